What follows belongs to an exercise in optimizing a design on an open flow for small area, a short achievable clock period and few clock cycles per item; a production flow would make more cautious choices.
Where RTL was checked, it was by simulation tests only, not by an equivalence proof against the original.
Order is by start time. A run may have started before the one above it ended, and the first run may already hold edits.
The series may have gaps, and a smaller design here may also do less where the tests do not look.
No functional check of the RTL was part of runs 3 and 4.
Power is estimated from default activity; no workload was simulated.

==> design/flow/design.v <==
package dsbs_pkg;
    localparam int PARTIAL_SLOTS   = 16;
    localparam int SINE_TABLE_BITS = 10;
    localparam int PHASE_BITS      = 24;
    localparam int SLOT_BITS   = $clog2(PARTIAL_SLOTS);
    localparam int TABLE_SIZE  = 1 << SINE_TABLE_BITS;
    localparam int QUARTER     = 1 << (SINE_TABLE_BITS - 2);
    localparam int LEVEL_BITS  = 16;
    localparam int SINE_BITS   = 16;
    localparam int SAMPLE_BITS = 20;
    localparam int PROD_BITS   = 34;   
    localparam int ACC_BITS    = SAMPLE_BITS + 15;
    localparam int OP_BITS        = 1;
    localparam int IN_SLOT_BITS   = 4;
    localparam int IN_STEP_BITS   = 24;
    localparam int CFG_BITS       = 4;
    localparam int S_TDATA_BITS   = 64;
    localparam int M_TDATA_BITS   = 24;
    localparam logic [LEVEL_BITS-1:0] UNITY = 16'h8000;
    typedef logic [PHASE_BITS-1:0]       phase_t;
    typedef logic [LEVEL_BITS-1:0]       level_t;
    typedef logic [SLOT_BITS-1:0]        slot_t;
    typedef logic signed [SINE_BITS-1:0] sine_t;
    typedef logic signed [PROD_BITS-1:0] prod_t;
    typedef logic signed [ACC_BITS-1:0]  acc_t;
    typedef enum logic [OP_BITS-1:0] {
        OP_LOAD = 1'b0,
        OP_TICK = 1'b1
    } op_t;
    typedef enum logic {
        MUL_DECAY = 1'b0,
        MUL_SINE  = 1'b1
    } mul_sel_t;
    typedef struct packed {
        logic  load;
        logic  advance;
        slot_t slot;
    } bank_ctl_t;
endpackage
module dsbs_sine_rom (
    input  logic                                      aclk,
    input  logic [dsbs_pkg::SINE_TABLE_BITS-1:0]       addr,
    output dsbs_pkg::sine_t                            data
);
    dsbs_pkg::sine_t rom [dsbs_pkg::TABLE_SIZE];
    initial begin
        $readmemh("dsbs_sine_rom.hex", rom);
    end
    dsbs_pkg::sine_t data_reg;
    always_ff @(posedge aclk) begin
        data_reg <= rom[addr];
    end
    assign data = data_reg;
endmodule
module dsbs_mul (
    input  dsbs_pkg::mul_sel_t sel,
    input  dsbs_pkg::level_t   level,
    input  dsbs_pkg::level_t   decay,
    input  dsbs_pkg::level_t   level_hold,
    input  dsbs_pkg::sine_t    sine,
    output dsbs_pkg::prod_t    product
);
    logic signed [dsbs_pkg::LEVEL_BITS:0] op_a;
    logic signed [dsbs_pkg::LEVEL_BITS:0] op_b;
    always_comb begin
        unique case (sel)
            dsbs_pkg::MUL_DECAY: begin
                op_a = signed'({1'b0, level});
                op_b = signed'({1'b0, decay});
            end
            dsbs_pkg::MUL_SINE: begin
                op_a = {sine[dsbs_pkg::SINE_BITS-1], sine};
                op_b = signed'({1'b0, level_hold});
            end
            default: begin
                op_a = '0;
                op_b = '0;
            end
        endcase
    end
    assign product = op_a * op_b;
endmodule
module dsbs_bank (
    input  logic                aclk,
    input  logic                aresetn,
    input  dsbs_pkg::bank_ctl_t ctl,
    input  dsbs_pkg::phase_t    load_inc,
    input  dsbs_pkg::level_t    load_level,
    input  dsbs_pkg::level_t    load_decay,
    input  dsbs_pkg::level_t    new_level,
    output dsbs_pkg::phase_t    rd_phase,
    output dsbs_pkg::level_t    rd_level,
    output dsbs_pkg::level_t    rd_decay
);
    dsbs_pkg::phase_t phase_reg [dsbs_pkg::PARTIAL_SLOTS];
    dsbs_pkg::phase_t inc_reg   [dsbs_pkg::PARTIAL_SLOTS];
    dsbs_pkg::level_t level_reg [dsbs_pkg::PARTIAL_SLOTS];
    dsbs_pkg::level_t decay_reg [dsbs_pkg::PARTIAL_SLOTS];
    always_ff @(posedge aclk) begin
        if (!aresetn) begin
            for (int i = 0; i < dsbs_pkg::PARTIAL_SLOTS; i++) begin
                phase_reg[i] <= '0;
            end
        end else if (ctl.load) begin
            phase_reg[ctl.slot] <= '0;
        end else if (ctl.advance) begin
            phase_reg[ctl.slot] <= phase_reg[ctl.slot] + inc_reg[ctl.slot];
        end
    end
    always_ff @(posedge aclk) begin
        if (ctl.load) begin
            inc_reg[ctl.slot]   <= load_inc;
            level_reg[ctl.slot] <= load_level;
            decay_reg[ctl.slot] <= load_decay;
        end else if (ctl.advance) begin
            level_reg[ctl.slot] <= new_level;
        end
    end
    assign rd_phase = phase_reg[ctl.slot];
    assign rd_level = level_reg[ctl.slot];
    assign rd_decay = decay_reg[ctl.slot];
endmodule
module damped_sine_bank_synth (
    input  logic                                aclk,
    input  logic                                aresetn,
    input  logic                                cfg_we,
    input  logic [dsbs_pkg::CFG_BITS-1:0]       cfg_wdata,    
    input  logic                                s_tvalid,
    output logic                                s_tready,
    input  logic [dsbs_pkg::S_TDATA_BITS-1:0]   s_tdata,      
    input  logic [dsbs_pkg::OP_BITS-1:0]        s_tuser,      
    output logic                                m_tvalid,
    input  logic                                m_tready,
    output logic [dsbs_pkg::M_TDATA_BITS-1:0]   m_tdata       
);
    typedef enum logic [1:0] {
        ST_IDLE,
        ST_FETCH,
        ST_MUL,
        ST_DONE
    } state_t;
    localparam int F_SLOT  = 0;
    localparam int F_STEP  = F_SLOT + dsbs_pkg::IN_SLOT_BITS;
    localparam int F_LEVEL = F_STEP + dsbs_pkg::IN_STEP_BITS;
    localparam int F_DECAY = F_LEVEL + dsbs_pkg::LEVEL_BITS;
    state_t                               state_reg;
    logic [dsbs_pkg::CFG_BITS-1:0]        active_reg;
    dsbs_pkg::slot_t                      idx_reg;
    dsbs_pkg::slot_t                      last_reg;
    dsbs_pkg::level_t                     level_hold_reg;
    dsbs_pkg::acc_t                       acc_reg;
    logic                                 m_tvalid_reg;
    logic [dsbs_pkg::SAMPLE_BITS-1:0]     sample_reg;
    logic [dsbs_pkg::IN_SLOT_BITS-1:0]    in_slot;
    logic [dsbs_pkg::IN_STEP_BITS-1:0]    in_step;
    dsbs_pkg::level_t                     in_level;
    dsbs_pkg::level_t                     in_decay;
    logic [31:0]                          slot_ext;
    logic                                 slot_ok;
    dsbs_pkg::level_t                     sat_level;
    dsbs_pkg::level_t                     sat_decay;
    logic                                 accept;
    logic                                 is_tick;
    logic [31:0]                          n_ext;
    dsbs_pkg::slot_t                      n_eff;
    dsbs_pkg::bank_ctl_t                  bank_ctl;
    dsbs_pkg::phase_t                     rd_phase;
    dsbs_pkg::level_t                     rd_level;
    dsbs_pkg::level_t                     rd_decay;
    dsbs_pkg::sine_t                      sine;
    dsbs_pkg::mul_sel_t                   mul_sel;
    dsbs_pkg::prod_t                      product;
    dsbs_pkg::level_t                     new_level;
    dsbs_pkg::acc_t                       acc_rnd;
    logic                                 out_free;
    assign in_slot  = s_tdata[F_SLOT  +: dsbs_pkg::IN_SLOT_BITS];
    assign in_step  = s_tdata[F_STEP  +: dsbs_pkg::IN_STEP_BITS];
    assign in_level = s_tdata[F_LEVEL +: dsbs_pkg::LEVEL_BITS];
    assign in_decay = s_tdata[F_DECAY +: dsbs_pkg::LEVEL_BITS];
    assign slot_ext  = 32'(in_slot);
    assign slot_ok   = (slot_ext < 32'(dsbs_pkg::PARTIAL_SLOTS));
    assign sat_level = (in_level > dsbs_pkg::UNITY) ? dsbs_pkg::UNITY : in_level;
    assign sat_decay = (in_decay > dsbs_pkg::UNITY) ? dsbs_pkg::UNITY : in_decay;
    assign s_tready = (state_reg == ST_IDLE);
    assign accept   = s_tvalid && s_tready;
    assign is_tick  = (s_tuser == dsbs_pkg::OP_TICK);
    assign n_ext = (32'(active_reg) > 32'(dsbs_pkg::PARTIAL_SLOTS - 1))
                 ? 32'(dsbs_pkg::PARTIAL_SLOTS - 1) : 32'(active_reg);
    assign n_eff = n_ext[dsbs_pkg::SLOT_BITS-1:0];
    assign bank_ctl.load    = accept && !is_tick && slot_ok;
    assign bank_ctl.advance = (state_reg == ST_FETCH);
    assign bank_ctl.slot    = (state_reg == ST_IDLE) ? slot_ext[dsbs_pkg::SLOT_BITS-1:0]
                                                     : idx_reg;
    dsbs_bank u_bank (
        .aclk       (aclk),
        .aresetn    (aresetn),
        .ctl        (bank_ctl),
        .load_inc   (dsbs_pkg::phase_t'(in_step)),
        .load_level (sat_level),
        .load_decay (sat_decay),
        .new_level  (new_level),
        .rd_phase   (rd_phase),
        .rd_level   (rd_level),
        .rd_decay   (rd_decay)
    );
    dsbs_sine_rom u_rom (
        .aclk (aclk),
        .addr (rd_phase[dsbs_pkg::PHASE_BITS-1 -: dsbs_pkg::SINE_TABLE_BITS]),
        .data (sine)
    );
    assign mul_sel = (state_reg == ST_FETCH) ? dsbs_pkg::MUL_DECAY : dsbs_pkg::MUL_SINE;
    dsbs_mul u_mul (
        .sel        (mul_sel),
        .level      (rd_level),
        .decay      (rd_decay),
        .level_hold (level_hold_reg),
        .sine       (sine),
        .product    (product)
    );
    assign new_level = product[15 +: dsbs_pkg::LEVEL_BITS];
    assign acc_rnd  = acc_reg + dsbs_pkg::acc_t'(16384);
    assign out_free = !m_tvalid_reg || m_tready;
    always_ff @(posedge aclk) begin
        if (!aresetn) begin
            active_reg <= dsbs_pkg::CFG_BITS'(1);
        end else if (cfg_we) begin
            active_reg <= cfg_wdata;
        end
    end
    always_ff @(posedge aclk) begin
        if (!aresetn) begin
            state_reg    <= ST_IDLE;
            m_tvalid_reg <= 1'b0;
            idx_reg      <= '0;
        end else begin
            if (state_reg == ST_DONE && out_free) begin
                m_tvalid_reg <= 1'b1;
            end else if (m_tready) begin
                m_tvalid_reg <= 1'b0;
            end
            unique case (state_reg)
                ST_IDLE: begin
                    if (accept && is_tick) begin
                        idx_reg  <= '0;
                        last_reg <= n_eff - 1'b1;
                        acc_reg  <= '0;
                        state_reg <= (n_eff == '0) ? ST_DONE : ST_FETCH;
                    end
                end
                ST_FETCH: begin
                    level_hold_reg <= rd_level;
                    state_reg      <= ST_MUL;
                end
                ST_MUL: begin
                    acc_reg <= acc_reg + dsbs_pkg::acc_t'(product);
                    idx_reg <= idx_reg + 1'b1;
                    state_reg <= (idx_reg == last_reg) ? ST_DONE : ST_FETCH;
                end
                ST_DONE: begin
                    if (out_free) begin
                        sample_reg   <= acc_rnd[15 +: dsbs_pkg::SAMPLE_BITS];
                        state_reg    <= ST_IDLE;
                    end
                end
                default: begin
                    state_reg <= ST_IDLE;
                end
            endcase
        end
    end
    assign m_tvalid = m_tvalid_reg;
    assign m_tdata  = {{(dsbs_pkg::M_TDATA_BITS - dsbs_pkg::SAMPLE_BITS){1'b0}}, sample_reg};
endmodule
==> design/flow/constraint.sdc <==
create_clock -name core_clock -period 14.0 [get_ports {aclk}]
set_input_delay 2.8000 -clock core_clock [delete_from_list [all_inputs] [get_ports {aclk}]]
set_output_delay 2.8000 -clock core_clock [all_outputs]
set_load 0.01 [all_outputs]
==> design/flow/dsbs_sine_rom.hex <==
0000
00c9
0192
025b
0324
03ed
04b6
057f
0648
0711
07d9
08a2
096b
0a33
0afb
0bc4
0c8c
0d54
0e1c
0ee4
0fab
1073
113a
1201
12c8
138f
1455
151c
15e2
16a8
176e
1833
18f9
19be
1a83
1b47
1c0c
1cd0
1d93
1e57
1f1a
1fdd
209f
2162
2224
22e5
23a7
2467
2528
25e8
26a8
2768
2827
28e5
29a4
2a62
2b1f
2bdc
2c99
2d55
2e11
2ecc
2f87
3042
30fc
31b5
326e
3327
33df
3497
354e
3604
36ba
3770
3825
38d9
398d
3a40
3af3
3ba5
3c57
3d08
3db8
3e68
3f17
3fc6
4074
4121
41ce
427a
4326
43d1
447b
4524
45cd
4675
471d
47c4
486a
490f
49b4
4a58
4afb
4b9e
4c40
4ce1
4d81
4e21
4ec0
4f5e
4ffb
5098
5134
51cf
5269
5303
539b
5433
54ca
5560
55f6
568a
571e
57b1
5843
58d4
5964
59f4
5a82
5b10
5b9d
5c29
5cb4
5d3e
5dc8
5e50
5ed7
5f5e
5fe4
6068
60ec
616f
61f1
6272
62f2
6371
63ef
646c
64e9
6564
65de
6657
66d0
6747
67bd
6832
68a7
691a
698c
69fd
6a6e
6add
6b4b
6bb8
6c24
6c8f
6cf9
6d62
6dca
6e31
6e97
6efb
6f5f
6fc2
7023
7083
70e3
7141
719e
71fa
7255
72af
7308
735f
73b6
740b
7460
74b3
7505
7556
75a6
75f4
7642
768e
76d9
7723
776c
77b4
77fb
7840
7885
78c8
790a
794a
798a
79c9
7a06
7a42
7a7d
7ab7
7aef
7b27
7b5d
7b92
7bc6
7bf9
7c2a
7c5a
7c89
7cb7
7ce4
7d0f
7d3a
7d63
7d8a
7db1
7dd6
7dfb
7e1e
7e3f
7e60
7e7f
7e9d
7eba
7ed6
7ef0
7f0a
7f22
7f38
7f4e
7f62
7f75
7f87
7f98
7fa7
7fb5
7fc2
7fce
7fd9
7fe2
7fea
7ff1
7ff6
7ffa
7ffe
7fff
7fff
7fff
7ffe
7ffa
7ff6
7ff1
7fea
7fe2
7fd9
7fce
7fc2
7fb5
7fa7
7f98
7f87
7f75
7f62
7f4e
7f38
7f22
7f0a
7ef0
7ed6
7eba
7e9d
7e7f
7e60
7e3f
7e1e
7dfb
7dd6
7db1
7d8a
7d63
7d3a
7d0f
7ce4
7cb7
7c89
7c5a
7c2a
7bf9
7bc6
7b92
7b5d
7b27
7aef
7ab7
7a7d
7a42
7a06
79c9
798a
794a
790a
78c8
7885
7840
77fb
77b4
776c
7723
76d9
768e
7642
75f4
75a6
7556
7505
74b3
7460
740b
73b6
735f
7308
72af
7255
71fa
719e
7141
70e3
7083
7023
6fc2
6f5f
6efb
6e97
6e31
6dca
6d62
6cf9
6c8f
6c24
6bb8
6b4b
6add
6a6e
69fd
698c
691a
68a7
6832
67bd
6747
66d0
6657
65de
6564
64e9
646c
63ef
6371
62f2
6272
61f1
616f
60ec
6068
5fe4
5f5e
5ed7
5e50
5dc8
5d3e
5cb4
5c29
5b9d
5b10
5a82
59f4
5964
58d4
5843
57b1
571e
568a
55f6
5560
54ca
5433
539b
5303
5269
51cf
5134
5098
4ffb
4f5e
4ec0
4e21
4d81
4ce1
4c40
4b9e
4afb
4a58
49b4
490f
486a
47c4
471d
4675
45cd
4524
447b
43d1
4326
427a
41ce
4121
4074
3fc6
3f17
3e68
3db8
3d08
3c57
3ba5
3af3
3a40
398d
38d9
3825
3770
36ba
3604
354e
3497
33df
3327
326e
31b5
30fc
3042
2f87
2ecc
2e11
2d55
2c99
2bdc
2b1f
2a62
29a4
28e5
2827
2768
26a8
25e8
2528
2467
23a7
22e5
2224
2162
209f
1fdd
1f1a
1e57
1d93
1cd0
1c0c
1b47
1a83
19be
18f9
1833
176e
16a8
15e2
151c
1455
138f
12c8
1201
113a
1073
0fab
0ee4
0e1c
0d54
0c8c
0bc4
0afb
0a33
096b
08a2
07d9
0711
0648
057f
04b6
03ed
0324
025b
0192
00c9
0000
ff37
fe6e
fda5
fcdc
fc13
fb4a
fa81
f9b8
f8ef
f827
f75e
f695
f5cd
f505
f43c
f374
f2ac
f1e4
f11c
f055
ef8d
eec6
edff
ed38
ec71
ebab
eae4
ea1e
e958
e892
e7cd
e707
e642
e57d
e4b9
e3f4
e330
e26d
e1a9
e0e6
e023
df61
de9e
dddc
dd1b
dc59
db99
dad8
da18
d958
d898
d7d9
d71b
d65c
d59e
d4e1
d424
d367
d2ab
d1ef
d134
d079
cfbe
cf04
ce4b
cd92
ccd9
cc21
cb69
cab2
c9fc
c946
c890
c7db
c727
c673
c5c0
c50d
c45b
c3a9
c2f8
c248
c198
c0e9
c03a
bf8c
bedf
be32
bd86
bcda
bc2f
bb85
badc
ba33
b98b
b8e3
b83c
b796
b6f1
b64c
b5a8
b505
b462
b3c0
b31f
b27f
b1df
b140
b0a2
b005
af68
aecc
ae31
ad97
acfd
ac65
abcd
ab36
aaa0
aa0a
a976
a8e2
a84f
a7bd
a72c
a69c
a60c
a57e
a4f0
a463
a3d7
a34c
a2c2
a238
a1b0
a129
a0a2
a01c
9f98
9f14
9e91
9e0f
9d8e
9d0e
9c8f
9c11
9b94
9b17
9a9c
9a22
99a9
9930
98b9
9843
97ce
9759
96e6
9674
9603
9592
9523
94b5
9448
93dc
9371
9307
929e
9236
91cf
9169
9105
90a1
903e
8fdd
8f7d
8f1d
8ebf
8e62
8e06
8dab
8d51
8cf8
8ca1
8c4a
8bf5
8ba0
8b4d
8afb
8aaa
8a5a
8a0c
89be
8972
8927
88dd
8894
884c
8805
87c0
877b
8738
86f6
86b6
8676
8637
85fa
85be
8583
8549
8511
84d9
84a3
846e
843a
8407
83d6
83a6
8377
8349
831c
82f1
82c6
829d
8276
824f
822a
8205
81e2
81c1
81a0
8181
8163
8146
812a
8110
80f6
80de
80c8
80b2
809e
808b
8079
8068
8059
804b
803e
8032
8027
801e
8016
800f
800a
8006
8002
8001
8001
8001
8002
8006
800a
800f
8016
801e
8027
8032
803e
804b
8059
8068
8079
808b
809e
80b2
80c8
80de
80f6
8110
812a
8146
8163
8181
81a0
81c1
81e2
8205
822a
824f
8276
829d
82c6
82f1
831c
8349
8377
83a6
83d6
8407
843a
846e
84a3
84d9
8511
8549
8583
85be
85fa
8637
8676
86b6
86f6
8738
877b
87c0
8805
884c
8894
88dd
8927
8972
89be
8a0c
8a5a
8aaa
8afb
8b4d
8ba0
8bf5
8c4a
8ca1
8cf8
8d51
8dab
8e06
8e62
8ebf
8f1d
8f7d
8fdd
903e
90a1
9105
9169
91cf
9236
929e
9307
9371
93dc
9448
94b5
9523
9592
9603
9674
96e6
9759
97ce
9843
98b9
9930
99a9
9a22
9a9c
9b17
9b94
9c11
9c8f
9d0e
9d8e
9e0f
9e91
9f14
9f98
a01c
a0a2
a129
a1b0
a238
a2c2
a34c
a3d7
a463
a4f0
a57e
a60c
a69c
a72c
a7bd
a84f
a8e2
a976
aa0a
aaa0
ab36
abcd
ac65
acfd
ad97
ae31
aecc
af68
b005
b0a2
b140
b1df
b27f
b31f
b3c0
b462
b505
b5a8
b64c
b6f1
b796
b83c
b8e3
b98b
ba33
badc
bb85
bc2f
bcda
bd86
be32
bedf
bf8c
c03a
c0e9
c198
c248
c2f8
c3a9
c45b
c50d
c5c0
c673
c727
c7db
c890
c946
c9fc
cab2
cb69
cc21
ccd9
cd92
ce4b
cf04
cfbe
d079
d134
d1ef
d2ab
d367
d424
d4e1
d59e
d65c
d71b
d7d9
d898
d958
da18
dad8
db99
dc59
dd1b
dddc
de9e
df61
e023
e0e6
e1a9
e26d
e330
e3f4
e4b9
e57d
e642
e707
e7cd
e892
e958
ea1e
eae4
ebab
ec71
ed38
edff
eec6
ef8d
f055
f11c
f1e4
f2ac
f374
f43c
f505
f5cd
f695
f75e
f827
f8ef
f9b8
fa81
fb4a
fc13
fcdc
fda5
fe6e
ff37
==> design/flow/config.mk <==
export PLATFORM = sky130hd
export DESIGN_NAME = damped_sine_bank_synth
export DESIGN_NICKNAME = damped_sine_bank_synth
export VERILOG_FILES = /design/flow/design.v
export SDC_FILE = /design/flow/constraint.sdc
export NUM_CORES = 4
export LEC_CHECK = 0
export CAP_MARGIN = 20
export CORE_MARGIN = 2
export CORE_UTILIZATION = 30
export SLEW_MARGIN = 20
export SYNTH_MEMORY_MAX_BITS = 32768
==> design/flow/run.sh <==
#!/bin/bash
# synth_recipe.tcl (not shown) runs the flow's synth.tcl, then flattens the netlist and writes it again
# the make line also repeats each setting of config.mk as NAME=value (left out here)
make -C /OpenROAD-flow-scripts/flow DESIGN_CONFIG=/design/flow/config.mk WORK_HOME=/design/flow/orfs CLKGATE_MAP_FILE= SYNTH_SCRIPT=/design/flow/synth_recipe.tcl finish
==> results list, run 1 <==
- The largest individual stage delay along the critical path comes from the cell sky130_fd_sc_hd__mux2i_4.
* Max Root-Sink Buffers: 3
* Cell count of the worst reg-to-reg path: 44
* 1st-iter DRT viols: 8955
- By instance count, the cell type seen most on the critical path is sky130_fd_sc_hd__fa_1.
* Fill count: 26150
* Type of element launching the critical path: input port
- Time the final worst path needs with I/O delays and setup: 13230 ps
* Flops & latches, synth: 1382
- Number of antenna-violating nets in the routed design: 0
- Using the TritonRoute via totals, the vias-per-cell ratio works out to 5.88.
- Final global-route overflow total: 0
- Of all flip-flops after synthesis, the portion carrying an async set or reset was 0.
* Worst-case clock skew: 68.8 ps
- Critical path's top delay family: adder cells
* Pre-antenna DRT Iters: 9
- At the placement stage, the worst setup path has a slack of 114 ps.
- Area taken by flip-flops and latches: 0.0412 mm²
* Buffers & Inverters on Critical Path: 10
* Number of antenna violations at the first check in global routing: 37
- CTS resizes: 0
- STA classifies the critical path endpoint as a flop.
- Hpwl dp: 220000 µm
- Pin count of the biggest net entering global routing: 101
* Setup slack after layout: 775 ps
* Mean cell area of the mapped netlist: 11.8 µm²
* Portion of synthesized cell area occupied by the leading cell type: 0.508
* Flip-flop cell with the highest count after synthesis: sky130_fd_sc_hd__edfxtp_1
* Placer Congestion: 1.09
- Setup violations remaining at the end of the flow were counted as 0.
* Post-CTS clock slew at the launch and capture registers of the worst setup and hold paths: 70 ps
- Yosys cell types: 102
- The region available for standard cell placement spans 0.265 mm².
* Slack of the worst reg-to-reg path: 1990 ps
- TritonCTS built the clock tree.
- After detailed routing, the number of remaining DRC violations is 0.
* Starting utilization of the core area: 0.302
- Measured against its own limit, the worst slew margin works out to 0.104.
* Share of synthesized area occupied by flip-flops and latches: 0.515
* Port buffer count: 91
* Routed length per instance: 31.8 µm
- Count of yosys warnings during synthesis: 4
- Across all hold checks on the routed design, the worst slack comes to 523 ps.
- Worst min-delay path startpoint: active_reg[0]
- Share of cells above drive strength 1: 0.163
- Counting instances, the worst hold path has a depth of 1.
* Vias after detailed routing: 61795
- Total global-route track usage: 0.240
- Inserted Clock Buffers: 137
- The via count of the first global-routing pass is 60240.
- In this run the critical register-to-register path is launched from state_reg[1].
* Setup TNS: 0 ps
- For hold timing, the worst endpoint is last_reg[0].
- Number of hold violations in the final report: 0
* Final period utilization: 0.945
- For this run, the share of the core covered by cells in the final layout is 0.343.
- The final layout contains 7407 nets.
- The multi-input combinational cells in the finished layout cover a total of 0.0355 mm².
- Horizontal die dimension: 521 µm
* Required time of the critical path: 14490 ps
- Top-level port count: 100
- Post-Synthesis Cells: 6777
- sky130_fd_sc_hd__edfxtp_1 takes more of the synthesized area than any other cell.
- The endpoint identified for the worst register-to-register timing path is acc_reg[33].
- Total wire length after detailed routing: 334000 µm
- At the later pin of the worst-skew pair, clock insertion delay measures 800 ps.
- Clk sinks: 1382
- Number of H-tree branching levels: 4
- Once the clock tree was built, the setup fixing pass inserted 0 buffers.
* Transition time at the pin with the least slew margin: 1340 ps
* Number of enable flip-flop cells after synthesis: 1355
- Category of the most critical setup path: in -> reg
* Final number of max-transition violations: 0
* Largest incremental delay on the critical path: 720 ps
- Post-CTS Hold Fix Bufs: 0
- Hold/Removal Path Class: reg -> reg
- Die Footprint: 0.271 mm²
* Total of max-cap violations: 0
* Achievable Freq: 75.6 MHz
- Unrepaired setup endpoints after global routing: false
- Synth top area cells: sky130_fd_sc_hd__edfxtp_1 (51%), sky130_fd_sc_hd__mux4_2 (8.2%), sky130_fd_sc_hd__fa_1 (7.0%)
- Outcome: no timing/DRC/antenna violations
- CTS Root Buffer Type: sky130_fd_sc_hd__clkbuf_16
- Row Count: 189
- Data on the critical path arrives at its endpoint at 13710 ps.
* Area added between synthesis and finish: 13.7%
- Synthesized cell area: 0.0800 mm²
- The first global-routing pass estimated 466000 µm of wire.
* Worst-path maximum fanout: 43
* Die span in y: 521 µm
## cell type report
cell class / count / share of cell area
clock buffer: 170 / 0.0390
timing repair buffer: 460 / 0.0429
antenna: 10 / 0.000275
multi-input combinational: 4469 / 0.390
clock inverter: 71 / 0.00831
sequential: 1382 / 0.453
inverter: 422 / 0.0175
tap: 3533 / 0.0486
## cell usage in the layout, fill, tap and decap left out, types with 28 or more instances in the layout
master / synthesis / routed
sky130_fd_sc_hd__a31oi_1: 130 / 130
sky130_fd_sc_hd__a2111oi_0: 28 / 28
sky130_fd_sc_hd__a211oi_1: 64 / 64
sky130_fd_sc_hd__o221ai_1: 38 / 38
sky130_fd_sc_hd__mux4_2: 293 / 293
sky130_fd_sc_hd__nand2_1: 629 / 617
sky130_fd_sc_hd__a21oi_1: 359 / 354
sky130_fd_sc_hd__xnor2_1: 71 / 71
sky130_fd_sc_hd__clkbuf_1: 254 / 33
sky130_fd_sc_hd__clkbuf_16: 0 / 137
sky130_fd_sc_hd__or2_2: 155 / 155
sky130_fd_sc_hd__clkinv_1: 3 / 34
sky130_fd_sc_hd__clkdlybuf4s50_1: 0 / 91
sky130_fd_sc_hd__nor2_1: 745 / 715
sky130_fd_sc_hd__mux2i_1: 59 / 56
sky130_fd_sc_hd__buf_4: 20 / 351
sky130_fd_sc_hd__a221oi_1: 29 / 29
sky130_fd_sc_hd__a311oi_1: 49 / 43
sky130_fd_sc_hd__nor3_1: 154 / 151
sky130_fd_sc_hd__edfxtp_1: 1355 / 1355
sky130_fd_sc_hd__a21o_1: 40 / 40
sky130_fd_sc_hd__and3_1: 109 / 107
sky130_fd_sc_hd__inv_1: 414 / 408
sky130_fd_sc_hd__ha_1: 180 / 176
sky130_fd_sc_hd__fa_1: 281 / 281
sky130_fd_sc_hd__o21ai_0: 274 / 266
sky130_fd_sc_hd__nand3_1: 163 / 163
sky130_fd_sc_hd__xor2_1: 43 / 41
sky130_fd_sc_hd__o22ai_1: 50 / 50
sky130_fd_sc_hd__o211ai_1: 61 / 61
sky130_fd_sc_hd__o311ai_0: 34 / 32
## metrics by stage
| stage | instances | cell area, µm² |
|---|---|---|
| 2_1_floorplan | 6780 | 80000 |
| 3_3_place_gp | 10265 | 86600 |
| 3_5_place_dp | 10266 | 86600 |
| 4_1_cts | 10507 | 90900 |
| 5_1_grt | 10508 | 90900 |
| 6_report | 10517 | 91000 |
## worst max path at each step
stage | from | endpoint | slack (ps) | cells after the start
floorplan | s_tdata[0] | acc_reg[33] | 920 | 45
global placement | s_tdata[1] | acc_reg[33] | 90 | 43
detailed placement | s_tdata[1] | acc_reg[33] | 110 | 43
CTS | s_tdata[1] | acc_reg[33] | 920 | 43
global route | s_tdata[0] | acc_reg[33] | 340 | 45
finish | s_tdata[1] | acc_reg[33] | 770 | 43
## logic make-up (layout without fill, tap and decap cells)
logic type               Yosys count  after routing  synth area share
AND/OR/NAND/NOR                 2129           2129             0.120
AO/OA/AOI/OAI                   1406           1406             0.115
flip-flops                      1382           1382             0.515
buffers and inverters            929           1123            0.0482
adder cells (fa/ha/maj)          461            461            0.0984
multiplexers                     355            355            0.0903
XOR/XNOR                         114            114            0.0125
other                              1             14         0.0000469
## metal layers
metal / wire length (µm) / GRT usage / vias up
met5: 184 / 0 / -
met4: 19200 / 0.115 / 24
met3: 37400 / 0.0667 / 981
met2: 145000 / 0.360 / 3995
met1: 133000 / 0.320 / 31525
li1: - / - / 25270
## Yosys cell counts, types with 16 or more instances
cell	count
sky130_fd_sc_hd__a31oi_1	130
sky130_fd_sc_hd__a21o_1	40
sky130_fd_sc_hd__o31ai_1	24
sky130_fd_sc_hd__nand2b_1	19
sky130_fd_sc_hd__mux4_2	293
sky130_fd_sc_hd__clkbuf_1	254
sky130_fd_sc_hd__xor2_1	43
sky130_fd_sc_hd__inv_1	414
sky130_fd_sc_hd__nor2_1	745
sky130_fd_sc_hd__nand4_1	21
sky130_fd_sc_hd__o21a_1	24
sky130_fd_sc_hd__a21oi_1	359
sky130_fd_sc_hd__and2_1	16
sky130_fd_sc_hd__fa_1	281
sky130_fd_sc_hd__buf_4	20
sky130_fd_sc_hd__o221ai_1	38
sky130_fd_sc_hd__mux2i_1	59
sky130_fd_sc_hd__or3_1	22
sky130_fd_sc_hd__a211oi_1	64
sky130_fd_sc_hd__and3_1	109
sky130_fd_sc_hd__a311oi_1	49
sky130_fd_sc_hd__edfxtp_1	1355
sky130_fd_sc_hd__xnor2_1	71
sky130_fd_sc_hd__buf_2	183
sky130_fd_sc_hd__o311ai_0	34
sky130_fd_sc_hd__a211o_1	17
sky130_fd_sc_hd__nor2b_1	24
sky130_fd_sc_hd__a22oi_1	16
sky130_fd_sc_hd__o21ai_0	274
sky130_fd_sc_hd__or2_2	155
sky130_fd_sc_hd__a2111oi_0	28
sky130_fd_sc_hd__o21bai_1	18
sky130_fd_sc_hd__nor3_1	154
sky130_fd_sc_hd__nand3_1	163
sky130_fd_sc_hd__nand2_1	629
sky130_fd_sc_hd__ha_1	180
sky130_fd_sc_hd__buf_1	41
sky130_fd_sc_hd__o211ai_1	61
sky130_fd_sc_hd__a221oi_1	29
sky130_fd_sc_hd__o22ai_1	50
sky130_fd_sc_hd__nor4_1	25
sky130_fd_sc_hd__dfxtp_1	27
Testbench counts, summed over its fixed seeds: cycles 63,449, items 2,312.
Power of run 1 is not shown: default switching activity piles up to over one toggle a cycle in this logic, so the estimate is an artifact.
==> inputs of run 2 (changes only) <==
==> design/flow/design.v (replaced) <==
package dsbs_pkg;
    localparam int LANES  = 5;                    
    localparam int GROUPS = 3;                    
    localparam logic [15:0] UNITY = 16'h8000;
endpackage
module dsbs_sine_rom (
    input  logic [9:0]  addr,
    output logic [14:0] mag,
    output logic        neg
);
    logic [8:0] qidx;
    assign qidx = addr[8] ? (9'd256 - {1'b0, addr[7:0]}) : {1'b0, addr[7:0]};
    assign neg  = addr[9];
    always_comb begin
        unique case (qidx)
            9'd0: mag = 15'd0;
            9'd1: mag = 15'd201;
            9'd2: mag = 15'd402;
            9'd3: mag = 15'd603;
            9'd4: mag = 15'd804;
            9'd5: mag = 15'd1005;
            9'd6: mag = 15'd1206;
            9'd7: mag = 15'd1407;
            9'd8: mag = 15'd1608;
            9'd9: mag = 15'd1809;
            9'd10: mag = 15'd2009;
            9'd11: mag = 15'd2210;
            9'd12: mag = 15'd2411;
            9'd13: mag = 15'd2611;
            9'd14: mag = 15'd2811;
            9'd15: mag = 15'd3012;
            9'd16: mag = 15'd3212;
            9'd17: mag = 15'd3412;
            9'd18: mag = 15'd3612;
            9'd19: mag = 15'd3812;
            9'd20: mag = 15'd4011;
            9'd21: mag = 15'd4211;
            9'd22: mag = 15'd4410;
            9'd23: mag = 15'd4609;
            9'd24: mag = 15'd4808;
            9'd25: mag = 15'd5007;
            9'd26: mag = 15'd5205;
            9'd27: mag = 15'd5404;
            9'd28: mag = 15'd5602;
            9'd29: mag = 15'd5800;
            9'd30: mag = 15'd5998;
            9'd31: mag = 15'd6195;
            9'd32: mag = 15'd6393;
            9'd33: mag = 15'd6590;
            9'd34: mag = 15'd6787;
            9'd35: mag = 15'd6983;
            9'd36: mag = 15'd7180;
            9'd37: mag = 15'd7376;
            9'd38: mag = 15'd7571;
            9'd39: mag = 15'd7767;
            9'd40: mag = 15'd7962;
            9'd41: mag = 15'd8157;
            9'd42: mag = 15'd8351;
            9'd43: mag = 15'd8546;
            9'd44: mag = 15'd8740;
            9'd45: mag = 15'd8933;
            9'd46: mag = 15'd9127;
            9'd47: mag = 15'd9319;
            9'd48: mag = 15'd9512;
            9'd49: mag = 15'd9704;
            9'd50: mag = 15'd9896;
            9'd51: mag = 15'd10088;
            9'd52: mag = 15'd10279;
            9'd53: mag = 15'd10469;
            9'd54: mag = 15'd10660;
            9'd55: mag = 15'd10850;
            9'd56: mag = 15'd11039;
            9'd57: mag = 15'd11228;
            9'd58: mag = 15'd11417;
            9'd59: mag = 15'd11605;
            9'd60: mag = 15'd11793;
            9'd61: mag = 15'd11980;
            9'd62: mag = 15'd12167;
            9'd63: mag = 15'd12354;
            9'd64: mag = 15'd12540;
            9'd65: mag = 15'd12725;
            9'd66: mag = 15'd12910;
            9'd67: mag = 15'd13095;
            9'd68: mag = 15'd13279;
            9'd69: mag = 15'd13463;
            9'd70: mag = 15'd13646;
            9'd71: mag = 15'd13828;
            9'd72: mag = 15'd14010;
            9'd73: mag = 15'd14192;
            9'd74: mag = 15'd14373;
            9'd75: mag = 15'd14553;
            9'd76: mag = 15'd14733;
            9'd77: mag = 15'd14912;
            9'd78: mag = 15'd15091;
            9'd79: mag = 15'd15269;
            9'd80: mag = 15'd15447;
            9'd81: mag = 15'd15624;
            9'd82: mag = 15'd15800;
            9'd83: mag = 15'd15976;
            9'd84: mag = 15'd16151;
            9'd85: mag = 15'd16326;
            9'd86: mag = 15'd16500;
            9'd87: mag = 15'd16673;
            9'd88: mag = 15'd16846;
            9'd89: mag = 15'd17018;
            9'd90: mag = 15'd17190;
            9'd91: mag = 15'd17361;
            9'd92: mag = 15'd17531;
            9'd93: mag = 15'd17700;
            9'd94: mag = 15'd17869;
            9'd95: mag = 15'd18037;
            9'd96: mag = 15'd18205;
            9'd97: mag = 15'd18372;
            9'd98: mag = 15'd18538;
            9'd99: mag = 15'd18703;
            9'd100: mag = 15'd18868;
            9'd101: mag = 15'd19032;
            9'd102: mag = 15'd19195;
            9'd103: mag = 15'd19358;
            9'd104: mag = 15'd19520;
            9'd105: mag = 15'd19681;
            9'd106: mag = 15'd19841;
            9'd107: mag = 15'd20001;
            9'd108: mag = 15'd20160;
            9'd109: mag = 15'd20318;
            9'd110: mag = 15'd20475;
            9'd111: mag = 15'd20632;
            9'd112: mag = 15'd20788;
            9'd113: mag = 15'd20943;
            9'd114: mag = 15'd21097;
            9'd115: mag = 15'd21251;
            9'd116: mag = 15'd21403;
            9'd117: mag = 15'd21555;
            9'd118: mag = 15'd21706;
            9'd119: mag = 15'd21856;
            9'd120: mag = 15'd22006;
            9'd121: mag = 15'd22154;
            9'd122: mag = 15'd22302;
            9'd123: mag = 15'd22449;
            9'd124: mag = 15'd22595;
            9'd125: mag = 15'd22740;
            9'd126: mag = 15'd22884;
            9'd127: mag = 15'd23028;
            9'd128: mag = 15'd23170;
            9'd129: mag = 15'd23312;
            9'd130: mag = 15'd23453;
            9'd131: mag = 15'd23593;
            9'd132: mag = 15'd23732;
            9'd133: mag = 15'd23870;
            9'd134: mag = 15'd24008;
            9'd135: mag = 15'd24144;
            9'd136: mag = 15'd24279;
            9'd137: mag = 15'd24414;
            9'd138: mag = 15'd24548;
            9'd139: mag = 15'd24680;
            9'd140: mag = 15'd24812;
            9'd141: mag = 15'd24943;
            9'd142: mag = 15'd25073;
            9'd143: mag = 15'd25202;
            9'd144: mag = 15'd25330;
            9'd145: mag = 15'd25457;
            9'd146: mag = 15'd25583;
            9'd147: mag = 15'd25708;
            9'd148: mag = 15'd25833;
            9'd149: mag = 15'd25956;
            9'd150: mag = 15'd26078;
            9'd151: mag = 15'd26199;
            9'd152: mag = 15'd26320;
            9'd153: mag = 15'd26439;
            9'd154: mag = 15'd26557;
            9'd155: mag = 15'd26674;
            9'd156: mag = 15'd26791;
            9'd157: mag = 15'd26906;
            9'd158: mag = 15'd27020;
            9'd159: mag = 15'd27133;
            9'd160: mag = 15'd27246;
            9'd161: mag = 15'd27357;
            9'd162: mag = 15'd27467;
            9'd163: mag = 15'd27576;
            9'd164: mag = 15'd27684;
            9'd165: mag = 15'd27791;
            9'd166: mag = 15'd27897;
            9'd167: mag = 15'd28002;
            9'd168: mag = 15'd28106;
            9'd169: mag = 15'd28209;
            9'd170: mag = 15'd28311;
            9'd171: mag = 15'd28411;
            9'd172: mag = 15'd28511;
            9'd173: mag = 15'd28610;
            9'd174: mag = 15'd28707;
            9'd175: mag = 15'd28803;
            9'd176: mag = 15'd28899;
            9'd177: mag = 15'd28993;
            9'd178: mag = 15'd29086;
            9'd179: mag = 15'd29178;
            9'd180: mag = 15'd29269;
            9'd181: mag = 15'd29359;
            9'd182: mag = 15'd29448;
            9'd183: mag = 15'd29535;
            9'd184: mag = 15'd29622;
            9'd185: mag = 15'd29707;
            9'd186: mag = 15'd29792;
            9'd187: mag = 15'd29875;
            9'd188: mag = 15'd29957;
            9'd189: mag = 15'd30038;
            9'd190: mag = 15'd30118;
            9'd191: mag = 15'd30196;
            9'd192: mag = 15'd30274;
            9'd193: mag = 15'd30350;
            9'd194: mag = 15'd30425;
            9'd195: mag = 15'd30499;
            9'd196: mag = 15'd30572;
            9'd197: mag = 15'd30644;
            9'd198: mag = 15'd30715;
            9'd199: mag = 15'd30784;
            9'd200: mag = 15'd30853;
            9'd201: mag = 15'd30920;
            9'd202: mag = 15'd30986;
            9'd203: mag = 15'd31050;
            9'd204: mag = 15'd31114;
            9'd205: mag = 15'd31177;
            9'd206: mag = 15'd31238;
            9'd207: mag = 15'd31298;
            9'd208: mag = 15'd31357;
            9'd209: mag = 15'd31415;
            9'd210: mag = 15'd31471;
            9'd211: mag = 15'd31527;
            9'd212: mag = 15'd31581;
            9'd213: mag = 15'd31634;
            9'd214: mag = 15'd31686;
            9'd215: mag = 15'd31737;
            9'd216: mag = 15'd31786;
            9'd217: mag = 15'd31834;
            9'd218: mag = 15'd31881;
            9'd219: mag = 15'd31927;
            9'd220: mag = 15'd31972;
            9'd221: mag = 15'd32015;
            9'd222: mag = 15'd32058;
            9'd223: mag = 15'd32099;
            9'd224: mag = 15'd32138;
            9'd225: mag = 15'd32177;
            9'd226: mag = 15'd32214;
            9'd227: mag = 15'd32251;
            9'd228: mag = 15'd32286;
            9'd229: mag = 15'd32319;
            9'd230: mag = 15'd32352;
            9'd231: mag = 15'd32383;
            9'd232: mag = 15'd32413;
            9'd233: mag = 15'd32442;
            9'd234: mag = 15'd32470;
            9'd235: mag = 15'd32496;
            9'd236: mag = 15'd32522;
            9'd237: mag = 15'd32546;
            9'd238: mag = 15'd32568;
            9'd239: mag = 15'd32590;
            9'd240: mag = 15'd32610;
            9'd241: mag = 15'd32629;
            9'd242: mag = 15'd32647;
            9'd243: mag = 15'd32664;
            9'd244: mag = 15'd32679;
            9'd245: mag = 15'd32693;
            9'd246: mag = 15'd32706;
            9'd247: mag = 15'd32718;
            9'd248: mag = 15'd32729;
            9'd249: mag = 15'd32738;
            9'd250: mag = 15'd32746;
            9'd251: mag = 15'd32753;
            9'd252: mag = 15'd32758;
            9'd253: mag = 15'd32762;
            9'd254: mag = 15'd32766;
            9'd255: mag = 15'd32767;
            9'd256: mag = 15'd32767;
            default: mag = 15'd0;
        endcase
    end
endmodule
module dsbs_decay_mul (
    input  logic [15:0] level,
    input  logic [15:0] decay,
    output logic [15:0] new_level
);
    logic [29:0] p;
    assign p = level[14:0] * decay[14:0];
    always_comb begin
        if (decay[15])      new_level = level;
        else if (level[15]) new_level = decay;
        else                new_level = {1'b0, p[29:15]};
    end
endmodule
module dsbs_sine_mul (
    input  logic [14:0] mag,
    input  logic [15:0] level,
    output logic [29:0] prod
);
    logic [29:0] p;
    assign p = mag * level[14:0];
    assign prod = level[15] ? {mag, 15'd0} : p;
endmodule
module dsbs_bank (
    input  logic        advance,      
    input  logic        load,         
    input  logic [23:0] load_step,
    input  logic [15:0] load_level,   
    input  logic [15:0] load_decay,   
    input  logic [79:0] rd,           
    output logic [79:0] wr
);
    logic [23:0] phase, step;
    logic [15:0] level, decay, new_level;
    assign {phase, step, level, decay} = rd;
    dsbs_decay_mul u_dmul (.level(level), .decay(decay), .new_level(new_level));
    always_comb begin
        if (load)         wr = {24'd0, load_step, load_level, load_decay};
        else if (advance) wr = {phase + step, step, new_level, decay};
        else              wr = rd;
    end
endmodule
module damped_sine_bank_synth (
    input  logic        aclk,
    input  logic        aresetn,
    input  logic        cfg_we,
    input  logic [3:0]  cfg_wdata,
    input  logic        s_tvalid,
    output logic        s_tready,
    input  logic [63:0] s_tdata,
    input  logic [0:0]  s_tuser,
    output logic        m_tvalid,
    input  logic        m_tready,
    output logic [23:0] m_tdata
);
    localparam int K = dsbs_pkg::LANES;
    logic [3:0]  active_reg;
    logic [1:0]  cur;             
    logic        ib_v;
    logic        ib_tick;
    logic [3:0]  ib_slot;
    logic [23:0] ib_step;
    logic [15:0] ib_level;
    logic [15:0] ib_decay;
    logic        win_act;         
    logic [1:0]  win_pos;
    logic [1:0]  outstanding;     
    logic [79:0] r0 [K];
    logic [79:0] r1 [K];
    logic [79:0] r2 [K];
    logic [79:0] wb [K];
    logic        start;
    logic        pass_v;
    logic [1:0]  pos;
    logic [3:0]  base;            
    logic [K-1:0] ld_hit;
    logic        ld_take;
    logic        ib_take;
    logic [K-1:0] act;
    logic [15:0] sat_level;
    logic [15:0] sat_decay;
    assign start   = ib_v && ib_tick && !win_act && (outstanding != 2'd2);
    assign pass_v  = win_act || start;
    assign pos     = start ? 2'd0 : win_pos;
    assign base    = (cur == 2'd0) ? 4'd0 : ((cur == 2'd1) ? 4'd5 : 4'd10);
    always_comb begin
        for (int j = 0; j < K; j++) begin
            ld_hit[j] = ib_v && !ib_tick && (ib_slot == base + 4'(j));
            act[j]    = pass_v && ((base + 4'(j)) < active_reg);
        end
    end
    assign ld_take  = ib_v && !ib_tick && ((|ld_hit) || (ib_slot == 4'd15));
    assign ib_take  = start || ld_take;
    assign s_tready = !ib_v || ib_take;
    assign sat_level = (ib_level > dsbs_pkg::UNITY) ? dsbs_pkg::UNITY : ib_level;
    assign sat_decay = (ib_decay > dsbs_pkg::UNITY) ? dsbs_pkg::UNITY : ib_decay;
    logic [14:0] mag  [K];
    logic        sneg [K];
    logic [14:0] p1_mag   [K];
    logic        p1_neg   [K];
    logic [15:0] p1_level [K];
    logic [29:0] prod     [K];
    logic [29:0] p2_prod  [K];
    logic        p2_neg   [K];
    for (genvar j = 0; j < K; j++) begin : g_lane
        dsbs_bank u_lane (
            .advance    (act[j]),
            .load       (ld_hit[j]),
            .load_step  (ib_step),
            .load_level (sat_level),
            .load_decay (sat_decay),
            .rd         (r0[j]),
            .wr         (wb[j])
        );
        dsbs_sine_rom u_rom (
            .addr (r0[j][79:70]),
            .mag  (mag[j]),
            .neg  (sneg[j])
        );
        dsbs_sine_mul u_smul (
            .mag   (p1_mag[j]),
            .level (p1_level[j]),
            .prod  (prod[j])
        );
        always_ff @(posedge aclk) begin
            r0[j] <= r1[j];
            r1[j] <= r2[j];
            r2[j] <= wb[j];
            p1_mag[j]   <= act[j] ? mag[j] : 15'd0;
            p1_neg[j]   <= act[j] && sneg[j];
            p1_level[j] <= r0[j][31:16];
            p2_prod[j]  <= prod[j];
            p2_neg[j]   <= p1_neg[j];
        end
    end
    logic p1_v, p1_first, p1_last;
    logic p2_v, p2_first, p2_last;
    logic signed [34:0] acc;
    logic signed [34:0] acc_next;
    always_comb begin
        acc_next = p2_first ? 35'sd16384 : acc;
        for (int j = 0; j < K; j++) begin
            acc_next = acc_next + (({35{p2_neg[j]}} ^ {5'd0, p2_prod[j]}) + 35'(p2_neg[j]));
        end
    end
    logic        hv, tv;
    logic [19:0] hd, td;
    logic        pop, push;
    logic [19:0] sample;
    assign pop    = hv && m_tready;
    assign push   = p2_v && p2_last;
    assign sample = acc_next[34:15];
    always_ff @(posedge aclk) begin
        if (!aresetn) begin
            active_reg  <= 4'd1;
            cur         <= 2'd0;
            ib_v        <= 1'b0;
            win_act     <= 1'b0;
            win_pos     <= 2'd0;
            outstanding <= 2'd0;
            p1_v        <= 1'b0;
            p2_v        <= 1'b0;
            hv          <= 1'b0;
            tv          <= 1'b0;
        end else begin
            if (cfg_we) active_reg <= cfg_wdata;
            cur <= (cur == 2'd2) ? 2'd0 : cur + 2'd1;
            if (s_tvalid && s_tready) ib_v <= 1'b1;
            else if (ib_take)         ib_v <= 1'b0;
            win_act <= pass_v && (pos != 2'd2);
            win_pos <= pos + 2'd1;
            outstanding <= outstanding + 2'(start) - 2'(pop);
            p1_v <= pass_v;
            p2_v <= p1_v;
            if (pop) begin
                hv <= tv || push;
                tv <= tv && push;
            end else begin
                hv <= hv || push;
                tv <= tv || (hv && push);
            end
        end
    end
    always_ff @(posedge aclk) begin
        if (s_tvalid && s_tready) begin
            ib_tick  <= s_tuser[0];
            ib_slot  <= s_tdata[3:0];
            ib_step  <= s_tdata[27:4];
            ib_level <= s_tdata[43:28];
            ib_decay <= s_tdata[59:44];
        end
        p1_first <= (pos == 2'd0);
        p1_last  <= (pos == 2'd2);
        p2_first <= p1_first;
        p2_last  <= p1_last;
        if (p2_v) acc <= acc_next;
        if (pop) begin
            hd <= tv ? td : sample;
            if (tv && push) td <= sample;
        end else begin
            if (!hv) hd <= sample;
            else if (push) td <= sample;
        end
    end
    assign m_tvalid = hv;
    assign m_tdata  = {4'd0, hd};
endmodule
removed: design/flow/dsbs_sine_rom.hex
==> results list, run 2 <==
- Outcome: no timing/DRC/antenna violations
- Port buffer count: 91
- Compared with the post-synthesis result, the final layout area differs by 9.23%.
- The number of clock buffers added by TritonCTS is 174.
* 1st-iter DRT viols: 10445
- Top-level port count: 100
* Total wire length after detailed routing: 454000 µm
- Of the synthesized area, sequential elements account for 0.235.
* Number of H-tree branching levels: 4
- Final period utilization: 0.523
- For the worst-skew pair, the clock arrives at the later sink with an insertion delay of 890 ps.
- Share of cells above drive strength 1: 0.0445
- TritonCTS built the clock tree.
- Category of the most critical setup path: reg -> reg
- The number of setup buffers added after CTS is 0.
* Share of synthesized cell area in full adder, half adder and majority cells: 0.345
* Post-route DRC: 0
- Die span in y: 707 µm
- Total setup violations reported at the end of the flow: 0
- Total power after layout: 32700 µW
* Area fraction in and, or, nand and nor cells after synthesis: 0.166
- Horizontal die dimension: 707 µm
- Final net count: 19360
- Area of all placed cells without fillers: 0.162 mm²
- Proportion of power drawn by combinational gates: 0.597
- Routed length per instance: 19.8 µm
- CTS Root Buffer Type: sky130_fd_sc_hd__clkbuf_16
- Number of hold violations in the final report: 0
* Row Count: 258
- Area taken by flip-flops and latches: 0.0348 mm²
- Post-CTS clock slew at the launch and capture registers of the worst setup and hold paths: 70 ps
* Signal arrival time at the worst endpoint: 8040 ps
- Total leakage power: 0.0737 µW
- Leaving out fill and tap cells, the most frequent cell in the layout is sky130_fd_sc_hd__nand2_1.
- Achievable Freq: 137 MHz
- The die covers 0.499 mm².
- Area used by multi-input combinational logic: 0.102 mm²
* Hpwl dp: 335000 µm
* Via count of the first global-routing pass: 118479
- Max Root-Sink Buffers: 4
- Area of placed instances: 0.156 mm²
- The floorplan step defined a core boundary enclosing 0.493 mm².
- Power density normalized to cell area: 202 mW/mm²
* Time the final worst path needs with I/O delays and setup: 7320 ps
- Commonest cells after routing, fill and taps aside: sky130_fd_sc_hd__nand2_1 (2418), sky130_fd_sc_hd__inv_1 (2214), sky130_fd_sc_hd__fa_1 (1805)
- Yosys mapped the design onto 107 distinct sky130hd cell types.
- Cell type contributing the most total cell area after synthesis: sky130_fd_sc_hd__fa_1
* Commonest cells in the synthesized netlist: sky130_fd_sc_hd__nand2_1 (2424), sky130_fd_sc_hd__inv_1 (2217), sky130_fd_sc_hd__fa_1 (1805), sky130_fd_sc_hd__dfxtp_1 (1535), sky130_fd_sc_hd__and2_1 (1217)
- The layout has 51111 filler cells.
* Switching share of power: 0.505
- The first global-routing pass estimated 705000 µm of wire.
* Number of antenna violations at the first check in global routing: 48
- OpenSTA, run right after detailed placement, puts the worst setup slack at 6720 ps.
* Hold/Removal Path Class: reg -> reg
- Before antenna repair, the detailed router went through 7 iterations.
- Unrepaired setup endpoints after global routing: false
- Highest ir drop seen on vdd: 193 µV
- In this run the cell area of the synthesized design comes to 0.148 mm².
* Count of yosys warnings during synthesis: 24
- The number of max-slew violations in the final report came to 0.
* Post-CTS Hold Fix Bufs: 0
- Adding up every negative setup slack in the final design gives 0 ps.
- Flip-flop cell with the highest count after synthesis: sky130_fd_sc_hd__dfxtp_1
- Final global-route overflow total: 0
- At the end of the flow the core is filled with cells to 0.328.
* Setup slack after layout: 6680 ps
- Total global-route track usage: 0.179
- Worst-case clock skew: 93.6 ps
* Placer Congestion: 0.966
* Fraction of synthesis flops using an asynchronous set or reset pin: 0
- Fraction of synthesized cell area in xor and xnor cells: 0.0308
- Of the total power, the clock network draws 0.148.
* CTS resizes: 0
- Yosys attributes the largest share of cell area to sky130_fd_sc_hd__fa_1 (24%), sky130_fd_sc_hd__dfxtp_1 (21%), sky130_fd_sc_hd__ha_1 (10%).
- Post-Synthesis Cells: 16726
* Mean cell area of the mapped netlist: 8.86 µm²
- Net switching power of the design: 16500 µW
- The worst setup path is launched from a flop.
* Portion of synthesized cell area occupied by the leading cell type: 0.244
* Number of enable flip-flop cells after synthesis: 136
- Vias after detailed routing: 117454
* Pin count of the biggest net entering global routing: 92
- Required time of the critical path: 14710 ps
* Number of antenna-violating nets in the routed design: 0
* Flops & latches, synth: 1671
- Total of max-cap violations: 0
* Starting utilization of the core area: 0.301
- At the pin with the least slew margin, the transition time is 1280 ps.
- Part of the power in registers: 0.255
- The most common cell in the synthesized netlist is sky130_fd_sc_hd__nand2_1.
- After detailed routing, the number of vias per cell comes to 5.12.
- Pint: 16200 µW
- By area, the combinational part of the netlist is dominated by adder cells.
* Fraction of the mapped netlist area in compound gates: 0.133
* Worst-path maximum fanout: 15
- STA classifies the critical path endpoint as a flop.
- Headroom to the max-slew limit came out at 0.143.
- Clk sinks: 1671
- Multiplexer area fraction after synthesis: 0.00750
## run 2: changes by cell type in the layout (fill, tap and decap cells not counted), moves of 1199 or more
cell	delta
sky130_fd_sc_hd__inv_1	+1806
sky130_fd_sc_hd__nand2_1	+1801
sky130_fd_sc_hd__fa_1	+1524
sky130_fd_sc_hd__dfxtp_1	+1498
sky130_fd_sc_hd__edfxtp_1	-1219
sky130_fd_sc_hd__and2_1	+1199
## run 2: metal layers
metal,share of wire,GRT usage,up-vias
met4,0.037,0.0611,10
li1,-,-,53670
met1,0.44,0.248,58310
met5,0.00016,0,-
met3,0.080,0.0300,872
met2,0.44,0.282,4592
## run 2: cell families (layout without fill, tap and decap cells)
group	after synthesis	in the layout
simple gates	5239	5239
buf+inv	3190	2886
compound gates	3025	3025
fa+ha+maj	3001	3001
flops	1671	1671
xor+xnor	516	516
mux	83	83
other cells	1	14
## run 2: final cells by class
type	instances	area share
Multi-Input combinational cell	11868	0.628
Sequential cell	1671	0.215
Inverter	2230	0.0517
Tap cell	6500	0.0503
Clock buffer	228	0.0307
Timing Repair Buffer	340	0.0174
Clock inverter	88	0.00652
Antenna cell	10	0.000155
## run 2: per-stage QoR
| stage | hold slack, ps | instances |
|---|---|---|
| 2_1_floorplan | 310 | 16729 |
| 3_3_place_gp | 309 | 22605 |
| 3_5_place_dp | 312 | 22608 |
| 4_1_cts | 257 | 22924 |
| 5_1_grt | 271 | 22927 |
| 6_report | 273 | 22935 |
## run 2: final timing paths
path                       start             end  slack (ps)  cells past startpoint
hold / removal         r1[1][22]       r0[1][22]         270                      0
setup reg to reg  p1_level[1][4]  p2_prod[1][29]        6680                     20
setup / recovery  p1_level[1][4]  p2_prod[1][29]        6680                     20
hold reg to reg        r1[1][22]       r0[1][22]         270                      0
## run 2: critical path, stage by stage (launching register included)
cell and delay [ps]:
sky130_fd_sc_hd__dfxtp_1 990, sky130_fd_sc_hd__nand2_1 180, sky130_fd_sc_hd__fa_1 560, sky130_fd_sc_hd__inv_1 50
sky130_fd_sc_hd__fa_1 470, sky130_fd_sc_hd__fa_1 500, sky130_fd_sc_hd__fa_1 510, sky130_fd_sc_hd__fa_1 510
sky130_fd_sc_hd__inv_1 60, sky130_fd_sc_hd__fa_1 470, sky130_fd_sc_hd__inv_1 40, sky130_fd_sc_hd__ha_1 380
sky130_fd_sc_hd__nand4_1 170, sky130_fd_sc_hd__a221oi_1 490, sky130_fd_sc_hd__o211ai_1 200, sky130_fd_sc_hd__o311ai_0 580
sky130_fd_sc_hd__nand3_1 210, sky130_fd_sc_hd__a31oi_1 230, sky130_fd_sc_hd__a21oi_1 100, sky130_fd_sc_hd__xnor2_1 130
sky130_fd_sc_hd__mux2_2 260
## run 2: power groups by stage
stage,Combinational (µW),Sequential (µW),Clock (µW)
floorplan,13900,7060,0
global placement,19000,8380,0
detailed placement,19100,8420,0
CTS,19200,8320,4950
global route,21500,8510,5130
finish,19500,8340,4840
Testbench counts for the RTL of run 2, summed over its fixed seeds: cycles 7,365, items 2,312.
--- run 3: outline of the changes from run 2 ---
design/flow/design.v: 482 -> 2199 lines; modules unchanged: 1
  dsbs_level_cs: new, 426 lines, not shown
  dsbs_sine_cs: new, 482 lines, not shown
  dsbs_acc_cs: new, 778 lines, shown in part
  dsbs_bank: edited, 19 -> 71 lines
  damped_sine_bank_synth: edited, 165 -> 167 lines
  removed: dsbs_decay_mul, dsbs_sine_mul
  code outside the modules changed too, not shown
==> module dsbs_acc_cs as of run 3, first 26 of 778 lines <==
module dsbs_acc_cs (
    input  logic [419:0] rows,    
    output logic [34:0] sum_a,
    output logic [34:0] sum_b
);
    logic ac_w0, ac_w1, ac_w2, ac_w3, ac_w4, ac_w5, ac_w6, ac_w7;
    logic ac_w8, ac_w9, ac_w10, ac_w11, ac_w12, ac_w13, ac_w14, ac_w15;
    logic ac_w16, ac_w17, ac_w18, ac_w19, ac_w20, ac_w21, ac_w22, ac_w23;
    logic ac_w24, ac_w25, ac_w26, ac_w27, ac_w28, ac_w29, ac_w30, ac_w31;
    logic ac_w32, ac_w33, ac_w34, ac_w35, ac_w36, ac_w37, ac_w38, ac_w39;
    logic ac_w40, ac_w41, ac_w42, ac_w43, ac_w44, ac_w45, ac_w46, ac_w47;
    logic ac_w48, ac_w49, ac_w50, ac_w51, ac_w52, ac_w53, ac_w54, ac_w55;
    logic ac_w56, ac_w57, ac_w58, ac_w59, ac_w60, ac_w61, ac_w62, ac_w63;
    logic ac_w64, ac_w65, ac_w66, ac_w67, ac_w68, ac_w69, ac_w70, ac_w71;
    logic ac_w72, ac_w73, ac_w74, ac_w75, ac_w76, ac_w77, ac_w78, ac_w79;
    logic ac_w80, ac_w81, ac_w82, ac_w83, ac_w84, ac_w85, ac_w86, ac_w87;
    logic ac_w88, ac_w89, ac_w90, ac_w91, ac_w92, ac_w93, ac_w94, ac_w95;
    logic ac_w96, ac_w97, ac_w98, ac_w99, ac_w100, ac_w101, ac_w102, ac_w103;
    logic ac_w104, ac_w105, ac_w106, ac_w107, ac_w108, ac_w109, ac_w110, ac_w111;
    logic ac_w112, ac_w113, ac_w114, ac_w115, ac_w116, ac_w117, ac_w118, ac_w119;
    logic ac_w120, ac_w121, ac_w122, ac_w123, ac_w124, ac_w125, ac_w126, ac_w127;
    logic ac_w128, ac_w129, ac_w130, ac_w131, ac_w132, ac_w133, ac_w134, ac_w135;
    logic ac_w136, ac_w137, ac_w138, ac_w139, ac_w140, ac_w141, ac_w142, ac_w143;
    logic ac_w144, ac_w145, ac_w146, ac_w147, ac_w148, ac_w149, ac_w150, ac_w151;
    logic ac_w152, ac_w153, ac_w154, ac_w155, ac_w156, ac_w157, ac_w158, ac_w159;
    logic ac_w160, ac_w161, ac_w162, ac_w163, ac_w164, ac_w165, ac_w166, ac_w167;
==> module dsbs_bank as of run 3 <==
module dsbs_bank (
    input  logic        aclk,
    input  logic        advance,      
    input  logic        load,         
    input  logic [23:0] load_step,
    input  logic [15:0] load_level,   
    input  logic [15:0] load_decay,   
    output logic [34:0] prod_a,       
    output logic [34:0] prod_b
);
    logic [23:0] h_phase, h_step;
    logic [15:0] h_level, h_decay, h_new_level;
    logic [34:0] h_pa, h_pb;
    logic [23:0] t_phase, t_step;
    logic [15:0] t_level, t_decay;
    logic [23:0] m_phase, m_step;
    logic [15:0] m_level, m_decay;
    logic [15:0] m_sine;
    logic [14:0] m_hi_a, m_hi_b;
    logic        m_cin;
    always_ff @(posedge aclk) begin
        if (load) begin
            t_phase <= 24'd0;
            t_step  <= load_step;
            t_level <= load_level;
            t_decay <= load_decay;
        end else begin
            t_phase <= advance ? h_phase + h_step : h_phase;
            t_step  <= h_step;
            t_level <= advance ? h_new_level : h_level;
            t_decay <= h_decay;
        end
    end
    logic [14:0] mag;
    logic        neg;
    logic [14:0] hi_a, hi_b;
    logic        cin;
    dsbs_sine_rom u_rom (.addr(t_phase[23:14]), .mag(mag), .neg(neg));
    dsbs_level_cs u_lcs (.level(t_level), .decay(t_decay), .hi_a(hi_a), .hi_b(hi_b), .cin(cin));
    always_ff @(posedge aclk) begin
        m_phase <= t_phase;
        m_step  <= t_step;
        m_level <= t_level;
        m_decay <= t_decay;
        m_sine  <= neg ? -{1'b0, mag} : {1'b0, mag};
        m_hi_a  <= hi_a;
        m_hi_b  <= hi_b;
        m_cin   <= cin;
    end
    logic [14:0] lv_sum;
    logic [15:0] new_level;
    logic [34:0] pa, pb;
    assign lv_sum = m_hi_a + m_hi_b + 15'(m_cin);
    always_comb begin
        if (m_decay[15])      new_level = m_level;
        else if (m_level[15]) new_level = m_decay;
        else                  new_level = {1'b0, lv_sum};
    end
    dsbs_sine_cs u_scs (.sine(m_sine), .level(m_level), .row_a(pa), .row_b(pb));
    always_ff @(posedge aclk) begin
        h_phase     <= m_phase;
        h_step      <= m_step;
        h_level     <= m_level;
        h_decay     <= m_decay;
        h_new_level <= new_level;
        h_pa        <= pa;
        h_pb        <= pb;
    end
    assign prod_a = advance ? h_pa : 35'd0;
    assign prod_b = advance ? h_pb : 35'd0;
endmodule
==> module damped_sine_bank_synth as of run 3 <==
module damped_sine_bank_synth (
    input  logic        aclk,
    input  logic        aresetn,
    input  logic        cfg_we,
    input  logic [3:0]  cfg_wdata,
    input  logic        s_tvalid,
    output logic        s_tready,
    input  logic [63:0] s_tdata,
    input  logic [0:0]  s_tuser,
    output logic        m_tvalid,
    input  logic        m_tready,
    output logic [23:0] m_tdata
);
    localparam int K = dsbs_pkg::LANES;
    logic [3:0]   active_reg;
    logic [1:0]   cur;           
    logic         ready_reg;
    logic         ib_v;
    logic         ib_tick;
    logic [1:0]   ib_grp;        
    logic [K-1:0] ib_lane;
    logic [23:0]  ib_step;
    logic [15:0]  ib_level;
    logic [15:0]  ib_decay;
    logic         pv;            
    logic [1:0]   ppos;          
    logic [1:0]   outstanding;   
    logic [K-1:0] act;           
    logic         fin;           
    function automatic logic take_fn(input logic v, input logic tick, input logic [1:0] grp,
                                     input logic p_v, input logic [1:0] p_pos,
                                     input logic [1:0] outst, input logic [1:0] c);
        logic start_ok;
        start_ok = !(p_v && (p_pos != 2'd2)) && (outst != 2'd2);
        take_fn = v && (tick ? start_ok : ((grp == c) || (grp == 2'd3)));
    endfunction
    function automatic logic [1:0] grp_of(input logic [3:0] slot);
        if (slot < 4'd5)       grp_of = 2'd0;
        else if (slot < 4'd10) grp_of = 2'd1;
        else if (slot < 4'd15) grp_of = 2'd2;
        else                   grp_of = 2'd3;
    endfunction
    function automatic logic [K-1:0] lane_of(input logic [3:0] slot);
        logic [3:0] l;
        if (slot < 4'd5)       l = slot;
        else if (slot < 4'd10) l = slot - 4'd5;
        else if (slot < 4'd15) l = slot - 4'd10;
        else                   l = 4'd15;
        for (int j = 0; j < K; j++) lane_of[j] = (l == 4'(j));
    endfunction
    logic take, start, ld_take, pop, accept;
    logic [K-1:0] ld_hit;
    assign take    = take_fn(ib_v, ib_tick, ib_grp, pv, ppos, outstanding, cur);
    assign start   = take && ib_tick;
    assign ld_take = take && !ib_tick;
    assign ld_hit  = ld_take ? ib_lane : '0;
    assign pop     = m_tvalid && m_tready;
    assign accept  = s_tvalid && ready_reg;
    assign s_tready = ready_reg;
    logic         ib_v_n, tick_n, pv_n;
    logic [1:0]   grp_n, ppos_n, outst_n, cur_n;
    logic [K-1:0] act_n;
    logic [3:0]   base_n;
    assign ib_v_n  = accept || (ib_v && !take);
    assign tick_n  = accept ? s_tuser[0] : ib_tick;
    assign grp_n   = accept ? grp_of(s_tdata[3:0]) : ib_grp;
    assign pv_n    = start || (pv && (ppos != 2'd2));
    assign ppos_n  = start ? 2'd0 : ppos + 2'd1;
    assign outst_n = outstanding + 2'(start) - 2'(pop);
    assign cur_n   = (cur == 2'd2) ? 2'd0 : cur + 2'd1;
    assign base_n  = (cur_n == 2'd0) ? 4'd0 : ((cur_n == 2'd1) ? 4'd5 : 4'd10);
    always_comb begin
        for (int j = 0; j < K; j++) act_n[j] = pv_n && ((base_n + 4'(j)) < active_reg);
    end
    always_ff @(posedge aclk) begin
        if (!aresetn) begin
            active_reg  <= 4'd1;
            cur         <= 2'd0;
            ready_reg   <= 1'b1;
            ib_v        <= 1'b0;
            pv          <= 1'b0;
            ppos        <= 2'd0;
            outstanding <= 2'd0;
            fin         <= 1'b0;
            act         <= '0;
        end else begin
            act         <= act_n;
            if (cfg_we) active_reg <= cfg_wdata;
            cur         <= cur_n;
            ready_reg   <= !ib_v_n || take_fn(ib_v_n, tick_n, grp_n, pv_n, ppos_n, outst_n, cur_n);
            ib_v        <= ib_v_n;
            pv          <= pv_n;
            ppos        <= ppos_n;
            outstanding <= outst_n;
            fin         <= pv && (ppos == 2'd2);
        end
    end
    always_ff @(posedge aclk) begin
        if (accept) begin
            ib_tick  <= s_tuser[0];
            ib_grp   <= grp_of(s_tdata[3:0]);
            ib_lane  <= lane_of(s_tdata[3:0]);
            ib_step  <= s_tdata[27:4];
            ib_level <= s_tdata[43:28];
            ib_decay <= s_tdata[59:44];
        end
    end
    logic [15:0] sat_level;
    logic [15:0] sat_decay;
    logic [12*35-1:0] rows;
    assign sat_level = (ib_level > dsbs_pkg::UNITY) ? dsbs_pkg::UNITY : ib_level;
    assign sat_decay = (ib_decay > dsbs_pkg::UNITY) ? dsbs_pkg::UNITY : ib_decay;
    for (genvar j = 0; j < K; j++) begin : g_lane
        dsbs_bank u_lane (
            .aclk       (aclk),
            .advance    (act[j]),
            .load       (ld_hit[j]),
            .load_step  (ib_step),
            .load_level (sat_level),
            .load_decay (sat_decay),
            .prod_a     (rows[(2*j)*35 +: 35]),
            .prod_b     (rows[(2*j+1)*35 +: 35])
        );
    end
    logic [34:0] acc_a, acc_b, sum_a, sum_b;
    logic        first;
    assign first = pv && (ppos == 2'd0);
    assign rows[(2*K)*35 +: 35]   = first ? 35'd16384 : acc_a;
    assign rows[(2*K+1)*35 +: 35] = first ? 35'd0 : acc_b;
    dsbs_acc_cs u_acc (.rows(rows), .sum_a(sum_a), .sum_b(sum_b));
    always_ff @(posedge aclk) begin
        acc_a <= sum_a;
        acc_b <= sum_b;
    end
    logic        hv, tv;
    logic [19:0] hd, td;
    logic        push;
    logic [34:0] total;
    logic [19:0] sample;
    assign push   = fin;
    assign total  = acc_a + acc_b;
    assign sample = total[34:15];
    always_ff @(posedge aclk) begin
        if (!aresetn) begin
            hv <= 1'b0;
            tv <= 1'b0;
        end else if (pop) begin
            hv <= tv || push;
            tv <= tv && push;
        end else begin
            hv <= hv || push;
            tv <= tv || (hv && push);
        end
    end
    always_ff @(posedge aclk) begin
        if (pop) begin
            if (tv) hd <= td;
            else if (push) hd <= sample;
            if (tv && push) td <= sample;
        end else begin
            if (!hv && push) hd <= sample;
            else if (hv && push) td <= sample;
        end
    end
    assign m_tvalid = hv;
    assign m_tdata  = {4'd0, hd};
endmodule
--- a/design/flow/config.mk
+++ b/design/flow/config.mk
@@ -6,7 +6,8 @@
 export NUM_CORES = 4
 export LEC_CHECK = 0
+export ABC_AREA = 1
 export CAP_MARGIN = 20
 export CORE_MARGIN = 2
-export CORE_UTILIZATION = 30
+export CORE_UTILIZATION = 40
 export SLEW_MARGIN = 20
 export SYNTH_MEMORY_MAX_BITS = 32768
==> results list, run 3 <==
- The die covers 0.394 mm².
* Outcome: no timing/DRC/antenna violations
* Time the final worst path needs with I/O delays and setup: 5780 ps
- After synthesis, the most frequently instantiated cells are sky130_fd_sc_hd__nand2_1 (6041), sky130_fd_sc_hd__inv_1 (4767), sky130_fd_sc_hd__fa_1 (2143), sky130_fd_sc_hd__dfxtp_1 (1904), sky130_fd_sc_hd__nand3_1 (1079).
- The final layout contains routed wiring with a total length of 501000 µm.
- Post-CTS clock slew at the launch and capture registers of the worst setup and hold paths: 70 ps
- The worst setup path is launched from a flop.
* Die span in y: 628 µm
* Top-level port count: 100
- Synth top area cells: sky130_fd_sc_hd__fa_1 (28%), sky130_fd_sc_hd__dfxtp_1 (24%), sky130_fd_sc_hd__nand2_1 (15%)
* Most frequent standard cell in the layout excluding fill and tap cells: sky130_fd_sc_hd__nand2_1
- 1st-iter DRT viols: 11869
* Share of cells above drive strength 1: 0.0414
* Vias after detailed routing: 126617
* Worst-Skew Late Latency: 960 ps
- In the global route stage, met3 resource usage came out at 0.0477.
- Setup violations remaining at the end of the flow were counted as 0.
* Pin count of the biggest net entering global routing: 77
* Final period utilization: 0.413
- Post-CTS Hold Fix Bufs: 0
* TritonCTS clock tree: built
* Row Count: 229
- Area added between synthesis and finish: 8.20%
- Placeable Area: 0.388 mm²
- Unrepaired setup endpoints after global routing: false
- Area of all placed cells without fillers: 0.168 mm²
- Total global-route track usage: 0.253
- In the routed design, unresolved DRC markers number 0.
- Flip-flop count of the largest register after layout: 155
- Worst hold path cell count: 0
- Placer Congestion: 0.971
- The pre-antenna-repair detailed-routing pass consisted of 7 iterations.
- Mean cell area of the mapped netlist: 7.70 µm²
- Fraction of synthesis flops using an asynchronous set or reset pin: 0
- The initial antenna violation count was 31.
* Horizontal die dimension: 628 µm
- For this run, global-route usage on met2 was measured as 0.397.
- CTS Root Buffer Type: sky130_fd_sc_hd__clkbuf_16
* Via count of the first global-routing pass: 126127
* Number of antenna-violating nets in the routed design: 0
* Cell count of the worst reg-to-reg path: 24
- Leading cell type by number of instances after synthesis: sky130_fd_sc_hd__nand2_1
- The worst setup path is captured at a flop.
* Final net count: 22651
- The count of buffers added on input and output ports is 91.
- Final global-route overflow total: 0
- The number of max-slew violations in the final report came to 0.
- The synthesized design contains 2005 register bits.
- The number of clock buffers added by TritonCTS is 210.
* Synthesized cell area: 0.156 mm²
- Clk sinks: 2005
* Routed length per instance: 19.9 µm
* Vias per cell: 5.02
- The synthesized design contains 101 enable-type register cells.
* Number of hold violations in the final report: 0
- Adding up every negative setup slack in the final design gives 0 ps.
* Hpwl dp: 370000 µm
- Along the worst path, the maximum fanout reaches 29.
* First-pass GRT wire length: 763000 µm
- The cell count after synthesis came out at 20204.
- Worst hold margin: 263 ps
* Met1 Use GR: 0.348
- Yosys cell types: 67
- Count of yosys warnings during synthesis: 3
- Commonest cells after routing, fill and taps aside: sky130_fd_sc_hd__nand2_1 (6035), sky130_fd_sc_hd__inv_1 (4763), sky130_fd_sc_hd__fa_1 (2143)
* Cell type contributing the most total cell area after synthesis: sky130_fd_sc_hd__fa_1
* Max Root-Sink Buffers: 4
* Portion of synthesized cell area occupied by the leading cell type: 0.276
- On the final layout, the worst clock skew is 144 ps.
- met2 is the most crowded layer.
* Total of max-cap violations: 0
* Category of the most critical setup path: reg -> reg
- The initial utilization of the core area, before any placement, comes to 0.401.
* Number of H-tree branching levels: 4
- Placed Instances: 24852
* Share of synthesized area occupied by flip-flops and latches: 0.264
- Final Non-Filler Cells: 25247
* Headroom to the max-slew limit: 0.194
- More flip-flops sit in one register than any other, and that register is g_lane.u_lane.h_pa.
- In this run the post-CTS setup repair buffer count came out at 0.
- Flip-flop cell with the highest count after synthesis: sky130_fd_sc_hd__dfxtp_1
* Transition time at the pin with the least slew margin: 1200 ps
- STA puts the critical path data arrival time at 6450 ps.
- Required time of the critical path: 14670 ps
- Achievable Freq: 173 MHz
- Hold/Removal Path Class: reg -> reg
* CTS resizes: 0
* Area of placed instances: 0.161 mm²
run 3: changes by cell type in the layout (fill, tap and decap cells not counted), sizes merged, moves of 124 or more:
| cell | before | now |
|---|---|---|
| a211oi | 185 | 10 |
| a21o | 156 | 20 |
| a21oi | 728 | 578 |
| and2 | 1218 | 5 |
| dfxtp | 1535 | 1904 |
| fa | 1805 | 2143 |
| ha | 1196 | 566 |
| inv | 2243 | 4818 |
| nand2 | 2425 | 6086 |
| nand3 | 246 | 1093 |
| nor3 | 226 | 38 |
| o211ai | 213 | 89 |
| xnor2 | 311 | 60 |
run 3: final cells by class:
| class | instances | area [µm²] |
|---|---|---|
| Multi-Input combinational cell | 12457 | 92500 |
| Antenna cell | 19 | 47.5 |
| Inverter | 4812 | 18100 |
| Sequential cell | 2005 | 41200 |
| Clock buffer | 275 | 5960 |
| Clock inverter | 100 | 1020 |
| Fill cell | 39009 | 220000 |
| Timing Repair Buffer | 382 | 3100 |
| Tap cell | 5197 | 6500 |
run 3: routing by layer:
layer / vias up / part of all wire
met5: - / 0.000062
met4: 4 / 0.040
met3: 1099 / 0.092
met2: 5472 / 0.44
met1: 61474 / 0.42
li1: 58568 / -
run 3: worst max-delay path, stage by stage, from the launching register on:
cell                      delay (ps)
sky130_fd_sc_hd__dfxtp_1         670
sky130_fd_sc_hd__inv_2           270
sky130_fd_sc_hd__ha_1            380
sky130_fd_sc_hd__inv_4           160
sky130_fd_sc_hd__nand3_2         170
sky130_fd_sc_hd__nand2_2         590
sky130_fd_sc_hd__inv_1           200
sky130_fd_sc_hd__buf_4           290
sky130_fd_sc_hd__ha_1            270
sky130_fd_sc_hd__or2_2           290
sky130_fd_sc_hd__nand2_1          80
sky130_fd_sc_hd__nand3_1         130
sky130_fd_sc_hd__nand3_2         120
sky130_fd_sc_hd__nand2_1          60
sky130_fd_sc_hd__nand2_1          50
sky130_fd_sc_hd__nand2_1          50
sky130_fd_sc_hd__nor2_1          230
sky130_fd_sc_hd__nand2_1         190
sky130_fd_sc_hd__nand2_2         150
sky130_fd_sc_hd__ha_1            200
sky130_fd_sc_hd__nand3_2         120
sky130_fd_sc_hd__inv_1           100
sky130_fd_sc_hd__nand2_1          60
sky130_fd_sc_hd__nand2_1          70
sky130_fd_sc_hd__xor2_1          650
run 3: kinds of logic after synthesis:
group           count (synthesis)  synth area share
buf+inv                      5745             0.142
compound gates               1571            0.0561
xor+xnor                      168           0.00945
other cells                     1         0.0000241
fa+ha+maj                    2709             0.321
simple gates                 8005             0.207
flops                        2005             0.264
run 3: path summary, 6_finish.rpt:
check	end	slack, ps	from
max reg2reg	g_lane[0].u_lane.m_sine[8]	8220	g_lane[0].u_lane.t_phase[14]
min	g_lane[4].u_lane.m_phase[1]	260	g_lane[4].u_lane.t_phase[1]
min reg2reg	g_lane[4].u_lane.m_phase[1]	260	g_lane[4].u_lane.t_phase[1]
max	g_lane[0].u_lane.m_sine[8]	8220	g_lane[0].u_lane.t_phase[14]
run 3: through the flow:
| step | setup slack [ps] | utilization |
|---|---|---|
| after floorplan | 8980 | - |
| after global placement | 8440 | 0.416 |
| after detailed placement | 8430 | 0.416 |
| after CTS | 8380 | 0.434 |
| after global routing | 8080 | 0.434 |
| final | 8220 | 0.434 |
Power of run 3 is not shown: the default activity estimate is doubtful for this run.
==> inputs of run 4 (changes only) <==
--- a/design/flow/config.mk
+++ b/design/flow/config.mk
@@ -7,7 +7,7 @@
 export LEC_CHECK = 0
 export ABC_AREA = 1
-export CAP_MARGIN = 20
+export CAP_MARGIN = 60
 export CORE_MARGIN = 2
 export CORE_UTILIZATION = 40
-export SLEW_MARGIN = 20
+export SLEW_MARGIN = 60
 export SYNTH_MEMORY_MAX_BITS = 32768
==> results list, run 4 <==
- Outcome: no timing/DRC/antenna violations
* Horizontal die dimension: 628 µm
* Total setup buffers inserted after CTS: 0
- The top cell types in the final layout, fill and taps aside, are sky130_fd_sc_hd__nand2_1 (6013), sky130_fd_sc_hd__inv_1 (4753), sky130_fd_sc_hd__fa_1 (2143).
- Yosys printed 3 warnings.
- Hpwl dp: 372000 µm
- In the global route stage, met2 resource usage came out at 0.396.
- For this run, the register share of the synthesized area comes to 0.264.
- Commonest cells in the synthesized netlist: sky130_fd_sc_hd__nand2_1 (6041), sky130_fd_sc_hd__inv_1 (4767), sky130_fd_sc_hd__fa_1 (2143), sky130_fd_sc_hd__dfxtp_1 (1904), sky130_fd_sc_hd__nand3_1 (1079)
- The worst setup path is captured at a flop.
* Most frequent standard cell in the layout excluding fill and tap cells: sky130_fd_sc_hd__nand2_1
* Pin count of the biggest net entering global routing: 77
- Unrepaired setup endpoints after global routing: false
* Fill count: 39019
* Number of hold violations in the final report: 0
* Most frequent CP cell: sky130_fd_sc_hd__nand2_1
* Required time of the critical path: 14720 ps
* Fraction of synthesis flops using an asynchronous set or reset pin: 0
- Final number of max-transition violations: 0
- Signal arrival time at the worst endpoint: 5980 ps
* Post-CTS clock slew at the launch and capture registers of the worst setup and hold paths: 70 ps
* Pre-antenna DRT Iters: 9
- The multi-input combinational cells in the finished layout cover a total of 0.0928 mm².
- Final global-route overflow total: 0
- The floorplan has 229 rows.
- The number of placed instances, taps included, is 24883.
* Die Footprint: 0.394 mm²
* Total global-route track usage: 0.254
* Worst-case clock skew: 152 ps
- Area of all placed cells without fillers: 0.170 mm²
- Final period utilization: 0.375
- Yosys cell types: 67
- Number of H-tree branching levels: 4
- Registers take 0.0414 mm².
- Port buffering added 91 buffers.
- Vias after detailed routing: 126723
* Crit-path cells: inv_2 -> ha_1 -> inv_4 -> nand3_2 -> nand2_4 -> inv_1 -> buf_4 -> ha_1 -> or2_2 -> nand2_1 -> nand3_1 -> nand3_2 -> nand2_1 -> nand2_1 -> nand2_1 -> nor2_1 -> nand2_1 -> nand2_2 -> ha_1 -> nand3_2 -> inv_1 -> nand2_1 -> nand2_1 -> xor2_2
- For this design the top-level I/O count stands at 100.
* Hold/Removal Path Class: reg -> reg
- Total wire length after detailed routing: 501000 µm
- Type of element launching the critical path: flop
* Post-Synthesis Cells: 20204
- Synthesized cell area: 0.156 mm²
- Final Non-Filler Cells: 25282
* Placeable Area: 0.388 mm²
* Die span in y: 628 µm
- Number of antenna-violating nets in the routed design: 0
- Buffers inserted during clock tree synthesis total 210.
- For the worst-skew pair, the clock arrives at the later sink with an insertion delay of 990 ps.
* Setup TNS: 0 ps
- Placer Congestion: 0.971
- Clock tree synthesis selected as its root buffer the cell sky130_fd_sc_hd__clkbuf_16.
- Number of enable flip-flop cells after synthesis: 101
- Buffers & Inverters on Critical Path: 5
- Share of cells above drive strength 1: 0.0520
- At the pin with the least slew margin, the transition time is 654 ps.
- First-pass GRT wire length: 764000 µm
- Time the final worst path needs with I/O delays and setup: 5250 ps
* Worst-path maximum fanout: 29
- After detailed routing, the average wire length per cell comes to 19.8 µm.
- For this design, the sink count on the clock tree is 2005.
- The clock passes through at most 4 buffers.
- A synthesized cell averages 7.70 µm².
* Final net count: 22685
* Post-CTS Hold Fix Bufs: 0
* Flip-flop cell with the highest count after synthesis: sky130_fd_sc_hd__dfxtp_1
- Peak-usage layer in the global routing report: met2
- Flip-flop count of the largest register after layout: 155
- Portion of synthesized cell area occupied by the leading cell type: 0.276
* Flops & latches, synth: 2005
* Area added between synthesis and finish: 9.00%
* Number of antenna violations at the first check in global routing: 18
- Met3 Usage GRT: 0.0466
- Based on the critical path, the design can be clocked at up to 190 MHz.
- Setup violations remaining at the end of the flow were counted as 0.
- The initial utilization of the core area, before any placement, comes to 0.401.
- Critical path's top delay family: simple AND/OR/NAND/NOR gates
* Max stage delay cell, worst path: sky130_fd_sc_hd__dfxtp_1
- On the worst path, the slowest cell contributes a delay of 630 ps.
* Post-route DRC: 0
- Top reg by flops: g_lane.u_lane.h_pa
* Category of the most critical setup path: reg -> reg
- In this run the cell area measured after placement is 0.162 mm².
- Among all cell types in the netlist, the one instantiated most often is sky130_fd_sc_hd__nand2_1.
- Measured against its own limit, the worst slew margin works out to 0.559.
* Met1 Use GR: 0.349
* Total of max-cap violations: 0
* TritonCTS clock tree: built
- In this run, post-CTS repair resized a total of 0 instances.
- Of all cell types, the one taking the most synthesized area is sky130_fd_sc_hd__fa_1.
- Vias per cell: 5.01
- Synth top area cells: sky130_fd_sc_hd__fa_1 (28%), sky130_fd_sc_hd__dfxtp_1 (24%), sky130_fd_sc_hd__nand2_1 (15%)
* 1st-iter DRT viols: 12476
- The via count of the first global-routing pass was 126135.
## run 4: changes by cell type in the layout (fill, tap and decap cells not counted), moves of 14 or more
cell,delta
sky130_fd_sc_hd__dfxtp_2,+130
sky130_fd_sc_hd__buf_6,+21
sky130_fd_sc_hd__nand2_2,+14
sky130_fd_sc_hd__nand2_1,-22
sky130_fd_sc_hd__dfxtp_1,-135
sky130_fd_sc_hd__clkinv_2,-17
## run 4: kinds of logic after synthesis
group	count (synthesis)	share of synthesized area
and+or+nand+nor	8005	0.207
adders and majority gates	2709	0.321
AOI/OAI and AO/OA	1571	0.0561
buffers and inverters	5745	0.142
DFF	2005	0.264
xor gates and xnor gates	168	0.00945
other	1	0.0000241
## run 4: area by class of cell
type | count | area share
Multi-Input combinational cell | 12457 | 0.547
Sequential cell | 2005 | 0.244
Inverter | 4812 | 0.107
Tap cell | 5197 | 0.0383
Clock buffer | 287 | 0.0356
Timing Repair Buffer | 416 | 0.0221
Clock inverter | 89 | 0.00644
Antenna cell | 19 | 0.000280
## run 4: worst paths after layout
kind,startpoint,endpoint,slack [ps],cells after the start
setup reg to reg,g_lane[0].u_lane.t_phase[14],g_lane[0].u_lane.m_sine[8],8750,24
hold / removal,g_lane[0].u_lane.t_step[17],g_lane[0].u_lane.m_step[17],220,0
hold reg to reg,g_lane[0].u_lane.t_step[17],g_lane[0].u_lane.m_step[17],220,0
setup / recovery,g_lane[0].u_lane.t_phase[14],g_lane[0].u_lane.m_sine[8],8750,24
## run 4: layer usage
metal  vias to the layer above  part of all wire
met2                      5526              0.44
met5                         -          0.000018
met4                         2             0.043
li1                      58629                 -
met1                     61490              0.42
met3                      1076             0.094
## run 4: metrics by stage
stage	setup slack [ps]	hold slack, ps	util
final	8750	222	0.437
after detailed placement	8760	312	0.418
after CTS	8820	217	0.437
after floorplan	8980	310	-
after global routing	8510	240	0.437
after global placement	8440	310	0.416
Power of run 4 is not shown: the default activity estimate is doubtful for this run.
==> run 5: too many edits to list; what changed since run 4 <==
design/flow/design.v: 2199 -> 2247 lines; modules unchanged: 1
  dsbs_sine_rom: edited, 271 -> 267 lines
  dsbs_level_cs: edited, 426 -> 419 lines
  dsbs_sine_cs: edited, 482 -> 517 lines, shown in part
  dsbs_bank: edited, 71 -> 76 lines
  damped_sine_bank_synth: edited, 167 -> 186 lines
==> module dsbs_sine_rom, changes in run 5 <==
@@ -1,10 +1,6 @@
 module dsbs_sine_rom (
-    input  logic [9:0]  addr,
-    output logic [14:0] mag,
-    output logic        neg
+    input  logic [8:0]  qidx,
+    output logic [14:0] mag
 );
-    logic [8:0] qidx;
-    assign qidx = addr[8] ? (9'd256 - {1'b0, addr[7:0]}) : {1'b0, addr[7:0]};
-    assign neg  = addr[9];
     always_comb begin
         unique case (qidx)
==> module dsbs_level_cs, changes in run 5 <==
@@ -2,7 +2,6 @@
     input  logic [15:0] level,
     input  logic [15:0] decay,
-    output logic [14:0] hi_a,
-    output logic [14:0] hi_b,
-    output logic        cin
+    output logic [29:0] row_a,
+    output logic [29:0] row_b
 );
     logic lv_w0, lv_w1, lv_w2, lv_w3, lv_w4, lv_w5, lv_w6, lv_w7;
@@ -416,11 +415,5 @@
     assign lv_w362 = (level[13] & decay[14]) ^ (level[14] & decay[13]) ^ lv_w359;
     assign lv_w363 = ((level[13] & decay[14]) & (level[14] & decay[13])) | ((level[13] & decay[14]) & lv_w359) | ((level[14] & decay[13]) & lv_w359);
-    logic [29:0] ra, rb;
-    logic [15:0] lo;
-    assign ra = {1'b0, (level[14] & decay[14]), lv_w361, lv_w357, lv_w351, lv_w343, lv_w333, lv_w321, lv_w307, lv_w291, lv_w273, lv_w253, lv_w231, lv_w207, lv_w181, lv_w155, lv_w131, lv_w109, lv_w106, lv_w71, lv_w68, lv_w52, lv_w38, lv_w26, lv_w16, lv_w8, lv_w2, (level[2] & decay[0]), (level[0] & decay[1]), (level[0] & decay[0])};
-    assign rb = {1'b0, lv_w363, lv_w362, lv_w360, lv_w356, lv_w350, lv_w342, lv_w332, lv_w320, lv_w306, lv_w290, lv_w272, lv_w252, lv_w230, lv_w206, lv_w180, lv_w154, lv_w130, lv_w108, lv_w88, lv_w70, lv_w54, lv_w40, lv_w28, lv_w18, lv_w10, lv_w4, lv_w0, (level[1] & decay[0]), 1'b0};
-    assign lo = {1'b0, ra[14:0]} + {1'b0, rb[14:0]};
-    assign hi_a = ra[29:15];
-    assign hi_b = rb[29:15];
-    assign cin  = lo[15];
+    assign row_a = {1'b0, (level[14] & decay[14]), lv_w361, lv_w357, lv_w351, lv_w343, lv_w333, lv_w321, lv_w307, lv_w291, lv_w273, lv_w253, lv_w231, lv_w207, lv_w181, lv_w155, lv_w131, lv_w109, lv_w106, lv_w71, lv_w68, lv_w52, lv_w38, lv_w26, lv_w16, lv_w8, lv_w2, (level[2] & decay[0]), (level[0] & decay[1]), (level[0] & decay[0])};
+    assign row_b = {1'b0, lv_w363, lv_w362, lv_w360, lv_w356, lv_w350, lv_w342, lv_w332, lv_w320, lv_w306, lv_w290, lv_w272, lv_w252, lv_w230, lv_w206, lv_w180, lv_w154, lv_w130, lv_w108, lv_w88, lv_w70, lv_w54, lv_w40, lv_w28, lv_w18, lv_w10, lv_w4, lv_w0, (level[1] & decay[0]), 1'b0};
 endmodule
==> module dsbs_sine_cs, changes in run 5, first 26 of 749 lines <==
@@ -1,4 +1,5 @@
 module dsbs_sine_cs (
-    input  logic [15:0] sine,
+    input  logic [14:0] mag,
+    input  logic        neg,
     input  logic [15:0] level,
     output logic [34:0] row_a,
@@ -57,41 +58,45 @@
     logic sn_w400, sn_w401, sn_w402, sn_w403, sn_w404, sn_w405, sn_w406, sn_w407;
     logic sn_w408, sn_w409, sn_w410, sn_w411, sn_w412, sn_w413, sn_w414, sn_w415;
-    logic sn_w416, sn_w417, sn_w418, sn_w419;
-    assign sn_w0 = (sine[2] & level[0]) ^ (sine[1] & level[1]);
-    assign sn_w1 = (sine[2] & level[0]) & (sine[1] & level[1]);
-    assign sn_w2 = (sine[3] & level[0]) ^ (sine[2] & level[1]) ^ (sine[1] & level[2]);
-    assign sn_w3 = ((sine[3] & level[0]) & (sine[2] & level[1])) | ((sine[3] & level[0]) & (sine[1] & level[2])) | ((sine[2] & level[1]) & (sine[1] & level[2]));
-    assign sn_w4 = (sine[0] & level[3]) ^ sn_w1;
-    assign sn_w5 = (sine[0] & level[3]) & sn_w1;
-    assign sn_w6 = (sine[4] & level[0]) ^ (sine[3] & level[1]) ^ (sine[2] & level[2]);
-    assign sn_w7 = ((sine[4] & level[0]) & (sine[3] & level[1])) | ((sine[4] & level[0]) & (sine[2] & level[2])) | ((sine[3] & level[1]) & (sine[2] & level[2]));
-    assign sn_w8 = (sine[1] & level[3]) ^ (sine[0] & level[4]) ^ sn_w3;
-    assign sn_w9 = ((sine[1] & level[3]) & (sine[0] & level[4])) | ((sine[1] & level[3]) & sn_w3) | ((sine[0] & level[4]) & sn_w3);
+    logic sn_w416, sn_w417, sn_w418, sn_w419, sn_w420, sn_w421, sn_w422, sn_w423;
+    logic sn_w424, sn_w425, sn_w426, sn_w427, sn_w428, sn_w429, sn_w430, sn_w431;
+    logic sn_w432, sn_w433, sn_w434, sn_w435, sn_w436, sn_w437, sn_w438, sn_w439;
+    logic sn_w440, sn_w441, sn_w442, sn_w443, sn_w444, sn_w445, sn_w446, sn_w447;
+    logic sn_w448, sn_w449;
==> module dsbs_bank as of run 5 <==
module dsbs_bank (
    input  logic        aclk,
    input  logic        advance,      
    input  logic        load,         
    input  logic [23:0] load_step,
    input  logic [15:0] load_level,   
    input  logic [15:0] load_decay,   
    output logic [34:0] prod_a,       
    output logic [34:0] prod_b
);
    logic [23:0] h_phase, h_step;
    logic [15:0] h_level, h_decay, h_new_level;
    logic [34:0] h_pa, h_pb;
    logic [23:0] t_phase, t_step;
    logic [15:0] t_level, t_decay;
    logic [8:0]  t_qidx;
    logic        t_neg;
    logic [23:0] m_phase, m_step;
    logic [15:0] m_level, m_decay;
    logic [14:0] m_mag;
    logic        m_neg;
    logic [29:0] m_la, m_lb;
    logic [23:0] phase_n;
    logic [7:0]  r;
    assign phase_n = load ? 24'd0 : (advance ? h_phase + h_step : h_phase);
    assign r       = phase_n[21:14];
    always_ff @(posedge aclk) begin
        t_phase <= phase_n;
        t_qidx  <= phase_n[22] ? (9'd256 - {1'b0, r}) : {1'b0, r};
        t_neg   <= phase_n[23];
        if (load) begin
            t_step  <= load_step;
            t_level <= load_level;
            t_decay <= load_decay;
        end else begin
            t_step  <= h_step;
            t_level <= advance ? h_new_level : h_level;
            t_decay <= h_decay;
        end
    end
    logic [14:0] mag;
    logic [29:0] la, lb;
    dsbs_sine_rom u_rom (.qidx(t_qidx), .mag(mag));
    dsbs_level_cs u_lcs (.level(t_level), .decay(t_decay), .row_a(la), .row_b(lb));
    always_ff @(posedge aclk) begin
        m_phase <= t_phase;
        m_step  <= t_step;
        m_level <= t_level;
        m_decay <= t_decay;
        m_mag   <= mag;
        m_neg   <= t_neg;
        m_la    <= la;
        m_lb    <= lb;
    end
    logic [29:0] lv_sum;
    logic [15:0] new_level;
    logic [34:0] pa, pb;
    assign lv_sum = m_la + m_lb;
    always_comb begin
        if (m_decay[15])      new_level = m_level;
        else if (m_level[15]) new_level = m_decay;
        else                  new_level = {1'b0, lv_sum[29:15]};
    end
    dsbs_sine_cs u_scs (.mag(m_mag), .neg(m_neg), .level(m_level), .row_a(pa), .row_b(pb));
    always_ff @(posedge aclk) begin
        h_phase     <= m_phase;
        h_step      <= m_step;
        h_level     <= m_level;
        h_decay     <= m_decay;
        h_new_level <= new_level;
        h_pa        <= pa;
        h_pb        <= pb;
    end
    assign prod_a = advance ? h_pa : 35'd0;
    assign prod_b = advance ? h_pb : 35'd0;
endmodule
==> module damped_sine_bank_synth as of run 5 <==
module damped_sine_bank_synth (
    input  logic        aclk,
    input  logic        aresetn,
    input  logic        cfg_we,
    input  logic [3:0]  cfg_wdata,
    input  logic        s_tvalid,
    output logic        s_tready,
    input  logic [63:0] s_tdata,
    input  logic [0:0]  s_tuser,
    output logic        m_tvalid,
    input  logic        m_tready,
    output logic [23:0] m_tdata
);
    localparam int K = dsbs_pkg::LANES;
    logic [3:0]   active_reg;
    logic [1:0]   cur;           
    logic         ready_reg;     
    logic         pv;            
    logic [1:0]   ppos;          
    logic [1:0]   outstanding;   
    logic [K-1:0] act;           
    logic         fin;           
    logic         q_v     [2];
    logic         q_tick  [2];
    logic [1:0]   q_grp   [2];   
    logic [K-1:0] q_lane  [2];
    logic [23:0]  q_step  [2];
    logic [15:0]  q_level [2];
    logic [15:0]  q_decay [2];
    function automatic logic [1:0] grp_of(input logic [3:0] slot);
        if (slot < 4'd5)       grp_of = 2'd0;
        else if (slot < 4'd10) grp_of = 2'd1;
        else if (slot < 4'd15) grp_of = 2'd2;
        else                   grp_of = 2'd3;
    endfunction
    function automatic logic [K-1:0] lane_of(input logic [3:0] slot);
        logic [3:0] l;
        if (slot < 4'd5)       l = slot;
        else if (slot < 4'd10) l = slot - 4'd5;
        else if (slot < 4'd15) l = slot - 4'd10;
        else                   l = 4'd15;
        for (int j = 0; j < K; j++) lane_of[j] = (l == 4'(j));
    endfunction
    logic start_ok, ld_ok, take0, take1, start, pop, accept;
    logic [K-1:0] ld_hit;
    assign start_ok = !(pv && (ppos != 2'd2)) && (outstanding != 2'd2);
    assign ld_ok    = (q_grp[0] == cur) || (q_grp[0] == 2'd3);
    assign take0    = q_v[0] && (q_tick[0] ? start_ok : ld_ok);
    assign take1    = take0 && !q_tick[0] && q_v[1] && q_tick[1] && start_ok;
    assign start    = (take0 && q_tick[0]) || take1;
    assign ld_hit   = (take0 && !q_tick[0]) ? q_lane[0] : '0;
    assign pop      = m_tvalid && m_tready;
    assign accept   = s_tvalid && ready_reg;
    assign s_tready = ready_reg;
    logic         pv_n;
    logic [1:0]   ppos_n, outst_n, cur_n;
    logic [K-1:0] act_n;
    logic [3:0]   base_n;
    logic [1:0]   cnt, cnt_left, cnt_n;
    assign cnt      = 2'(q_v[0]) + 2'(q_v[1]);
    assign cnt_left = cnt - 2'(take0) - 2'(take1);
    assign cnt_n    = cnt_left + 2'(accept);
    assign pv_n     = start || (pv && (ppos != 2'd2));
    assign ppos_n   = start ? 2'd0 : ppos + 2'd1;
    assign outst_n  = outstanding + 2'(start) - 2'(pop);
    assign cur_n    = (cur == 2'd2) ? 2'd0 : cur + 2'd1;
    assign base_n   = (cur_n == 2'd0) ? 4'd0 : ((cur_n == 2'd1) ? 4'd5 : 4'd10);
    always_comb begin
        for (int j = 0; j < K; j++) act_n[j] = pv_n && ((base_n + 4'(j)) < active_reg);
    end
    always_ff @(posedge aclk) begin
        if (!aresetn) begin
            active_reg  <= 4'd1;
            cur         <= 2'd0;
            ready_reg   <= 1'b1;
            q_v[0]      <= 1'b0;
            q_v[1]      <= 1'b0;
            pv          <= 1'b0;
            ppos        <= 2'd0;
            outstanding <= 2'd0;
            fin         <= 1'b0;
            act         <= '0;
        end else begin
            if (cfg_we) active_reg <= cfg_wdata;
            cur         <= cur_n;
            ready_reg   <= (cnt_n != 2'd2);
            q_v[0]      <= (cnt_n != 2'd0);
            q_v[1]      <= (cnt_n == 2'd2);
            pv          <= pv_n;
            ppos        <= ppos_n;
            outstanding <= outst_n;
            fin         <= pv && (ppos == 2'd2);
            act         <= act_n;
        end
    end
    logic         in_tick;
    logic [1:0]   in_grp;
    logic [K-1:0] in_lane;
    assign in_tick = s_tuser[0];
    assign in_grp  = grp_of(s_tdata[3:0]);
    assign in_lane = lane_of(s_tdata[3:0]);
    always_ff @(posedge aclk) begin
        if (take0 && q_v[1] && !take1) begin
            q_tick[0]  <= q_tick[1];
            q_grp[0]   <= q_grp[1];
            q_lane[0]  <= q_lane[1];
            q_step[0]  <= q_step[1];
            q_level[0] <= q_level[1];
            q_decay[0] <= q_decay[1];
        end else if (cnt_left == 2'd0) begin
            q_tick[0]  <= in_tick;
            q_grp[0]   <= in_grp;
            q_lane[0]  <= in_lane;
            q_step[0]  <= s_tdata[27:4];
            q_level[0] <= s_tdata[43:28];
            q_decay[0] <= s_tdata[59:44];
        end
        if (cnt_left == 2'd1) begin
            q_tick[1]  <= in_tick;
            q_grp[1]   <= in_grp;
            q_lane[1]  <= in_lane;
            q_step[1]  <= s_tdata[27:4];
            q_level[1] <= s_tdata[43:28];
            q_decay[1] <= s_tdata[59:44];
        end
    end
    logic [15:0] sat_level;
    logic [15:0] sat_decay;
    logic [12*35-1:0] rows;
    assign sat_level = (q_level[0] > dsbs_pkg::UNITY) ? dsbs_pkg::UNITY : q_level[0];
    assign sat_decay = (q_decay[0] > dsbs_pkg::UNITY) ? dsbs_pkg::UNITY : q_decay[0];
    for (genvar j = 0; j < K; j++) begin : g_lane
        dsbs_bank u_lane (
            .aclk       (aclk),
            .advance    (act[j]),
            .load       (ld_hit[j]),
            .load_step  (q_step[0]),
            .load_level (sat_level),
            .load_decay (sat_decay),
            .prod_a     (rows[(2*j)*35 +: 35]),
            .prod_b     (rows[(2*j+1)*35 +: 35])
        );
    end
    logic [34:0] acc_a, acc_b, sum_a, sum_b;
    logic        first;
    assign first = pv && (ppos == 2'd0);
    assign rows[(2*K)*35 +: 35]   = first ? 35'd16384 : acc_a;
    assign rows[(2*K+1)*35 +: 35] = first ? 35'd0 : acc_b;
    dsbs_acc_cs u_acc (.rows(rows), .sum_a(sum_a), .sum_b(sum_b));
    always_ff @(posedge aclk) begin
        acc_a <= sum_a;
        acc_b <= sum_b;
    end
    logic        hv, tv;
    logic [19:0] hd, td;
    logic        push;
    logic [34:0] total;
    logic [19:0] sample;
    assign push   = fin;
    assign total  = acc_a + acc_b;
    assign sample = total[34:15];
    always_ff @(posedge aclk) begin
        if (!aresetn) begin
            hv <= 1'b0;
            tv <= 1'b0;
        end else if (pop) begin
            hv <= tv || push;
            tv <= tv && push;
        end else begin
            hv <= hv || push;
            tv <= tv || (hv && push);
        end
    end
    always_ff @(posedge aclk) begin
        if (pop) begin
            if (tv) hd <= td;
            else if (push) hd <= sample;
            if (tv && push) td <= sample;
        end else begin
            if (!hv && push) hd <= sample;
            else if (hv && push) td <= sample;
        end
    end
    assign m_tvalid = hv;
    assign m_tdata  = {4'd0, hd};
endmodule
==> results list, run 5 <==
* Transition time at the pin with the least slew margin: 681 ps
- Flops & latches, synth: 2245
- Dividing the final minimum period by the clock period gives 0.368.
- The die is 639 µm tall.
- Post-Place Worst Slack: 8920 ps
- Via count of the first global-routing pass: 133608
* Placeable Area: 0.402 mm²
- The initial utilization of the core area, before any placement, comes to 0.401.
* 1st-iter DRT viols: 13666
* Top-level port count: 100
- After detailed routing, the number of vias per cell comes to 5.19.
- After synthesis, the netlist uses 67 different library cells.
- Synth top area cells: sky130_fd_sc_hd__fa_1 (27%), sky130_fd_sc_hd__dfxtp_1 (26%), sky130_fd_sc_hd__nand2_1 (12%)
- Time the final worst path needs with I/O delays and setup: 5150 ps
* Total of max-cap violations: 0
- Port buffer count: 91
- Vias after detailed routing: 132255
* Signal arrival time at the worst endpoint: 5890 ps
- Horizontal die dimension: 639 µm
* Mean cell area of the mapped netlist: 8.03 µm²
* Number of antenna-violating nets in the routed design: 0
- Clk sinks: 2245
- In this run the cell area of the synthesized design comes to 0.161 mm².
- Of the synthesized area, sequential elements account for 0.289.
- TritonCTS clock tree: built
* Flip-flop cell with the highest count after synthesis: sky130_fd_sc_hd__dfxtp_1
- Once routing completed, OpenROAD measured the worst setup slack at 8850 ps.
- Setup violations remaining at the end of the flow were counted as 0.
* Final global-route overflow total: 0
* Count of yosys warnings during synthesis: 17
- Clock-pin slew was measured on the worst setup and hold paths at 60 ps.
- Number of antenna violations at the first check in global routing: 30
- Post-CTS timing repair inserted 0 buffers for setup.
* Number of enable flip-flop cells after synthesis: 168
* Post-Synthesis Cells: 20048
* Category of the most critical setup path: reg -> reg
- Total global-route track usage: 0.278
- Most frequent standard cell in the layout excluding fill and tap cells: sky130_fd_sc_hd__nand2_1
- Final Non-Filler Cells: 25492
- Worst-Skew Late Latency: 1000 ps
* CP startpoint: g_lane[0].u_lane.m_phase[23]
* Placed Instances: 25040
* Placer Congestion: 1.01
- The worst hold path belongs to the class reg -> reg.
- Hpwl dp: 435000 µm
* Unrepaired setup endpoints after global routing: false
* Worst-case clock skew: 129 ps
- Achievable Freq: 194 MHz
- From synthesis to final layout, the design area changed by 10.3%.
- Share of cells above drive strength 1: 0.0541
* Number of H-tree branching levels: 4
- Total wire length after detailed routing: 568000 µm
* Post-route DRC: 0
- First-pass GRT wire length: 854000 µm
- The number of failing hold endpoints at the final stage came to 0.
- The first detailed-routing pass ran for 6 iterations.
- CTS placed an instance of sky130_fd_sc_hd__clkbuf_16 at the clock tree root.
- For this run, the post-layout net count is 22833.
- Commonest cells after routing, fill and taps aside: sky130_fd_sc_hd__nand2_1 (5120), sky130_fd_sc_hd__inv_1 (4144), sky130_fd_sc_hd__fa_1 (2212)
- For the worst setup path, the data required time is 14730 ps.
* Headroom to the max-slew limit: 0.541
- Final number of max-transition violations: 0
- Leading cell type by number of instances after synthesis: sky130_fd_sc_hd__nand2_1
* Commonest cells in the synthesized netlist: sky130_fd_sc_hd__nand2_1 (5152), sky130_fd_sc_hd__inv_1 (4170), sky130_fd_sc_hd__fa_1 (2212), sky130_fd_sc_hd__dfxtp_1 (2077), sky130_fd_sc_hd__nor2_1 (1654)
* Post-CTS Hold Fix Bufs: 0
- CTS resizes: 0
* Row Count: 233
* Outcome: no timing/DRC/antenna violations
- No sink is reached through more buffers than the 4 on the longest clock path.
- Routed length per instance: 22.3 µm
* Setup TNS: 0 ps
- In this run the critical register-to-register path is launched from g_lane[0].u_lane.m_phase[23].
* Pin count of the biggest net entering global routing: 79
- The synthesized design spends more area on one cell type than any other, namely sky130_fd_sc_hd__fa_1.
* Portion of synthesized cell area occupied by the leading cell type: 0.275
* Capturing element type of the critical path: flop
- The tightest hold path in the finished design has a slack of 224 ps.
- In this run the most critical hold path is launched from g_lane[0].u_lane.t_step[6].
- Along the worst path, the maximum fanout reaches 47.
- The die covers 0.408 mm².
- TritonCTS created 235 clock buffers.
- Type of element launching the critical path: flop
* Fraction of synthesis flops using an asynchronous set or reset pin: 0
* Fill count: 40218
run 5: cell type report:
cell class / instances / area [µm²] / share of cell area
Sequential cell: 2245 / 46700 / 0.263
Clock buffer: 328 / 6870 / 0.0387
Multi-Input combinational cell: 12816 / 95900 / 0.540
Tap cell: 5287 / 6620 / 0.0372
Antenna cell: 8 / 20.0 / 0.000113
Inverter: 4259 / 16000 / 0.0901
Clock inverter: 108 / 1390 / 0.00782
Timing Repair Buffer: 441 / 4080 / 0.0230
run 5: worst paths after layout:
path / endpoint / slack [ps] / cells after the start
max: g_lane[0].u_lane.h_pb[15] / 8850 / 14
min: g_lane[0].u_lane.m_step[6] / 220 / 0
max reg2reg: g_lane[0].u_lane.h_pb[15] / 8850 / 14
min reg2reg: g_lane[0].u_lane.m_step[6] / 220 / 0
run 5: cells by family after synthesis:
kind of cell / share of synthesized area
xor+xnor: 0.00761
compound gates: 0.0777
flops: 0.289
fa+ha+maj: 0.318
buf+inv: 0.118
simple gates: 0.190
other cells: 0.0000233
run 5: critical path, stage by stage (launching register included):
cell and delay, ps:
sky130_fd_sc_hd__dfxtp_1 300, sky130_fd_sc_hd__buf_4 280, sky130_fd_sc_hd__or2_2 350, sky130_fd_sc_hd__nand2_1 370
sky130_fd_sc_hd__clkinv_1 530, sky130_fd_sc_hd__nand2_1 220, sky130_fd_sc_hd__fa_1 470, sky130_fd_sc_hd__fa_1 440
sky130_fd_sc_hd__inv_1 90, sky130_fd_sc_hd__fa_1 410, sky130_fd_sc_hd__inv_1 80, sky130_fd_sc_hd__fa_1 440
sky130_fd_sc_hd__fa_1 380, sky130_fd_sc_hd__inv_1 110, sky130_fd_sc_hd__fa_1 470
run 5: routing by layer:
| metal | wire length (µm) | vias to the layer above | GRT usage |
|---|---|---|---|
| met5 | 148 | - | 0 |
| met4 | 27500 | 18 | 0.117 |
| met3 | 50300 | 1263 | 0.0491 |
| met2 | 250000 | 5981 | 0.431 |
| met1 | 240000 | 64853 | 0.381 |
| li1 | - | 60140 | - |
run 5: metrics by stage:
| stage | util | cell area [µm²] |
|---|---|---|
| after floorplan | - | 161000 |
| after global placement | 0.418 | 168000 |
| after detailed placement | 0.421 | 169000 |
| after CTS | 0.441 | 177000 |
| after global routing | 0.442 | 178000 |
| final | 0.442 | 178000 |
Testbench counts for the RTL of run 5, summed over its fixed seeds: cycles 7,215, items 2,312.
Power of run 5 is not shown: default switching activity piles up to over one toggle a cycle in this logic, so the estimate is an artifact.
==> inputs of run 6 (changes only) <==
--- a/design/flow/design.v
+++ b/design/flow/design.v
@@ -1987,4 +1987,5 @@
     input  logic        aclk,
     input  logic        advance,      
+    input  logic        advance_next,  
     input  logic        load,         
     input  logic [23:0] load_step,
@@ -1995,5 +1996,5 @@
 );
     logic [23:0] h_phase, h_step;
-    logic [15:0] h_level, h_decay, h_new_level;
+    logic [15:0] h_level, h_decay;
     logic [34:0] h_pa, h_pb;
     logic [23:0] t_phase, t_step;
@@ -2008,5 +2009,5 @@
     logic [23:0] phase_n;
     logic [7:0]  r;
-    assign phase_n = load ? 24'd0 : (advance ? h_phase + h_step : h_phase);
+    assign phase_n = load ? 24'd0 : h_phase;
     assign r       = phase_n[21:14];
     always_ff @(posedge aclk) begin
@@ -2020,5 +2021,5 @@
         end else begin
             t_step  <= h_step;
-            t_level <= advance ? h_new_level : h_level;
+            t_level <= h_level;
             t_decay <= h_decay;
         end
@@ -2049,11 +2050,10 @@
     dsbs_sine_cs u_scs (.mag(m_mag), .neg(m_neg), .level(m_level), .row_a(pa), .row_b(pb));
     always_ff @(posedge aclk) begin
-        h_phase     <= m_phase;
-        h_step      <= m_step;
-        h_level     <= m_level;
-        h_decay     <= m_decay;
-        h_new_level <= new_level;
-        h_pa        <= pa;
-        h_pb        <= pb;
+        h_phase <= advance_next ? m_phase + m_step : m_phase;
+        h_step  <= m_step;
+        h_level <= advance_next ? new_level : m_level;
+        h_decay <= m_decay;
+        h_pa    <= pa;
+        h_pb    <= pb;
     end
     assign prod_a = advance ? h_pa : 35'd0;
@@ -2195,4 +2195,5 @@
             .aclk       (aclk),
             .advance    (act[j]),
+            .advance_next (act_n[j]),
             .load       (ld_hit[j]),
             .load_step  (q_step[0]),
--- a/design/flow/config.mk
+++ b/design/flow/config.mk
@@ -7,7 +7,7 @@
 export LEC_CHECK = 0
 export ABC_AREA = 1
-export CAP_MARGIN = 60
+export CAP_MARGIN = 80
 export CORE_MARGIN = 2
-export CORE_UTILIZATION = 40
-export SLEW_MARGIN = 60
+export CORE_UTILIZATION = 50
+export SLEW_MARGIN = 80
 export SYNTH_MEMORY_MAX_BITS = 32768
==> results list, run 6 <==
- The run finished with no timing, DRC or antenna violations.
* Fraction of synthesis flops using an asynchronous set or reset pin: 0
* Achievable Freq: 212 MHz
* Max Root-Sink Buffers: 4
* Placer Congestion: 1.01
- Measured against the total synthesized area, the mux share comes to 0.
- Final net count: 23650
- Area added between synthesis and finish: 13.4%
- Die span in y: 571 µm
* Worst hold path cell count: 0
- After layout, the minimum clock period comes to 4720 ps.
* Flops & latches, synth: 2165
* Worst-case clock skew: 107 ps
- By area, the combinational part of the netlist is dominated by adder cells.
- Capturing element type of the critical path: output port
* Max stage delay cell, worst path: sky130_fd_sc_hd__clkdlybuf4s50_1
- After detailed placement, the design holds a cell count of 24870.
- Synth top area cells: sky130_fd_sc_hd__fa_1 (28%), sky130_fd_sc_hd__dfxtp_1 (25%), sky130_fd_sc_hd__nand2_1 (14%)
- Adding up every negative setup slack in the final design gives 0 ps.
- The routed layout has 134710 vias.
* Number of enable flip-flop cells after synthesis: 168
* Yosys cell types: 58
- Synthesis produced 20619 cells.
- Top-level port count: 100
- Setup violations remaining at the end of the flow were counted as 0.
- CTS saw 2165 sinks.
- Cell count of the worst reg-to-reg path: 14
- TritonCTS clock tree: built
- Largest incremental delay on the critical path: 570 ps
- Pin count of the biggest net entering global routing: 45
* Most frequent standard cell in the layout excluding fill and tap cells: sky130_fd_sc_hd__nand2_1
- For this block, the initial DRC count from the detailed router was 12467.
- Among cell families on the critical path, the largest total delay comes from buffers and inverters.
* Final global-route overflow total: 0
* Slack of the worst reg-to-reg path: 9280 ps
- Area used by multi-input combinational logic: 0.0996 mm²
- R2r endpoint: g_lane[0].u_lane.h_pb[19]
- For the worst setup path, the data arrival time is 1920 ps.
- Number of antenna-violating nets in the routed design: 0
* CTS resizes: 0
- Dividing the detail-routed via count by the number of cells gives 5.31.
- Critical R2R Launch: g_lane[0].u_lane.m_phase[23]
- Mean cell area of the mapped netlist: 7.80 µm²
- The initial antenna violation count is 25.
- The final layout contains routed wiring with a total length of 576000 µm.
- TritonCTS created 231 clock buffers.
- Hpwl dp: 454000 µm
- Final number of max-transition violations: 0
- In the finished design, the share of the clock period the worst path needs comes to 0.337.
- Post-CTS Hold Fix Bufs: 0
- Total of max-cap violations: 0
- Cell type contributing the most total cell area after synthesis: sky130_fd_sc_hd__fa_1
- Via count of the first global-routing pass: 135932
- Synthesized cell area: 0.161 mm²
* Port buffer count: 91
- Post-route DRC: 0
- Total global-route track usage: 0.355
- Of the total synthesized cell area, the portion taken by full adders, half adders and majority gates is 0.318.
- First-pass GRT wire length: 863000 µm
- Fraction of the mapped netlist area in compound gates: 0.0583
- The pre-antenna-repair detailed-routing pass consisted of 8 iterations.
- Count of yosys warnings during synthesis: 17
- CTS Root Buffer Type: sky130_fd_sc_hd__clkbuf_16
- Of all nets on the critical path, the largest fanout is 1.
- The worst hold path terminates at g_lane[1].u_lane.m_phase[6].
- Final Non-Filler Cells: 25361
* Routed length per instance: 22.7 µm
- For this configuration, the core starts out at a cell density of 0.502.
* Commonest cells after routing, fill and taps aside: sky130_fd_sc_hd__nand2_1 (5871), sky130_fd_sc_hd__inv_1 (4038), sky130_fd_sc_hd__fa_1 (2212)
- The number of failing hold endpoints at the final stage is 0.
- Among all flip-flop cells after synthesis, the most frequent one is sky130_fd_sc_hd__dfxtp_1.
- The setup path with the least slack is of type reg -> out.
* Post-CTS clock slew at the launch and capture registers of the worst setup and hold paths: 60 ps
- Total setup buffers inserted after CTS: 0
* Worst min-delay path startpoint: g_lane[1].u_lane.t_phase[6]
- Area taken by flip-flops and latches: 0.0455 mm²
- The signal on the critical path passes through clkdlybuf4s50_1.
* Horizontal die dimension: 571 µm
- Unrepaired setup endpoints after global routing: false
* Hold/Removal Path Class: reg -> reg
- The most common cell in the synthesized netlist is sky130_fd_sc_hd__nand2_1.
* Row Count: 208
- Area fraction in and, or, nand and nor cells after synthesis: 0.220
- Die Footprint: 0.326 mm²
- Buffers & Inverters on Critical Path: 1
* Worst-Skew Late Latency: 960 ps
* Type of element launching the critical path: flop
* Share of synthesized area occupied by flip-flops and latches: 0.280
- Counting the fill cells in the layout gives 30250.
- Portion of synthesized cell area occupied by the leading cell type: 0.275
- By count the netlist is led by sky130_fd_sc_hd__nand2_1 (6066), sky130_fd_sc_hd__inv_1 (4195), sky130_fd_sc_hd__fa_1 (2212), sky130_fd_sc_hd__dfxtp_1 (1997), sky130_fd_sc_hd__nor2_1 (1653).
- Number of H-tree branching levels: 4
- Data on the critical path is required at its endpoint by 11200 ps.
* Placeable Area: 0.321 mm²
- Of the cells placed in the final design, the portion with a size suffix greater than 1 is 0.0929.
* Fraction of synthesized cell area in xor and xnor cells: 0.00582
## run 6: per-stage QoR
stage               hold slack, ps  setup slack, ps  utilization  area (µm²)
floorplan                      310             6860            -      161000
global route                   302             9140        0.569      182000
global placement               310             8650        0.519      167000
finish                         300             9280        0.569      182000
CTS                            292             9240        0.567      182000
detailed placement             312             8940        0.541      174000
## run 6: layer usage
layer | global-route usage | vias up | part of all wire
li1 | - | 61891 | -
met1 | 0.473 | 65514 | 0.41
met2 | 0.559 | 5983 | 0.45
met3 | 0.0659 | 1312 | 0.087
met4 | 0.166 | 10 | 0.054
met5 | 0 | - | 0.00012
## run 6: final cells by class
class,count,area share
diodes,44,0.000604
inverters,4257,0.0888
well taps,4305,0.0295
clock inverters,110,0.00785
repair buffers,679,0.0409
clock buffers,320,0.0369
flip-flops and latches,2165,0.249
multi-input cells,13481,0.546
## run 6: how the worst max path moves through the flow
stage,from,endpoint,slack (ps),depth (start not counted)
after floorplan,ppos[0],q_decay[0][0],6860,14
after global placement,aresetn,act[3],8650,4
after detailed placement,s_tdata[1],q_lane[0][4],8940,11
after CTS,ready_reg,s_tready,9240,1
after global routing,g_lane[0].u_lane.m_phase[23],g_lane[0].u_lane.h_pb[19],9140,14
final,hd[7],m_tdata[7],9280,1
## run 6: cell families (layout without fill, tap and decap cells)
logic type / count (synthesis) / count (layout)
adder cells (fa/ha/maj): 2761 / 2761
XOR/XNOR: 107 / 107
AO/OA/AOI/OAI: 1700 / 1700
buffers and inverters: 4976 / 5366
other: 1 / 48
flip-flops: 2165 / 2165
AND/OR/NAND/NOR: 8909 / 8909
## run 6: worst register-to-register path, delay by kind of cell (launching register included)
family | cells | cell delay (ps)
fa+ha+maj | 6 | 2750
buf+inv | 5 | 810
simple gates | 3 | 650
flops | 1 | 320
Testbench counts for the RTL of run 6, summed over its fixed seeds: cycles 7,215, items 2,312.
Power of run 6 is not shown: the default activity estimate is doubtful for this run.
==> inputs of run 7 (changes only) <==
--- a/design/flow/design.v
+++ b/design/flow/design.v
@@ -273,6 +273,7 @@
     input  logic [15:0] level,
     input  logic [15:0] decay,
-    output logic [29:0] row_a,
-    output logic [29:0] row_b
+    output logic [14:0] hi_a,
+    output logic [14:0] hi_b,
+    output logic        cin
 );
     logic lv_w0, lv_w1, lv_w2, lv_w3, lv_w4, lv_w5, lv_w6, lv_w7;
@@ -686,9 +687,15 @@
     assign lv_w362 = (level[13] & decay[14]) ^ (level[14] & decay[13]) ^ lv_w359;
     assign lv_w363 = ((level[13] & decay[14]) & (level[14] & decay[13])) | ((level[13] & decay[14]) & lv_w359) | ((level[14] & decay[13]) & lv_w359);
-    assign row_a = {1'b0, (level[14] & decay[14]), lv_w361, lv_w357, lv_w351, lv_w343, lv_w333, lv_w321, lv_w307, lv_w291, lv_w273, lv_w253, lv_w231, lv_w207, lv_w181, lv_w155, lv_w131, lv_w109, lv_w106, lv_w71, lv_w68, lv_w52, lv_w38, lv_w26, lv_w16, lv_w8, lv_w2, (level[2] & decay[0]), (level[0] & decay[1]), (level[0] & decay[0])};
-    assign row_b = {1'b0, lv_w363, lv_w362, lv_w360, lv_w356, lv_w350, lv_w342, lv_w332, lv_w320, lv_w306, lv_w290, lv_w272, lv_w252, lv_w230, lv_w206, lv_w180, lv_w154, lv_w130, lv_w108, lv_w88, lv_w70, lv_w54, lv_w40, lv_w28, lv_w18, lv_w10, lv_w4, lv_w0, (level[1] & decay[0]), 1'b0};
+    logic [29:0] ra, rb;
+    logic [15:0] lo;
+    assign ra = {1'b0, (level[14] & decay[14]), lv_w361, lv_w357, lv_w351, lv_w343, lv_w333, lv_w321, lv_w307, lv_w291, lv_w273, lv_w253, lv_w231, lv_w207, lv_w181, lv_w155, lv_w131, lv_w109, lv_w106, lv_w71, lv_w68, lv_w52, lv_w38, lv_w26, lv_w16, lv_w8, lv_w2, (level[2] & decay[0]), (level[0] & decay[1]), (level[0] & decay[0])};
+    assign rb = {1'b0, lv_w363, lv_w362, lv_w360, lv_w356, lv_w350, lv_w342, lv_w332, lv_w320, lv_w306, lv_w290, lv_w272, lv_w252, lv_w230, lv_w206, lv_w180, lv_w154, lv_w130, lv_w108, lv_w88, lv_w70, lv_w54, lv_w40, lv_w28, lv_w18, lv_w10, lv_w4, lv_w0, (level[1] & decay[0]), 1'b0};
+    assign lo = {1'b0, ra[14:0]} + {1'b0, rb[14:0]};
+    assign hi_a = ra[29:15];
+    assign hi_b = rb[29:15];
+    assign cin  = lo[15];
 endmodule
 module dsbs_sine_cs (
-    input  logic [14:0] mag,
+    input  logic [14:0] x,            
     input  logic        neg,
     input  logic [15:0] level,
@@ -753,28 +760,28 @@
     logic sn_w440, sn_w441, sn_w442, sn_w443, sn_w444, sn_w445, sn_w446, sn_w447;
     logic sn_w448, sn_w449;
-    assign sn_w0 = ((mag[1] ^ neg) & level[0]) ^ ((mag[0] ^ neg) & level[1]);
-    assign sn_w1 = ((mag[1] ^ neg) & level[0]) & ((mag[0] ^ neg) & level[1]);
-    assign sn_w2 = ((mag[2] ^ neg) & level[0]) ^ ((mag[1] ^ neg) & level[1]) ^ ((mag[0] ^ neg) & level[2]);
-    assign sn_w3 = (((mag[2] ^ neg) & level[0]) & ((mag[1] ^ neg) & level[1])) | (((mag[2] ^ neg) & level[0]) & ((mag[0] ^ neg) & level[2])) | (((mag[1] ^ neg) & level[1]) & ((mag[0] ^ neg) & level[2]));
+    assign sn_w0 = (x[1] & level[0]) ^ (x[0] & level[1]);
+    assign sn_w1 = (x[1] & level[0]) & (x[0] & level[1]);
+    assign sn_w2 = (x[2] & level[0]) ^ (x[1] & level[1]) ^ (x[0] & level[2]);
+    assign sn_w3 = ((x[2] & level[0]) & (x[1] & level[1])) | ((x[2] & level[0]) & (x[0] & level[2])) | ((x[1] & level[1]) & (x[0] & level[2]));
     assign sn_w4 = (neg & level[2]) ^ sn_w1;
     assign sn_w5 = (neg & level[2]) & sn_w1;
-    assign sn_w6 = ((mag[3] ^ neg) & level[0]) ^ ((mag[2] ^ neg) & level[1]) ^ ((mag[1] ^ neg) & level[2]);
-    assign sn_w7 = (((mag[3] ^ neg) & level[0]) & ((mag[2] ^ neg) & level[1])) | (((mag[3] ^ neg) & level[0]) & ((mag[1] ^ neg) & level[2])) | (((mag[2] ^ neg) & level[1]) & ((mag[1] ^ neg) & level[2]));
-    assign sn_w8 = ((mag[0] ^ neg) & level[3]) ^ (neg & level[3]) ^ sn_w3;
-    assign sn_w9 = (((mag[0] ^ neg) & level[3]) & (neg & level[3])) | (((mag[0] ^ neg) & level[3]) & sn_w3) | ((neg & level[3]) & sn_w3);
+    assign sn_w6 = (x[3] & level[0]) ^ (x[2] & level[1]) ^ (x[1] & level[2]);
+    assign sn_w7 = ((x[3] & level[0]) & (x[2] & level[1])) | ((x[3] & level[0]) & (x[1] & level[2])) | ((x[2] & level[1]) & (x[1] & level[2]));
+    assign sn_w8 = (x[0] & level[3]) ^ (neg & level[3]) ^ sn_w3;
+    assign sn_w9 = ((x[0] & level[3]) & (neg & level[3])) | ((x[0] & level[3]) & sn_w3) | ((neg & level[3]) & sn_w3);
     assign sn_w10 = sn_w5 ^ sn_w6;
     assign sn_w11 = sn_w5 & sn_w6;
-    assign sn_w12 = ((mag[4] ^ neg) & level[0]) ^ ((mag[3] ^ neg) & level[1]) ^ ((mag[2] ^ neg) & level[2]);
-    assign sn_w13 = (((mag[4] ^ neg) & level[0]) & ((mag[3] ^ neg) & level[1])) | (((mag[4] ^ neg) & level[0]) & ((mag[2] ^ neg) & level[2])) | (((mag[3] ^ neg) & level[1]) & ((mag[2] ^ neg) & level[2]));
-    assign sn_w14 = ((mag[1] ^ neg) & level[3]) ^ ((mag[0] ^ neg) & level[4]) ^ (neg & level[4]);
-    assign sn_w15 = (((mag[1] ^ neg) & level[3]) & ((mag[0] ^ neg) & level[4])) | (((mag[1] ^ neg) & level[3]) & (neg & level[4])) | (((mag[0] ^ neg) & level[4]) & (neg & level[4]));
+    assign sn_w12 = (x[4] & level[0]) ^ (x[3] & level[1]) ^ (x[2] & level[2]);
+    assign sn_w13 = ((x[4] & level[0]) & (x[3] & level[1])) | ((x[4] & level[0]) & (x[2] & level[2])) | ((x[3] & level[1]) & (x[2] & level[2]));
+    assign sn_w14 = (x[1] & level[3]) ^ (x[0] & level[4]) ^ (neg & level[4]);
+    assign sn_w15 = ((x[1] & level[3]) & (x[0] & level[4])) | ((x[1] & level[3]) & (neg & level[4])) | ((x[0] & level[4]) & (neg & level[4]));
     assign sn_w16 = sn_w7 ^ sn_w12 ^ sn_w14;
     assign sn_w17 = (sn_w7 & sn_w12) | (sn_w7 & sn_w14) | (sn_w12 & sn_w14);
     assign sn_w18 = sn_w11 ^ sn_w9;
     assign sn_w19 = sn_w11 & sn_w9;
-    assign sn_w20 = ((mag[5] ^ neg) & level[0]) ^ ((mag[4] ^ neg) & level[1]) ^ ((mag[3] ^ neg) & level[2]);
-    assign sn_w21 = (((mag[5] ^ neg) & level[0]) & ((mag[4] ^ neg) & level[1])) | (((mag[5] ^ neg) & level[0]) & ((mag[3] ^ neg) & level[2])) | (((mag[4] ^ neg) & level[1]) & ((mag[3] ^ neg) & level[2]));
-    assign sn_w22 = ((mag[2] ^ neg) & level[3]) ^ ((mag[1] ^ neg) & level[4]) ^ ((mag[0] ^ neg) & level[5]);
-    assign sn_w23 = (((mag[2] ^ neg) & level[3]) & ((mag[1] ^ neg) & level[4])) | (((mag[2] ^ neg) & level[3]) & ((mag[0] ^ neg) & level[5])) | (((mag[1] ^ neg) & level[4]) & ((mag[0] ^ neg) & level[5]));
+    assign sn_w20 = (x[5] & level[0]) ^ (x[4] & level[1]) ^ (x[3] & level[2]);
+    assign sn_w21 = ((x[5] & level[0]) & (x[4] & level[1])) | ((x[5] & level[0]) & (x[3] & level[2])) | ((x[4] & level[1]) & (x[3] & level[2]));
+    assign sn_w22 = (x[2] & level[3]) ^ (x[1] & level[4]) ^ (x[0] & level[5]);
+    assign sn_w23 = ((x[2] & level[3]) & (x[1] & level[4])) | ((x[2] & level[3]) & (x[0] & level[5])) | ((x[1] & level[4]) & (x[0] & level[5]));
     assign sn_w24 = (neg & level[5]) ^ sn_w13 ^ sn_w15;
     assign sn_w25 = ((neg & level[5]) & sn_w13) | ((neg & level[5]) & sn_w15) | (sn_w13 & sn_w15);
@@ -783,10 +790,10 @@
     assign sn_w28 = sn_w24 ^ sn_w19;
     assign sn_w29 = sn_w24 & sn_w19;
-    assign sn_w30 = ((mag[6] ^ neg) & level[0]) ^ ((mag[5] ^ neg) & level[1]) ^ ((mag[4] ^ neg) & level[2]);
-    assign sn_w31 = (((mag[6] ^ neg) & level[0]) & ((mag[5] ^ neg) & level[1])) | (((mag[6] ^ neg) & level[0]) & ((mag[4] ^ neg) & level[2])) | (((mag[5] ^ neg) & level[1]) & ((mag[4] ^ neg) & level[2]));
-    assign sn_w32 = ((mag[3] ^ neg) & level[3]) ^ ((mag[2] ^ neg) & level[4]) ^ ((mag[1] ^ neg) & level[5]);
-    assign sn_w33 = (((mag[3] ^ neg) & level[3]) & ((mag[2] ^ neg) & level[4])) | (((mag[3] ^ neg) & level[3]) & ((mag[1] ^ neg) & level[5])) | (((mag[2] ^ neg) & level[4]) & ((mag[1] ^ neg) & level[5]));
-    assign sn_w34 = ((mag[0] ^ neg) & level[6]) ^ (neg & level[6]) ^ sn_w21;
-    assign sn_w35 = (((mag[0] ^ neg) & level[6]) & (neg & level[6])) | (((mag[0] ^ neg) & level[6]) & sn_w21) | ((neg & level[6]) & sn_w21);
+    assign sn_w30 = (x[6] & level[0]) ^ (x[5] & level[1]) ^ (x[4] & level[2]);
+    assign sn_w31 = ((x[6] & level[0]) & (x[5] & level[1])) | ((x[6] & level[0]) & (x[4] & level[2])) | ((x[5] & level[1]) & (x[4] & level[2]));
+    assign sn_w32 = (x[3] & level[3]) ^ (x[2] & level[4]) ^ (x[1] & level[5]);
+    assign sn_w33 = ((x[3] & level[3]) & (x[2] & level[4])) | ((x[3] & level[3]) & (x[1] & level[5])) | ((x[2] & level[4]) & (x[1] & level[5]));
+    assign sn_w34 = (x[0] & level[6]) ^ (neg & level[6]) ^ sn_w21;
+    assign sn_w35 = ((x[0] & level[6]) & (neg & level[6])) | ((x[0] & level[6]) & sn_w21) | ((neg & level[6]) & sn_w21);
     assign sn_w36 = sn_w23 ^ sn_w30 ^ sn_w32;
     assign sn_w37 = (sn_w23 & sn_w30) | (sn_w23 & sn_w32) | (sn_w30 & sn_w32);
@@ -795,10 +802,10 @@
     assign sn_w40 = sn_w27 ^ sn_w29;
     assign sn_w41 = sn_w27 & sn_w29;
-    assign sn_w42 = ((mag[7] ^ neg) & level[0]) ^ ((mag[6] ^ neg) & level[1]) ^ ((mag[5] ^ neg) & level[2]);
-    assign sn_w43 = (((mag[7] ^ neg) & level[0]) & ((mag[6] ^ neg) & level[1])) | (((mag[7] ^ neg) & level[0]) & ((mag[5] ^ neg) & level[2])) | (((mag[6] ^ neg) & level[1]) & ((mag[5] ^ neg) & level[2]));
-    assign sn_w44 = ((mag[4] ^ neg) & level[3]) ^ ((mag[3] ^ neg) & level[4]) ^ ((mag[2] ^ neg) & level[5]);
-    assign sn_w45 = (((mag[4] ^ neg) & level[3]) & ((mag[3] ^ neg) & level[4])) | (((mag[4] ^ neg) & level[3]) & ((mag[2] ^ neg) & level[5])) | (((mag[3] ^ neg) & level[4]) & ((mag[2] ^ neg) & level[5]));
-    assign sn_w46 = ((mag[1] ^ neg) & level[6]) ^ ((mag[0] ^ neg) & level[7]) ^ (neg & level[7]);
-    assign sn_w47 = (((mag[1] ^ neg) & level[6]) & ((mag[0] ^ neg) & level[7])) | (((mag[1] ^ neg) & level[6]) & (neg & level[7])) | (((mag[0] ^ neg) & level[7]) & (neg & level[7]));
+    assign sn_w42 = (x[7] & level[0]) ^ (x[6] & level[1]) ^ (x[5] & level[2]);
+    assign sn_w43 = ((x[7] & level[0]) & (x[6] & level[1])) | ((x[7] & level[0]) & (x[5] & level[2])) | ((x[6] & level[1]) & (x[5] & level[2]));
+    assign sn_w44 = (x[4] & level[3]) ^ (x[3] & level[4]) ^ (x[2] & level[5]);
+    assign sn_w45 = ((x[4] & level[3]) & (x[3] & level[4])) | ((x[4] & level[3]) & (x[2] & level[5])) | ((x[3] & level[4]) & (x[2] & level[5]));
+    assign sn_w46 = (x[1] & level[6]) ^ (x[0] & level[7]) ^ (neg & level[7]);
+    assign sn_w47 = ((x[1] & level[6]) & (x[0] & level[7])) | ((x[1] & level[6]) & (neg & level[7])) | ((x[0] & level[7]) & (neg & level[7]));
     assign sn_w48 = sn_w31 ^ sn_w33 ^ sn_w42;
     assign sn_w49 = (sn_w31 & sn_w33) | (sn_w31 & sn_w42) | (sn_w33 & sn_w42);
@@ -809,10 +816,10 @@
     assign sn_w54 = sn_w39 ^ sn_w41;
     assign sn_w55 = sn_w39 & sn_w41;
-    assign sn_w56 = ((mag[8] ^ neg) & level[0]) ^ ((mag[7] ^ neg) & level[1]) ^ ((mag[6] ^ neg) & level[2]);
-    assign sn_w57 = (((mag[8] ^ neg) & level[0]) & ((mag[7] ^ neg) & level[1])) | (((mag[8] ^ neg) & level[0]) & ((mag[6] ^ neg) & level[2])) | (((mag[7] ^ neg) & level[1]) & ((mag[6] ^ neg) & level[2]));
-    assign sn_w58 = ((mag[5] ^ neg) & level[3]) ^ ((mag[4] ^ neg) & level[4]) ^ ((mag[3] ^ neg) & level[5]);
-    assign sn_w59 = (((mag[5] ^ neg) & level[3]) & ((mag[4] ^ neg) & level[4])) | (((mag[5] ^ neg) & level[3]) & ((mag[3] ^ neg) & level[5])) | (((mag[4] ^ neg) & level[4]) & ((mag[3] ^ neg) & level[5]));
-    assign sn_w60 = ((mag[2] ^ neg) & level[6]) ^ ((mag[1] ^ neg) & level[7]) ^ ((mag[0] ^ neg) & level[8]);
-    assign sn_w61 = (((mag[2] ^ neg) & level[6]) & ((mag[1] ^ neg) & level[7])) | (((mag[2] ^ neg) & level[6]) & ((mag[0] ^ neg) & level[8])) | (((mag[1] ^ neg) & level[7]) & ((mag[0] ^ neg) & level[8]));
+    assign sn_w56 = (x[8] & level[0]) ^ (x[7] & level[1]) ^ (x[6] & level[2]);
+    assign sn_w57 = ((x[8] & level[0]) & (x[7] & level[1])) | ((x[8] & level[0]) & (x[6] & level[2])) | ((x[7] & level[1]) & (x[6] & level[2]));
+    assign sn_w58 = (x[5] & level[3]) ^ (x[4] & level[4]) ^ (x[3] & level[5]);
+    assign sn_w59 = ((x[5] & level[3]) & (x[4] & level[4])) | ((x[5] & level[3]) & (x[3] & level[5])) | ((x[4] & level[4]) & (x[3] & level[5]));
+    assign sn_w60 = (x[2] & level[6]) ^ (x[1] & level[7]) ^ (x[0] & level[8]);
+    assign sn_w61 = ((x[2] & level[6]) & (x[1] & level[7])) | ((x[2] & level[6]) & (x[0] & level[8])) | ((x[1] & level[7]) & (x[0] & level[8]));
     assign sn_w62 = (neg & level[8]) ^ sn_w43 ^ sn_w45;
     assign sn_w63 = ((neg & level[8]) & sn_w43) | ((neg & level[8]) & sn_w45) | (sn_w43 & sn_w45);
@@ -825,12 +832,12 @@
     assign sn_w70 = sn_w53 ^ sn_w55;
     assign sn_w71 = sn_w53 & sn_w55;
-    assign sn_w72 = ((mag[9] ^ neg) & level[0]) ^ ((mag[8] ^ neg) & level[1]) ^ ((mag[7] ^ neg) & level[2]);
-    assign sn_w73 = (((mag[9] ^ neg) & level[0]) & ((mag[8] ^ neg) & level[1])) | (((mag[9] ^ neg) & level[0]) & ((mag[7] ^ neg) & level[2])) | (((mag[8] ^ neg) & level[1]) & ((mag[7] ^ neg) & level[2]));
-    assign sn_w74 = ((mag[6] ^ neg) & level[3]) ^ ((mag[5] ^ neg) & level[4]) ^ ((mag[4] ^ neg) & level[5]);
-    assign sn_w75 = (((mag[6] ^ neg) & level[3]) & ((mag[5] ^ neg) & level[4])) | (((mag[6] ^ neg) & level[3]) & ((mag[4] ^ neg) & level[5])) | (((mag[5] ^ neg) & level[4]) & ((mag[4] ^ neg) & level[5]));
-    assign sn_w76 = ((mag[3] ^ neg) & level[6]) ^ ((mag[2] ^ neg) & level[7]) ^ ((mag[1] ^ neg) & level[8]);
-    assign sn_w77 = (((mag[3] ^ neg) & level[6]) & ((mag[2] ^ neg) & level[7])) | (((mag[3] ^ neg) & level[6]) & ((mag[1] ^ neg) & level[8])) | (((mag[2] ^ neg) & level[7]) & ((mag[1] ^ neg) & level[8]));
-    assign sn_w78 = ((mag[0] ^ neg) & level[9]) ^ (neg & level[9]) ^ sn_w57;
-    assign sn_w79 = (((mag[0] ^ neg) & level[9]) & (neg & level[9])) | (((mag[0] ^ neg) & level[9]) & sn_w57) | ((neg & level[9]) & sn_w57);
+    assign sn_w72 = (x[9] & level[0]) ^ (x[8] & level[1]) ^ (x[7] & level[2]);
+    assign sn_w73 = ((x[9] & level[0]) & (x[8] & level[1])) | ((x[9] & level[0]) & (x[7] & level[2])) | ((x[8] & level[1]) & (x[7] & level[2]));
+    assign sn_w74 = (x[6] & level[3]) ^ (x[5] & level[4]) ^ (x[4] & level[5]);
+    assign sn_w75 = ((x[6] & level[3]) & (x[5] & level[4])) | ((x[6] & level[3]) & (x[4] & level[5])) | ((x[5] & level[4]) & (x[4] & level[5]));
+    assign sn_w76 = (x[3] & level[6]) ^ (x[2] & level[7]) ^ (x[1] & level[8]);
+    assign sn_w77 = ((x[3] & level[6]) & (x[2] & level[7])) | ((x[3] & level[6]) & (x[1] & level[8])) | ((x[2] & level[7]) & (x[1] & level[8]));
+    assign sn_w78 = (x[0] & level[9]) ^ (neg & level[9]) ^ sn_w57;
+    assign sn_w79 = ((x[0] & level[9]) & (neg & level[9])) | ((x[0] & level[9]) & sn_w57) | ((neg & level[9]) & sn_w57);
     assign sn_w80 = sn_w59 ^ sn_w61 ^ sn_w72;
     assign sn_w81 = (sn_w59 & sn_w61) | (sn_w59 & sn_w72) | (sn_w61 & sn_w72);
@@ -843,12 +850,12 @@
     assign sn_w88 = sn_w69 ^ sn_w86;
     assign sn_w89 = sn_w69 & sn_w86;
-    assign sn_w90 = ((mag[10] ^ neg) & level[0]) ^ ((mag[9] ^ neg) & level[1]) ^ ((mag[8] ^ neg) & level[2]);
-    assign sn_w91 = (((mag[10] ^ neg) & level[0]) & ((mag[9] ^ neg) & level[1])) | (((mag[10] ^ neg) & level[0]) & ((mag[8] ^ neg) & level[2])) | (((mag[9] ^ neg) & level[1]) & ((mag[8] ^ neg) & level[2]));
-    assign sn_w92 = ((mag[7] ^ neg) & level[3]) ^ ((mag[6] ^ neg) & level[4]) ^ ((mag[5] ^ neg) & level[5]);
-    assign sn_w93 = (((mag[7] ^ neg) & level[3]) & ((mag[6] ^ neg) & level[4])) | (((mag[7] ^ neg) & level[3]) & ((mag[5] ^ neg) & level[5])) | (((mag[6] ^ neg) & level[4]) & ((mag[5] ^ neg) & level[5]));
-    assign sn_w94 = ((mag[4] ^ neg) & level[6]) ^ ((mag[3] ^ neg) & level[7]) ^ ((mag[2] ^ neg) & level[8]);
-    assign sn_w95 = (((mag[4] ^ neg) & level[6]) & ((mag[3] ^ neg) & level[7])) | (((mag[4] ^ neg) & level[6]) & ((mag[2] ^ neg) & level[8])) | (((mag[3] ^ neg) & level[7]) & ((mag[2] ^ neg) & level[8]));
-    assign sn_w96 = ((mag[1] ^ neg) & level[9]) ^ ((mag[0] ^ neg) & level[10]) ^ (neg & level[10]);
-    assign sn_w97 = (((mag[1] ^ neg) & level[9]) & ((mag[0] ^ neg) & level[10])) | (((mag[1] ^ neg) & level[9]) & (neg & level[10])) | (((mag[0] ^ neg) & level[10]) & (neg & level[10]));
+    assign sn_w90 = (x[10] & level[0]) ^ (x[9] & level[1]) ^ (x[8] & level[2]);
+    assign sn_w91 = ((x[10] & level[0]) & (x[9] & level[1])) | ((x[10] & level[0]) & (x[8] & level[2])) | ((x[9] & level[1]) & (x[8] & level[2]));
+    assign sn_w92 = (x[7] & level[3]) ^ (x[6] & level[4]) ^ (x[5] & level[5]);
+    assign sn_w93 = ((x[7] & level[3]) & (x[6] & level[4])) | ((x[7] & level[3]) & (x[5] & level[5])) | ((x[6] & level[4]) & (x[5] & level[5]));
+    assign sn_w94 = (x[4] & level[6]) ^ (x[3] & level[7]) ^ (x[2] & level[8]);
+    assign sn_w95 = ((x[4] & level[6]) & (x[3] & level[7])) | ((x[4] & level[6]) & (x[2] & level[8])) | ((x[3] & level[7]) & (x[2] & level[8]));
+    assign sn_w96 = (x[1] & level[9]) ^ (x[0] & level[10]) ^ (neg & level[10]);
+    assign sn_w97 = ((x[1] & level[9]) & (x[0] & level[10])) | ((x[1] & level[9]) & (neg & level[10])) | ((x[0] & level[10]) & (neg & level[10]));
     assign sn_w98 = sn_w73 ^ sn_w75 ^ sn_w77;
     assign sn_w99 = (sn_w73 & sn_w75) | (sn_w73 & sn_w77) | (sn_w75 & sn_w77);
@@ -863,12 +870,12 @@
     assign sn_w108 = sn_w87 ^ sn_w89;
     assign sn_w109 = sn_w87 & sn_w89;
-    assign sn_w110 = ((mag[11] ^ neg) & level[0]) ^ ((mag[10] ^ neg) & level[1]) ^ ((mag[9] ^ neg) & level[2]);
-    assign sn_w111 = (((mag[11] ^ neg) & level[0]) & ((mag[10] ^ neg) & level[1])) | (((mag[11] ^ neg) & level[0]) & ((mag[9] ^ neg) & level[2])) | (((mag[10] ^ neg) & level[1]) & ((mag[9] ^ neg) & level[2]));
-    assign sn_w112 = ((mag[8] ^ neg) & level[3]) ^ ((mag[7] ^ neg) & level[4]) ^ ((mag[6] ^ neg) & level[5]);
-    assign sn_w113 = (((mag[8] ^ neg) & level[3]) & ((mag[7] ^ neg) & level[4])) | (((mag[8] ^ neg) & level[3]) & ((mag[6] ^ neg) & level[5])) | (((mag[7] ^ neg) & level[4]) & ((mag[6] ^ neg) & level[5]));
-    assign sn_w114 = ((mag[5] ^ neg) & level[6]) ^ ((mag[4] ^ neg) & level[7]) ^ ((mag[3] ^ neg) & level[8]);
-    assign sn_w115 = (((mag[5] ^ neg) & level[6]) & ((mag[4] ^ neg) & level[7])) | (((mag[5] ^ neg) & level[6]) & ((mag[3] ^ neg) & level[8])) | (((mag[4] ^ neg) & level[7]) & ((mag[3] ^ neg) & level[8]));
-    assign sn_w116 = ((mag[2] ^ neg) & level[9]) ^ ((mag[1] ^ neg) & level[10]) ^ ((mag[0] ^ neg) & level[11]);
-    assign sn_w117 = (((mag[2] ^ neg) & level[9]) & ((mag[1] ^ neg) & level[10])) | (((mag[2] ^ neg) & level[9]) & ((mag[0] ^ neg) & level[11])) | (((mag[1] ^ neg) & level[10]) & ((mag[0] ^ neg) & level[11]));
+    assign sn_w110 = (x[11] & level[0]) ^ (x[10] & level[1]) ^ (x[9] & level[2]);
+    assign sn_w111 = ((x[11] & level[0]) & (x[10] & level[1])) | ((x[11] & level[0]) & (x[9] & level[2])) | ((x[10] & level[1]) & (x[9] & level[2]));
+    assign sn_w112 = (x[8] & level[3]) ^ (x[7] & level[4]) ^ (x[6] & level[5]);
+    assign sn_w113 = ((x[8] & level[3]) & (x[7] & level[4])) | ((x[8] & level[3]) & (x[6] & level[5])) | ((x[7] & level[4]) & (x[6] & level[5]));
+    assign sn_w114 = (x[5] & level[6]) ^ (x[4] & level[7]) ^ (x[3] & level[8]);
+    assign sn_w115 = ((x[5] & level[6]) & (x[4] & level[7])) | ((x[5] & level[6]) & (x[3] & level[8])) | ((x[4] & level[7]) & (x[3] & level[8]));
+    assign sn_w116 = (x[2] & level[9]) ^ (x[1] & level[10]) ^ (x[0] & level[11]);
+    assign sn_w117 = ((x[2] & level[9]) & (x[1] & level[10])) | ((x[2] & level[9]) & (x[0] & level[11])) | ((x[1] & level[10]) & (x[0] & level[11]));
     assign sn_w118 = (neg & level[11]) ^ sn_w91 ^ sn_w93;
     assign sn_w119 = ((neg & level[11]) & sn_w91) | ((neg & level[11]) & sn_w93) | (sn_w91 & sn_w93);
@@ -885,14 +892,14 @@
     assign sn_w130 = sn_w107 ^ sn_w128;
     assign sn_w131 = sn_w107 & sn_w128;
-    assign sn_w132 = ((mag[12] ^ neg) & level[0]) ^ ((mag[11] ^ neg) & level[1]) ^ ((mag[10] ^ neg) & level[2]);
-    assign sn_w133 = (((mag[12] ^ neg) & level[0]) & ((mag[11] ^ neg) & level[1])) | (((mag[12] ^ neg) & level[0]) & ((mag[10] ^ neg) & level[2])) | (((mag[11] ^ neg) & level[1]) & ((mag[10] ^ neg) & level[2]));
-    assign sn_w134 = ((mag[9] ^ neg) & level[3]) ^ ((mag[8] ^ neg) & level[4]) ^ ((mag[7] ^ neg) & level[5]);
-    assign sn_w135 = (((mag[9] ^ neg) & level[3]) & ((mag[8] ^ neg) & level[4])) | (((mag[9] ^ neg) & level[3]) & ((mag[7] ^ neg) & level[5])) | (((mag[8] ^ neg) & level[4]) & ((mag[7] ^ neg) & level[5]));
-    assign sn_w136 = ((mag[6] ^ neg) & level[6]) ^ ((mag[5] ^ neg) & level[7]) ^ ((mag[4] ^ neg) & level[8]);
-    assign sn_w137 = (((mag[6] ^ neg) & level[6]) & ((mag[5] ^ neg) & level[7])) | (((mag[6] ^ neg) & level[6]) & ((mag[4] ^ neg) & level[8])) | (((mag[5] ^ neg) & level[7]) & ((mag[4] ^ neg) & level[8]));
-    assign sn_w138 = ((mag[3] ^ neg) & level[9]) ^ ((mag[2] ^ neg) & level[10]) ^ ((mag[1] ^ neg) & level[11]);
-    assign sn_w139 = (((mag[3] ^ neg) & level[9]) & ((mag[2] ^ neg) & level[10])) | (((mag[3] ^ neg) & level[9]) & ((mag[1] ^ neg) & level[11])) | (((mag[2] ^ neg) & level[10]) & ((mag[1] ^ neg) & level[11]));
-    assign sn_w140 = ((mag[0] ^ neg) & level[12]) ^ (neg & level[12]) ^ sn_w111;
-    assign sn_w141 = (((mag[0] ^ neg) & level[12]) & (neg & level[12])) | (((mag[0] ^ neg) & level[12]) & sn_w111) | ((neg & level[12]) & sn_w111);
+    assign sn_w132 = (x[12] & level[0]) ^ (x[11] & level[1]) ^ (x[10] & level[2]);
+    assign sn_w133 = ((x[12] & level[0]) & (x[11] & level[1])) | ((x[12] & level[0]) & (x[10] & level[2])) | ((x[11] & level[1]) & (x[10] & level[2]));
+    assign sn_w134 = (x[9] & level[3]) ^ (x[8] & level[4]) ^ (x[7] & level[5]);
+    assign sn_w135 = ((x[9] & level[3]) & (x[8] & level[4])) | ((x[9] & level[3]) & (x[7] & level[5])) | ((x[8] & level[4]) & (x[7] & level[5]));
+    assign sn_w136 = (x[6] & level[6]) ^ (x[5] & level[7]) ^ (x[4] & level[8]);
+    assign sn_w137 = ((x[6] & level[6]) & (x[5] & level[7])) | ((x[6] & level[6]) & (x[4] & level[8])) | ((x[5] & level[7]) & (x[4] & level[8]));
+    assign sn_w138 = (x[3] & level[9]) ^ (x[2] & level[10]) ^ (x[1] & level[11]);
+    assign sn_w139 = ((x[3] & level[9]) & (x[2] & level[10])) | ((x[3] & level[9]) & (x[1] & level[11])) | ((x[2] & level[10]) & (x[1] & level[11]));
+    assign sn_w140 = (x[0] & level[12]) ^ (neg & level[12]) ^ sn_w111;
+    assign sn_w141 = ((x[0] & level[12]) & (neg & level[12])) | ((x[0] & level[12]) & sn_w111) | ((neg & level[12]) & sn_w111);
     assign sn_w142 = sn_w113 ^ sn_w115 ^ sn_w117;
     assign sn_w143 = (sn_w113 & sn_w115) | (sn_w113 & sn_w117) | (sn_w115 & sn_w117);
@@ -909,14 +916,14 @@
     assign sn_w154 = sn_w129 ^ sn_w152;
     assign sn_w155 = sn_w129 & sn_w152;
-    assign sn_w156 = ((mag[13] ^ neg) & level[0]) ^ ((mag[12] ^ neg) & level[1]) ^ ((mag[11] ^ neg) & level[2]);
-    assign sn_w157 = (((mag[13] ^ neg) & level[0]) & ((mag[12] ^ neg) & level[1])) | (((mag[13] ^ neg) & level[0]) & ((mag[11] ^ neg) & level[2])) | (((mag[12] ^ neg) & level[1]) & ((mag[11] ^ neg) & level[2]));
-    assign sn_w158 = ((mag[10] ^ neg) & level[3]) ^ ((mag[9] ^ neg) & level[4]) ^ ((mag[8] ^ neg) & level[5]);
-    assign sn_w159 = (((mag[10] ^ neg) & level[3]) & ((mag[9] ^ neg) & level[4])) | (((mag[10] ^ neg) & level[3]) & ((mag[8] ^ neg) & level[5])) | (((mag[9] ^ neg) & level[4]) & ((mag[8] ^ neg) & level[5]));
-    assign sn_w160 = ((mag[7] ^ neg) & level[6]) ^ ((mag[6] ^ neg) & level[7]) ^ ((mag[5] ^ neg) & level[8]);
-    assign sn_w161 = (((mag[7] ^ neg) & level[6]) & ((mag[6] ^ neg) & level[7])) | (((mag[7] ^ neg) & level[6]) & ((mag[5] ^ neg) & level[8])) | (((mag[6] ^ neg) & level[7]) & ((mag[5] ^ neg) & level[8]));
-    assign sn_w162 = ((mag[4] ^ neg) & level[9]) ^ ((mag[3] ^ neg) & level[10]) ^ ((mag[2] ^ neg) & level[11]);
-    assign sn_w163 = (((mag[4] ^ neg) & level[9]) & ((mag[3] ^ neg) & level[10])) | (((mag[4] ^ neg) & level[9]) & ((mag[2] ^ neg) & level[11])) | (((mag[3] ^ neg) & level[10]) & ((mag[2] ^ neg) & level[11]));
-    assign sn_w164 = ((mag[1] ^ neg) & level[12]) ^ ((mag[0] ^ neg) & level[13]) ^ (neg & level[13]);
-    assign sn_w165 = (((mag[1] ^ neg) & level[12]) & ((mag[0] ^ neg) & level[13])) | (((mag[1] ^ neg) & level[12]) & (neg & level[13])) | (((mag[0] ^ neg) & level[13]) & (neg & level[13]));
+    assign sn_w156 = (x[13] & level[0]) ^ (x[12] & level[1]) ^ (x[11] & level[2]);
+    assign sn_w157 = ((x[13] & level[0]) & (x[12] & level[1])) | ((x[13] & level[0]) & (x[11] & level[2])) | ((x[12] & level[1]) & (x[11] & level[2]));
+    assign sn_w158 = (x[10] & level[3]) ^ (x[9] & level[4]) ^ (x[8] & level[5]);
+    assign sn_w159 = ((x[10] & level[3]) & (x[9] & level[4])) | ((x[10] & level[3]) & (x[8] & level[5])) | ((x[9] & level[4]) & (x[8] & level[5]));
+    assign sn_w160 = (x[7] & level[6]) ^ (x[6] & level[7]) ^ (x[5] & level[8]);
+    assign sn_w161 = ((x[7] & level[6]) & (x[6] & level[7])) | ((x[7] & level[6]) & (x[5] & level[8])) | ((x[6] & level[7]) & (x[5] & level[8]));
+    assign sn_w162 = (x[4] & level[9]) ^ (x[3] & level[10]) ^ (x[2] & level[11]);
+    assign sn_w163 = ((x[4] & level[9]) & (x[3] & level[10])) | ((x[4] & level[9]) & (x[2] & level[11])) | ((x[3] & level[10]) & (x[2] & level[11]));
+    assign sn_w164 = (x[1] & level[12]) ^ (x[0] & level[13]) ^ (neg & level[13]);
+    assign sn_w165 = ((x[1] & level[12]) & (x[0] & level[13])) | ((x[1] & level[12]) & (neg & level[13])) | ((x[0] & level[13]) & (neg & level[13]));
     assign sn_w166 = sn_w133 ^ sn_w135 ^ sn_w137;
     assign sn_w167 = (sn_w133 & sn_w135) | (sn_w133 & sn_w137) | (sn_w135 & sn_w137);
@@ -935,14 +942,14 @@
     assign sn_w180 = sn_w153 ^ sn_w178;
     assign sn_w181 = sn_w153 & sn_w178;
-    assign sn_w182 = ((mag[14] ^ neg) & level[0]) ^ ((mag[13] ^ neg) & level[1]) ^ ((mag[12] ^ neg) & level[2]);
-    assign sn_w183 = (((mag[14] ^ neg) & level[0]) & ((mag[13] ^ neg) & level[1])) | (((mag[14] ^ neg) & level[0]) & ((mag[12] ^ neg) & level[2])) | (((mag[13] ^ neg) & level[1]) & ((mag[12] ^ neg) & level[2]));
-    assign sn_w184 = ((mag[11] ^ neg) & level[3]) ^ ((mag[10] ^ neg) & level[4]) ^ ((mag[9] ^ neg) & level[5]);
-    assign sn_w185 = (((mag[11] ^ neg) & level[3]) & ((mag[10] ^ neg) & level[4])) | (((mag[11] ^ neg) & level[3]) & ((mag[9] ^ neg) & level[5])) | (((mag[10] ^ neg) & level[4]) & ((mag[9] ^ neg) & level[5]));
-    assign sn_w186 = ((mag[8] ^ neg) & level[6]) ^ ((mag[7] ^ neg) & level[7]) ^ ((mag[6] ^ neg) & level[8]);
-    assign sn_w187 = (((mag[8] ^ neg) & level[6]) & ((mag[7] ^ neg) & level[7])) | (((mag[8] ^ neg) & level[6]) & ((mag[6] ^ neg) & level[8])) | (((mag[7] ^ neg) & level[7]) & ((mag[6] ^ neg) & level[8]));
-    assign sn_w188 = ((mag[5] ^ neg) & level[9]) ^ ((mag[4] ^ neg) & level[10]) ^ ((mag[3] ^ neg) & level[11]);
-    assign sn_w189 = (((mag[5] ^ neg) & level[9]) & ((mag[4] ^ neg) & level[10])) | (((mag[5] ^ neg) & level[9]) & ((mag[3] ^ neg) & level[11])) | (((mag[4] ^ neg) & level[10]) & ((mag[3] ^ neg) & level[11]));
-    assign sn_w190 = ((mag[2] ^ neg) & level[12]) ^ ((mag[1] ^ neg) & level[13]) ^ ((mag[0] ^ neg) & level[14]);
-    assign sn_w191 = (((mag[2] ^ neg) & level[12]) & ((mag[1] ^ neg) & level[13])) | (((mag[2] ^ neg) & level[12]) & ((mag[0] ^ neg) & level[14])) | (((mag[1] ^ neg) & level[13]) & ((mag[0] ^ neg) & level[14]));
+    assign sn_w182 = (x[14] & level[0]) ^ (x[13] & level[1]) ^ (x[12] & level[2]);
+    assign sn_w183 = ((x[14] & level[0]) & (x[13] & level[1])) | ((x[14] & level[0]) & (x[12] & level[2])) | ((x[13] & level[1]) & (x[12] & level[2]));
+    assign sn_w184 = (x[11] & level[3]) ^ (x[10] & level[4]) ^ (x[9] & level[5]);
+    assign sn_w185 = ((x[11] & level[3]) & (x[10] & level[4])) | ((x[11] & level[3]) & (x[9] & level[5])) | ((x[10] & level[4]) & (x[9] & level[5]));
+    assign sn_w186 = (x[8] & level[6]) ^ (x[7] & level[7]) ^ (x[6] & level[8]);
+    assign sn_w187 = ((x[8] & level[6]) & (x[7] & level[7])) | ((x[8] & level[6]) & (x[6] & level[8])) | ((x[7] & level[7]) & (x[6] & level[8]));
+    assign sn_w188 = (x[5] & level[9]) ^ (x[4] & level[10]) ^ (x[3] & level[11]);
+    assign sn_w189 = ((x[5] & level[9]) & (x[4] & level[10])) | ((x[5] & level[9]) & (x[3] & level[11])) | ((x[4] & level[10]) & (x[3] & level[11]));
+    assign sn_w190 = (x[2] & level[12]) ^ (x[1] & level[13]) ^ (x[0] & level[14]);
+    assign sn_w191 = ((x[2] & level[12]) & (x[1] & level[13])) | ((x[2] & level[12]) & (x[0] & level[14])) | ((x[1] & level[13]) & (x[0] & level[14]));
     assign sn_w192 = (neg & level[14]) ^ sn_w157 ^ sn_w159;
     assign sn_w193 = ((neg & level[14]) & sn_w157) | ((neg & level[14]) & sn_w159) | (sn_w157 & sn_w159);
@@ -963,16 +970,16 @@
     assign sn_w208 = sn_w179 ^ sn_w206;
     assign sn_w209 = sn_w179 & sn_w206;
-    assign sn_w210 = (~(neg & level[0])) ^ ((mag[14] ^ neg) & level[1]) ^ ((mag[13] ^ neg) & level[2]);
-    assign sn_w211 = ((~(neg & level[0])) & ((mag[14] ^ neg) & level[1])) | ((~(neg & level[0])) & ((mag[13] ^ neg) & level[2])) | (((mag[14] ^ neg) & level[1]) & ((mag[13] ^ neg) & level[2]));
-    assign sn_w212 = ((mag[12] ^ neg) & level[3]) ^ ((mag[11] ^ neg) & level[4]) ^ ((mag[10] ^ neg) & level[5]);
-    assign sn_w213 = (((mag[12] ^ neg) & level[3]) & ((mag[11] ^ neg) & level[4])) | (((mag[12] ^ neg) & level[3]) & ((mag[10] ^ neg) & level[5])) | (((mag[11] ^ neg) & level[4]) & ((mag[10] ^ neg) & level[5]));
-    assign sn_w214 = ((mag[9] ^ neg) & level[6]) ^ ((mag[8] ^ neg) & level[7]) ^ ((mag[7] ^ neg) & level[8]);
-    assign sn_w215 = (((mag[9] ^ neg) & level[6]) & ((mag[8] ^ neg) & level[7])) | (((mag[9] ^ neg) & level[6]) & ((mag[7] ^ neg) & level[8])) | (((mag[8] ^ neg) & level[7]) & ((mag[7] ^ neg) & level[8]));
-    assign sn_w216 = ((mag[6] ^ neg) & level[9]) ^ ((mag[5] ^ neg) & level[10]) ^ ((mag[4] ^ neg) & level[11]);
-    assign sn_w217 = (((mag[6] ^ neg) & level[9]) & ((mag[5] ^ neg) & level[10])) | (((mag[6] ^ neg) & level[9]) & ((mag[4] ^ neg) & level[11])) | (((mag[5] ^ neg) & level[10]) & ((mag[4] ^ neg) & level[11]));
-    assign sn_w218 = ((mag[3] ^ neg) & level[12]) ^ ((mag[2] ^ neg) & level[13]) ^ ((mag[1] ^ neg) & level[14]);
-    assign sn_w219 = (((mag[3] ^ neg) & level[12]) & ((mag[2] ^ neg) & level[13])) | (((mag[3] ^ neg) & level[12]) & ((mag[1] ^ neg) & level[14])) | (((mag[2] ^ neg) & level[13]) & ((mag[1] ^ neg) & level[14]));
-    assign sn_w220 = ((mag[0] ^ neg) & level[15]) ^ (neg & level[15]) ^ 1'b1;
-    assign sn_w221 = (((mag[0] ^ neg) & level[15]) & (neg & level[15])) | (((mag[0] ^ neg) & level[15]) & 1'b1) | ((neg & level[15]) & 1'b1);
+    assign sn_w210 = (~(neg & level[0])) ^ (x[14] & level[1]) ^ (x[13] & level[2]);
+    assign sn_w211 = ((~(neg & level[0])) & (x[14] & level[1])) | ((~(neg & level[0])) & (x[13] & level[2])) | ((x[14] & level[1]) & (x[13] & level[2]));
+    assign sn_w212 = (x[12] & level[3]) ^ (x[11] & level[4]) ^ (x[10] & level[5]);
+    assign sn_w213 = ((x[12] & level[3]) & (x[11] & level[4])) | ((x[12] & level[3]) & (x[10] & level[5])) | ((x[11] & level[4]) & (x[10] & level[5]));
+    assign sn_w214 = (x[9] & level[6]) ^ (x[8] & level[7]) ^ (x[7] & level[8]);
+    assign sn_w215 = ((x[9] & level[6]) & (x[8] & level[7])) | ((x[9] & level[6]) & (x[7] & level[8])) | ((x[8] & level[7]) & (x[7] & level[8]));
+    assign sn_w216 = (x[6] & level[9]) ^ (x[5] & level[10]) ^ (x[4] & level[11]);
+    assign sn_w217 = ((x[6] & level[9]) & (x[5] & level[10])) | ((x[6] & level[9]) & (x[4] & level[11])) | ((x[5] & level[10]) & (x[4] & level[11]));
+    assign sn_w218 = (x[3] & level[12]) ^ (x[2] & level[13]) ^ (x[1] & level[14]);
+    assign sn_w219 = ((x[3] & level[12]) & (x[2] & level[13])) | ((x[3] & level[12]) & (x[1] & level[14])) | ((x[2] & level[13]) & (x[1] & level[14]));
+    assign sn_w220 = (x[0] & level[15]) ^ (neg & level[15]) ^ 1'b1;
+    assign sn_w221 = ((x[0] & level[15]) & (neg & level[15])) | ((x[0] & level[15]) & 1'b1) | ((neg & level[15]) & 1'b1);
     assign sn_w222 = sn_w183 ^ sn_w185 ^ sn_w187;
     assign sn_w223 = (sn_w183 & sn_w185) | (sn_w183 & sn_w187) | (sn_w185 & sn_w187);
@@ -993,14 +1000,14 @@
     assign sn_w238 = sn_w234 ^ sn_w207 ^ sn_w236;
     assign sn_w239 = (sn_w234 & sn_w207) | (sn_w234 & sn_w236) | (sn_w207 & sn_w236);
-    assign sn_w240 = (~(neg & level[1])) ^ ((mag[14] ^ neg) & level[2]) ^ ((mag[13] ^ neg) & level[3]);
-    assign sn_w241 = ((~(neg & level[1])) & ((mag[14] ^ neg) & level[2])) | ((~(neg & level[1])) & ((mag[13] ^ neg) & level[3])) | (((mag[14] ^ neg) & level[2]) & ((mag[13] ^ neg) & level[3]));
-    assign sn_w242 = ((mag[12] ^ neg) & level[4]) ^ ((mag[11] ^ neg) & level[5]) ^ ((mag[10] ^ neg) & level[6]);
-    assign sn_w243 = (((mag[12] ^ neg) & level[4]) & ((mag[11] ^ neg) & level[5])) | (((mag[12] ^ neg) & level[4]) & ((mag[10] ^ neg) & level[6])) | (((mag[11] ^ neg) & level[5]) & ((mag[10] ^ neg) & level[6]));
-    assign sn_w244 = ((mag[9] ^ neg) & level[7]) ^ ((mag[8] ^ neg) & level[8]) ^ ((mag[7] ^ neg) & level[9]);
-    assign sn_w245 = (((mag[9] ^ neg) & level[7]) & ((mag[8] ^ neg) & level[8])) | (((mag[9] ^ neg) & level[7]) & ((mag[7] ^ neg) & level[9])) | (((mag[8] ^ neg) & level[8]) & ((mag[7] ^ neg) & level[9]));
-    assign sn_w246 = ((mag[6] ^ neg) & level[10]) ^ ((mag[5] ^ neg) & level[11]) ^ ((mag[4] ^ neg) & level[12]);
-    assign sn_w247 = (((mag[6] ^ neg) & level[10]) & ((mag[5] ^ neg) & level[11])) | (((mag[6] ^ neg) & level[10]) & ((mag[4] ^ neg) & level[12])) | (((mag[5] ^ neg) & level[11]) & ((mag[4] ^ neg) & level[12]));
-    assign sn_w248 = ((mag[3] ^ neg) & level[13]) ^ ((mag[2] ^ neg) & level[14]) ^ ((mag[1] ^ neg) & level[15]);
-    assign sn_w249 = (((mag[3] ^ neg) & level[13]) & ((mag[2] ^ neg) & level[14])) | (((mag[3] ^ neg) & level[13]) & ((mag[1] ^ neg) & level[15])) | (((mag[2] ^ neg) & level[14]) & ((mag[1] ^ neg) & level[15]));
+    assign sn_w240 = (~(neg & level[1])) ^ (x[14] & level[2]) ^ (x[13] & level[3]);
+    assign sn_w241 = ((~(neg & level[1])) & (x[14] & level[2])) | ((~(neg & level[1])) & (x[13] & level[3])) | ((x[14] & level[2]) & (x[13] & level[3]));
+    assign sn_w242 = (x[12] & level[4]) ^ (x[11] & level[5]) ^ (x[10] & level[6]);
+    assign sn_w243 = ((x[12] & level[4]) & (x[11] & level[5])) | ((x[12] & level[4]) & (x[10] & level[6])) | ((x[11] & level[5]) & (x[10] & level[6]));
+    assign sn_w244 = (x[9] & level[7]) ^ (x[8] & level[8]) ^ (x[7] & level[9]);
+    assign sn_w245 = ((x[9] & level[7]) & (x[8] & level[8])) | ((x[9] & level[7]) & (x[7] & level[9])) | ((x[8] & level[8]) & (x[7] & level[9]));
+    assign sn_w246 = (x[6] & level[10]) ^ (x[5] & level[11]) ^ (x[4] & level[12]);
+    assign sn_w247 = ((x[6] & level[10]) & (x[5] & level[11])) | ((x[6] & level[10]) & (x[4] & level[12])) | ((x[5] & level[11]) & (x[4] & level[12]));
+    assign sn_w248 = (x[3] & level[13]) ^ (x[2] & level[14]) ^ (x[1] & level[15]);
+    assign sn_w249 = ((x[3] & level[13]) & (x[2] & level[14])) | ((x[3] & level[13]) & (x[1] & level[15])) | ((x[2] & level[14]) & (x[1] & level[15]));
     assign sn_w250 = sn_w211 ^ sn_w213 ^ sn_w215;
     assign sn_w251 = (sn_w211 & sn_w213) | (sn_w211 & sn_w215) | (sn_w213 & sn_w215);
@@ -1021,14 +1028,14 @@
     assign sn_w266 = sn_w262 ^ sn_w237 ^ sn_w264;
     assign sn_w267 = (sn_w262 & sn_w237) | (sn_w262 & sn_w264) | (sn_w237 & sn_w264);
-    assign sn_w268 = (~(neg & level[2])) ^ ((mag[14] ^ neg) & level[3]) ^ ((mag[13] ^ neg) & level[4]);
-    assign sn_w269 = ((~(neg & level[2])) & ((mag[14] ^ neg) & level[3])) | ((~(neg & level[2])) & ((mag[13] ^ neg) & level[4])) | (((mag[14] ^ neg) & level[3]) & ((mag[13] ^ neg) & level[4]));
-    assign sn_w270 = ((mag[12] ^ neg) & level[5]) ^ ((mag[11] ^ neg) & level[6]) ^ ((mag[10] ^ neg) & level[7]);
-    assign sn_w271 = (((mag[12] ^ neg) & level[5]) & ((mag[11] ^ neg) & level[6])) | (((mag[12] ^ neg) & level[5]) & ((mag[10] ^ neg) & level[7])) | (((mag[11] ^ neg) & level[6]) & ((mag[10] ^ neg) & level[7]));
-    assign sn_w272 = ((mag[9] ^ neg) & level[8]) ^ ((mag[8] ^ neg) & level[9]) ^ ((mag[7] ^ neg) & level[10]);
-    assign sn_w273 = (((mag[9] ^ neg) & level[8]) & ((mag[8] ^ neg) & level[9])) | (((mag[9] ^ neg) & level[8]) & ((mag[7] ^ neg) & level[10])) | (((mag[8] ^ neg) & level[9]) & ((mag[7] ^ neg) & level[10]));
-    assign sn_w274 = ((mag[6] ^ neg) & level[11]) ^ ((mag[5] ^ neg) & level[12]) ^ ((mag[4] ^ neg) & level[13]);
-    assign sn_w275 = (((mag[6] ^ neg) & level[11]) & ((mag[5] ^ neg) & level[12])) | (((mag[6] ^ neg) & level[11]) & ((mag[4] ^ neg) & level[13])) | (((mag[5] ^ neg) & level[12]) & ((mag[4] ^ neg) & level[13]));
-    assign sn_w276 = ((mag[3] ^ neg) & level[14]) ^ ((mag[2] ^ neg) & level[15]) ^ sn_w241;
-    assign sn_w277 = (((mag[3] ^ neg) & level[14]) & ((mag[2] ^ neg) & level[15])) | (((mag[3] ^ neg) & level[14]) & sn_w241) | (((mag[2] ^ neg) & level[15]) & sn_w241);
+    assign sn_w268 = (~(neg & level[2])) ^ (x[14] & level[3]) ^ (x[13] & level[4]);
+    assign sn_w269 = ((~(neg & level[2])) & (x[14] & level[3])) | ((~(neg & level[2])) & (x[13] & level[4])) | ((x[14] & level[3]) & (x[13] & level[4]));
+    assign sn_w270 = (x[12] & level[5]) ^ (x[11] & level[6]) ^ (x[10] & level[7]);
+    assign sn_w271 = ((x[12] & level[5]) & (x[11] & level[6])) | ((x[12] & level[5]) & (x[10] & level[7])) | ((x[11] & level[6]) & (x[10] & level[7]));
+    assign sn_w272 = (x[9] & level[8]) ^ (x[8] & level[9]) ^ (x[7] & level[10]);
+    assign sn_w273 = ((x[9] & level[8]) & (x[8] & level[9])) | ((x[9] & level[8]) & (x[7] & level[10])) | ((x[8] & level[9]) & (x[7] & level[10]));
+    assign sn_w274 = (x[6] & level[11]) ^ (x[5] & level[12]) ^ (x[4] & level[13]);
+    assign sn_w275 = ((x[6] & level[11]) & (x[5] & level[12])) | ((x[6] & level[11]) & (x[4] & level[13])) | ((x[5] & level[12]) & (x[4] & level[13]));
+    assign sn_w276 = (x[3] & level[14]) ^ (x[2] & level[15]) ^ sn_w241;
+    assign sn_w277 = ((x[3] & level[14]) & (x[2] & level[15])) | ((x[3] & level[14]) & sn_w241) | ((x[2] & level[15]) & sn_w241);
     assign sn_w278 = sn_w243 ^ sn_w245 ^ sn_w247;
     assign sn_w279 = (sn_w243 & sn_w245) | (sn_w243 & sn_w247) | (sn_w245 & sn_w247);
@@ -1047,14 +1054,14 @@
     assign sn_w292 = sn_w288 ^ sn_w265 ^ sn_w290;
     assign sn_w293 = (sn_w288 & sn_w265) | (sn_w288 & sn_w290) | (sn_w265 & sn_w290);
-    assign sn_w294 = (~(neg & level[3])) ^ ((mag[14] ^ neg) & level[4]) ^ ((mag[13] ^ neg) & level[5]);
-    assign sn_w295 = ((~(neg & level[3])) & ((mag[14] ^ neg) & level[4])) | ((~(neg & level[3])) & ((mag[13] ^ neg) & level[5])) | (((mag[14] ^ neg) & level[4]) & ((mag[13] ^ neg) & level[5]));
-    assign sn_w296 = ((mag[12] ^ neg) & level[6]) ^ ((mag[11] ^ neg) & level[7]) ^ ((mag[10] ^ neg) & level[8]);
-    assign sn_w297 = (((mag[12] ^ neg) & level[6]) & ((mag[11] ^ neg) & level[7])) | (((mag[12] ^ neg) & level[6]) & ((mag[10] ^ neg) & level[8])) | (((mag[11] ^ neg) & level[7]) & ((mag[10] ^ neg) & level[8]));
-    assign sn_w298 = ((mag[9] ^ neg) & level[9]) ^ ((mag[8] ^ neg) & level[10]) ^ ((mag[7] ^ neg) & level[11]);
-    assign sn_w299 = (((mag[9] ^ neg) & level[9]) & ((mag[8] ^ neg) & level[10])) | (((mag[9] ^ neg) & level[9]) & ((mag[7] ^ neg) & level[11])) | (((mag[8] ^ neg) & level[10]) & ((mag[7] ^ neg) & level[11]));
-    assign sn_w300 = ((mag[6] ^ neg) & level[12]) ^ ((mag[5] ^ neg) & level[13]) ^ ((mag[4] ^ neg) & level[14]);
-    assign sn_w301 = (((mag[6] ^ neg) & level[12]) & ((mag[5] ^ neg) & level[13])) | (((mag[6] ^ neg) & level[12]) & ((mag[4] ^ neg) & level[14])) | (((mag[5] ^ neg) & level[13]) & ((mag[4] ^ neg) & level[14]));
-    assign sn_w302 = ((mag[3] ^ neg) & level[15]) ^ sn_w269 ^ sn_w271;
-    assign sn_w303 = (((mag[3] ^ neg) & level[15]) & sn_w269) | (((mag[3] ^ neg) & level[15]) & sn_w271) | (sn_w269 & sn_w271);
+    assign sn_w294 = (~(neg & level[3])) ^ (x[14] & level[4]) ^ (x[13] & level[5]);
+    assign sn_w295 = ((~(neg & level[3])) & (x[14] & level[4])) | ((~(neg & level[3])) & (x[13] & level[5])) | ((x[14] & level[4]) & (x[13] & level[5]));
+    assign sn_w296 = (x[12] & level[6]) ^ (x[11] & level[7]) ^ (x[10] & level[8]);
+    assign sn_w297 = ((x[12] & level[6]) & (x[11] & level[7])) | ((x[12] & level[6]) & (x[10] & level[8])) | ((x[11] & level[7]) & (x[10] & level[8]));
+    assign sn_w298 = (x[9] & level[9]) ^ (x[8] & level[10]) ^ (x[7] & level[11]);
+    assign sn_w299 = ((x[9] & level[9]) & (x[8] & level[10])) | ((x[9] & level[9]) & (x[7] & level[11])) | ((x[8] & level[10]) & (x[7] & level[11]));
+    assign sn_w300 = (x[6] & level[12]) ^ (x[5] & level[13]) ^ (x[4] & level[14]);
+    assign sn_w301 = ((x[6] & level[12]) & (x[5] & level[13])) | ((x[6] & level[12]) & (x[4] & level[14])) | ((x[5] & level[13]) & (x[4] & level[14]));
+    assign sn_w302 = (x[3] & level[15]) ^ sn_w269 ^ sn_w271;
+    assign sn_w303 = ((x[3] & level[15]) & sn_w269) | ((x[3] & level[15]) & sn_w271) | (sn_w269 & sn_w271);
     assign sn_w304 = sn_w273 ^ sn_w275 ^ sn_w294;
     assign sn_w305 = (sn_w273 & sn_w275) | (sn_w273 & sn_w294) | (sn_w275 & sn_w294);
@@ -1071,12 +1078,12 @@
     assign sn_w316 = sn_w312 ^ sn_w291 ^ sn_w314;
     assign sn_w317 = (sn_w312 & sn_w291) | (sn_w312 & sn_w314) | (sn_w291 & sn_w314);
-    assign sn_w318 = (~(neg & level[4])) ^ ((mag[14] ^ neg) & level[5]) ^ ((mag[13] ^ neg) & level[6]);
-    assign sn_w319 = ((~(neg & level[4])) & ((mag[14] ^ neg) & level[5])) | ((~(neg & level[4])) & ((mag[13] ^ neg) & level[6])) | (((mag[14] ^ neg) & level[5]) & ((mag[13] ^ neg) & level[6]));
-    assign sn_w320 = ((mag[12] ^ neg) & level[7]) ^ ((mag[11] ^ neg) & level[8]) ^ ((mag[10] ^ neg) & level[9]);
-    assign sn_w321 = (((mag[12] ^ neg) & level[7]) & ((mag[11] ^ neg) & level[8])) | (((mag[12] ^ neg) & level[7]) & ((mag[10] ^ neg) & level[9])) | (((mag[11] ^ neg) & level[8]) & ((mag[10] ^ neg) & level[9]));
-    assign sn_w322 = ((mag[9] ^ neg) & level[10]) ^ ((mag[8] ^ neg) & level[11]) ^ ((mag[7] ^ neg) & level[12]);
-    assign sn_w323 = (((mag[9] ^ neg) & level[10]) & ((mag[8] ^ neg) & level[11])) | (((mag[9] ^ neg) & level[10]) & ((mag[7] ^ neg) & level[12])) | (((mag[8] ^ neg) & level[11]) & ((mag[7] ^ neg) & level[12]));
-    assign sn_w324 = ((mag[6] ^ neg) & level[13]) ^ ((mag[5] ^ neg) & level[14]) ^ ((mag[4] ^ neg) & level[15]);
-    assign sn_w325 = (((mag[6] ^ neg) & level[13]) & ((mag[5] ^ neg) & level[14])) | (((mag[6] ^ neg) & level[13]) & ((mag[4] ^ neg) & level[15])) | (((mag[5] ^ neg) & level[14]) & ((mag[4] ^ neg) & level[15]));
+    assign sn_w318 = (~(neg & level[4])) ^ (x[14] & level[5]) ^ (x[13] & level[6]);
+    assign sn_w319 = ((~(neg & level[4])) & (x[14] & level[5])) | ((~(neg & level[4])) & (x[13] & level[6])) | ((x[14] & level[5]) & (x[13] & level[6]));
+    assign sn_w320 = (x[12] & level[7]) ^ (x[11] & level[8]) ^ (x[10] & level[9]);
+    assign sn_w321 = ((x[12] & level[7]) & (x[11] & level[8])) | ((x[12] & level[7]) & (x[10] & level[9])) | ((x[11] & level[8]) & (x[10] & level[9]));
+    assign sn_w322 = (x[9] & level[10]) ^ (x[8] & level[11]) ^ (x[7] & level[12]);
+    assign sn_w323 = ((x[9] & level[10]) & (x[8] & level[11])) | ((x[9] & level[10]) & (x[7] & level[12])) | ((x[8] & level[11]) & (x[7] & level[12]));
+    assign sn_w324 = (x[6] & level[13]) ^ (x[5] & level[14]) ^ (x[4] & level[15]);
+    assign sn_w325 = ((x[6] & level[13]) & (x[5] & level[14])) | ((x[6] & level[13]) & (x[4] & level[15])) | ((x[5] & level[14]) & (x[4] & level[15]));
     assign sn_w326 = sn_w295 ^ sn_w297 ^ sn_w299;
     assign sn_w327 = (sn_w295 & sn_w297) | (sn_w295 & sn_w299) | (sn_w297 & sn_w299);
@@ -1093,12 +1100,12 @@
     assign sn_w338 = sn_w334 ^ sn_w315 ^ sn_w336;
     assign sn_w339 = (sn_w334 & sn_w315) | (sn_w334 & sn_w336) | (sn_w315 & sn_w336);
-    assign sn_w340 = (~(neg & level[5])) ^ ((mag[14] ^ neg) & level[6]) ^ ((mag[13] ^ neg) & level[7]);
-    assign sn_w341 = ((~(neg & level[5])) & ((mag[14] ^ neg) & level[6])) | ((~(neg & level[5])) & ((mag[13] ^ neg) & level[7])) | (((mag[14] ^ neg) & level[6]) & ((mag[13] ^ neg) & level[7]));
-    assign sn_w342 = ((mag[12] ^ neg) & level[8]) ^ ((mag[11] ^ neg) & level[9]) ^ ((mag[10] ^ neg) & level[10]);
-    assign sn_w343 = (((mag[12] ^ neg) & level[8]) & ((mag[11] ^ neg) & level[9])) | (((mag[12] ^ neg) & level[8]) & ((mag[10] ^ neg) & level[10])) | (((mag[11] ^ neg) & level[9]) & ((mag[10] ^ neg) & level[10]));
-    assign sn_w344 = ((mag[9] ^ neg) & level[11]) ^ ((mag[8] ^ neg) & level[12]) ^ ((mag[7] ^ neg) & level[13]);
-    assign sn_w345 = (((mag[9] ^ neg) & level[11]) & ((mag[8] ^ neg) & level[12])) | (((mag[9] ^ neg) & level[11]) & ((mag[7] ^ neg) & level[13])) | (((mag[8] ^ neg) & level[12]) & ((mag[7] ^ neg) & level[13]));
-    assign sn_w346 = ((mag[6] ^ neg) & level[14]) ^ ((mag[5] ^ neg) & level[15]) ^ sn_w319;
-    assign sn_w347 = (((mag[6] ^ neg) & level[14]) & ((mag[5] ^ neg) & level[15])) | (((mag[6] ^ neg) & level[14]) & sn_w319) | (((mag[5] ^ neg) & level[15]) & sn_w319);
+    assign sn_w340 = (~(neg & level[5])) ^ (x[14] & level[6]) ^ (x[13] & level[7]);
+    assign sn_w341 = ((~(neg & level[5])) & (x[14] & level[6])) | ((~(neg & level[5])) & (x[13] & level[7])) | ((x[14] & level[6]) & (x[13] & level[7]));
+    assign sn_w342 = (x[12] & level[8]) ^ (x[11] & level[9]) ^ (x[10] & level[10]);
+    assign sn_w343 = ((x[12] & level[8]) & (x[11] & level[9])) | ((x[12] & level[8]) & (x[10] & level[10])) | ((x[11] & level[9]) & (x[10] & level[10]));
+    assign sn_w344 = (x[9] & level[11]) ^ (x[8] & level[12]) ^ (x[7] & level[13]);
+    assign sn_w345 = ((x[9] & level[11]) & (x[8] & level[12])) | ((x[9] & level[11]) & (x[7] & level[13])) | ((x[8] & level[12]) & (x[7] & level[13]));
+    assign sn_w346 = (x[6] & level[14]) ^ (x[5] & level[15]) ^ sn_w319;
+    assign sn_w347 = ((x[6] & level[14]) & (x[5] & level[15])) | ((x[6] & level[14]) & sn_w319) | ((x[5] & level[15]) & sn_w319);
     assign sn_w348 = sn_w321 ^ sn_w323 ^ sn_w325;
     assign sn_w349 = (sn_w321 & sn_w323) | (sn_w321 & sn_w325) | (sn_w323 & sn_w325);
@@ -1113,12 +1120,12 @@
     assign sn_w358 = sn_w354 ^ sn_w356 ^ sn_w337;
     assign sn_w359 = (sn_w354 & sn_w356) | (sn_w354 & sn_w337) | (sn_w356 & sn_w337);
-    assign sn_w360 = (~(neg & level[6])) ^ ((mag[14] ^ neg) & level[7]) ^ ((mag[13] ^ neg) & level[8]);
-    assign sn_w361 = ((~(neg & level[6])) & ((mag[14] ^ neg) & level[7])) | ((~(neg & level[6])) & ((mag[13] ^ neg) & level[8])) | (((mag[14] ^ neg) & level[7]) & ((mag[13] ^ neg) & level[8]));
-    assign sn_w362 = ((mag[12] ^ neg) & level[9]) ^ ((mag[11] ^ neg) & level[10]) ^ ((mag[10] ^ neg) & level[11]);
-    assign sn_w363 = (((mag[12] ^ neg) & level[9]) & ((mag[11] ^ neg) & level[10])) | (((mag[12] ^ neg) & level[9]) & ((mag[10] ^ neg) & level[11])) | (((mag[11] ^ neg) & level[10]) & ((mag[10] ^ neg) & level[11]));
-    assign sn_w364 = ((mag[9] ^ neg) & level[12]) ^ ((mag[8] ^ neg) & level[13]) ^ ((mag[7] ^ neg) & level[14]);
-    assign sn_w365 = (((mag[9] ^ neg) & level[12]) & ((mag[8] ^ neg) & level[13])) | (((mag[9] ^ neg) & level[12]) & ((mag[7] ^ neg) & level[14])) | (((mag[8] ^ neg) & level[13]) & ((mag[7] ^ neg) & level[14]));
-    assign sn_w366 = ((mag[6] ^ neg) & level[15]) ^ sn_w341 ^ sn_w343;
-    assign sn_w367 = (((mag[6] ^ neg) & level[15]) & sn_w341) | (((mag[6] ^ neg) & level[15]) & sn_w343) | (sn_w341 & sn_w343);
+    assign sn_w360 = (~(neg & level[6])) ^ (x[14] & level[7]) ^ (x[13] & level[8]);
+    assign sn_w361 = ((~(neg & level[6])) & (x[14] & level[7])) | ((~(neg & level[6])) & (x[13] & level[8])) | ((x[14] & level[7]) & (x[13] & level[8]));
+    assign sn_w362 = (x[12] & level[9]) ^ (x[11] & level[10]) ^ (x[10] & level[11]);
+    assign sn_w363 = ((x[12] & level[9]) & (x[11] & level[10])) | ((x[12] & level[9]) & (x[10] & level[11])) | ((x[11] & level[10]) & (x[10] & level[11]));
+    assign sn_w364 = (x[9] & level[12]) ^ (x[8] & level[13]) ^ (x[7] & level[14]);
+    assign sn_w365 = ((x[9] & level[12]) & (x[8] & level[13])) | ((x[9] & level[12]) & (x[7] & level[14])) | ((x[8] & level[13]) & (x[7] & level[14]));
+    assign sn_w366 = (x[6] & level[15]) ^ sn_w341 ^ sn_w343;
+    assign sn_w367 = ((x[6] & level[15]) & sn_w341) | ((x[6] & level[15]) & sn_w343) | (sn_w341 & sn_w343);
     assign sn_w368 = sn_w345 ^ sn_w360 ^ sn_w362;
     assign sn_w369 = (sn_w345 & sn_w360) | (sn_w345 & sn_w362) | (sn_w360 & sn_w362);
@@ -1131,10 +1138,10 @@
     assign sn_w376 = sn_w355 ^ sn_w374 ^ sn_w357;
     assign sn_w377 = (sn_w355 & sn_w374) | (sn_w355 & sn_w357) | (sn_w374 & sn_w357);
-    assign sn_w378 = (~(neg & level[7])) ^ ((mag[14] ^ neg) & level[8]) ^ ((mag[13] ^ neg) & level[9]);
-    assign sn_w379 = ((~(neg & level[7])) & ((mag[14] ^ neg) & level[8])) | ((~(neg & level[7])) & ((mag[13] ^ neg) & level[9])) | (((mag[14] ^ neg) & level[8]) & ((mag[13] ^ neg) & level[9]));
-    assign sn_w380 = ((mag[12] ^ neg) & level[10]) ^ ((mag[11] ^ neg) & level[11]) ^ ((mag[10] ^ neg) & level[12]);
-    assign sn_w381 = (((mag[12] ^ neg) & level[10]) & ((mag[11] ^ neg) & level[11])) | (((mag[12] ^ neg) & level[10]) & ((mag[10] ^ neg) & level[12])) | (((mag[11] ^ neg) & level[11]) & ((mag[10] ^ neg) & level[12]));
-    assign sn_w382 = ((mag[9] ^ neg) & level[13]) ^ ((mag[8] ^ neg) & level[14]) ^ ((mag[7] ^ neg) & level[15]);
-    assign sn_w383 = (((mag[9] ^ neg) & level[13]) & ((mag[8] ^ neg) & level[14])) | (((mag[9] ^ neg) & level[13]) & ((mag[7] ^ neg) & level[15])) | (((mag[8] ^ neg) & level[14]) & ((mag[7] ^ neg) & level[15]));
+    assign sn_w378 = (~(neg & level[7])) ^ (x[14] & level[8]) ^ (x[13] & level[9]);
+    assign sn_w379 = ((~(neg & level[7])) & (x[14] & level[8])) | ((~(neg & level[7])) & (x[13] & level[9])) | ((x[14] & level[8]) & (x[13] & level[9]));
+    assign sn_w380 = (x[12] & level[10]) ^ (x[11] & level[11]) ^ (x[10] & level[12]);
+    assign sn_w381 = ((x[12] & level[10]) & (x[11] & level[11])) | ((x[12] & level[10]) & (x[10] & level[12])) | ((x[11] & level[11]) & (x[10] & level[12]));
+    assign sn_w382 = (x[9] & level[13]) ^ (x[8] & level[14]) ^ (x[7] & level[15]);
+    assign sn_w383 = ((x[9] & level[13]) & (x[8] & level[14])) | ((x[9] & level[13]) & (x[7] & level[15])) | ((x[8] & level[14]) & (x[7] & level[15]));
     assign sn_w384 = sn_w361 ^ sn_w363 ^ sn_w365;
     assign sn_w385 = (sn_w361 & sn_w363) | (sn_w361 & sn_w365) | (sn_w363 & sn_w365);
@@ -1147,10 +1154,10 @@
     assign sn_w392 = sn_w388 ^ sn_w375 ^ sn_w390;
     assign sn_w393 = (sn_w388 & sn_w375) | (sn_w388 & sn_w390) | (sn_w375 & sn_w390);
-    assign sn_w394 = (~(neg & level[8])) ^ ((mag[14] ^ neg) & level[9]) ^ ((mag[13] ^ neg) & level[10]);
-    assign sn_w395 = ((~(neg & level[8])) & ((mag[14] ^ neg) & level[9])) | ((~(neg & level[8])) & ((mag[13] ^ neg) & level[10])) | (((mag[14] ^ neg) & level[9]) & ((mag[13] ^ neg) & level[10]));
-    assign sn_w396 = ((mag[12] ^ neg) & level[11]) ^ ((mag[11] ^ neg) & level[12]) ^ ((mag[10] ^ neg) & level[13]);
-    assign sn_w397 = (((mag[12] ^ neg) & level[11]) & ((mag[11] ^ neg) & level[12])) | (((mag[12] ^ neg) & level[11]) & ((mag[10] ^ neg) & level[13])) | (((mag[11] ^ neg) & level[12]) & ((mag[10] ^ neg) & level[13]));
-    assign sn_w398 = ((mag[9] ^ neg) & level[14]) ^ ((mag[8] ^ neg) & level[15]) ^ sn_w379;
-    assign sn_w399 = (((mag[9] ^ neg) & level[14]) & ((mag[8] ^ neg) & level[15])) | (((mag[9] ^ neg) & level[14]) & sn_w379) | (((mag[8] ^ neg) & level[15]) & sn_w379);
+    assign sn_w394 = (~(neg & level[8])) ^ (x[14] & level[9]) ^ (x[13] & level[10]);
+    assign sn_w395 = ((~(neg & level[8])) & (x[14] & level[9])) | ((~(neg & level[8])) & (x[13] & level[10])) | ((x[14] & level[9]) & (x[13] & level[10]));
+    assign sn_w396 = (x[12] & level[11]) ^ (x[11] & level[12]) ^ (x[10] & level[13]);
+    assign sn_w397 = ((x[12] & level[11]) & (x[11] & level[12])) | ((x[12] & level[11]) & (x[10] & level[13])) | ((x[11] & level[12]) & (x[10] & level[13]));
+    assign sn_w398 = (x[9] & level[14]) ^ (x[8] & level[15]) ^ sn_w379;
+    assign sn_w399 = ((x[9] & level[14]) & (x[8] & level[15])) | ((x[9] & level[14]) & sn_w379) | ((x[8] & level[15]) & sn_w379);
     assign sn_w400 = sn_w381 ^ sn_w383 ^ sn_w394;
     assign sn_w401 = (sn_w381 & sn_w383) | (sn_w381 & sn_w394) | (sn_w383 & sn_w394);
@@ -1161,10 +1168,10 @@
     assign sn_w406 = sn_w402 ^ sn_w391 ^ sn_w404;
     assign sn_w407 = (sn_w402 & sn_w391) | (sn_w402 & sn_w404) | (sn_w391 & sn_w404);
-    assign sn_w408 = (~(neg & level[9])) ^ ((mag[14] ^ neg) & level[10]) ^ ((mag[13] ^ neg) & level[11]);
-    assign sn_w409 = ((~(neg & level[9])) & ((mag[14] ^ neg) & level[10])) | ((~(neg & level[9])) & ((mag[13] ^ neg) & level[11])) | (((mag[14] ^ neg) & level[10]) & ((mag[13] ^ neg) & level[11]));
-    assign sn_w410 = ((mag[12] ^ neg) & level[12]) ^ ((mag[11] ^ neg) & level[13]) ^ ((mag[10] ^ neg) & level[14]);
-    assign sn_w411 = (((mag[12] ^ neg) & level[12]) & ((mag[11] ^ neg) & level[13])) | (((mag[12] ^ neg) & level[12]) & ((mag[10] ^ neg) & level[14])) | (((mag[11] ^ neg) & level[13]) & ((mag[10] ^ neg) & level[14]));
-    assign sn_w412 = ((mag[9] ^ neg) & level[15]) ^ sn_w395 ^ sn_w397;
-    assign sn_w413 = (((mag[9] ^ neg) & level[15]) & sn_w395) | (((mag[9] ^ neg) & level[15]) & sn_w397) | (sn_w395 & sn_w397);
+    assign sn_w408 = (~(neg & level[9])) ^ (x[14] & level[10]) ^ (x[13] & level[11]);
+    assign sn_w409 = ((~(neg & level[9])) & (x[14] & level[10])) | ((~(neg & level[9])) & (x[13] & level[11])) | ((x[14] & level[10]) & (x[13] & level[11]));
+    assign sn_w410 = (x[12] & level[12]) ^ (x[11] & level[13]) ^ (x[10] & level[14]);
+    assign sn_w411 = ((x[12] & level[12]) & (x[11] & level[13])) | ((x[12] & level[12]) & (x[10] & level[14])) | ((x[11] & level[13]) & (x[10] & level[14]));
+    assign sn_w412 = (x[9] & level[15]) ^ sn_w395 ^ sn_w397;
+    assign sn_w413 = ((x[9] & level[15]) & sn_w395) | ((x[9] & level[15]) & sn_w397) | (sn_w395 & sn_w397);
     assign sn_w414 = sn_w408 ^ sn_w410 ^ sn_w399;
     assign sn_w415 = (sn_w408 & sn_w410) | (sn_w408 & sn_w399) | (sn_w410 & sn_w399);
@@ -1173,8 +1180,8 @@
     assign sn_w418 = sn_w414 ^ sn_w405 ^ sn_w416;
     assign sn_w419 = (sn_w414 & sn_w405) | (sn_w414 & sn_w416) | (sn_w405 & sn_w416);
-    assign sn_w420 = (~(neg & level[10])) ^ ((mag[14] ^ neg) & level[11]) ^ ((mag[13] ^ neg) & level[12]);
-    assign sn_w421 = ((~(neg & level[10])) & ((mag[14] ^ neg) & level[11])) | ((~(neg & level[10])) & ((mag[13] ^ neg) & level[12])) | (((mag[14] ^ neg) & level[11]) & ((mag[13] ^ neg) & level[12]));
-    assign sn_w422 = ((mag[12] ^ neg) & level[13]) ^ ((mag[11] ^ neg) & level[14]) ^ ((mag[10] ^ neg) & level[15]);
-    assign sn_w423 = (((mag[12] ^ neg) & level[13]) & ((mag[11] ^ neg) & level[14])) | (((mag[12] ^ neg) & level[13]) & ((mag[10] ^ neg) & level[15])) | (((mag[11] ^ neg) & level[14]) & ((mag[10] ^ neg) & level[15]));
+    assign sn_w420 = (~(neg & level[10])) ^ (x[14] & level[11]) ^ (x[13] & level[12]);
+    assign sn_w421 = ((~(neg & level[10])) & (x[14] & level[11])) | ((~(neg & level[10])) & (x[13] & level[12])) | ((x[14] & level[11]) & (x[13] & level[12]));
+    assign sn_w422 = (x[12] & level[13]) ^ (x[11] & level[14]) ^ (x[10] & level[15]);
+    assign sn_w423 = ((x[12] & level[13]) & (x[11] & level[14])) | ((x[12] & level[13]) & (x[10] & level[15])) | ((x[11] & level[14]) & (x[10] & level[15]));
     assign sn_w424 = sn_w409 ^ sn_w411 ^ sn_w420;
     assign sn_w425 = (sn_w409 & sn_w411) | (sn_w409 & sn_w420) | (sn_w411 & sn_w420);
@@ -1183,25 +1190,25 @@
     assign sn_w428 = sn_w415 ^ sn_w426 ^ sn_w417;
     assign sn_w429 = (sn_w415 & sn_w426) | (sn_w415 & sn_w417) | (sn_w426 & sn_w417);
-    assign sn_w430 = (~(neg & level[11])) ^ ((mag[14] ^ neg) & level[12]) ^ ((mag[13] ^ neg) & level[13]);
-    assign sn_w431 = ((~(neg & level[11])) & ((mag[14] ^ neg) & level[12])) | ((~(neg & level[11])) & ((mag[13] ^ neg) & level[13])) | (((mag[14] ^ neg) & level[12]) & ((mag[13] ^ neg) & level[13]));
-    assign sn_w432 = ((mag[12] ^ neg) & level[14]) ^ ((mag[11] ^ neg) & level[15]) ^ sn_w421;
-    assign sn_w433 = (((mag[12] ^ neg) & level[14]) & ((mag[11] ^ neg) & level[15])) | (((mag[12] ^ neg) & level[14]) & sn_w421) | (((mag[11] ^ neg) & level[15]) & sn_w421);
+    assign sn_w430 = (~(neg & level[11])) ^ (x[14] & level[12]) ^ (x[13] & level[13]);
+    assign sn_w431 = ((~(neg & level[11])) & (x[14] & level[12])) | ((~(neg & level[11])) & (x[13] & level[13])) | ((x[14] & level[12]) & (x[13] & level[13]));
+    assign sn_w432 = (x[12] & level[14]) ^ (x[11] & level[15]) ^ sn_w421;
+    assign sn_w433 = ((x[12] & level[14]) & (x[11] & level[15])) | ((x[12] & level[14]) & sn_w421) | ((x[11] & level[15]) & sn_w421);
     assign sn_w434 = sn_w423 ^ sn_w430 ^ sn_w425;
     assign sn_w435 = (sn_w423 & sn_w430) | (sn_w423 & sn_w425) | (sn_w430 & sn_w425);
     assign sn_w436 = sn_w432 ^ sn_w427 ^ sn_w434;
     assign sn_w437 = (sn_w432 & sn_w427) | (sn_w432 & sn_w434) | (sn_w427 & sn_w434);
-    assign sn_w438 = (~(neg & level[12])) ^ ((mag[14] ^ neg) & level[13]) ^ ((mag[13] ^ neg) & level[14]);
-    assign sn_w439 = ((~(neg & level[12])) & ((mag[14] ^ neg) & level[13])) | ((~(neg & level[12])) & ((mag[13] ^ neg) & level[14])) | (((mag[14] ^ neg) & level[13]) & ((mag[13] ^ neg) & level[14]));
-    assign sn_w440 = ((mag[12] ^ neg) & level[15]) ^ sn_w431 ^ sn_w438;
-    assign sn_w441 = (((mag[12] ^ neg) & level[15]) & sn_w431) | (((mag[12] ^ neg) & level[15]) & sn_w438) | (sn_w431 & sn_w438);
+    assign sn_w438 = (~(neg & level[12])) ^ (x[14] & level[13]) ^ (x[13] & level[14]);
+    assign sn_w439 = ((~(neg & level[12])) & (x[14] & level[13])) | ((~(neg & level[12])) & (x[13] & level[14])) | ((x[14] & level[13]) & (x[13] & level[14]));
+    assign sn_w440 = (x[12] & level[15]) ^ sn_w431 ^ sn_w438;
+    assign sn_w441 = ((x[12] & level[15]) & sn_w431) | ((x[12] & level[15]) & sn_w438) | (sn_w431 & sn_w438);
     assign sn_w442 = sn_w433 ^ sn_w440 ^ sn_w435;
     assign sn_w443 = (sn_w433 & sn_w440) | (sn_w433 & sn_w435) | (sn_w440 & sn_w435);
-    assign sn_w444 = (~(neg & level[13])) ^ ((mag[14] ^ neg) & level[14]) ^ ((mag[13] ^ neg) & level[15]);
-    assign sn_w445 = ((~(neg & level[13])) & ((mag[14] ^ neg) & level[14])) | ((~(neg & level[13])) & ((mag[13] ^ neg) & level[15])) | (((mag[14] ^ neg) & level[14]) & ((mag[13] ^ neg) & level[15]));
+    assign sn_w444 = (~(neg & level[13])) ^ (x[14] & level[14]) ^ (x[13] & level[15]);
+    assign sn_w445 = ((~(neg & level[13])) & (x[14] & level[14])) | ((~(neg & level[13])) & (x[13] & level[15])) | ((x[14] & level[14]) & (x[13] & level[15]));
     assign sn_w446 = sn_w439 ^ sn_w444 ^ sn_w441;
     assign sn_w447 = (sn_w439 & sn_w444) | (sn_w439 & sn_w441) | (sn_w444 & sn_w441);
-    assign sn_w448 = (~(neg & level[14])) ^ ((mag[14] ^ neg) & level[15]) ^ sn_w445;
-    assign sn_w449 = ((~(neg & level[14])) & ((mag[14] ^ neg) & level[15])) | ((~(neg & level[14])) & sn_w445) | (((mag[14] ^ neg) & level[15]) & sn_w445);
-    assign row_a = {1'b1, 1'b1, 1'b1, 1'b1, (~(neg & level[15])), sn_w447, sn_w443, sn_w437, sn_w429, sn_w419, sn_w407, sn_w393, sn_w377, sn_w359, sn_w339, sn_w317, sn_w293, sn_w267, sn_w239, sn_w209, sn_w181, sn_w155, sn_w131, sn_w109, sn_w106, sn_w71, sn_w68, sn_w52, sn_w38, sn_w26, sn_w16, sn_w8, sn_w2, (neg & level[1]), ((mag[0] ^ neg) & level[0])};
+    assign sn_w448 = (~(neg & level[14])) ^ (x[14] & level[15]) ^ sn_w445;
+    assign sn_w449 = ((~(neg & level[14])) & (x[14] & level[15])) | ((~(neg & level[14])) & sn_w445) | ((x[14] & level[15]) & sn_w445);
+    assign row_a = {1'b1, 1'b1, 1'b1, 1'b1, (~(neg & level[15])), sn_w447, sn_w443, sn_w437, sn_w429, sn_w419, sn_w407, sn_w393, sn_w377, sn_w359, sn_w339, sn_w317, sn_w293, sn_w267, sn_w239, sn_w209, sn_w181, sn_w155, sn_w131, sn_w109, sn_w106, sn_w71, sn_w68, sn_w52, sn_w38, sn_w26, sn_w16, sn_w8, sn_w2, (neg & level[1]), (x[0] & level[0])};
     assign row_b = {1'b0, 1'b0, 1'b0, 1'b0, sn_w449, sn_w448, sn_w446, sn_w442, sn_w436, sn_w428, sn_w418, sn_w406, sn_w392, sn_w376, sn_w358, sn_w338, sn_w316, sn_w292, sn_w266, sn_w238, sn_w208, sn_w180, sn_w154, sn_w130, sn_w108, sn_w88, sn_w70, sn_w54, sn_w40, sn_w28, sn_w18, sn_w10, sn_w4, sn_w0, (neg & level[0])};
 endmodule
@@ -2004,7 +2011,8 @@
     logic [23:0] m_phase, m_step;
     logic [15:0] m_level, m_decay;
-    logic [14:0] m_mag;
+    logic [14:0] m_x;              
     logic        m_neg;
-    logic [29:0] m_la, m_lb;
+    logic [14:0] m_hi_a, m_hi_b;
+    logic        m_cin;
     logic [23:0] phase_n;
     logic [7:0]  r;
@@ -2026,7 +2034,8 @@
     end
     logic [14:0] mag;
-    logic [29:0] la, lb;
+    logic [14:0] hi_a, hi_b;
+    logic        cin;
     dsbs_sine_rom u_rom (.qidx(t_qidx), .mag(mag));
-    dsbs_level_cs u_lcs (.level(t_level), .decay(t_decay), .row_a(la), .row_b(lb));
+    dsbs_level_cs u_lcs (.level(t_level), .decay(t_decay), .hi_a(hi_a), .hi_b(hi_b), .cin(cin));
     always_ff @(posedge aclk) begin
         m_phase <= t_phase;
@@ -2034,19 +2043,20 @@
         m_level <= t_level;
         m_decay <= t_decay;
-        m_mag   <= mag;
+        m_x     <= mag ^ {15{t_neg}};
         m_neg   <= t_neg;
-        m_la    <= la;
-        m_lb    <= lb;
+        m_hi_a  <= hi_a;
+        m_hi_b  <= hi_b;
+        m_cin   <= cin;
     end
-    logic [29:0] lv_sum;
+    logic [14:0] lv_sum;
     logic [15:0] new_level;
     logic [34:0] pa, pb;
-    assign lv_sum = m_la + m_lb;
+    assign lv_sum = m_hi_a + m_hi_b + 15'(m_cin);
     always_comb begin
         if (m_decay[15])      new_level = m_level;
         else if (m_level[15]) new_level = m_decay;
-        else                  new_level = {1'b0, lv_sum[29:15]};
+        else                  new_level = {1'b0, lv_sum};
     end
-    dsbs_sine_cs u_scs (.mag(m_mag), .neg(m_neg), .level(m_level), .row_a(pa), .row_b(pb));
+    dsbs_sine_cs u_scs (.x(m_x), .neg(m_neg), .level(m_level), .row_a(pa), .row_b(pb));
     always_ff @(posedge aclk) begin
         h_phase <= advance_next ? m_phase + m_step : m_phase;
--- a/design/flow/config.mk
+++ b/design/flow/config.mk
@@ -7,7 +7,7 @@
 export LEC_CHECK = 0
 export ABC_AREA = 1
-export CAP_MARGIN = 80
+export CAP_MARGIN = 60
 export CORE_MARGIN = 2
 export CORE_UTILIZATION = 50
-export SLEW_MARGIN = 80
+export SLEW_MARGIN = 60
 export SYNTH_MEMORY_MAX_BITS = 32768
==> results list, run 7 <==
* Total global-route track usage: 0.341
* Signal arrival time at the worst endpoint: 1870 ps
- Setup TNS: 0 ps
- Yosys mapped a number of flops with a built-in enable equal to 168.
- Clock-pin slew was measured on the worst setup and hold paths at 60 ps.
- The worst register-to-register path ends at g_lane[0].u_lane.m_cin.
* Commonest cells after routing, fill and taps aside: sky130_fd_sc_hd__nand2_1 (6482), sky130_fd_sc_hd__inv_1 (4765), sky130_fd_sc_hd__fa_1 (2222)
* Post-Synthesis Cells: 20611
- The initial utilization of the core area, before any placement, comes to 0.503.
- The run finished with no timing, DRC or antenna violations.
* Crit path capture: m_tdata[18]
* Share of synthesized area occupied by flip-flops and latches: 0.266
- Fill count: 30288
- No sink is reached through more buffers than the 4 on the longest clock path.
- TritonCTS clock tree: built
- Port buffer count: 91
* Post-CTS Hold Fix Bufs: 0
- CTS Root Buffer Type: sky130_fd_sc_hd__clkbuf_16
- Cell type contributing the most total cell area after synthesis: sky130_fd_sc_hd__fa_1
- Relative to the synthesized area, the layout overhead comes to 8.65%.
* Transition time at the pin with the least slew margin: 636 ps
* Buffers & Inverters on Critical Path: 1
- Pin count of the biggest net entering global routing: 73
- Count of yosys warnings during synthesis: 17
* Flip-flop cell with the highest count after synthesis: sky130_fd_sc_hd__dfxtp_1
- In this run the number of H-tree levels came out at 4.
- Counting the buffers created by CTS gives 216.
- The number of max-slew violations in the final report came to 0.
- Averaged over all synthesized cells, the footprint is 7.71 µm².
* Row Count: 206
- Clk sinks: 2030
* Headroom to the max-slew limit: 0.571
- Data on the critical path is required at its endpoint by 11200 ps.
- In this run, distinct cell masters in the synthesized netlist total 67.
* Number of antenna violations at the first check in global routing: 40
* Flops & latches, synth: 2030
- The worst register-to-register path begins at g_lane[0].u_lane.t_decay[5].
* Portion of synthesized cell area occupied by the leading cell type: 0.280
- The later pin in the worst-skew pair is clocked with a latency of 950 ps.
- Achievable Freq: 214 MHz
- Time the final worst path needs with I/O delays and setup: 4670 ps
- The critical path in this run is classified as reg -> out.
* Top-level port count: 100
- CP startpoint: hd[18]
* Final Non-Filler Cells: 24765
- Horizontal die dimension: 568 µm
* Final global-route overflow total: 0
- Via count of the first global-routing pass: 130675
- Cell count of the worst reg-to-reg path: 14
* Fraction of synthesis flops using an asynchronous set or reset pin: 0
- Total wire length after detailed routing: 547000 µm
- Dividing the final minimum period by the clock period gives 0.334.
- Slack of the worst reg-to-reg path: 9340 ps
* Most frequent standard cell in the layout excluding fill and tap cells: sky130_fd_sc_hd__nand2_1
- Setup repair after global routing left no endpoint under its margin.
- For this block, the via count after detailed routing is 129680.
- Fraction of the core area covered by cells at the end of the flow: 0.547
* Total setup violations reported at the end of the flow: 0
- The cell family contributing the most delay on the critical path is buffers and inverters.
- Dividing the detail-routed via count by the number of cells gives 5.24.
- 1st-iter DRT viols: 12589
- Synth top area cells: sky130_fd_sc_hd__fa_1 (28%), sky130_fd_sc_hd__dfxtp_1 (23%), sky130_fd_sc_hd__nand2_1 (15%)
* Post-route DRC: 0
* Commonest cells in the synthesized netlist: sky130_fd_sc_hd__nand2_1 (6490), sky130_fd_sc_hd__inv_1 (4786), sky130_fd_sc_hd__fa_1 (2222), sky130_fd_sc_hd__dfxtp_1 (1862), sky130_fd_sc_hd__nand3_1 (863)
- Max stage delay cell, worst path: sky130_fd_sc_hd__clkdlybuf4s50_1
- First-pass GRT wire length: 824000 µm
- STA classifies the critical path startpoint as a flop.
- Total setup buffers inserted after CTS: 0
* Placed Instances: 24330
* Total of max-cap violations: 0
- The largest single stage delay on the critical path is 570 ps.
* Critical path depth in cells: 1
- Hpwl dp: 409000 µm
- Number of hold violations in the final report: 0
- Once detail routing completed, the nets flagged for antenna violations numbered 0.
- In this run the standard cell core region covers 0.315 mm².
- Die span in y: 568 µm
- The congestion estimate from routability-driven global placement came to 1.01.
- The worst hold path passes through 0 cells.
- After detailed routing, the average wire length per cell comes to 22.1 µm.
- Gates resized during post-CTS repair numbered 0.
- Worst-path maximum fanout: 1
- Traced cell by cell, the critical path runs through clkdlybuf4s50_1.
* Worst-case clock skew: 115 ps
* Synthesized cell area: 0.159 mm²
- Yosys instantiated no cell more often than sky130_fd_sc_hd__nand2_1.
- Capturing element type of the critical path: output port
- The final layout contains 23223 nets.
* Hold/Removal Path Class: reg -> reg
- The floorplan step defined a die boundary enclosing 0.322 mm².
- The pre-antenna-repair detailed-routing pass consisted of 6 iterations.
- Share of cells above drive strength 1: 0.0541
[run 7: worst min path at each step]
stage                                 start                           end  slack (ps)
2_1_floorplan  g_lane[0].u_lane.t_decay[15]  g_lane[0].u_lane.m_decay[15]         310
3_3_place_gp    g_lane[1].u_lane.t_step[14]   g_lane[1].u_lane.m_step[14]         310
3_5_place_dp   g_lane[1].u_lane.t_level[15]  g_lane[1].u_lane.m_level[15]         310
6_report         g_lane[1].u_lane.t_step[1]    g_lane[1].u_lane.m_step[1]         280
4_1_cts          g_lane[1].u_lane.t_step[1]    g_lane[1].u_lane.m_step[1]         270
5_1_grt          g_lane[1].u_lane.t_step[1]    g_lane[1].u_lane.m_step[1]         290
[run 7: cell families (layout without fill, tap and decap cells)]
group	count (synthesis)	after routing	share of synthesized area
compound gates	1456	1456	0.0516
fa+ha+maj	2756	2756	0.322
other cells	1	32	0.0000236
buf+inv	5745	5708	0.138
xor+xnor	153	153	0.00844
simple gates	8447	8447	0.212
mux	23	23	0.00145
flops	2030	2030	0.266
[run 7: layer usage]
layer	share of wire	vias to the layer above	track usage
met3	0.094	1096	0.0709
li1	-	59803	-
met5	0.000088	-	0
met4	0.047	6	0.144
met2	0.44	5797	0.521
met1	0.42	62978	0.469
[run 7: cell type report]
type	count	area (µm²)	share of cell area
antenna	28	70.1	0.000406
clock buffer	281	6120	0.0355
clock inverter	121	1570	0.00912
inverter	4837	18200	0.105
multi-input combinational	12839	94900	0.550
sequential	2030	42500	0.246
tap	4160	5200	0.0302
timing repair buffer	469	4010	0.0232
[run 7: through the flow]
step	hold slack (ps)	area (µm²)	worst slack, ps
2_1_floorplan	310	159000	6970
3_3_place_gp	310	164000	8880
3_5_place_dp	312	165000	8890
4_1_cts	272	172000	9210
5_1_grt	294	173000	9190
6_report	276	173000	9330
Testbench counts for the RTL of run 7, summed over its fixed seeds: cycles 7,215, items 2,312.
Power of run 7 is not shown: the default activity estimate is doubtful for this run.
==> inputs of run 8 (changes only) <==
--- a/design/flow/config.mk
+++ b/design/flow/config.mk
@@ -7,7 +7,7 @@
 export LEC_CHECK = 0
 export ABC_AREA = 1
-export CAP_MARGIN = 60
+export CAP_MARGIN = 80
 export CORE_MARGIN = 2
-export CORE_UTILIZATION = 50
-export SLEW_MARGIN = 60
+export CORE_UTILIZATION = 60
+export SLEW_MARGIN = 80
 export SYNTH_MEMORY_MAX_BITS = 32768
==> results list, run 8 <==
- Pre-antenna DRT Iters: 9
- Adding up every negative setup slack in the final design gives 0 ps.
- Flip-flop cell with the highest count after synthesis: sky130_fd_sc_hd__dfxtp_1
* Synth top area cells: sky130_fd_sc_hd__fa_1 (28%), sky130_fd_sc_hd__dfxtp_1 (23%), sky130_fd_sc_hd__nand2_1 (15%)
- In the final layout, flip-flops and latches occupy 0.0430 mm².
* First-pass GRT wire length: 793000 µm
* 1st-iter DRT viols: 14252
- Counting along the longest clock path gives a buffer depth of 4.
* Die Footprint: 0.269 mm²
* Most frequent standard cell in the layout excluding fill and tap cells: sky130_fd_sc_hd__nand2_1
- Dividing the final minimum period by the clock period gives 0.330.
- Input and output buffers added on the ports amount to 91.
- Setup violations remaining at the end of the flow were counted as 0.
* Worst-case clock skew: 163 ps
- The number of buffers and inverters on the critical path is 1.
- The H-tree generated during clock tree synthesis spans 4 levels.
- Leading cell type by number of instances after synthesis: sky130_fd_sc_hd__nand2_1
* Post-Synthesis Cells: 20611
* Share of synthesized area occupied by flip-flops and latches: 0.266
* Fill count: 22187
- Worst-path maximum fanout: 1
- Largest incremental delay on the critical path: 560 ps
- Final net count: 23399
- Row Count: 188
- Commonest cells after routing, fill and taps aside: sky130_fd_sc_hd__nand2_1 (6351), sky130_fd_sc_hd__inv_1 (4725), sky130_fd_sc_hd__fa_1 (2218)
* Area used by multi-input combinational logic: 0.0968 mm²
- After clock tree synthesis, the setup repair step added 0 buffers.
* Type of element launching the critical path: flop
- Critical path's top delay family: buffers and inverters
* Placeable Area: 0.263 mm²
- On the critical path, the stage with the largest delay is an instance of sky130_fd_sc_hd__clkdlybuf4s50_1.
* Final number of max-transition violations: 0
* Synthesized cell area: 0.159 mm²
- Crit-path cells: clkdlybuf4s50_1
- The via count of the first global-routing pass is 132584.
- From left edge to right edge, the die measures 519 µm.
- Entering global routing, the biggest net connects 40 pins.
* Category of the most critical setup path: reg -> out
- Post-CTS clock slew at the launch and capture registers of the worst setup and hold paths: 60 ps
- Signal arrival time at the worst endpoint: 1820 ps
* Achievable Freq: 216 MHz
- Mean cell area of the mapped netlist: 7.71 µm²
* Unrepaired setup endpoints after global routing: false
- Capturing element type of the critical path: output port
- The flow ran to the end and the layout has no timing, DRC or antenna violations.
- Counting distinct cell types in the post-synthesis netlist gives 67.
- Commonest cells in the synthesized netlist: sky130_fd_sc_hd__nand2_1 (6490), sky130_fd_sc_hd__inv_1 (4786), sky130_fd_sc_hd__fa_1 (2222), sky130_fd_sc_hd__dfxtp_1 (1862), sky130_fd_sc_hd__nand3_1 (863)
* CTS resizes: 0
- The count of nets left with antenna violations once routing finished came out at 0.
- The tool flagged a number of max-cap violations equal to 0.
- Share of cells above drive strength 1: 0.0812
- Worst-Skew Late Latency: 950 ps
* Inserted Clock Buffers: 218
- For this run, the total global-route usage over all layers was measured as 0.388.
* Flops & latches, synth: 2030
- Hold/Removal Path Class: reg -> reg
- Required time of the critical path: 11200 ps
- The initial utilization of the core area, before any placement, comes to 0.605.
* Die span in y: 519 µm
* Post-CTS Hold Fix Bufs: 0
- TritonCTS built the clock tree.
* Clk sinks: 2030
- Hpwl dp: 390000 µm
* Post-route DRC: 0
* Count of yosys warnings during synthesis: 17
- Cell type contributing the most total cell area after synthesis: sky130_fd_sc_hd__fa_1
- Number of enable flip-flop cells after synthesis: 168
- Vias after detailed routing: 132360
- The total overflow left after global routing is 0.
* Total wire length after detailed routing: 521000 µm
- After detailed routing, the number of vias per cell comes to 5.44.
- The initial antenna violation count is 41.
- Top-level port count: 100
* Portion of synthesized cell area occupied by the leading cell type: 0.280
* Routed length per instance: 21.4 µm
- Number of hold violations in the final report: 0
* CTS Root Buffer Type: sky130_fd_sc_hd__clkbuf_16
- The routed design could run at a clock period as short as 4620 ps.
- Fraction of synthesis flops using an asynchronous set or reset pin: 0
- Area added between synthesis and finish: 11.3%
* Placer Congestion: 1.03
-- run 8: cell counts after synthesis --
Identical to the previous run, type by type.
-- run 8: final cells by class --
class,instances,share of cell area
Tap cell,3515,0.0249
Antenna cell,56,0.000792
Inverter,4837,0.104
Clock buffer,295,0.0342
Timing Repair Buffer,643,0.0394
Clock inverter,101,0.00650
Sequential cell,2030,0.243
Multi-Input combinational cell,12839,0.547
-- run 8: worst paths after layout --
check | start | endpoint | slack, ps | cells after the start
min | g_lane[2].u_lane.t_phase[15] | g_lane[2].u_lane.m_phase[15] | 290 | 0
max reg2reg | g_lane[0].u_lane.t_level[8] | g_lane[0].u_lane.m_cin | 9380 | 15
min reg2reg | g_lane[2].u_lane.t_phase[15] | g_lane[2].u_lane.m_phase[15] | 290 | 0
max | hd[18] | m_tdata[18] | 9380 | 1
-- run 8: routing by layer --
| metal | share of wire | GRT usage |
|---|---|---|
| met1 | 0.39 | 0.515 |
| met2 | 0.44 | 0.586 |
| met3 | 0.12 | 0.102 |
| met4 | 0.060 | 0.201 |
| met5 | 0.00058 | 0.00124 |
-- run 8: cells by family after synthesis --
family,after synthesis,share of synthesized area
xor+xnor,153,0.00844
fa+ha+maj,2756,0.322
simple gates,8447,0.212
mux,23,0.00145
flops,2030,0.266
buf+inv,5745,0.138
compound gates,1456,0.0516
other cells,1,0.0000236
-- run 8: stage by stage --
step,hold slack (ps),instance area [µm²],utilization,instances,worst slack [ps]
floorplan,310,159000,-,20614,6970
global placement,310,163000,0.619,23600,8960
detailed placement,312,169000,0.643,23842,8930
CTS,280,176000,0.670,24238,9330
global route,283,177000,0.673,24297,9250
finish,286,177000,0.673,24316,9380
Power of run 8 is not shown: the default activity estimate is doubtful for this run.
==> inputs of run 9 (changes only) <==
--- a/design/flow/design.v
+++ b/design/flow/design.v
@@ -273,6 +273,6 @@
     input  logic [15:0] level,
     input  logic [15:0] decay,
-    output logic [14:0] hi_a,
-    output logic [14:0] hi_b,
+    output logic [19:0] hi_a,
+    output logic [19:0] hi_b,
     output logic        cin
 );
@@ -688,11 +688,11 @@
     assign lv_w363 = ((level[13] & decay[14]) & (level[14] & decay[13])) | ((level[13] & decay[14]) & lv_w359) | ((level[14] & decay[13]) & lv_w359);
     logic [29:0] ra, rb;
-    logic [15:0] lo;
+    logic [10:0] lo;
     assign ra = {1'b0, (level[14] & decay[14]), lv_w361, lv_w357, lv_w351, lv_w343, lv_w333, lv_w321, lv_w307, lv_w291, lv_w273, lv_w253, lv_w231, lv_w207, lv_w181, lv_w155, lv_w131, lv_w109, lv_w106, lv_w71, lv_w68, lv_w52, lv_w38, lv_w26, lv_w16, lv_w8, lv_w2, (level[2] & decay[0]), (level[0] & decay[1]), (level[0] & decay[0])};
     assign rb = {1'b0, lv_w363, lv_w362, lv_w360, lv_w356, lv_w350, lv_w342, lv_w332, lv_w320, lv_w306, lv_w290, lv_w272, lv_w252, lv_w230, lv_w206, lv_w180, lv_w154, lv_w130, lv_w108, lv_w88, lv_w70, lv_w54, lv_w40, lv_w28, lv_w18, lv_w10, lv_w4, lv_w0, (level[1] & decay[0]), 1'b0};
-    assign lo = {1'b0, ra[14:0]} + {1'b0, rb[14:0]};
-    assign hi_a = ra[29:15];
-    assign hi_b = rb[29:15];
-    assign cin  = lo[15];
+    assign lo = {1'b0, ra[9:0]} + {1'b0, rb[9:0]};
+    assign hi_a = ra[29:10];
+    assign hi_b = rb[29:10];
+    assign cin  = lo[10];
 endmodule
 module dsbs_sine_cs (
@@ -2013,5 +2013,5 @@
     logic [14:0] m_x;              
     logic        m_neg;
-    logic [14:0] m_hi_a, m_hi_b;
+    logic [19:0] m_hi_a, m_hi_b;
     logic        m_cin;
     logic [23:0] phase_n;
@@ -2034,5 +2034,5 @@
     end
     logic [14:0] mag;
-    logic [14:0] hi_a, hi_b;
+    logic [19:0] hi_a, hi_b;
     logic        cin;
     dsbs_sine_rom u_rom (.qidx(t_qidx), .mag(mag));
@@ -2049,12 +2049,12 @@
         m_cin   <= cin;
     end
-    logic [14:0] lv_sum;
+    logic [19:0] lv_sum;
     logic [15:0] new_level;
     logic [34:0] pa, pb;
-    assign lv_sum = m_hi_a + m_hi_b + 15'(m_cin);
+    assign lv_sum = m_hi_a + m_hi_b + 20'(m_cin);
     always_comb begin
         if (m_decay[15])      new_level = m_level;
         else if (m_level[15]) new_level = m_decay;
-        else                  new_level = {1'b0, lv_sum};
+        else                  new_level = {1'b0, lv_sum[19:5]};
     end
     dsbs_sine_cs u_scs (.x(m_x), .neg(m_neg), .level(m_level), .row_a(pa), .row_b(pb));
--- a/design/flow/config.mk
+++ b/design/flow/config.mk
@@ -7,7 +7,7 @@
 export LEC_CHECK = 0
 export ABC_AREA = 1
-export CAP_MARGIN = 80
+export CAP_MARGIN = 60
 export CORE_MARGIN = 2
-export CORE_UTILIZATION = 60
-export SLEW_MARGIN = 80
+export CORE_UTILIZATION = 50
+export SLEW_MARGIN = 60
 export SYNTH_MEMORY_MAX_BITS = 32768
==> results list, run 9 <==
* Outcome: no timing/DRC/antenna violations
- Yosys attributes the largest share of cell area to sky130_fd_sc_hd__fa_1 (28%), sky130_fd_sc_hd__dfxtp_1 (24%), sky130_fd_sc_hd__nand2_1 (16%).
* Routed length per instance: 21.9 µm
- Number of antenna violations at the first check in global routing: 32
- Critical path depth in cells: 1
- The first global-routing pass estimated 821000 µm of wire.
* Capturing element type of the critical path: output port
* Top-level port count: 100
- Crit-path cells: clkdlybuf4s50_1
* Post-route DRC: 0
* R2r endpoint: acc_b[16]
- Mean cell area of the mapped netlist: 7.71 µm²
* Flip-flop cell with the highest count after synthesis: sky130_fd_sc_hd__dfxtp_1
- Unrepaired setup endpoints after global routing: false
- Final global-route overflow total: 0
- Required time of the critical path: 11200 ps
* Slack of the worst reg-to-reg path: 9800 ps
- The floorplan step set the die width to 568 µm.
- The number of max-slew violations in the final report was 0.
* CTS Root Buffer Type: sky130_fd_sc_hd__clkbuf_16
* Via count of the first global-routing pass: 131526
* Worst-Skew Late Latency: 940 ps
- Setup total negative slack on the finished layout was measured at 0 ps.
- CTS resizes: 0
* Clk sinks: 2080
- Starting utilization of the core area: 0.502
* Total wire length after detailed routing: 544000 µm
- After clock tree synthesis, the clock-pin slew on the worst setup and hold paths is 60 ps.
- Grouping stages by cell kind, the critical path spends the most delay in buffers and inverters.
* Vias after detailed routing: 131099
- Crit path capture: m_tdata[17]
- Port buffer count: 91
- In this run the cell area of the synthesized design comes to 0.159 mm².
- Based on the critical path, the design can be clocked at up to 211 MHz.
- Once detail routing completed, the nets flagged for antenna violations numbered 0.
* Critical R2R Launch: ppos[0]
- The synthesized design contains 2080 register bits.
- The floorplan has 207 rows.
- The clock arrives with 98.5 ps of skew.
- Yosys instantiated no cell more often than sky130_fd_sc_hd__nand2_1.
* Type of element launching the critical path: flop
- The worst register-to-register path has a depth of 13.
- The congestion estimate from routability-driven global placement came to 1.01.
- Of the post-synthesis cell area, the dominant cell type holds 0.278.
- 1st-iter DRT viols: 13242
- Time the final worst path needs with I/O delays and setup: 4740 ps
- Die Footprint: 0.323 mm²
- TritonCTS built the clock tree.
- Leaving out fill and tap cells, the most frequent cell in the layout is sky130_fd_sc_hd__nand2_1.
- Of the available clock period, the critical path in the final layout requires 0.338.
* Vias per cell: 5.28
- The clock tree synthesis step divided the H-tree into 4 levels.
- Worst hold margin: 295 ps
* Worst-path maximum fanout: 1
- Clock tree synthesis inserted a total of 222 buffers.
- The largest individual stage delay along the critical path comes from the cell sky130_fd_sc_hd__clkdlybuf4s50_1.
* Total global-route track usage: 0.338
- Number of hold violations in the final report: 0
- Measured against its own limit, the worst slew margin works out to 0.565.
- In the synthesized netlist the async set-or-reset flop fraction comes to 0.
- On the worst path, the slowest cell contributes a delay of 580 ps.
* Hpwl dp: 405000 µm
- Post-Synthesis Cells: 20656
- Buffers & Inverters on Critical Path: 1
- CP startpoint: hd[17]
- The final layout contains 23253 nets.
- For this run, the number of Yosys warnings is 17.
- Category of the most critical setup path: reg -> out
* Die span in y: 568 µm
- Cell type contributing the most total cell area after synthesis: sky130_fd_sc_hd__fa_1
- Transition time at the pin with the least slew margin: 651 ps
- Once layout is complete, the cells apart from fillers number 24817.
* Max Root-Sink Buffers: 4
* Pin count of the biggest net entering global routing: 73
- The path class of the tightest hold or removal check is reg -> reg.
- Post-CTS Hold Fix Bufs: 0
- The number of setup buffers added after CTS is 0.
* Signal arrival time at the worst endpoint: 1940 ps
- Number of enable flip-flop cells after synthesis: 168
* Yosys cell types: 61
* Total of max-cap violations: 0
- Compared with the post-synthesis result, the final layout area differs by 8.73%.
- Before antenna repair, the detailed router went through 7 iterations.
- Share of cells above drive strength 1: 0.0518
* Placed Instances: 24379
- Commonest cells after routing, fill and taps aside: sky130_fd_sc_hd__nand2_1 (6762), sky130_fd_sc_hd__inv_1 (4414), sky130_fd_sc_hd__fa_1 (2212)
- Setup violations remaining at the end of the flow were counted as 0.
* Share of synthesized area occupied by flip-flops and latches: 0.272
- Counting instances in the post-synthesis netlist gives the leading cell types as sky130_fd_sc_hd__nand2_1 (6773), sky130_fd_sc_hd__inv_1 (4434), sky130_fd_sc_hd__fa_1 (2212), sky130_fd_sc_hd__dfxtp_1 (1912), sky130_fd_sc_hd__nand3_1 (927).
* Placeable Area: 0.318 mm²
## run 9: changes by cell type after synthesis, moves of 24 or more
cell and delta:
sky130_fd_sc_hd__dfxtp_1 +50, sky130_fd_sc_hd__clkbuf_1 +57, sky130_fd_sc_hd__nor3_1 -24, sky130_fd_sc_hd__nand2_1 +283, sky130_fd_sc_hd__inv_1 -352, sky130_fd_sc_hd__o21ai_2 -26, sky130_fd_sc_hd__nor2_1 +51, sky130_fd_sc_hd__nand3_1 +64
## run 9: worst min path at each step
stage	start	endpoint	depth (start not counted)
3_5_place_dp	g_lane[3].u_lane.t_step[18]	g_lane[3].u_lane.m_step[18]	0
5_1_grt	g_lane[2].u_lane.t_phase[5]	g_lane[2].u_lane.m_phase[5]	0
6_report	g_lane[2].u_lane.t_step[22]	g_lane[2].u_lane.m_step[22]	0
2_1_floorplan	g_lane[0].u_lane.t_decay[15]	g_lane[0].u_lane.m_decay[15]	0
3_3_place_gp	g_lane[4].u_lane.t_step[0]	g_lane[4].u_lane.m_step[0]	0
4_1_cts	g_lane[2].u_lane.t_phase[16]	g_lane[2].u_lane.m_phase[16]	0
## run 9: layer usage
metal	wire, µm	vias up	GRT usage	part of all wire
met5	71	-	0	0.00013
met4	26300	12	0.146	0.048
met3	52900	1167	0.0723	0.097
met2	236000	5987	0.515	0.43
met1	228000	63534	0.464	0.42
li1	-	60399	-	-
## run 9: kinds of logic after synthesis
group,share of synthesized area
buffers and inverters,0.129
XOR/XNOR,0.00753
flip-flops,0.272
AND/OR/NAND/NOR,0.220
adder cells (fa/ha/maj),0.320
multiplexers,0.0000629
AO/OA/AOI/OAI,0.0515
other,0.0000235
## run 9: stage by stage
stage               setup WS (ps)  utilization  area, µm²
floorplan                    6950            -     159000
global placement             8850        0.517     164000
detailed placement           8810        0.520     165000
CTS                          9160        0.545     173000
global route                 9240        0.545     173000
finish                       9260        0.545     173000
## run 9: area by class of cell
class / count / area, µm²
Antenna cell: 26 / 65.1
Inverter: 4474 / 16800
Timing Repair Buffer: 462 / 3940
Sequential cell: 2080 / 43500
Clock buffer: 307 / 6420
Clock inverter: 100 / 1260
Multi-Input combinational cell: 13188 / 95900
Fill cell: 30519 / 144000
Tap cell: 4180 / 5230
Testbench counts for the RTL of run 9, summed over its fixed seeds: cycles 7,215, items 2,312.
Power of run 9 is not shown: the default activity estimate is doubtful for this run.
==> inputs of run 10 (changes only) <==
--- a/design/flow/config.mk
+++ b/design/flow/config.mk
@@ -7,7 +7,7 @@
 export LEC_CHECK = 0
 export ABC_AREA = 1
-export CAP_MARGIN = 60
+export CAP_MARGIN = 40
 export CORE_MARGIN = 2
 export CORE_UTILIZATION = 50
-export SLEW_MARGIN = 60
+export SLEW_MARGIN = 40
 export SYNTH_MEMORY_MAX_BITS = 32768
==> results list, run 10 <==
- The flow ran to the end and the layout has no timing, DRC or antenna violations.
- The synthesized design contains 2080 register bits.
* Fraction of the core area covered by cells at the end of the flow: 0.543
* Number of antenna violations at the first check in global routing: 45
- Cell count of the worst reg-to-reg path: 13
- STA puts the critical path data arrival time at 1930 ps.
* Die span in y: 568 µm
- In this run the tightest slew margin relative to its limit is 0.378.
- Hpwl dp: 403000 µm
* Placer Congestion: 1.01
- Clk sinks: 2080
- The number of setup buffers added after CTS is 0.
- Post-route DRC: 0
- Vias after detailed routing: 131050
- TritonCTS clock tree: built
- Port buffer count: 91
* Routed length per instance: 21.9 µm
- The worst hold path was traced through 0 stages.
* Critical path's top delay family: buffers and inverters
- The worst register-to-register path has a setup slack of 9420 ps.
* Crit path capture: m_tdata[18]
* Share of cells above drive strength 1: 0.0448
- The later pin in the worst-skew pair is clocked with a latency of 940 ps.
- The signal on the critical path passes through clkdlybuf4s50_1.
- Total global-route track usage: 0.337
* Type of element launching the critical path: flop
- Starting utilization of the core area: 0.502
* Via count of the first global-routing pass: 131083
* Fill count: 30455
* Worst min-delay path startpoint: g_lane[2].u_lane.t_phase[15]
* Capturing element type of the critical path: output port
- Data on the critical path is required at its endpoint by 11200 ps.
- The first TritonRoute pass finished after 9 iterations.
* Cell type contributing the most total cell area after synthesis: sky130_fd_sc_hd__fa_1
- In this run the number of cells on the critical path is 1.
- The number of buffers and inverters on the critical path is 1.
* Final net count: 23216
- Largest incremental delay on the critical path: 580 ps
- Inserted Clock Buffers: 223
* Top-level port count: 100
* Final period utilization: 0.338
- The number of max-slew violations in the final report was 0.
- Hold repair after CTS inserted 0 buffers.
- Worst-case clock skew: 83.8 ps
- Horizontal die dimension: 568 µm
* First-pass GRT wire length: 818000 µm
- Of all nets on the critical path, the largest fanout is 1.
* Placeable Area: 0.318 mm²
- Pin count of the biggest net entering global routing: 73
- Using the TritonRoute via totals, the vias-per-cell ratio works out to 5.28.
- Across the run, the number of max-cap violations was 0.
* Mean cell area of the mapped netlist: 7.71 µm²
- Sorting the synthesized cells by area gives the leading types as sky130_fd_sc_hd__fa_1 (28%), sky130_fd_sc_hd__dfxtp_1 (24%), sky130_fd_sc_hd__nand2_1 (16%).
* Commonest cells after routing, fill and taps aside: sky130_fd_sc_hd__nand2_1 (6771), sky130_fd_sc_hd__inv_1 (4427), sky130_fd_sc_hd__fa_1 (2212)
- Setup TNS: 0 ps
* Share of synthesized area occupied by flip-flops and latches: 0.272
- In this run the worst setup path begins at hd[18].
- Derived from the worst setup path, the maximum achievable clock frequency is 211 MHz.
* Max stage delay cell, worst path: sky130_fd_sc_hd__clkdlybuf4s50_1
- The share of synthesized area in the top cell type comes to 0.278.
* Category of the most critical setup path: reg -> out
- Post-Synthesis Cells: 20656
* Row Count: 207
- 1st-iter DRT viols: 13790
* Leading cell type by number of instances after synthesis: sky130_fd_sc_hd__nand2_1
- Final global-route overflow total: 0
- CTS Root Buffer Type: sky130_fd_sc_hd__clkbuf_16
* CTS resizes: 0
- Max Root-Sink Buffers: 4
- Critical R2R Launch: ppos[0]
* Most frequent standard cell in the layout excluding fill and tap cells: sky130_fd_sc_hd__nand2_1
* R2r endpoint: acc_b[16]
- The final layout contains routed wiring with a total length of 544000 µm.
- Post-CTS clock slew at the launch and capture registers of the worst setup and hold paths: 60 ps
- Counting flops with a built-in enable in the synthesized netlist gives 168.
- Number of antenna-violating nets in the routed design: 0
- Fraction of synthesis flops using an asynchronous set or reset pin: 0
- Unrepaired setup endpoints after global routing: false
- Total setup violations reported at the end of the flow: 0
* Transition time at the pin with the least slew margin: 929 ps
- The path class of the tightest hold or removal check is reg -> reg.
- Time the final worst path needs with I/O delays and setup: 4730 ps
- The most used flip-flop cell after synthesis is sky130_fd_sc_hd__dfxtp_1.
* Area added between synthesis and finish: 8.33%
* Number of H-tree branching levels: 4
- For this run, the number of Yosys warnings is 17.
- Number of hold violations in the final report: 0
- Yosys cell types: 61
- Synthesized cell area: 0.159 mm²
- Die Footprint: 0.323 mm²
- After synthesis, the most frequently instantiated cells are sky130_fd_sc_hd__nand2_1 (6773), sky130_fd_sc_hd__inv_1 (4434), sky130_fd_sc_hd__fa_1 (2212), sky130_fd_sc_hd__dfxtp_1 (1912), sky130_fd_sc_hd__nand3_1 (927).
[run 10: changes by cell type in the layout (fill, tap and decap cells not counted), sizes merged]
cell	previous run	this run
bufinv	21	26
clkinv	68	79
buf	368	333
inv	4472	4469
diode	26	44
clkbuf	310	297
[run 10: logic make-up (layout without fill, tap and decap cells)]
family / after synthesis / in the layout / synth area share
flops: 2080 / 2080 / 0.272
compound gates: 1472 / 1472 / 0.0515
mux: 1 / 1 / 0.0000629
buf+inv: 5391 / 5308 / 0.129
xor+xnor: 137 / 137 / 0.00753
other cells: 1 / 48 / 0.0000235
fa+ha+maj: 2751 / 2751 / 0.320
simple gates: 8823 / 8823 / 0.220
[run 10: layer usage]
metal / global-route usage / vias up / wire, µm
met1: 0.466 / 63523 / 229000
met2: 0.513 / 5949 / 237000
li1: - / 60327 / -
met3: 0.0699 / 1237 / 51800
met4: 0.145 / 14 / 26000
met5: 0 / - / 91
[run 10: layout make-up]
type / instances / area, µm² / area share
multi-input cells: 13188 / 95700 / 0.555
flip-flops and latches: 2080 / 43400 / 0.252
inverters: 4474 / 16800 / 0.0974
clock buffers: 297 / 6380 / 0.0370
well taps: 4180 / 5230 / 0.0303
repair buffers: 424 / 3460 / 0.0200
clock inverters: 113 / 1450 / 0.00841
diodes: 44 / 110 / 0.000638
[run 10: metrics by stage]
step | worst slack, ps | hold slack (ps) | cell area [µm²] | instances
2_1_floorplan | 6950 | 310 | 159000 | 20659
3_3_place_gp | 8850 | 310 | 164000 | 24340
3_5_place_dp | 8820 | 312 | 164000 | 24345
4_1_cts | 9190 | 261 | 172000 | 24755
5_1_grt | 9220 | 262 | 172000 | 24771
6_report | 9270 | 280 | 173000 | 24800
[run 10: how the worst min path moves through the flow]
stage	slack [ps]	to
2_1_floorplan	310	g_lane[0].u_lane.m_decay[15]
3_3_place_gp	310	g_lane[4].u_lane.m_step[0]
3_5_place_dp	310	g_lane[2].u_lane.m_step[17]
4_1_cts	260	g_lane[2].u_lane.m_phase[15]
5_1_grt	260	g_lane[2].u_lane.m_phase[15]
6_report	280	g_lane[2].u_lane.m_phase[15]
[run 10: worst reg2reg max path, delay by kind of cell (launching register included)]
| family | cells | cell delay (ps) |
|---|---|---|
| flip-flops | 1 | 320 |
| adder cells (fa/ha/maj) | 6 | 2530 |
| buffers and inverters | 5 | 1160 |
| AND/OR/NAND/NOR | 2 | 480 |
Power of run 10 is not shown: the default activity estimate is doubtful for this run.
==> inputs of run 11 (changes only) <==
--- a/design/flow/config.mk
+++ b/design/flow/config.mk
@@ -7,7 +7,9 @@
 export LEC_CHECK = 0
 export ABC_AREA = 1
-export CAP_MARGIN = 40
+export CAP_MARGIN = 60
 export CORE_MARGIN = 2
 export CORE_UTILIZATION = 50
-export SLEW_MARGIN = 40
+export CTS_CLUSTER_DIAMETER = 100
+export CTS_CLUSTER_SIZE = 30
+export SLEW_MARGIN = 60
 export SYNTH_MEMORY_MAX_BITS = 32768
==> results list, run 11 <==
* Placeable Area: 0.318 mm²
- In this run the post-CTS setup repair buffer count came out at 0.
- Synth top area cells: sky130_fd_sc_hd__fa_1 (28%), sky130_fd_sc_hd__dfxtp_1 (24%), sky130_fd_sc_hd__nand2_1 (16%)
* Hpwl dp: 405000 µm
* Worst-Skew Late Latency: 930 ps
- Cell type contributing the most total cell area after synthesis: sky130_fd_sc_hd__fa_1
- Yosys cell types: 61
* Port buffer count: 91
- Together, buffers and inverters on the worst path number 1.
- The die is 568 µm tall.
* Die Footprint: 0.323 mm²
- Leading cell type by number of instances after synthesis: sky130_fd_sc_hd__nand2_1
- 1st-iter DRT viols: 13810
- The final route contains 130039 vias.
* Top-level port count: 100
- Fraction of synthesis flops using an asynchronous set or reset pin: 0
* Via count of the first global-routing pass: 130085
- Signal arrival time at the worst endpoint: 1960 ps
* Worst-path maximum fanout: 1
* Total wire length after detailed routing: 541000 µm
* Post-Synthesis Cells: 20656
- Row Count: 207
* Achievable Freq: 210 MHz
- At the end of the flow, the number of nets in the layout was 23136.
- Horizontal die dimension: 568 µm
- Count of yosys warnings during synthesis: 17
- The worst setup path is launched from a flop.
- TritonCTS clock tree: built
* Total global-route track usage: 0.336
- For this run, the share of the core covered by cells in the final layout is 0.532.
- STA puts the critical path data required time at 11200 ps.
- Pin count of the biggest net entering global routing: 73
- Post-CTS Hold Fix Bufs: 0
- Area of all placed cells without fillers: 0.169 mm²
- For the pin with the worst max-slew slack, the measured transition is 677 ps.
- Number of antenna-violating nets in the routed design: 0
- Inserted Clock Buffers: 105
- The tightest hold path in the finished design has a slack of 309 ps.
- Clk sinks: 2080
- Leaving out fill and tap cells, the most frequent cell in the layout is sky130_fd_sc_hd__nand2_1.
- Area added between synthesis and finish: 6.14%
- Mean cell area of the mapped netlist: 7.71 µm²
- Unrepaired setup endpoints after global routing: false
- Clock-pin slew was measured on the worst setup and hold paths at 110 ps.
- The number of max-slew violations in the final report is 0.
- Number of antenna violations at the first check in global routing: 32
* Starting utilization of the core area: 0.502
- The worst register-to-register path begins at ppos[0].
- For this run, design rule violations remaining after detail routing come to 0.
- In this run the most critical hold path is launched from g_lane[1].u_lane.m_decay[9].
* CTS Root Buffer Type: sky130_fd_sc_hd__clkbuf_16
- The worst setup path is captured at an output port.
* Max Root-Sink Buffers: 4
- Commonest cells after routing, fill and taps aside: sky130_fd_sc_hd__nand2_1 (6762), sky130_fd_sc_hd__inv_1 (4414), sky130_fd_sc_hd__fa_1 (2212)
* Final global-route overflow total: 0
- The clock arrives with 106 ps of skew.
* Max stage delay cell, worst path: sky130_fd_sc_hd__clkdlybuf4s50_1
- Number of enable flip-flop cells after synthesis: 168
- The share of synthesized area in the top cell type comes to 0.278.
- Placer Congestion: 1.01
* Fill count: 30928
- Routed length per instance: 22.0 µm
* Category of the most critical setup path: reg -> out
- The cell area that synthesis handed to floorplanning was 0.159 mm².
- Area of placed instances: 0.165 mm²
- The routed design could run at a clock period as short as 4760 ps.
- Final period utilization: 0.340
* Number of H-tree branching levels: 3
* Share of cells above drive strength 1: 0.0418
- CTS resizes: 0
* Hold/Removal Path Class: reg -> reg
* Total setup violations reported at the end of the flow: 0
- Flops & latches, synth: 2080
- Headroom to the max-slew limit: 0.548
* Critical path's top delay family: buffers and inverters
- Sorting the synthesized cells by how often they occur yields sky130_fd_sc_hd__nand2_1 (6773), sky130_fd_sc_hd__inv_1 (4434), sky130_fd_sc_hd__fa_1 (2212), sky130_fd_sc_hd__dfxtp_1 (1912), sky130_fd_sc_hd__nand3_1 (927).
* Outcome: no timing/DRC/antenna violations
- Vias per cell: 5.29
* CP startpoint: hd[17]
- Traced cell by cell, the critical path runs through clkdlybuf4s50_1.
- The number of failing hold endpoints at the final stage came to 0.
- Setup TNS: 0 ps
- Pre-antenna DRT Iters: 7
* Total of max-cap violations: 0
- The first global-routing pass estimated 815000 µm of wire.
- Flip-flop cell with the highest count after synthesis: sky130_fd_sc_hd__dfxtp_1
- Share of synthesized area occupied by flip-flops and latches: 0.272
* Largest incremental delay on the critical path: 580 ps
## run 11: cell counts after synthesis
Identical to the previous run, type by type.
## run 11: worst paths after layout
| check | endpoint | slack, ps | cells past startpoint |
|---|---|---|---|
| max | m_tdata[17] | 9240 | 1 |
| min | g_lane[1].u_lane.h_decay[9] | 310 | 0 |
| max reg2reg | acc_b[16] | 9810 | 13 |
| min reg2reg | g_lane[1].u_lane.h_decay[9] | 310 | 0 |
## run 11: area by class of cell
cell class	count	area, µm²	share of cell area
diodes	26	65.1	0.000385
inverters	4474	16800	0.0995
multi-input cells	13188	95900	0.567
repair buffers	462	3930	0.0233
flip-flops and latches	2080	43500	0.257
clock buffers	115	2690	0.0159
clock inverters	47	883	0.00523
well taps	4180	5230	0.0309
## run 11: logic make-up after synthesis
family,count (synthesis),synth area share
AO/OA/AOI/OAI,1472,0.0515
XOR/XNOR,137,0.00753
adder cells (fa/ha/maj),2751,0.320
buffers and inverters,5391,0.129
flip-flops,2080,0.272
multiplexers,1,0.0000629
other,1,0.0000235
AND/OR/NAND/NOR,8823,0.220
## run 11: routing by layer
metal	track usage	part of all wire	up-vias
li1	-	-	59992
met1	0.465	0.42	63067
met2	0.513	0.43	5874
met3	0.0674	0.097	1094
met4	0.140	0.048	12
met5	0	0.00013	-
## run 11: per-stage QoR
stage	worst slack, ps	cells
finish	9240	24572
global route	9210	24561
CTS	9160	24541
detailed placement	8810	24379
global placement	8850	24340
floorplan	6950	20659
Power of run 11 is not shown: the default activity estimate is doubtful for this run.
==> inputs of run 12 (changes only) <==
--- a/design/flow/design.v
+++ b/design/flow/design.v
@@ -273,6 +273,6 @@
     input  logic [15:0] level,
     input  logic [15:0] decay,
-    output logic [19:0] hi_a,
-    output logic [19:0] hi_b,
+    output logic [14:0] hi_a,
+    output logic [14:0] hi_b,
     output logic        cin
 );
@@ -688,11 +688,11 @@
     assign lv_w363 = ((level[13] & decay[14]) & (level[14] & decay[13])) | ((level[13] & decay[14]) & lv_w359) | ((level[14] & decay[13]) & lv_w359);
     logic [29:0] ra, rb;
-    logic [10:0] lo;
+    logic [15:0] lo;
     assign ra = {1'b0, (level[14] & decay[14]), lv_w361, lv_w357, lv_w351, lv_w343, lv_w333, lv_w321, lv_w307, lv_w291, lv_w273, lv_w253, lv_w231, lv_w207, lv_w181, lv_w155, lv_w131, lv_w109, lv_w106, lv_w71, lv_w68, lv_w52, lv_w38, lv_w26, lv_w16, lv_w8, lv_w2, (level[2] & decay[0]), (level[0] & decay[1]), (level[0] & decay[0])};
     assign rb = {1'b0, lv_w363, lv_w362, lv_w360, lv_w356, lv_w350, lv_w342, lv_w332, lv_w320, lv_w306, lv_w290, lv_w272, lv_w252, lv_w230, lv_w206, lv_w180, lv_w154, lv_w130, lv_w108, lv_w88, lv_w70, lv_w54, lv_w40, lv_w28, lv_w18, lv_w10, lv_w4, lv_w0, (level[1] & decay[0]), 1'b0};
-    assign lo = {1'b0, ra[9:0]} + {1'b0, rb[9:0]};
-    assign hi_a = ra[29:10];
-    assign hi_b = rb[29:10];
-    assign cin  = lo[10];
+    assign lo = {1'b0, ra[14:0]} + {1'b0, rb[14:0]};
+    assign hi_a = ra[29:15];
+    assign hi_b = rb[29:15];
+    assign cin  = lo[15];
 endmodule
 module dsbs_sine_cs (
@@ -2013,5 +2013,5 @@
     logic [14:0] m_x;              
     logic        m_neg;
-    logic [19:0] m_hi_a, m_hi_b;
+    logic [14:0] m_hi_a, m_hi_b;
     logic        m_cin;
     logic [23:0] phase_n;
@@ -2034,5 +2034,5 @@
     end
     logic [14:0] mag;
-    logic [19:0] hi_a, hi_b;
+    logic [14:0] hi_a, hi_b;
     logic        cin;
     dsbs_sine_rom u_rom (.qidx(t_qidx), .mag(mag));
@@ -2049,12 +2049,12 @@
         m_cin   <= cin;
     end
-    logic [19:0] lv_sum;
+    logic [14:0] lv_sum;
     logic [15:0] new_level;
     logic [34:0] pa, pb;
-    assign lv_sum = m_hi_a + m_hi_b + 20'(m_cin);
+    assign lv_sum = m_hi_a + m_hi_b + 15'(m_cin);
     always_comb begin
         if (m_decay[15])      new_level = m_level;
         else if (m_level[15]) new_level = m_decay;
-        else                  new_level = {1'b0, lv_sum[19:5]};
+        else                  new_level = {1'b0, lv_sum};
     end
     dsbs_sine_cs u_scs (.x(m_x), .neg(m_neg), .level(m_level), .row_a(pa), .row_b(pb));
==> results list, run 12 <==
* Outcome: no timing/DRC/antenna violations
- Die Footprint: 0.322 mm²
- The finished layout holds 24522 standard cells, fillers aside.
- By area, the combinational part of the netlist is dominated by adder cells.
* Total setup violations reported at the end of the flow: 0
- The initial utilization of the core area, before any placement, comes to 0.503.
* Share of synthesized area occupied by flip-flops and latches: 0.266
- Achievable Freq: 214 MHz
* Post-CTS clock slew at the launch and capture registers of the worst setup and hold paths: 110 ps
- Final net count: 23102
- Mean cell area of the mapped netlist: 7.71 µm²
* Placer Congestion: 1.01
- Max Root-Sink Buffers: 3
- Final period utilization: 0.333
- The library cells used most frequently in the layout, excluding fill and tap cells, are sky130_fd_sc_hd__nand2_1 (6482), sky130_fd_sc_hd__inv_1 (4765), sky130_fd_sc_hd__fa_1 (2222).
- Yosys printed 17 warnings.
* End point of the most critical hold path: g_lane[4].u_lane.m_step[18]
* R2r endpoint: g_lane[0].u_lane.m_cin
* Pin count of the biggest net entering global routing: 73
- Hold/Removal Path Class: reg -> reg
- Once placement finished, the instance area stood at 0.165 mm².
- CTS resizes: 0
- Number of H-tree branching levels: 3
* Final global-route overflow total: 0
* Post-route DRC: 0
* TritonCTS clock tree: built
* Area fraction in and, or, nand and nor cells after synthesis: 0.212
- Synthesized cell area: 0.159 mm²
- CTS saw 2030 sinks.
* Total setup buffers inserted after CTS: 0
- The core region is 0.315 mm².
* Synth top area cells: sky130_fd_sc_hd__fa_1 (28%), sky130_fd_sc_hd__dfxtp_1 (23%), sky130_fd_sc_hd__nand2_1 (15%)
* Number of antenna-violating nets in the routed design: 0
- Yosys cell types: 67
- Capturing element type of the critical path: flop
- Pre-antenna DRT Iters: 8
* Top-level port count: 100
- Leaving out fill and tap cells, the most frequent cell in the layout is sky130_fd_sc_hd__nand2_1.
- Of all flip-flops after synthesis, the portion carrying an async set or reset was 0.
- Setup TNS: 0 ps
- With fillers left out, the area of the finished cells amounts to 0.168 mm².
* Met2 usage in global routing: 0.519
- Total of max-cap violations: 0
- The fraction of the mapped netlist area in compound gates was 0.0516.
* Via count of the first global-routing pass: 129177
- Worst-Skew Late Latency: 850 ps
- Buffers placed on the I/O ports in this run total 91.
* Number of hold violations in the final report: 0
- Synthesis produced 20611 cells.
* Required time of the critical path: 14720 ps
- Total global-route track usage: 0.338
- Slack of the worst reg-to-reg path: 9340 ps
* Number of enable flip-flop cells after synthesis: 168
- Flops & latches, synth: 2030
- Among all cell types in the netlist, the one instantiated most often is sky130_fd_sc_hd__nand2_1.
- Transition time at the pin with the least slew margin: 677 ps
- From synthesis to final layout, the design area changed by 5.90%.
- For this run, the leading register cell type out of synthesis is sky130_fd_sc_hd__dfxtp_1.
* CTS Root Buffer Type: sky130_fd_sc_hd__clkbuf_16
- Die span in y: 568 µm
* Inserted Clock Buffers: 95
- The share of synthesized area in the top cell type comes to 0.280.
* Worst min-delay path startpoint: g_lane[4].u_lane.t_step[18]
- Unrepaired setup endpoints after global routing: false
* Share of synthesized cell area in full adder, half adder and majority cells: 0.322
- Hpwl dp: 409000 µm
* Fraction of the core area covered by cells at the end of the flow: 0.533
* Worst-path maximum fanout: 16
- Fraction of synthesized cell area in xor and xnor cells: 0.00844
- Cell count of the worst reg-to-reg path: 14
- The floorplan has 206 rows.
- Post-CTS Hold Fix Bufs: 0
- In this run the critical register-to-register path is launched from g_lane[0].u_lane.t_decay[5].
- In the final layout, the share of cells above drive strength 1 is 0.0433.
- Using the TritonRoute via totals, the vias-per-cell ratio works out to 5.24.
- Subtracting the final worst setup slack from the clock period gives 4660 ps.
- Routed length per instance: 22.1 µm
* Horizontal die dimension: 568 µm
* Total wire length after detailed routing: 542000 µm
* Placed Instances: 24330
* Cell type contributing the most total cell area after synthesis: sky130_fd_sc_hd__fa_1
* First-pass GRT wire length: 818000 µm
* Headroom to the max-slew limit: 0.547
- Data arrives at the worst endpoint at 5390 ps.
* Worst-case clock skew: 117 ps
- Final number of max-transition violations: 0
- Met3 Usage GRT: 0.0686
- Category of the most critical setup path: reg -> reg
- The global routing stage identified its most utilized layer as met2.
- The initial antenna violation count came to 39.
- For met1 alone, demand over resource in global routing was 0.467.
- After synthesis, the share of cell area in mux cells is 0.00145.
* Worst hold path cell count: 0
* Commonest cells in the synthesized netlist: sky130_fd_sc_hd__nand2_1 (6490), sky130_fd_sc_hd__inv_1 (4786), sky130_fd_sc_hd__fa_1 (2222), sky130_fd_sc_hd__dfxtp_1 (1862), sky130_fd_sc_hd__nand3_1 (863)
* Vias after detailed routing: 128581
- After the first detailed-routing iteration, the DRC count stood at 12483.
* Type of element launching the critical path: flop
-- run 12: stage by stage --
stage                     hold slack (ps)  worst slack (ps)
after floorplan                       310              6970
after global placement                310              8880
after detailed placement              312              8890
after CTS                             236              9220
after global routing                  231              9180
final                                 239              9340
-- run 12: worst max path at each step --
stage / start / end / slack, ps / depth (start not counted)
floorplan: ppos[0] / q_decay[0][0] / 6970 / 14
global placement: s_tdata[1] / q_lane[0][2] / 8880 / 13
detailed placement: s_tdata[1] / q_lane[0][2] / 8890 / 13
CTS: hd[18] / m_tdata[18] / 9220 / 1
global route: g_lane[0].u_lane.t_decay[5] / g_lane[0].u_lane.m_cin / 9180 / 14
finish: g_lane[0].u_lane.t_decay[5] / g_lane[0].u_lane.m_cin / 9340 / 14
-- run 12: worst max-delay path: stages (launching register included) --
cell and delay (ps):
sky130_fd_sc_hd__dfxtp_2 650, sky130_fd_sc_hd__nand2_1 150, sky130_fd_sc_hd__fa_1 550, sky130_fd_sc_hd__inv_1 60
sky130_fd_sc_hd__fa_1 470, sky130_fd_sc_hd__inv_1 110, sky130_fd_sc_hd__fa_1 420, sky130_fd_sc_hd__fa_1 520
sky130_fd_sc_hd__fa_1 540, sky130_fd_sc_hd__inv_1 40, sky130_fd_sc_hd__ha_1 300, sky130_fd_sc_hd__ha_1 320
sky130_fd_sc_hd__a21oi_1 130, sky130_fd_sc_hd__o21ai_0 80, sky130_fd_sc_hd__o21bai_1 200
-- run 12: cell type report --
type	instances	area, µm²
timing repair buffer	469	4010
antenna	32	80.1
sequential	2030	42500
inverter	4837	18200
clock inverter	48	850
multi-input combinational	12839	94900
clock buffer	107	2460
fill	30758	147000
tap	4160	5200
-- run 12: logic make-up after synthesis --
group                    Yosys count
AND/OR/NAND/NOR                 8447
adder cells (fa/ha/maj)         2756
buffers and inverters           5745
multiplexers                      23
AO/OA/AOI/OAI                   1456
other                              1
XOR/XNOR                         153
flip-flops                      2030
-- run 12: layer usage --
metal  up-vias  part of all wire
met5         -          0.000087
met4         6             0.045
met3       993             0.092
met2      5567              0.44
met1     62581              0.42
li1      59434                 -
Testbench counts for the RTL of run 12, summed over its fixed seeds: cycles 7,215, items 2,312.
Power of run 12 is not shown: the default activity estimate is doubtful for this run.

what the ideal ports hide:
The results above use ideal ports. As a check the final layouts listed here were re-extracted and re-timed, cells and wires unchanged. Step 1, drivers: a clkbuf_16 drives aclk and a buf_2 each remaining input, both assumed. Step 2 adds t to the input delays and takes it off the output delays; t is the mean of the earliest and latest rising clock arrival at the registers after step 1. Input paths then give back, and output paths get back, about the clock's delay inside the block. Three values: ideal, step 1, step 2; two values: the first two.
| run | shift t [ns] | slack for setup (ns) | clock arrival spread, ns | worst data-port slew with drivers (ns) | pins driven straight from the clock port |
|---|---|---|---|---|---|
| run 1 | 0.864 | 0.775 / 0.800 / -0.064 | 0.072 / 0.072 | 0.14 | 1 |
| run 2 | 0.967 | 6.679 / 6.679 / 6.679 | 0.114 / 0.114 | 0.10 | 1 |
| run 3 | 1.010 | 8.222 / 8.222 / 8.222 | 0.150 / 0.149 | 0.14 | 1 |
| run 4 | 1.022 | 8.747 / 8.747 / 8.657 | 0.166 / 0.166 | 0.12 | 1 |
| run 5 | 1.048 | 8.845 / 8.845 / 8.845 | 0.132 / 0.132 | 0.09 | 1 |
| run 6 | 1.021 | 9.280 / 9.169 / 9.134 | 0.122 / 0.122 | 0.07 | 1 |
| run 7 | 1.002 | 9.330 / 9.219 / 8.901 | 0.120 / 0.119 | 0.07 | 1 |
| run 8 | 0.993 | 9.378 / 9.261 / 8.966 | 0.172 / 0.172 | 0.12 | 1 |
| run 9 | 1.003 | 9.262 / 9.154 / 8.891 | 0.110 / 0.110 | 0.05 | 1 |
| run 10 | 1.012 | 9.270 / 9.161 / 8.830 | 0.085 / 0.084 | 0.04 | 1 |
| run 11 | 0.983 | 9.244 / 9.137 / 8.896 | 0.113 / 0.114 | 0.04 | 1 |
| run 12 | 0.907 | 9.335 / 9.235 / 8.963 | 0.120 / 0.120 | 0.07 | 1 |
With both steps, setup timing fails in run 1, where it was met with ideal ports. For run 1, which loses most, drivers alone change the setup slack by +0.025 ns; drivers and shift together by -0.839 ns.
